Background: an optimization exercise with open tools, aiming at small area. Do not read the settings as production practice. At most, simulation tests tie the RTL to the original design; equivalence was not proved. The runs stand in the order in which they began. Some may have run side by side, so a run need not build on the results above it, and the first need not be the original design. Some runs may be left out. An edit can pass the tests and still lose a function that they never use. Function not checked in runs 1 to 4: the RTL went through the layout flow alone. Power figures rest on the tool's default switching activity, not on a simulated workload.

$ cat design/flow/run.sh
#!/bin/bash
# synth_recipe.tcl (not shown) runs the flow's synth.tcl, then flattens the netlist and writes it again
# the make line also repeats each setting of config.mk as NAME=value (left out here)
make -C /OpenROAD-flow-scripts/flow DESIGN_CONFIG=/design/flow/config.mk WORK_HOME=/design/flow/orfs CLKGATE_MAP_FILE= SYNTH_SCRIPT=/design/flow/synth_recipe.tcl finish
$ cat design/flow/config.mk
export PLATFORM = sky130hd
export DESIGN_NAME = axis_lbus_seg_packer
export DESIGN_NICKNAME = axis_lbus_seg_packer
export VERILOG_FILES = /design/flow/design.v
export SDC_FILE = /design/flow/constraint.sdc
export NUM_CORES = 4
export LEC_CHECK = 0
export ABC_AREA = 1
export CAP_MARGIN = 20
export CORE_MARGIN = 2
export CORE_UTILIZATION = 60
export SLEW_MARGIN = 20
$ cat design/flow/constraint.sdc
create_clock -name core_clock -period 4.0 [get_ports {clk}]
set_input_delay 0.8000 -clock core_clock [delete_from_list [all_inputs] [get_ports {clk}]]
set_output_delay 0.8000 -clock core_clock [all_outputs]
set_load 0.01 [all_outputs]
$ cat design/flow/design.v
module axis_lbus_seg_packer #(
  parameter int NSEG      = 4,
  parameter int SEG_BYTES = 16
) (
  input  logic                      clk,
  input  logic                      rst_n,
  input  logic [NSEG*128-1:0]       s_axis_tdata,
  input  logic [NSEG*SEG_BYTES-1:0] s_axis_tkeep,
  input  logic                      s_axis_tlast,
  input  logic                      s_axis_tvalid,
  output logic                      s_axis_tready,
  output logic [NSEG*128-1:0]       lbus_data,
  output logic [NSEG-1:0]           lbus_ena,
  output logic [NSEG-1:0]           lbus_sop,
  output logic [NSEG-1:0]           lbus_eop,
  output logic [NSEG-1:0]           lbus_err,
  output logic [NSEG*4-1:0]         lbus_mty,
  input  logic                      lbus_rdy
);
  localparam int PW = NSEG*128 + NSEG*4 + 2;   
  logic [NSEG-1:0]   cv_ena;
  logic [NSEG*4-1:0] cv_mty;
  logic              any_en, cv_err;
  logic tready_q, skid_v_q, in_pkt_q, bad_pkt_q, out_pkt_q;
  logic [PW-1:0] cv_pay, skid_q, out_q, m_pay;
  logic          out_eop_q, out_err_q;
  assign any_en = |s_axis_tkeep;
  always_comb begin : convert
    cv_ena = '0;
    cv_mty = '0;
    for (int s = 0; s < NSEG; s++) begin
      cv_ena[s] = |s_axis_tkeep[SEG_BYTES*s +: SEG_BYTES];
      for (int b = SEG_BYTES-1; b >= 0; b--) begin
        if (s_axis_tkeep[SEG_BYTES*s + b]) cv_mty[4*s +: 4] = 4'(b);
      end
    end
    if (!any_en) begin
      cv_ena[0]   = s_axis_tlast;
      cv_mty[3:0] = {4{s_axis_tlast}};
    end
  end
  logic viol;
  always_comb begin : keep_check
    logic below, above;
    logic [NSEG-1:0] en;
    viol  = 1'b0;
    below = 1'b0;
    for (int s = 0; s < NSEG; s++) en[s] = |s_axis_tkeep[SEG_BYTES*s +: SEG_BYTES];
    for (int s = 0; s < NSEG; s++) begin
      above = 1'b0;
      for (int t = 0; t < NSEG; t++) if (t > s) above = above | en[t];
      if (en[s]) begin
        for (int b = 0; b < SEG_BYTES-1; b++)
          if (s_axis_tkeep[SEG_BYTES*s + b] && !s_axis_tkeep[SEG_BYTES*s + b + 1]) viol = 1'b1;
        if (!s_axis_tkeep[SEG_BYTES*s] && (above || !s_axis_tlast)) viol = 1'b1;
      end else begin
        if (below && above) viol = 1'b1;
        if (above && !below && in_pkt_q) viol = 1'b1;
        if (below && !above && !s_axis_tlast) viol = 1'b1;
      end
      below = below | en[s];
    end
  end
  assign cv_err = ~any_en | bad_pkt_q | viol;
  logic [NSEG-1:0] out_ena_q, skid_ena_q, m_ena;
  logic            out_v, adv, push;
  assign out_v = |out_ena_q;
  assign adv   = ~out_v | lbus_rdy;
  assign push  = s_axis_tvalid & tready_q & (any_en | s_axis_tlast);
  assign m_ena = ({NSEG{s_axis_tvalid & tready_q}} & cv_ena) | ({NSEG{skid_v_q}} & skid_ena_q);
  always_ff @(posedge clk or negedge rst_n) begin
    if (!rst_n) begin
      out_ena_q <= '0;
      skid_v_q  <= 1'b0;
      tready_q  <= 1'b0;
      in_pkt_q  <= 1'b0;
      bad_pkt_q <= 1'b0;
      out_pkt_q <= 1'b0;
    end else begin
      if (adv) out_ena_q <= m_ena;
      skid_v_q <= ~adv & (skid_v_q | push);
      tready_q <= ~(~adv & (skid_v_q | push));
      if (push) begin
        in_pkt_q  <= ~s_axis_tlast;
        bad_pkt_q <= ~s_axis_tlast & (bad_pkt_q | viol);
      end
      if (out_v & lbus_rdy) out_pkt_q <= ~out_eop_q;
    end
  end
  assign cv_pay = {cv_err, s_axis_tlast, cv_mty, s_axis_tdata};
  assign m_pay  = ({PW{tready_q}} & cv_pay) | ({PW{skid_v_q}} & skid_q);
  always_ff @(posedge clk) begin
    skid_ena_q <= m_ena;
    skid_q     <= m_pay;
    if (adv) out_q <= m_pay;
  end
  assign out_eop_q = out_q[PW-2];
  assign out_err_q = out_q[PW-1];
  logic [NSEG-1:0] lowest, highest;
  always_comb begin
    logic seen;
    seen = 1'b0;
    for (int s = 0; s < NSEG; s++) begin
      lowest[s] = out_ena_q[s] & ~seen;
      seen      = seen | out_ena_q[s];
    end
    seen = 1'b0;
    for (int s = NSEG-1; s >= 0; s--) begin
      highest[s] = out_ena_q[s] & ~seen;
      seen       = seen | out_ena_q[s];
    end
  end
  assign s_axis_tready = tready_q;
  assign lbus_data     = out_q[NSEG*128-1:0];
  assign lbus_mty      = out_q[NSEG*128 +: NSEG*4];
  assign lbus_ena      = out_ena_q;
  assign lbus_sop      = lowest & {NSEG{~out_pkt_q}};
  assign lbus_eop      = highest & {NSEG{out_eop_q}};
  assign lbus_err      = highest & {NSEG{out_eop_q & out_err_q}};
endmodule
==> results of run 1 <==
==> Yosys cell counts, drive strengths merged (3+ instances only) <==
| cell | number | area (µm²) |
|---|---|---|
| a21oi | 29 | 145 |
| a22o | 514 | 4500 |
| a31oi | 3 | 18.8 |
| buf | 11 | 46.3 |
| clkbuf | 106 | 398 |
| dfrtp | 9 | 225 |
| dfxtp | 534 | 10700 |
| edfxtp | 530 | 15900 |
| inv | 88 | 330 |
| nand2 | 122 | 488 |
| nand3 | 4 | 25.0 |
| nand4 | 4 | 31.3 |
| nor2 | 56 | 328 |
| nor3 | 9 | 50.1 |
| nor4 | 4 | 25.0 |
| o21ai | 42 | 210 |
| o21bai | 3 | 22.5 |
| o31ai | 4 | 30.0 |
==> cells by family after synthesis <==
family | share of synthesized area, %
AO/OA/AOI/OAI | 14.9
buffers and inverters | 2.32
flip-flops | 80.0
AND/OR/NAND/NOR | 2.82
==> flow_summary.toml, run 1 <==
[synth]
syn_inst = 2081
synth_edf_count = 530
ys_seq_area_share_pct = 80.0
synth_cell_types = 35
yosysWarnings = 1
synthArstFlopShare_pct = 0.839
syn_avg_cell_area_um2 = 16.1
ys_seq_elements = 1073
synth_ff_type = "dfxtp_1"
synth_area_um2 = 33500

[outcome]
stop_stage = "I/O pin placement"
stop_error = "[ERROR PPL-0024] Number of IO pins (1126) exceeds maximum number of available positions (866). Increase the die perimeter from 961.84um to 1531.36um."
status = "aborted with a tool error"

[die]
start_util_pct = 60.8
die_h_um = 240
die_width_um = 240
rows = 86
==> run 2: changes to the inputs <==
--- a/design/flow/config.mk
+++ b/design/flow/config.mk
@@ -5,8 +5,7 @@
 export SDC_FILE = /design/flow/constraint.sdc
 export NUM_CORES = 4
 export LEC_CHECK = 0
-export ABC_AREA = 1
 export CAP_MARGIN = 20
 export CORE_MARGIN = 2
-export CORE_UTILIZATION = 60
+export CORE_UTILIZATION = 40
 export SLEW_MARGIN = 20
==> run 2 against run 1 <==
The run again fails in I/O pin placement. Synthesized cell count is 5.3% lower. Synthesized area is 0.59% lower.
==> flow_summary.toml, run 2 <==
[outcome]
status = "aborted with a tool error"
stop_stage = "I/O pin placement"
stop_error = "[ERROR PPL-0024] Number of IO pins (1126) exceeds maximum number of available positions (1054). Increase the die perimeter from 1171.00um to 1531.36um."

[synth]
synth_edf_count = 530
synth_commonest_cells = "dfxtp_1 (534), edfxtp_1 (530), a22o_1 (516)"
syn_inst = 1971
syn_avg_cell_area_um2 = 16.9
yosysTopAreaCell = "edfxtp_1"
ys_seq_elements = 1073
synth_area_um2 = 33400
synthDominantCellAreaShare_pct = 47.7
synth_ff_type = "dfxtp_1"
synth_cell_types = 54
netlist_top_cells_area = "edfxtp_1 (48%), dfxtp_1 (32%), a22o_1 (14%)"
ys_seq_area_share_pct = 80.5
synth.most_common_cell = "dfxtp_1"
synthArstFlopShare_pct = 0.839
yosysWarnings = 1

[die]
start_util_pct = 40.5
rows = 105
die_width_um = 293
die_h_um = 293
-- run 2: cell types whose count changed after synthesis, sizes merged, moves of 8 or more --
cell    delta
o21ai     -18
and2       +9
nand2     -90
clkbuf     +8
nor2      -23
o31ai      +8
nor4      +13
inv       -61
-- run 2: kinds of logic after synthesis --
family | share of synthesized area [%]
AOI/OAI and AO/OA | 15.7
buffers and inverters | 1.69
DFF | 80.5
muxes | 0.176
and+or+nand+nor | 1.97
==> run 3: changes to the inputs <==
--- a/design/flow/config.mk
+++ b/design/flow/config.mk
@@ -5,7 +5,8 @@
 export SDC_FILE = /design/flow/constraint.sdc
 export NUM_CORES = 4
 export LEC_CHECK = 0
+export ABC_AREA = 1
 export CAP_MARGIN = 20
-export CORE_MARGIN = 2
-export CORE_UTILIZATION = 40
+export CORE_AREA = 4 4 386 386
+export DIE_AREA = 0 0 390 390
 export SLEW_MARGIN = 20
==> run 3 against run 2 <==
The run now finishes clean. Synthesized area grew 0.59%. Synthesized cell count rose by 5.6%.
==> flow_summary.toml, run 3 <==
[cells_and_area]
regArea_um2 = 26800
multiInputGateArea_um2 = 5940
final_common_cell = "clkdlybuf4s50_1"
nets = 3824
area_growth_pct = 53.0
reg_top3 = "out_q (530), skid_q (530)"
drive_above_1_share_pct = 8.40
final_cell_mix = "clkdlybuf4s50_1 (1125), dfxtp_1 (534), edfxtp_1 (530), a22o_1 (514), clkbuf_16 (117)"
n_fill_cell = 13780

[timing]
finClkSkew_ns = 0.0729
tns_ns = 0
finalMaxSlewViolations = 0
min_period_ns = 3.16
fmax_ghz = 0.317
finalSetupViolations = 0
fin_worst_hold_slack_ns = 0.457
worst_slew_pin_slew_ns = 1.08
rsz0062_at_grt = "no"
hold_viol_final = 0
fin_crit_sh_pct = 78.9
slew_headroom_pct = 27.8
setup_slack_ns = 0.845

[setup_path]
r2r_setup_slack_ns = 1.60
crit_required_ns = 3.20
critPathKind = "flip-flop to output pin"
cp_max_fo = 7
path_cells = "nor2_1 -> inv_1 -> nor3_1 -> clkdlybuf4s50_1"
arrival_ns = 2.36
cp-end-kind = "output pin"
critPathSlowestCell = "clkdlybuf4s50_1"
slowest_delay_ns = 0.58
worst_setup_path_start_kind = "flip-flop"

[power]
pwr_density_cell_nw_per_um2 = 675
vdd_drop_max_mv = 0.421
p_leak_uw = 0.0193

[synth]
yosysWarnings = 1
synth_ff_type = "dfxtp_1"
synth_commonest_cells = "dfxtp_1 (534), edfxtp_1 (530), a22o_1 (514)"
ys_seq_area_share_pct = 80.0
synth.most_common_cell = "dfxtp_1"
synth_cell_types = 35
yosysTopAreaCell = "edfxtp_1"
synthArstFlopShare_pct = 0.839
syn_avg_cell_area_um2 = 16.1
netlist_top_cells_area = "edfxtp_1 (47%), dfxtp_1 (32%), a22o_1 (13%)"
synthDominantCellAreaShare_pct = 47.4
syn_inst = 2081
synth_edf_count = 530
ys_seq_elements = 1073
synth_area_um2 = 33500

[outcome]
status = "no timing/DRC/antenna violations"

[die]
start_util_pct = 23.2
die_width_um = 390
io_pins = 1126
dieArea_um2 = 152000
rows = 139
core_um2 = 144000
die_h_um = 390

[detailed_routing]
drt_iter0_drc = 1487
via_count = 22450
firstDrtPassIters = 5
drt.antenna.violating_nets = 0
detail_route.wl_per_cell_um = 24.7
viasPerCell = 4.26
drc = 0
routed_wl_um = 130000

[clocking]
cts_setup_buffers = 0
htreeDepth = 3
cts-root-buf = "clkbuf_16"
clock_sinks = 1073
cts_max_path_buffers = 3
clk_pin_slew_worst_paths_ns = 0.06
holdBufCountCts = 0
cts_buffers = 115
cts-resized-gates = 0
clk-insertion-delay-late_ns = 0.73
cts_tree = "done"

[grt]
grt.overflow.total = 0
antenna_found_initial = 78
grt_pass1_wl_um = 177000
grt_pass1_vias = 22722
grt_use_total_pct = 16.3
grt_max_degree = 166

[placement]
pre_cts_ws_ns = 0.944
port_buffers = 1125
globalplace.congestion = 0.867
dp_hpwl_um = 97900

[flow_run]
max-cap-violations = 0

[min_path]
hold_path.class = "flip-flop to flip-flop"
-- run 3: cell types whose count changed after synthesis, sizes merged, moves of 5 or more --
cell,delta
clkbuf,-8
nor2,+23
a21oi,+6
nor4,-13
nor3,+5
nand4,-5
o31ai,-8
and2,-9
o21ai,+18
inv,+61
or4,-5
nand2,+90
-- run 3: logic make-up after synthesis --
logic type	count (synthesis)	share of synthesized area, %
compound gates	603	14.9
buf+inv	206	2.32
flops	1073	80.0
simple gates	199	2.82
-- run 3: path summary, 6_finish.rpt --
path,startpoint,cells after the start,to
worst max-delay path,out_ena_q[3],4,lbus_err[1]
worst min-delay path,skid_q[522],2,skid_q[522]
worst max register to register,out_ena_q[0],5,out_q[382]
worst min register to register,skid_q[522],2,skid_q[522]
max in group asynchronous,rst_n,1,tready_q
min in group asynchronous,rst_n,1,out_ena_q[2]
-- run 3: metrics by stage --
stage,cells,utilization (%),power [µW],instance area (µm²)
global placement,5029,32.7,23600,47200
detailed placement,5029,32.7,23700,47200
CTS,5248,35.5,35100,51300
global route,5264,35.6,36200,51300
floorplan,2081,-,18700,33600
finish,5269,35.6,34600,51300
-- run 3: final cells by class --
| type | count | share of cell area [%] |
|---|---|---|
| clock buffer | 173 | 6.62 |
| clock inverter | 46 | 1.35 |
| tap | 1903 | 4.64 |
| inverter | 89 | 0.702 |
| timing repair buffer | 1162 | 22.7 |
| multi-input combinational | 802 | 11.6 |
| sequential | 1073 | 52.3 |
| antenna | 21 | 0.102 |
-- run 3: power breakdown --
| group | leakage (µW) | total (µW) | switching [µW] | internal, µW |
|---|---|---|---|---|
| Combinational | 0.00744 | 7790 | 3980 | 3800 |
| Clock | 0.00198 | 11200 | 4530 | 6680 |
| Sequential | 0.00993 | 15600 | 906 | 14700 |
-- run 3: per-layer routing --
layer  global-route usage (%)  vias to the layer above  wire length, µm
met4                     5.25                        6             3680
met2                     28.4                      936            66200
met1                     17.5                    10974            46900
met5                        0                        -               41
met3                     7.42                      258            13200
li1                         -                    10276                -
-- run 3: worst max-delay path, delay by kind of cell (launching register included) --
| kind | cells | cell delay [ns] |
|---|---|---|
| buffers and inverters | 2 | 0.68 |
| and+or+nand+nor | 2 | 0.49 |
| DFF | 1 | 0.46 |
==> run 4: changes to the inputs <==
==> design/flow/flow/run.sh (new file) <==
#!/bin/bash
# Standard layout, with the port buffers made of the smallest buffer cell.
set -euo pipefail
bash standard.sh "BUFFER_PORTS_ARGS=-buffer_cell sky130_fd_sc_hd__buf_1" finish > run_standard.log 2>&1
==> design/flow/standard.sh (new file) <==
#!/bin/bash
# synth_recipe.tcl (not shown) runs the flow's synth.tcl, then flattens the netlist and writes it again
# the make line also repeats each setting of config.mk as NAME=value (left out here)
make -C /OpenROAD-flow-scripts/flow DESIGN_CONFIG=/design/flow/config.mk WORK_HOME=/design/flow/orfs CLKGATE_MAP_FILE= SYNTH_SCRIPT=/design/flow/synth_recipe.tcl "${@:-finish}"
removed: design/flow/run.sh
==> run 4 against run 3 <==
Design area is 14% lower. Largest cell class unchanged. Clock-buffer cell count fell by 10. Highest routed layer unchanged. Total power decreased by 7.3%. Clock skew shrank 0.018 ns. Largest power group unchanged. Fmax up 15%. Synthesized cell count stayed put. Die area did not move.
==> flow_summary.toml, run 4 <==
[grt]
antenna_found_initial = 58
grt_pass1_wl_um = 170000
grt_use_total_pct = 15.6
grt.overflow.total = 0
grt_max_degree = 169
grt_pass1_vias = 22725

[cells_and_area]
final_cell_mix = "buf_1 (1125), dfxtp_1 (534), edfxtp_1 (530), a22o_1 (514), nand2_1 (116)"
reg_top3 = "out_q (530), skid_q (530)"
drive_above_1_share_pct = 8.26
nets = 3823
finalNonFillerCells = 5266
final_common_cell = "buf_1"
area_growth_pct = 31.4

[clocking]
cts_buffers = 112
cts-resized-gates = 0
cts_tree = "done"
holdBufCountCts = 0
htreeDepth = 3
clock_sinks = 1073
cts_max_path_buffers = 3
cts_setup_buffers = 0
clk-insertion-delay-late_ns = 0.72
clk_pin_slew_worst_paths_ns = 0.06
cts-root-buf = "clkbuf_16"

[synth]
synth.most_common_cell = "dfxtp_1"
synth_commonest_cells = "dfxtp_1 (534), edfxtp_1 (530), a22o_1 (514)"
syn_inst = 2081
synthArstFlopShare_pct = 0.839
syn_avg_cell_area_um2 = 16.1
synth_area_um2 = 33500
ys_seq_area_share_pct = 80.0
ys_seq_elements = 1073
synthDominantCellAreaShare_pct = 47.4
yosysWarnings = 1
synth_edf_count = 530
synth_cell_types = 35
netlist_top_cells_area = "edfxtp_1 (47%), dfxtp_1 (32%), a22o_1 (13%)"
yosysTopAreaCell = "edfxtp_1"
synth_ff_type = "dfxtp_1"

[timing]
finalMaxSlewViolations = 0
hold_viol_final = 0
slew_headroom_pct = 24.1
finalSetupViolations = 0
fmax_ghz = 0.365
rsz0062_at_grt = "no"
finClkSkew_ns = 0.0545
min_period_ns = 2.74
worst_slew_pin_slew_ns = 1.14
tns_ns = 0
fin_crit_sh_pct = 68.4

[die]
dieArea_um2 = 152000
core_um2 = 144000
start_util_pct = 23.2
die_width_um = 390
rows = 139
io_pins = 1126
die_h_um = 390

[setup_path]
critPathKind = "flip-flop to output pin"
critPathSlowestCell = "dfrtp_1"
slowest_delay_ns = 0.47
crit_buf_inv = 2
arrival_ns = 1.94
cp-end-kind = "output pin"
path_cells = "nor2_1 -> inv_1 -> nor3_1 -> buf_1"
cp_max_fo = 7
worst_setup_path_start_kind = "flip-flop"
cp_top_family = "simple AND/OR/NAND/NOR gates"
crit_required_ns = 3.20

[detailed_routing]
firstDrtPassIters = 7
routed_wl_um = 125000
drt.antenna.violating_nets = 0
via_count = 22510
viasPerCell = 4.27
drc = 0
detail_route.wl_per_cell_um = 23.8
drt_iter0_drc = 1262

[placement]
port_buffers = 1125
dp_hpwl_um = 94200
placed_cells = 5030
globalplace.congestion = 0.876

[power]
p_int_uw = 22600
power_frac_seq_pct = 49.2
pwr_density_cell_nw_per_um2 = 728
vdd_drop_max_mv = 0.419
p_sw_share_pct = 29.6
switchingPower_uw = 9510
p_clk_share_pct = 32.9
combPwrFrac_pct = 17.9
p_leak_uw = 0.0162

[min_path]
hold_path.class = "primary input to asynchronous set/reset pin"

[outcome]
status = "no timing/DRC/antenna violations"

[flow_run]
max-cap-violations = 0
[run 4: per-layer routing]
layer  global-route usage [%]  vias up  part of all wire [%]
li1                         -    10270                     -
met1                     17.9    11007                    38
met2                     26.7      992                    50
met3                     5.90      239                   9.0
met4                     4.96        2                   3.3
met5                        0        -                 0.011
[run 4: worst paths after layout]
| check | startpoint | endpoint | slack [ns] | depth (start not counted) |
|---|---|---|---|---|
| setup / recovery | out_ena_q[3] | lbus_err[1] | 1.26 | 4 |
| hold / removal | rst_n | in_pkt_q | 0.19 | 1 |
| setup reg to reg | out_ena_q[0] | out_q[224] | 1.47 | 5 |
| hold reg to reg | skid_q[512] | skid_q[512] | 0.45 | 2 |
| max in group asynchronous | rst_n | skid_v_q | 3.17 | 1 |
| min in group core_clock | s_axis_tdata[375] | skid_q[375] | 0.32 | 2 |
[run 4: final cells by class]
| type | count | area [µm²] |
|---|---|---|
| Clock buffer | 163 | 3210 |
| Inverter | 89 | 360 |
| Fill cell | 14594 | 100000 |
| Multi-Input combinational cell | 802 | 5940 |
| Clock inverter | 51 | 612 |
| Antenna cell | 21 | 52.6 |
| Sequential cell | 1073 | 26800 |
| Tap cell | 1903 | 2380 |
| Timing Repair Buffer | 1164 | 4700 |
[run 4: kinds of logic (layout without fill, tap and decap cells)]
logic type / count (synthesis) / count (layout) / synth area share [%]
DFF: 1073 / 1073 / 80.0
AOI/OAI and AO/OA: 603 / 603 / 14.9
buffers and inverters: 206 / 1467 / 2.32
and+or+nand+nor: 199 / 199 / 2.82
other: 0 / 21 / 0
[run 4: per-stage QoR]
step	instance area (µm²)	hold WS (ns)	setup WS (ns)	total power [µW]	utilization [%]
2_1_floorplan	33600	0.418	0.556	18700	-
3_3_place_gp	40200	0.433	1.31	21700	27.8
3_5_place_dp	40200	0.438	1.32	21800	27.8
4_1_cts	44000	0.0866	1.13	32500	30.5
5_1_grt	44100	0.135	1.04	33600	30.5
6_report	44100	0.189	1.26	32100	30.5
[run 4: power groups by stage]
stage                     clock, µW  combinational, µW  sequential, µW
after global routing          11300               6250           16000
after floorplan                   0               2280           16400
after global placement            0               5710           16000
after detailed placement          0               5740           16000
after CTS                     10900               5770           15900
final                         10600               5740           15800
==> run 5: changes to the inputs <==
--- a/design/flow/design.v
+++ b/design/flow/design.v
@@ -63,14 +63,17 @@
   end
   assign cv_err = ~any_en | bad_pkt_q | viol;
   logic [NSEG-1:0] out_ena_q, skid_ena_q, m_ena;
-  logic            out_v, adv, push;
+  logic            out_v, adv, hold, push;
+  logic            out_v2_q;   
   assign out_v = |out_ena_q;
   assign adv   = ~out_v | lbus_rdy;
+  assign hold  = out_v2_q & ~lbus_rdy;
   assign push  = s_axis_tvalid & tready_q & (any_en | s_axis_tlast);
   assign m_ena = ({NSEG{s_axis_tvalid & tready_q}} & cv_ena) | ({NSEG{skid_v_q}} & skid_ena_q);
   always_ff @(posedge clk or negedge rst_n) begin
     if (!rst_n) begin
       out_ena_q <= '0;
+      out_v2_q  <= 1'b0;
       skid_v_q  <= 1'b0;
       tready_q  <= 1'b0;
       in_pkt_q  <= 1'b0;
@@ -78,6 +81,7 @@
       out_pkt_q <= 1'b0;
     end else begin
       if (adv) out_ena_q <= m_ena;
+      if (adv) out_v2_q  <= |m_ena;
       skid_v_q <= ~adv & (skid_v_q | push);
       tready_q <= ~(~adv & (skid_v_q | push));
       if (push) begin
@@ -92,7 +96,7 @@
   always_ff @(posedge clk) begin
     skid_ena_q <= m_ena;
     skid_q     <= m_pay;
-    if (adv) out_q <= m_pay;
+    out_q      <= (m_pay & {PW{adv}}) | (out_q & {PW{hold}});
   end
   assign out_eop_q = out_q[PW-2];
   assign out_err_q = out_q[PW-1];
==> run 5 against run 4 <==
Cell count up 11%. Setup slack worse by 0.19 ns. Die area unchanged. Non-clock buffer count up 8. Critical path depth unchanged. Critical endpoint is now lbus_sop[3].
==> flow_summary.toml, run 5 <==
[outcome]
status = "no timing/DRC/antenna violations"

[synth]
synthArstFlopShare_pct = 0.931
synth_cell_types = 38
syn_inst = 2753
synthSimpleGateAreaFrac_pct = 3.23
synth.most_common_cell = "dfxtp_1"
yosysTopAreaCell = "dfxtp_1"
synth_ff_type = "dfxtp_1"
syn_avg_cell_area_um2 = 12.2
yosysWarnings = 1
synthDominantCellAreaShare_pct = 63.6
ys_seq_elements = 1074
ys_seq_area_share_pct = 64.3
synth_compound_area_share_pct = 28.5
synth_commonest_cells = "dfxtp_1 (1064), a22o_1 (1035), clkbuf_1 (157)"
synth_edf_count = 0
yosys.area_share.xor_xnor_pct = 0
synth_mux_area_share_pct = 0
netlist_top_cells_area = "dfxtp_1 (64%), a22o_1 (27%), clkbuf_1 (1.8%)"
synthAdderAreaFrac_pct = 0
synth_area_um2 = 33500
synth_comb_area_leader = "compound AO/OA/AOI/OAI gates"

[cells_and_area]
final_cell_mix = "buf_1 (1125), dfxtp_1 (1064), a22o_1 (1035), nand2_1 (138), clkbuf_16 (115)"
nets = 4387
drive_above_1_share_pct = 7.62
area_growth_pct = 30.5
final_common_cell = "buf_1"
reg_top3 = "out_q (530), skid_q (530)"
design_area_um2 = 43700
fin_util_pct = 30.3

[power]
power_frac_seq_pct = 44.8
pwr_density_cell_nw_per_um2 = 729
p_total_uw = 31900
combPwrFrac_pct = 20.8
p_sw_share_pct = 30.9
p_leak_uw = 0.0178
p_clk_share_pct = 34.4
vdd_drop_max_mv = 0.436
p_int_uw = 22000
switchingPower_uw = 9850

[grt]
grt_use_total_pct = 16.7
grt_pass1_vias = 26209
grt_pass1_wl_um = 189000
antenna_found_initial = 73
grt_max_degree = 139
grt.overflow.total = 0

[clocking]
cts_setup_buffers = 0
clock_sinks = 1074
cts-root-buf = "clkbuf_16"
htreeDepth = 3
clk-insertion-delay-late_ns = 0.72
cts_buffers = 113
cts_tree = "done"
cts_max_path_buffers = 3
cts-resized-gates = 0
holdBufCountCts = 0
clk_pin_slew_worst_paths_ns = 0.06

[setup_path]
reg2reg_to = "out_q[366]"
crit_start = "out_ena_q[0]"
r2r_setup_slack_ns = 1.32
worst_setup_path_start_kind = "flip-flop"
cp-end-kind = "output pin"
crit_end = "lbus_sop[3]"
cp_max_fo = 5
critPathSlowestCell = "nor4_1"
path_cells = "nor2_1 -> inv_1 -> nor4_1 -> buf_1"
arrival_ns = 2.13
critPathKind = "flip-flop to output pin"
crit_required_ns = 3.20
r2r-start = "out_ena_q[3]"
slowest_delay_ns = 0.53
reg2regPathDepth = 7

[detailed_routing]
via_count = 26861
firstDrtPassIters = 6
routed_wl_um = 136000
drc = 0
detail_route.wl_per_cell_um = 23.4
drt.antenna.violating_nets = 0
viasPerCell = 4.62
drt_iter0_drc = 1517

[placement]
globalplace.congestion = 0.890
dp_hpwl_um = 100000
place_area_um2 = 39800
port_buffers = 1125

[timing]
tns_ns = 0
fin_worst_hold_slack_ns = 0.104
fmax_ghz = 0.341
hold_viol_final = 0
finClkSkew_ns = 0.0370
rsz0062_at_grt = "no"
fin_crit_sh_pct = 73.3
worst_slew_pin_slew_ns = 1.05
finalSetupViolations = 0
slew_headroom_pct = 29.8
min_period_ns = 2.93
finalMaxSlewViolations = 0

[die]
start_util_pct = 23.2
rows = 139
core_um2 = 144000
die_width_um = 390
dieArea_um2 = 152000
die_h_um = 390
io_pins = 1126

[min_path]
hold_path.class = "primary input to asynchronous set/reset pin"

[flow_run]
max-cap-violations = 0
==> run 5: area by class of cell <==
| cell class | count | area [µm²] |
|---|---|---|
| Timing Repair Buffer | 1172 | 4800 |
| Fill cell | 14843 | 101000 |
| Antenna cell | 17 | 42.5 |
| Clock buffer | 155 | 3280 |
| Inverter | 93 | 359 |
| Clock inverter | 54 | 652 |
| Multi-Input combinational cell | 1352 | 10700 |
| Sequential cell | 1074 | 21600 |
| Tap cell | 1903 | 2380 |
==> run 5: per-stage QoR <==
step / cells / setup slack (ns)
5_1_grt: 5815 / 0.981
3_3_place_gp: 5594 / 1.20
4_1_cts: 5803 / 1.02
6_report: 5820 / 1.07
3_5_place_dp: 5594 / 1.12
2_1_floorplan: 2753 / 1.82
==> run 5: power by group through the flow <==
stage                     Clock, µW  Sequential [µW]  Combinational (µW)
after global routing          11700            14500                7220
after CTS                     11300            14300                6740
final                         11000            14300                6630
after floorplan                   0            14900                3170
after global placement            0            14400                6650
after detailed placement          0            14400                6710
==> run 5: how the worst min path moves through the flow <==
stage                            from      endpoint  slack, ns  cells after the start
after floorplan           skid_q[512]   skid_q[512]       0.42                      2
after global placement    skid_q[524]   skid_q[524]       0.44                      2
after detailed placement  skid_q[520]   skid_q[520]       0.44                      2
after CTS                       rst_n  out_ena_q[2]       0.03                      1
after global routing            rst_n      in_pkt_q       0.06                      1
final                           rst_n  out_ena_q[2]       0.10                      1
==> run 5: kinds of logic (layout without fill, tap and decap cells) <==
| group | after synthesis | after routing |
|---|---|---|
| AO/OA/AOI/OAI | 1124 | 1124 |
| AND/OR/NAND/NOR | 228 | 228 |
| other | 0 | 17 |
| flip-flops | 1074 | 1074 |
| buffers and inverters | 327 | 1474 |
==> run 5: worst max-delay path, delay by kind of cell, from the launching register on <==
kind | cells | cell delay, ns
buffers and inverters | 2 | 0.34
AND/OR/NAND/NOR | 2 | 0.64
flip-flops | 1 | 0.46
==> run 5: layer usage <==
layer / vias up / wire [µm] / track usage [%]
li1: 12511 / - / -
met3: 256 / 13400 / 7.01
met1: 12961 / 53600 / 19.6
met5: - / 0 / 0
met2: 1133 / 64900 / 27.9
met4: 0 / 4040 / 5.02
==> run 6: changes to the inputs <==
--- a/design/flow/config.mk
+++ b/design/flow/config.mk
@@ -8,5 +8,8 @@
 export ABC_AREA = 1
 export CAP_MARGIN = 20
 export CORE_AREA = 4 4 386 386
+export CTS_BUF_LIST = sky130_fd_sc_hd__clkbuf_8 sky130_fd_sc_hd__clkbuf_16
+export CTS_CLUSTER_DIAMETER = 60
+export CTS_CLUSTER_SIZE = 20
 export DIE_AREA = 0 0 390 390
 export SLEW_MARGIN = 20
==> run 6 against run 5 <==
Still clean. Sequential share of layout area is 0.66 points higher. Synthesized area stayed put. Clock-buffer cell count is 53 lower. Non-clock buffer count stayed put. Flip-flop and latch count stayed put. Core utilization is 0.40 points lower. Total power is 3.7% lower. Largest cell class unchanged. Largest power group unchanged. Highest routed layer unchanged.
==> flow_summary.toml, run 6 <==
[outcome]
status = "no timing/DRC/antenna violations"

[placement]
port_buffers = 1125
dp_hpwl_um = 100000
pre_cts_ws_ns = 1.12
place_area_um2 = 39800
globalplace.congestion = 0.890

[power]
power_frac_seq_pct = 46.5
p_int_uw = 20600
p_leak_uw = 0.0175
p_sw_share_pct = 32.8
switchingPower_uw = 10100
pwr_density_cell_nw_per_um2 = 711
p_clk_share_pct = 31.9
vdd_drop_max_mv = 0.351
combPwrFrac_pct = 21.6

[synth]
yosysWarnings = 1
syn_avg_cell_area_um2 = 12.2
syn_inst = 2753
ys_seq_elements = 1074
yosysTopAreaCell = "dfxtp_1"
synth_area_um2 = 33500
netlist_top_cells_area = "dfxtp_1 (64%), a22o_1 (27%), clkbuf_1 (1.8%)"
synth_commonest_cells = "dfxtp_1 (1064), a22o_1 (1035), clkbuf_1 (157)"
synth_cell_types = 38
synthArstFlopShare_pct = 0.931
synth.most_common_cell = "dfxtp_1"
synth_edf_count = 0
ys_seq_area_share_pct = 64.3
synth_ff_type = "dfxtp_1"
synthDominantCellAreaShare_pct = 63.6

[clocking]
cts_tree = "done"
clk_pin_slew_worst_paths_ns = 0.08
cts-resized-gates = 0
cts_setup_buffers = 0
clock_sinks = 1074
clk-insertion-delay-late_ns = 0.70
htreeDepth = 3
holdBufCountCts = 0
cts_buffers = 92
cts-root-buf = "clkbuf_16"
cts_max_path_buffers = 3

[setup_path]
cp_max_fo = 5
path_cells = "nor2_1 -> inv_1 -> nor4_1 -> buf_1"
r2r-start = "out_ena_q[3]"
crit_buf_inv = 2
cp-end-kind = "output pin"
crit_start = "out_ena_q[0]"
critPathKind = "flip-flop to output pin"
worst_setup_path_start_kind = "flip-flop"
slowest_delay_ns = 0.52
critPathSlowestCell = "nor4_1"
cp_top_family = "simple AND/OR/NAND/NOR gates"
arrival_ns = 2.13
crit_required_ns = 3.20

[grt]
grt.overflow.total = 0
grt_pass1_vias = 25995
grt_use_total_pct = 16.6
grt_max_degree = 139
antenna_found_initial = 72
grt_pass1_wl_um = 188000

[die]
start_util_pct = 23.2
rows = 139
die_h_um = 390
core_um2 = 144000
io_pins = 1126
die_width_um = 390
dieArea_um2 = 152000

[cells_and_area]
regArea_um2 = 21600
n_fill_cell = 14857
area_growth_pct = 28.8
final_cell_mix = "buf_1 (1125), dfxtp_1 (1064), a22o_1 (1035), nand2_1 (138), clkbuf_16 (94)"
final_common_cell = "buf_1"
design_area_um2 = 43100
drive_above_1_share_pct = 6.97
nets = 4366
reg_top3 = "out_q (530), skid_q (530)"
multiInputGateArea_um2 = 10700

[timing]
worst_slew_pin_slew_ns = 1.08
min_period_ns = 2.93
fmax_ghz = 0.341
slew_headroom_pct = 28.2
tns_ns = 0
hold_viol_final = 0
rsz0062_at_grt = "no"
finalMaxSlewViolations = 0
finClkSkew_ns = 0.0342
fin_worst_hold_slack_ns = 0.0988
setup_slack_ns = 1.07
fin_crit_sh_pct = 73.4
finalSetupViolations = 0

[detailed_routing]
drt_iter0_drc = 1494
via_count = 26780
drc = 0
routed_wl_um = 135000
detail_route.wl_per_cell_um = 23.3
viasPerCell = 4.63
firstDrtPassIters = 5
drt.antenna.violating_nets = 0

[flow_run]
max-cap-violations = 0

[min_path]
hold_path.class = "primary input to asynchronous set/reset pin"
[run 6: area by class of cell]
cell class | count | share of cell area [%]
Multi-Input combinational cell | 1352 | 24.7
Sequential cell | 1074 | 50.0
Clock buffer | 102 | 5.71
Clock inverter | 68 | 2.07
Tap cell | 1903 | 5.52
Antenna cell | 15 | 0.0870
Timing Repair Buffer | 1172 | 11.1
Inverter | 93 | 0.832
[run 6: worst paths after layout]
| check | to | slack, ns | cells past startpoint |
|---|---|---|---|
| worst max-delay path | lbus_sop[3] | 1.07 | 4 |
| worst min-delay path | out_pkt_q | 0.1 | 1 |
| worst max register to register | out_q[310] | 1.32 | 7 |
| worst min register to register | out_q[520] | 0.45 | 2 |
| max in group asynchronous | tready_q | 3.39 | 1 |
| min in group core_clock | skid_q[60] | 0.34 | 2 |
[run 6: through the flow]
stage	utilization (%)	cells	total power [µW]
3_5_place_dp	27.5	5594	21200
6_report	29.9	5779	30700
5_1_grt	29.9	5773	32200
4_1_cts	29.9	5764	31100
3_3_place_gp	27.5	5594	21100
2_1_floorplan	-	2753	18000
[run 6: power groups by stage]
stage	sequential, µW	combinational [µW]	clock, µW
2_1_floorplan	14900	3170	0
3_3_place_gp	14400	6650	0
3_5_place_dp	14400	6710	0
4_1_cts	14200	6730	10100
5_1_grt	14500	7220	10400
6_report	14300	6620	9800
[run 6: kinds of logic after synthesis]
kind of cell / after synthesis / share of synthesized area, %
flip-flops: 1074 / 64.3
AO/OA/AOI/OAI: 1124 / 28.5
AND/OR/NAND/NOR: 228 / 3.23
buffers and inverters: 327 / 3.92
[run 6: worst reg2reg max path: cells and delay by family (launching register included)]
kind | cells | cell delay [ns]
flops | 1 | 0.46
buf+inv | 3 | 1.40
compound gates | 1 | 0.23
simple gates | 3 | 0.55
[run 6: per-layer routing]
| metal | GRT usage [%] | wire, µm | vias to the layer above |
|---|---|---|---|
| met4 | 5.34 | 4120 | 0 |
| met2 | 27.8 | 64500 | 1095 |
| li1 | - | - | 12466 |
| met1 | 19.2 | 52300 | 12938 |
| met5 | 0 | 0 | - |
| met3 | 6.84 | 13900 | 281 |
==> run 7: changes to the inputs <==
--- a/design/flow/config.mk
+++ b/design/flow/config.mk
@@ -8,8 +8,8 @@
 export ABC_AREA = 1
 export CAP_MARGIN = 20
 export CORE_AREA = 4 4 386 386
-export CTS_BUF_LIST = sky130_fd_sc_hd__clkbuf_8 sky130_fd_sc_hd__clkbuf_16
-export CTS_CLUSTER_DIAMETER = 60
-export CTS_CLUSTER_SIZE = 20
+export CTS_BUF_LIST = sky130_fd_sc_hd__clkbuf_4 sky130_fd_sc_hd__clkbuf_8
+export CTS_CLUSTER_DIAMETER = 50
+export CTS_CLUSTER_SIZE = 16
 export DIE_AREA = 0 0 390 390
 export SLEW_MARGIN = 20
==> run 7 against run 6 <==
Still clean. Critical path depth fell by 1. Non-clock buffer count rose by 1. Routed wire length rose by 0.24%. Combinational power barely moved. Core utilization fell by 0.43 points. Cell count rose by 0.78%. Sequential share of layout area rose by 0.72 points. Clock power fell by 15%. Largest cell class unchanged.
==> flow_summary.toml, run 7 <==
[outcome]
status = "no timing/DRC/antenna violations"

[detailed_routing]
drt_iter0_drc = 1482
routed_wl_um = 135000
via_count = 26911
drt.antenna.violating_nets = 0
firstDrtPassIters = 6
viasPerCell = 4.62
detail_route.wl_per_cell_um = 23.2
drc = 0

[synth]
ys_seq_area_share_pct = 64.3
synthDominantCellAreaShare_pct = 63.6
synth_area_um2 = 33500
yosysWarnings = 1
syn_avg_cell_area_um2 = 12.2
yosysTopAreaCell = "dfxtp_1"
ys_seq_elements = 1074
syn_inst = 2753
synth.most_common_cell = "dfxtp_1"
synth_edf_count = 0
synth_commonest_cells = "dfxtp_1 (1064), a22o_1 (1035), clkbuf_1 (157)"
netlist_top_cells_area = "dfxtp_1 (64%), a22o_1 (27%), clkbuf_1 (1.8%)"
synthArstFlopShare_pct = 0.931
synth_cell_types = 38
synth_ff_type = "dfxtp_1"

[die]
core_um2 = 144000
dieArea_um2 = 152000
die_width_um = 390
die_h_um = 390
start_util_pct = 23.2
rows = 139
io_pins = 1126

[power]
pwr_density_cell_nw_per_um2 = 686
p_leak_uw = 0.0172
vdd_drop_max_mv = 0.353

[setup_path]
worst_setup_path_start_kind = "flip-flop"
reg2reg_to = "out_q[366]"
crit_buf_inv = 2
reg2regPathDepth = 7
path_depth = 3
cp_top_family = "simple AND/OR/NAND/NOR gates"
cp_max_fo = 6
critPathKind = "flip-flop to output pin"
path_cells = "inv_1 -> nor4_1 -> buf_1"
arrival_ns = 2.29
crit_required_ns = 3.20
critPathSlowestCell = "nor4_1"
r2r_setup_slack_ns = 1.22
cp-end-kind = "output pin"
slowest_delay_ns = 0.60
r2r-start = "out_ena_q[3]"

[grt]
grt_pass1_vias = 26096
grt_max_degree = 139
antenna_found_initial = 74
grt_use_total_pct = 16.6
grt_pass1_wl_um = 188000
grt.overflow.total = 0

[placement]
dp_hpwl_um = 100000
port_buffers = 1125
globalplace.congestion = 0.890

[clocking]
clk_pin_slew_worst_paths_ns = 0.10
cts_max_path_buffers = 3
cts-resized-gates = 0
cts-root-buf = "clkbuf_8"
htreeDepth = 3
cts_tree = "done"
cts_buffers = 111
holdBufCountCts = 1
clock_sinks = 1074
cts_setup_buffers = 0
clk-insertion-delay-late_ns = 0.83

[timing]
worst_slew_pin_slew_ns = 1.08
finalMaxSlewViolations = 0
finalSetupViolations = 0
fin_crit_sh_pct = 77.2
tns_ns = 0
fin_worst_hold_slack_ns = 0.222
finClkSkew_ns = 0.0595
hold_viol_final = 0
fmax_ghz = 0.324
rsz0062_at_grt = "no"
min_period_ns = 3.09
slew_headroom_pct = 28.1

[cells_and_area]
area_growth_pct = 26.9
fin_util_pct = 29.5
final_common_cell = "buf_1"
reg_top3 = "out_q (530), skid_q (530)"
final_cell_mix = "buf_1 (1125), dfxtp_1 (1064), a22o_1 (1035), nand2_1 (138), clkbuf_8 (119)"
nets = 4386
drive_above_1_share_pct = 7.95

[min_path]
min_delay_path_depth = 2
hold_end = "skid_q[208]"
hold_path.class = "primary input to flip-flop"
holdCritStartpoint = "s_axis_tdata[208]"

[flow_run]
max-cap-violations = 0
## run 7: cell counts after synthesis
No cell type changed its count.
## run 7: cell type report
cell class / instances / area [µm²]
Antenna cell: 22 / 55.1
Clock inverter: 80 / 1010
Fill cell: 14958 / 102000
Sequential cell: 1074 / 21600
Multi-Input combinational cell: 1352 / 10700
Timing Repair Buffer: 1173 / 4810
Tap cell: 1903 / 2380
Clock buffer: 127 / 1700
Inverter: 93 / 359
## run 7: worst reg2reg max path, stage by stage (launching register included)
cell and delay [ns]:
dfrtp_1 0.48, nor2_1 0.17, inv_1 0.10, nor2_1 0.20, nor2_1 0.17, inv_8 0.60, buf_4 0.75, a22o_1 0.22
## run 7: metrics by stage
stage	std cells	area, µm²	setup slack, ns	total power, µW
final	5824	42500	0.911	29200
after detailed placement	5594	39800	1.12	21200
after global placement	5594	39800	1.20	21100
after floorplan	2753	33500	1.82	18000
after CTS	5802	42500	0.824	29600
after global routing	5816	42500	0.787	30700
## run 7: cells by family (layout without fill, tap and decap cells)
kind of cell | after synthesis | count (layout) | share of synthesized area (%)
other | 0 | 22 | 0
buffers and inverters | 327 | 1473 | 3.92
DFF | 1074 | 1074 | 64.3
AOI/OAI and AO/OA | 1124 | 1124 | 28.5
and+or+nand+nor | 228 | 228 | 3.23
## run 7: worst max path at each step
stage,from,end,slack [ns]
2_1_floorplan,s_axis_tkeep[3],out_q[529],1.82
3_3_place_gp,lbus_rdy,out_q[331],1.20
3_5_place_dp,lbus_rdy,out_q[310],1.12
4_1_cts,out_ena_q[0],lbus_sop[3],0.82
5_1_grt,out_ena_q[0],lbus_sop[3],0.79
6_report,out_ena_q[3],lbus_sop[3],0.91
## run 7: report_power, final
group | internal (µW) | switching (µW)
registers | 13100 | 1170
logic | 2560 | 4060
clock network | 3820 | 4490
total | 19500 | 9720
## run 7: per-layer routing
layer / GRT usage, % / vias to the layer above / share of wire, % / wire (µm)
li1: - / 12494 / - / -
met1: 19.4 / 12966 / 39 / 52700
met2: 27.7 / 1153 / 47 / 64100
met3: 7.05 / 298 / 10 / 13800
met4: 4.93 / 0 / 3.3 / 4420
met5: 0 / - / 0 / 0
==> run 8: changes to the inputs <==
==> design/flow/flow/run.sh (replaced) <==
#!/bin/bash
# Standard layout, with the port buffers made of the smallest buffer cell and a clock tree
# of small clustered buffers without dummy loads.
set -euo pipefail
bash standard.sh "BUFFER_PORTS_ARGS=-buffer_cell sky130_fd_sc_hd__buf_1" \
  "CTS_ARGS=-sink_clustering_enable -repair_clock_nets -sink_clustering_size 24 -sink_clustering_max_diameter 60 -buf_list {sky130_fd_sc_hd__clkbuf_8 sky130_fd_sc_hd__clkbuf_16} -dont_use_dummy_load" \
  finish > run_standard.log 2>&1
--- a/design/flow/config.mk
+++ b/design/flow/config.mk
@@ -8,8 +8,5 @@
 export ABC_AREA = 1
 export CAP_MARGIN = 20
 export CORE_AREA = 4 4 386 386
-export CTS_BUF_LIST = sky130_fd_sc_hd__clkbuf_4 sky130_fd_sc_hd__clkbuf_8
-export CTS_CLUSTER_DIAMETER = 50
-export CTS_CLUSTER_SIZE = 16
 export DIE_AREA = 0 0 390 390
 export SLEW_MARGIN = 20
==> run 8 against run 7 <==
Critical path depth up 1. Global-route usage down 0.088 points. Design area down 1.2%. Critical path type unchanged. Die area unchanged. Setup slack better by 0.24 ns. Core utilization down 0.34 points. Fmax up 8.3%. Still clean on timing, DRC and antenna. Combinational power about the same. Critical endpoint unchanged. Sequential power about the same. Flip-flop and latch count unchanged. Sequential share of layout area up 0.60 points.
==> flow_summary.toml, run 8 <==
[outcome]
status = "no timing/DRC/antenna violations"

[setup_path]
arrival_ns = 2.05
critPathKind = "flip-flop to output pin"
worst_setup_path_start_kind = "flip-flop"
slowest_delay_ns = 0.49
cp-end-kind = "output pin"
crit_required_ns = 3.20
critPathSlowestCell = "nor4_1"
cp_max_fo = 5
path_cells = "nor2_1 -> inv_1 -> nor4_1 -> buf_1"

[detailed_routing]
via_count = 26589
drt.antenna.violating_nets = 0
drt_iter0_drc = 1607
viasPerCell = 4.67
firstDrtPassIters = 5
drc = 0
routed_wl_um = 134000
detail_route.wl_per_cell_um = 23.6

[synth]
synthSimpleGateAreaFrac_pct = 3.23
synth_area_um2 = 33500
syn_inst = 2753
synth_cell_types = 38
synth_ff_type = "dfxtp_1"
yosysTopAreaCell = "dfxtp_1"
synth_edf_count = 0
synth.most_common_cell = "dfxtp_1"
synthAdderAreaFrac_pct = 0
yosysWarnings = 1
syn_avg_cell_area_um2 = 12.2
netlist_top_cells_area = "dfxtp_1 (64%), a22o_1 (27%), clkbuf_1 (1.8%)"
synth_compound_area_share_pct = 28.5
synthArstFlopShare_pct = 0.931
synth_commonest_cells = "dfxtp_1 (1064), a22o_1 (1035), clkbuf_1 (157)"
synthDominantCellAreaShare_pct = 63.6
ys_seq_elements = 1074
yosys.area_share.xor_xnor_pct = 0
synth_comb_area_leader = "compound AO/OA/AOI/OAI gates"
synth_mux_area_share_pct = 0
ys_seq_area_share_pct = 64.3

[clocking]
cts_max_path_buffers = 3
cts-resized-gates = 0
cts_buffers = 90
htreeDepth = 3
holdBufCountCts = 0
cts_setup_buffers = 0
clk_pin_slew_worst_paths_ns = 0.08
clk-insertion-delay-late_ns = 0.68
clock_sinks = 1074
cts_tree = "done"
cts-root-buf = "clkbuf_16"

[die]
rows = 139
die_h_um = 390
dieArea_um2 = 152000
die_width_um = 390
io_pins = 1126
core_um2 = 144000
start_util_pct = 23.2

[cells_and_area]
multiInputGateArea_um2 = 10700
area_growth_pct = 25.4
regArea_um2 = 21600
finalNonFillerCells = 5696
reg_top3 = "out_q (530), skid_q (530)"
drive_above_1_share_pct = 5.10
nets = 4364
n_fill_cell = 14948
final_common_cell = "buf_1"
final_cell_mix = "buf_1 (1125), dfxtp_1 (1064), a22o_1 (1035), nand2_1 (138), clkbuf_16 (90)"

[grt]
grt_pass1_vias = 25778
grt_max_degree = 139
grt_use_total_pct = 16.5
grt_pass1_wl_um = 187000
grt.overflow.total = 0
antenna_found_initial = 72

[power]
vdd_drop_max_mv = 0.373
pwr_density_cell_nw_per_um2 = 679
p_leak_uw = 0.0170

[timing]
tns_ns = 0
hold_viol_final = 0
fin_crit_sh_pct = 71.3
fmax_ghz = 0.351
slew_headroom_pct = 28.1
finalSetupViolations = 0
worst_slew_pin_slew_ns = 1.08
rsz0062_at_grt = "no"
finClkSkew_ns = 0.0812
min_period_ns = 2.85
finalMaxSlewViolations = 0

[flow_run]
max-cap-violations = 0

[min_path]
hold_path.class = "primary input to asynchronous set/reset pin"

[placement]
port_buffers = 1125
globalplace.congestion = 0.890
placed_cells = 5594
dp_hpwl_um = 100000
run 8: cell types whose count changed in the layout (fill, tap and decap cells not counted), sizes merged:
cell / before / now
bufinv: 11 / 0
clkbuf: 127 / 90
clkinv: 28 / 0
clkinvlp: 11 / 0
diode: 22 / 12
dlygate4sd3: 1 / 0
inv: 123 / 93
run 8: logic make-up after synthesis:
kind of cell / after synthesis
AO/OA/AOI/OAI: 1124
flip-flops: 1074
buffers and inverters: 327
AND/OR/NAND/NOR: 228
run 8: worst max-delay path, delay by kind of cell, from the launching register on:
family                 cells  cell delay, ns
DFF                        1            0.47
and+or+nand+nor            2            0.61
buffers and inverters      2            0.35
run 8: metal layers:
| layer | share of wire [%] | up-vias | wire (µm) | global-route usage, % |
|---|---|---|---|---|
| li1 | - | 12355 | - | - |
| met1 | 39 | 12811 | 51900 | 19.3 |
| met2 | 48 | 1141 | 64300 | 27.6 |
| met3 | 10 | 282 | 13900 | 6.74 |
| met4 | 3.1 | 0 | 4110 | 5.15 |
| met5 | 0 | - | 0 | 0 |
run 8: layout make-up:
type                    instances  area share, %
diodes                         12         0.0714
clock buffers                  90           5.36
multi-input cells            1352           25.3
inverters                      93          0.854
well taps                    1903           5.66
flip-flops and latches       1074           51.3
repair buffers               1172           11.4
run 8: where the power goes:
part	internal, µW	switching (µW)	leakage [µW]
sequential	13100	1170	0.00906
clock	3940	3740	0.00111
combinational	2560	4060	0.00678
run 8: through the flow:
step | total power (µW) | setup slack (ns) | utilization (%) | hold slack, ns | cell area (µm²)
finish | 28600 | 1.15 | 29.1 | 0.118 | 42000
global route | 30000 | 1.06 | 29.1 | 0.0958 | 42000
CTS | 28900 | 1.10 | 29.1 | 0.0395 | 42000
detailed placement | 21200 | 1.12 | 27.5 | 0.436 | 39800
global placement | 21100 | 1.20 | 27.5 | 0.436 | 39800
floorplan | 18000 | 1.82 | - | 0.422 | 33500
run 8: final timing paths:
check	from	end	slack, ns	cells past startpoint
setup / recovery	out_ena_q[0]	lbus_sop[3]	1.15	4
hold / removal	rst_n	out_pkt_q	0.12	1
setup reg to reg	out_ena_q[2]	out_q[366]	1.34	7
hold reg to reg	skid_q[519]	skid_q[519]	0.45	2
max in group asynchronous	rst_n	tready_q	3.35	1
min in group core_clock	s_axis_tdata[350]	skid_q[350]	0.35	2
==> run 9: changes to the inputs <==
==> design/flow/flow/run.sh (replaced) <==
#!/bin/bash
# Standard layout, with the port buffers made of the smallest buffer cell and a clock tree
# of small clustered buffers without dummy loads.
set -euo pipefail
bash standard.sh "BUFFER_PORTS_ARGS=-buffer_cell sky130_fd_sc_hd__buf_1" \
  "CTS_ARGS=-sink_clustering_enable -repair_clock_nets -sink_clustering_size 16 -sink_clustering_max_diameter 50 -buf_list {sky130_fd_sc_hd__clkbuf_4 sky130_fd_sc_hd__clkbuf_8} -dont_use_dummy_load" \
  finish > run_standard.log 2>&1
==> run 9 against run 8 <==
Total power fell by 5.9%. Clock skew rose by 0.066 ns. Largest power group unchanged. Register-to-register slack got worse by 0.13 ns. Setup slack got worse by 0.22 ns.
==> flow_summary.toml, run 9 <==
[synth]
netlist_top_cells_area = "dfxtp_1 (64%), a22o_1 (27%), clkbuf_1 (1.8%)"
synth_cell_types = 38
ys_seq_elements = 1074
syn_avg_cell_area_um2 = 12.2
ys_seq_area_share_pct = 64.3
synthDominantCellAreaShare_pct = 63.6
synthArstFlopShare_pct = 0.931
synth_ff_type = "dfxtp_1"
synth_edf_count = 0
yosysWarnings = 1
yosysTopAreaCell = "dfxtp_1"
syn_inst = 2753
synth_commonest_cells = "dfxtp_1 (1064), a22o_1 (1035), clkbuf_1 (157)"
synth.most_common_cell = "dfxtp_1"
synth_area_um2 = 33500

[placement]
dp_hpwl_um = 100000
pre_cts_ws_ns = 1.12
port_buffers = 1125
globalplace.congestion = 0.890

[setup_path]
reg2reg_to = "out_q[366]"
arrival_ns = 2.27
cp_max_fo = 4
crit_start = "out_ena_q[1]"
reg2regPathDepth = 7
cp-end-kind = "output pin"
r2r_setup_slack_ns = 1.21
path_depth = 4
cp_top_family = "simple AND/OR/NAND/NOR gates"
critPathKind = "flip-flop to output pin"
worst_setup_path_start_kind = "flip-flop"
crit_buf_inv = 2
slowest_delay_ns = 0.52
crit_required_ns = 3.20
critPathSlowestCell = "nor4_1"
path_cells = "nor2_1 -> inv_1 -> nor4_1 -> buf_1"
r2r-start = "out_ena_q[3]"
crit_end = "lbus_sop[3]"

[detailed_routing]
routed_wl_um = 134000
via_count = 26595
firstDrtPassIters = 5
drt_iter0_drc = 1466
drt.antenna.violating_nets = 0
detail_route.wl_per_cell_um = 23.5
drc = 0
viasPerCell = 4.64

[power]
p_leak_uw = 0.0166
vdd_drop_max_mv = 0.322
pwr_density_cell_nw_per_um2 = 650
p_total_uw = 26900

[cells_and_area]
drive_above_1_share_pct = 5.63
final_cell_mix = "buf_1 (1125), dfxtp_1 (1064), a22o_1 (1035), nand2_1 (138), clkbuf_8 (111)"
fin_util_pct = 28.6
nets = 4386
area_growth_pct = 23.4
n_fill_cell = 15066
reg_top3 = "out_q (530), skid_q (530)"
final_common_cell = "buf_1"

[timing]
fin_worst_hold_slack_ns = 0.232
finClkSkew_ns = 0.147
finalMaxSlewViolations = 0
hold_viol_final = 0
fin_crit_sh_pct = 76.8
worst_slew_pin_slew_ns = 1.08
min_period_ns = 3.07
finalSetupViolations = 0
tns_ns = 0
fmax_ghz = 0.326
slew_headroom_pct = 27.7
rsz0062_at_grt = "no"
setup_slack_ns = 0.929

[die]
die_width_um = 390
start_util_pct = 23.2
rows = 139
dieArea_um2 = 152000
io_pins = 1126
core_um2 = 144000
die_h_um = 390

[clocking]
htreeDepth = 3
cts-resized-gates = 0
cts_buffers = 111
holdBufCountCts = 1
clk_pin_slew_worst_paths_ns = 0.10
cts-root-buf = "clkbuf_8"
cts_max_path_buffers = 3
cts_setup_buffers = 0
clock_sinks = 1074
cts_tree = "done"
clk-insertion-delay-late_ns = 0.83

[grt]
grt_use_total_pct = 16.5
grt_pass1_vias = 25947
grt.overflow.total = 0
grt_pass1_wl_um = 187000
antenna_found_initial = 73
grt_max_degree = 139

[outcome]
status = "no timing/DRC/antenna violations"

[min_path]
hold_path.class = "primary input to flip-flop"

[flow_run]
max-cap-violations = 0
-- run 9: stage by stage --
step,cells,cell area (µm²)
6_report,5728,41300
5_1_grt,5720,41300
2_1_floorplan,2753,33500
3_5_place_dp,5594,39800
4_1_cts,5706,41300
3_3_place_gp,5594,39800
-- run 9: power breakdown --
group | leakage, µW | internal (µW) | switching, µW | total [µW]
registers | 0.00906 | 13100 | 1160 | 14300
logic | 0.00679 | 2560 | 4060 | 6610
clock network | 0.000798 | 2440 | 3550 | 5990
total | 0.0166 | 18100 | 8760 | 26900
-- run 9: logic make-up after synthesis --
| kind of cell | after synthesis | share of synthesized area [%] |
|---|---|---|
| and+or+nand+nor | 228 | 3.23 |
| buffers and inverters | 327 | 3.92 |
| DFF | 1074 | 64.3 |
| AOI/OAI and AO/OA | 1124 | 28.5 |
-- run 9: area by class of cell --
cell class              count  area [µm²]  area share [%]
multi-input cells        1352       10700            25.8
repair buffers           1173        4810            11.6
clock buffers             111        1530            3.70
flip-flops and latches   1074       21600            52.1
well taps                1903        2380            5.76
diodes                     22        55.1           0.133
inverters                  93         359           0.869
-- run 9: worst min path at each step --
stage	slack, ns	from	cells past startpoint	to
after floorplan	0.42	skid_q[512]	2	skid_q[512]
after global placement	0.44	skid_q[524]	2	skid_q[524]
after detailed placement	0.44	skid_q[520]	2	skid_q[520]
after CTS	0.06	s_axis_tdata[313]	2	skid_q[313]
after global routing	0.1	s_axis_tdata[191]	2	skid_q[191]
final	0.23	s_axis_tdata[336]	2	skid_q[336]
-- run 9: metal layers --
metal,routed length (µm),GRT usage (%),vias up
met5,0,0,-
met4,3670,4.87,0
met3,14000,7.00,279
met2,64500,27.7,1114
met1,52300,19.3,12816
li1,-,-,12386
-- run 9: worst reg2reg max path, delay by kind of cell, from the launching register on --
kind	cells	cell delay (ns)
AND/OR/NAND/NOR	3	0.54
buffers and inverters	3	1.41
AO/OA/AOI/OAI	1	0.22
flip-flops	1	0.48
==> run 10: changes to the inputs <==
--- a/design/flow/config.mk
+++ b/design/flow/config.mk
@@ -6,7 +6,7 @@
 export NUM_CORES = 4
 export LEC_CHECK = 0
 export ABC_AREA = 1
-export CAP_MARGIN = 20
+export CAP_MARGIN = 0
 export CORE_AREA = 4 4 386 386
 export DIE_AREA = 0 0 390 390
-export SLEW_MARGIN = 20
+export SLEW_MARGIN = 0
==> run 10 against run 9 <==
Core utilization did not move. First-iteration DRC count did not move. Die area unchanged. Clock power hardly changed. Clock-buffer cell count unchanged. Synthesized cell count unchanged. Routed wire length did not move. Sequential share of layout area unchanged. Register-to-register slack is essentially flat. Via count unchanged.
==> flow_summary.toml, run 10 <==
[timing]
fin_crit_sh_pct = 76.8
finClkSkew_ns = 0.147
finalMaxSlewViolations = 0
tns_ns = 0
rsz0062_at_grt = "no"
min_period_ns = 3.07
worst_slew_pin_slew_ns = 1.08
hold_viol_final = 0
finalSetupViolations = 0
slew_headroom_pct = 27.7
fmax_ghz = 0.326

[power]
combPwrFrac_pct = 24.6
switchingPower_uw = 8760
p_sw_share_pct = 32.6
p_int_uw = 18100
power_frac_seq_pct = 53.1
vdd_drop_max_mv = 0.322
p_total_uw = 26900
pwr_density_cell_nw_per_um2 = 650
p_clk_share_pct = 22.3
p_leak_uw = 0.0166

[setup_path]
worst_setup_path_start_kind = "flip-flop"
crit_required_ns = 3.20
slowest_delay_ns = 0.52
path_cells = "nor2_1 -> inv_1 -> nor4_1 -> buf_1"
reg2regPathDepth = 7
cp_max_fo = 4
path_depth = 4
r2r-start = "out_ena_q[3]"
cp_top_family = "simple AND/OR/NAND/NOR gates"
critPathSlowestCell = "nor4_1"
arrival_ns = 2.27
r2r_setup_slack_ns = 1.21
critPathKind = "flip-flop to output pin"
crit_buf_inv = 2
reg2reg_to = "out_q[366]"
cp-end-kind = "output pin"

[synth]
synth_commonest_cells = "dfxtp_1 (1064), a22o_1 (1035), clkbuf_1 (157)"
synthDominantCellAreaShare_pct = 63.6
yosysTopAreaCell = "dfxtp_1"
synthSimpleGateAreaFrac_pct = 3.23
synth.most_common_cell = "dfxtp_1"
synthAdderAreaFrac_pct = 0
synth_compound_area_share_pct = 28.5
synth_ff_type = "dfxtp_1"
synth_mux_area_share_pct = 0
ys_seq_elements = 1074
synth_comb_area_leader = "compound AO/OA/AOI/OAI gates"
synthArstFlopShare_pct = 0.931
netlist_top_cells_area = "dfxtp_1 (64%), a22o_1 (27%), clkbuf_1 (1.8%)"
syn_avg_cell_area_um2 = 12.2
yosysWarnings = 1
ys_seq_area_share_pct = 64.3
synth_edf_count = 0
synth_cell_types = 38
synth_area_um2 = 33500
yosys.area_share.xor_xnor_pct = 0
syn_inst = 2753

[die]
die_h_um = 390
die_width_um = 390
core_um2 = 144000
rows = 139
dieArea_um2 = 152000
io_pins = 1126
start_util_pct = 23.2

[clocking]
cts-resized-gates = 0
cts-root-buf = "clkbuf_8"
holdBufCountCts = 1
clock_sinks = 1074
cts_setup_buffers = 0
clk-insertion-delay-late_ns = 0.83
htreeDepth = 3
clk_pin_slew_worst_paths_ns = 0.10
cts_max_path_buffers = 3
cts_buffers = 111
cts_tree = "done"

[flow_run]
max-cap-violations = 0

[cells_and_area]
drive_above_1_share_pct = 5.63
area_growth_pct = 23.4
final_cell_mix = "buf_1 (1125), dfxtp_1 (1064), a22o_1 (1035), nand2_1 (138), clkbuf_8 (111)"
reg_top3 = "out_q (530), skid_q (530)"
nets = 4386
n_fill_cell = 15066
final_common_cell = "buf_1"

[grt]
antenna_found_initial = 73
grt_use_total_pct = 16.5
grt_pass1_wl_um = 187000
grt.overflow.total = 0
grt_pass1_vias = 25947
grt_max_degree = 139

[detailed_routing]
detail_route.wl_per_cell_um = 23.5
viasPerCell = 4.64
via_count = 26595
drc = 0
routed_wl_um = 134000
firstDrtPassIters = 5
drt_iter0_drc = 1466
drt.antenna.violating_nets = 0

[placement]
dp_hpwl_um = 100000
port_buffers = 1125
globalplace.congestion = 0.890

[min_path]
hold_end = "skid_q[336]"
holdCritStartpoint = "s_axis_tdata[336]"
min_delay_path_depth = 2
hold_path.class = "primary input to flip-flop"

[outcome]
status = "no timing/DRC/antenna violations"
-- run 10: cell counts after synthesis --
Identical to the previous run, type by type.
-- run 10: kinds of logic (layout without fill, tap and decap cells) --
logic type | Yosys count | in the layout
AOI/OAI and AO/OA | 1124 | 1124
DFF | 1074 | 1074
buffers and inverters | 327 | 1377
and+or+nand+nor | 228 | 228
other | 0 | 22
-- run 10: power by group through the flow --
stage / sequential [µW] / combinational [µW] / clock (µW)
floorplan: 14900 / 3170 / 0
global placement: 14400 / 6650 / 0
detailed placement: 14400 / 6710 / 0
CTS: 14200 / 6730 / 6270
global route: 14500 / 7220 / 6620
finish: 14300 / 6610 / 5990
-- run 10: worst max path at each step --
stage                    startpoint           to
finish                 out_ena_q[1]  lbus_sop[3]
global route           out_ena_q[0]  lbus_sop[3]
CTS                    out_ena_q[0]  lbus_sop[3]
detailed placement         lbus_rdy   out_q[310]
global placement           lbus_rdy   out_q[331]
floorplan           s_axis_tkeep[3]   out_q[529]
-- run 10: final cells by class --
cell class	count	area [µm²]	share of cell area, %
flip-flops and latches	1074	21600	52.1
well taps	1903	2380	5.76
clock buffers	111	1530	3.70
inverters	93	359	0.869
multi-input cells	1352	10700	25.8
diodes	22	55.1	0.133
repair buffers	1173	4810	11.6
-- run 10: metrics by stage --
| stage | area (µm²) | hold WS [ns] | cells | setup slack (ns) | util, % |
|---|---|---|---|---|---|
| CTS | 41300 | 0.0649 | 5706 | 0.820 | 28.6 |
| global placement | 39800 | 0.436 | 5594 | 1.20 | 27.5 |
| detailed placement | 39800 | 0.436 | 5594 | 1.12 | 27.5 |
| finish | 41300 | 0.232 | 5728 | 0.929 | 28.6 |
| floorplan | 33500 | 0.422 | 2753 | 1.82 | - |
| global route | 41300 | 0.0975 | 5720 | 0.787 | 28.6 |
-- run 10: worst register-to-register path: stages (launching register included) --
cell     delay, ns
dfrtp_1       0.48
nor2_1        0.19
inv_1         0.10
nor2_1        0.19
nor2_1        0.16
inv_8         0.63
buf_4         0.68
a22o_1        0.22
-- run 10: layer usage --
layer | part of all wire [%] | GRT usage, % | vias up
li1 | - | - | 12386
met1 | 39 | 19.3 | 12816
met2 | 48 | 27.7 | 1114
met3 | 10 | 7.00 | 279
met4 | 2.7 | 4.87 | 0
met5 | 0 | 0 | -
==> run 11: changes to the inputs <==
==> design/flow/flow/run.sh (replaced) <==
#!/bin/bash
# Standard layout, with the port buffers made of the smallest buffer cell and a clock tree
# of small clustered buffers without dummy loads.
set -euo pipefail
bash standard.sh "BUFFER_PORTS_ARGS=-buffer_cell sky130_fd_sc_hd__buf_1" \
  "CTS_ARGS=-sink_clustering_enable -repair_clock_nets -sink_clustering_size 12 -sink_clustering_max_diameter 40 -buf_list sky130_fd_sc_hd__clkbuf_4 -dont_use_dummy_load" \
  finish > run_standard.log 2>&1
==> run 11 against run 10 <==
Synthesized cell count stayed put. Routed wire length up 3.8%. Critical endpoint unchanged. Combinational power increased by 7.6%. Clock-buffer cell count is 45 higher. Core utilization is 3.3 points higher. Largest power group unchanged. First-iteration DRC count grew 7.2%. Die area is the same. Critical path depth unchanged.
==> flow_summary.toml, run 11 <==
[outcome]
status = "no timing/DRC/antenna violations"

[die]
die_width_um = 390
start_util_pct = 23.2
core_um2 = 144000
io_pins = 1126
dieArea_um2 = 152000
rows = 139
die_h_um = 390

[power]
power_frac_seq_pct = 53.4
p_clk_share_pct = 19.9
vdd_drop_max_mv = 0.312
p_int_uw = 17800
p_sw_share_pct = 33.5
p_leak_uw = 0.0187
pwr_density_cell_nw_per_um2 = 579
combPwrFrac_pct = 26.6
switchingPower_uw = 8950

[cells_and_area]
final_cell_mix = "buf_1 (1125), dfxtp_1 (1064), a22o_1 (1035), dlygate4sd3_1 (514), clkbuf_4 (156)"
final_common_cell = "buf_1"
drive_above_1_share_pct = 5.94
nets = 4944
n_fill_cell = 14570
reg_top3 = "out_q (530), skid_q (530)"
area_growth_pct = 37.8
finalNonFillerCells = 6302

[detailed_routing]
viasPerCell = 4.61
routed_wl_um = 140000
firstDrtPassIters = 5
drt.antenna.violating_nets = 0
drt_iter0_drc = 1571
drc = 0
via_count = 29083
detail_route.wl_per_cell_um = 22.2

[setup_path]
critPathKind = "flip-flop to output pin"
crit_required_ns = 3.20
cp_max_fo = 5
arrival_ns = 2.47
slowest_delay_ns = 0.48
worst_setup_path_start_kind = "flip-flop"
cp-end-kind = "output pin"
path_cells = "nor2_1 -> inv_1 -> nor4_1 -> buf_1"
critPathSlowestCell = "dfrtp_1"

[clocking]
clk_pin_slew_worst_paths_ns = 0.12
cts_max_path_buffers = 3
cts_tree = "done"
htreeDepth = 4
cts_setup_buffers = 0
cts-root-buf = "clkbuf_4"
clk-insertion-delay-late_ns = 1.07
cts_buffers = 156
clock_sinks = 1074

[grt]
grt_use_total_pct = 17.3
grt_pass1_vias = 29327
grt.overflow.total = 0
grt_pass1_wl_um = 199000
grt_max_degree = 139
antenna_found_initial = 61

[synth]
synth.most_common_cell = "dfxtp_1"
syn_inst = 2753
synth_commonest_cells = "dfxtp_1 (1064), a22o_1 (1035), clkbuf_1 (157)"
synthArstFlopShare_pct = 0.931
yosysWarnings = 1
synth_edf_count = 0
ys_seq_elements = 1074
syn_avg_cell_area_um2 = 12.2
ys_seq_area_share_pct = 64.3
netlist_top_cells_area = "dfxtp_1 (64%), a22o_1 (27%), clkbuf_1 (1.8%)"
synth_ff_type = "dfxtp_1"
synthDominantCellAreaShare_pct = 63.6
yosysTopAreaCell = "dfxtp_1"
synth_area_um2 = 33500
synth_cell_types = 38

[timing]
fin_crit_sh_pct = 81.8
finClkSkew_ns = 0.161
finalMaxSlewViolations = 0
fin_worst_hold_slack_ns = 0.252
hold_viol_final = 0
fmax_ghz = 0.305
min_period_ns = 3.27
tns_ns = 0
slew_headroom_pct = 28.6
rsz0062_at_grt = "no"
worst_slew_pin_slew_ns = 1.07
finalSetupViolations = 0

[placement]
dp_hpwl_um = 100000
globalplace.congestion = 0.890
placed_cells = 5594
port_buffers = 1125

[min_path]
hold_path.class = "primary input to flip-flop"

[flow_run]
max-cap-violations = 0
## run 11: cell counts after synthesis
Identical to the previous run, type by type.
## run 11: kinds of logic (layout without fill, tap and decap cells)
kind of cell    count (synthesis)  in the layout  share of synthesized area (%)
compound gates               1124           1124                           28.5
buf+inv                       327           1935                           3.92
flops                        1074           1074                           64.3
other cells                     0             38                              0
simple gates                  228            228                           3.23
## run 11: worst max-delay path, delay by kind of cell, from the launching register on
family	cells	cell delay (ns)
buffers and inverters	2	0.34
flip-flops	1	0.48
AND/OR/NAND/NOR	2	0.59
## run 11: through the flow
step	power, µW	setup WS [ns]	instance area (µm²)	utilization, %
3_3_place_gp	21100	1.20	39800	27.5
4_1_cts	27100	0.464	46100	31.9
3_5_place_dp	21200	1.12	39800	27.5
6_report	26700	0.726	46200	32.0
5_1_grt	28200	0.438	46100	32.0
2_1_floorplan	18000	1.82	33500	-
## run 11: what timing repair did
| item | CTS | global route |
|---|---|---|
| endpoints found under the hold margin | 988 | 0 |
| gates resized for setup | 0 | 0 |
| hold buffers | 514 | 0 |
## run 11: worst paths after layout
path / from / end / slack, ns / cells after the start
setup / recovery: out_ena_q[0] / lbus_sop[3] / 0.73 / 4
hold / removal: s_axis_tdata[177] / skid_q[177] / 0.25 / 2
setup reg to reg: out_ena_q[3] / out_q[370] / 1.24 / 7
hold reg to reg: skid_q[519] / skid_q[519] / 0.45 / 2
max in group asynchronous: rst_n / tready_q / 3.10 / 2
min in group asynchronous: rst_n / out_v2_q / 0.33 / 2
## run 11: layout make-up
| class | count | area [µm²] | area share, % |
|---|---|---|---|
| Multi-Input combinational cell | 1352 | 10700 | 23.1 |
| Antenna cell | 38 | 95.1 | 0.206 |
| Timing Repair Buffer | 1686 | 9950 | 21.5 |
| Inverter | 93 | 359 | 0.778 |
| Sequential cell | 1074 | 21600 | 46.7 |
| Tap cell | 1903 | 2380 | 5.16 |
| Clock buffer | 156 | 1170 | 2.54 |
## run 11: power by group through the flow
stage	Combinational (µW)	Sequential, µW	Clock [µW]
after global routing	7720	14500	6020
final	7110	14300	5330
after global placement	6650	14400	0
after floorplan	3170	14900	0
after CTS	7190	14200	5640
after detailed placement	6710	14400	0
## run 11: metal layers
layer	global-route usage, %	vias to the layer above	part of all wire [%]
met4	7.07	4	3.6
li1	-	13558	-
met3	7.04	321	10
met2	28.4	1305	47
met1	20.1	13895	39
met5	0	-	0.024
==> run 12: changes to the inputs <==
==> design/flow/flow/run.sh (replaced) <==
#!/bin/bash
# Standard layout, with the port buffers made of the smallest buffer cell and a clock tree
# of small clustered buffers without dummy loads.
set -euo pipefail
bash standard.sh "BUFFER_PORTS_ARGS=-buffer_cell sky130_fd_sc_hd__buf_1" \
  "CTS_ARGS=-sink_clustering_enable -repair_clock_nets -sink_clustering_size 20 -sink_clustering_max_diameter 60 -buf_list sky130_fd_sc_hd__clkbuf_8 -dont_use_dummy_load" \
  finish > run_standard.log 2>&1
--- a/design/flow/config.mk
+++ b/design/flow/config.mk
@@ -6,7 +6,7 @@
 export NUM_CORES = 4
 export LEC_CHECK = 0
 export ABC_AREA = 1
-export CAP_MARGIN = 0
+export CAP_MARGIN = 20
 export CORE_AREA = 4 4 386 386
 export DIE_AREA = 0 0 390 390
-export SLEW_MARGIN = 0
+export SLEW_MARGIN = 20
==> run 12 against run 11 <==
Register-to-register slack improved by 0.02 ns. Clock-buffer cell count decreased by 64. First-iteration DRC count decreased by 4.3%. Die area unchanged. Setup slack improved by 0.31 ns. Sequential power about the same. Global-route usage decreased by 0.78 points. Core utilization decreased by 3.5 points. Critical path type unchanged. Largest power group unchanged. Highest routed layer is now met4.
==> flow_summary.toml, run 12 <==
[grt]
use_met2_pct = 27.6
gr-usage-met1_pct = 19.3
grt_use_total_pct = 16.5
grt_pass1_vias = 25727
grt_max_degree = 139
antenna_found_initial = 73
grt.overflow.total = 0
grt_use_met3_pct = 7.07
busiest_layer = "met2"
grt_pass1_wl_um = 187000

[cells_and_area]
design_area_um2 = 41100
final_common_cell = "buf_1"
final_cell_mix = "buf_1 (1125), dfxtp_1 (1064), a22o_1 (1035), nand2_1 (138), clkbuf_8 (92)"
reg_top3 = "out_q (530), skid_q (530)"
area_growth_pct = 22.6
n_fill_cell = 15040
nets = 4367
drive_above_1_share_pct = 5.15

[timing]
setup_slack_ns = 1.04
min_period_ns = 2.96
tns_ns = 0
slew_headroom_pct = 27.6
hold_viol_final = 0
finClkSkew_ns = 0.120
fin_crit_sh_pct = 74.1
finalSetupViolations = 0
rsz0062_at_grt = "no"
fmax_ghz = 0.337
finalMaxSlewViolations = 0
fin_worst_hold_slack_ns = 0.243
worst_slew_pin_slew_ns = 1.09

[clocking]
cts_tree = "done"
htreeDepth = 3
cts_max_path_buffers = 3
clk_pin_slew_worst_paths_ns = 0.12
clk-insertion-delay-late_ns = 0.80
cts_buffers = 92
cts_setup_buffers = 0
cts-root-buf = "clkbuf_8"
clock_sinks = 1074

[flow_run]
max-cap-violations = 0

[detailed_routing]
via_count = 26586
routed_wl_um = 135000
firstDrtPassIters = 5
drt.antenna.violating_nets = 0
detail_route.wl_per_cell_um = 23.6
drc = 0
viasPerCell = 4.66
drt_iter0_drc = 1504

[die]
rows = 139
io_pins = 1126
dieArea_um2 = 152000
die_width_um = 390
core_um2 = 144000
die_h_um = 390
start_util_pct = 23.2

[synth]
synthArstFlopShare_pct = 0.931
synth_commonest_cells = "dfxtp_1 (1064), a22o_1 (1035), clkbuf_1 (157)"
synth.most_common_cell = "dfxtp_1"
synthDominantCellAreaShare_pct = 63.6
syn_avg_cell_area_um2 = 12.2
ys_seq_area_share_pct = 64.3
yosysTopAreaCell = "dfxtp_1"
yosysWarnings = 1
ys_seq_elements = 1074
syn_inst = 2753
netlist_top_cells_area = "dfxtp_1 (64%), a22o_1 (27%), clkbuf_1 (1.8%)"
synth_ff_type = "dfxtp_1"
synth_edf_count = 0
synth_cell_types = 38
synth_area_um2 = 33500

[setup_path]
cp_max_fo = 4
cp-end-kind = "output pin"
path_cells = "nor2_1 -> inv_1 -> nor4_1 -> buf_1"
worst_setup_path_start_kind = "flip-flop"
slowest_delay_ns = 0.52
critPathSlowestCell = "nor4_1"
crit_required_ns = 3.20
critPathKind = "flip-flop to output pin"
arrival_ns = 2.16

[placement]
place_area_um2 = 39800
globalplace.congestion = 0.890
dp_hpwl_um = 100000
pre_cts_ws_ns = 1.12
port_buffers = 1125

[power]
p_leak_uw = 0.0165
p_total_uw = 26400
vdd_drop_max_mv = 0.347
pwr_density_cell_nw_per_um2 = 643

[outcome]
status = "no timing/DRC/antenna violations"

[min_path]
hold_path.class = "primary input to flip-flop"
-- run 12: cell counts after synthesis --
Identical to the previous run, type by type.
-- run 12: worst paths after layout --
path | end | slack, ns | cells after the start | start
worst max register to register | out_q[366] | 1.26 | 7 | out_ena_q[2]
worst min-delay path | skid_q[350] | 0.24 | 2 | s_axis_tdata[350]
min in group asynchronous | out_ena_q[2] | 0.56 | 2 | rst_n
worst min register to register | out_pkt_q | 0.43 | 1 | out_q[528]
max in group asynchronous | tready_q | 2.86 | 2 | rst_n
worst max-delay path | lbus_sop[3] | 1.04 | 4 | out_ena_q[1]
-- run 12: metal layers --
metal  part of all wire, %  vias up
li1                      -    12339
met1                    39    12878
met2                    48     1108
met3                    10      261
met4                   2.8        0
met5                     0        -
-- run 12: repair_timing --
action / CTS / global route
hold endpoints to repair: 10 / 0
hold buffers: 1 / 0
resized for setup: 0 / 0
-- run 12: per-stage QoR --
stage	cells	util (%)
floorplan	2753	-
global placement	5594	27.5
detailed placement	5594	27.5
CTS	5687	28.4
global route	5699	28.4
finish	5705	28.5
-- run 12: area by class of cell --
cell class / count / area, µm² / area share (%)
timing repair buffer: 1173 / 4810 / 11.7
multi-input combinational: 1352 / 10700 / 25.9
clock buffer: 92 / 1270 / 3.08
sequential: 1074 / 21600 / 52.5
antenna: 18 / 45.0 / 0.110
inverter: 93 / 359 / 0.874
tap: 1903 / 2380 / 5.80
-- run 12: cells by family (layout without fill, tap and decap cells) --
family                 after synthesis  count (layout)  share of synthesized area, %
AO/OA/AOI/OAI                     1124            1124                          28.5
buffers and inverters              327            1358                          3.92
flip-flops                        1074            1074                          64.3
other                                0              18                             0
AND/OR/NAND/NOR                    228             228                          3.23
-- run 12: report_power, final --
| group | switching, µW | internal, µW |
|---|---|---|
| Combinational | 4070 | 2560 |
| Clock | 3480 | 2040 |
| Sequential | 1170 | 13100 |
-- run 12: critical path: cells and delay by family (launching register included) --
family                 cells  cell delay, ns
and+or+nand+nor            2            0.65
DFF                        1            0.46
buffers and inverters      2            0.34
==> run 13: changes to the inputs <==
==> design/flow/flow/run.sh (replaced) <==
#!/bin/bash
# Standard layout, with the port buffers made of the smallest buffer cell and a clock tree
# of small clustered buffers without dummy loads.
set -euo pipefail
bash standard.sh "BUFFER_PORTS_ARGS=-buffer_cell sky130_fd_sc_hd__buf_1" REMOVE_ABC_BUFFERS=1 \
  "CTS_ARGS=-sink_clustering_enable -repair_clock_nets -sink_clustering_size 20 -sink_clustering_max_diameter 60 -buf_list sky130_fd_sc_hd__clkbuf_8 -dont_use_dummy_load" \
  finish > run_standard.log 2>&1
==> run 13 against run 12 <==
Still clean. Flip-flop and latch count unchanged. Design area decreased by 0.32%. First-iteration DRC count increased by 4.4%. Clock power decreased by 4.0%. Sequential share of layout area increased by 0.17 points. Routed wire length decreased by 7.3%. Setup slack improved by 0.20 ns. Core utilization decreased by 0.091 points. Die area unchanged. Register-to-register slack improved by 0.15 ns. Critical path type unchanged.
==> flow_summary.toml, run 13 <==
[detailed_routing]
drc = 0
detail_route.wl_per_cell_um = 21.9
viasPerCell = 4.61
drt_iter0_drc = 1570
firstDrtPassIters = 5
via_count = 26275
drt.antenna.violating_nets = 0
routed_wl_um = 125000

[cells_and_area]
drive_above_1_share_pct = 4.85
multiInputGateArea_um2 = 10700
regArea_um2 = 21600
n_fill_cell = 15159
area_growth_pct = 22.2
fin_util_pct = 28.4
nets = 4355
reg_top3 = "out_q (530), skid_q (530)"
final_common_cell = "buf_1"
final_cell_mix = "buf_1 (1125), dfxtp_1 (1064), a22o_1 (1035), nand2_1 (138), clkbuf_8 (85)"

[clocking]
cts_buffers = 85
cts_max_path_buffers = 3
clk-insertion-delay-late_ns = 0.76
cts-root-buf = "clkbuf_8"
cts_tree = "done"
clock_sinks = 1074
clk_pin_slew_worst_paths_ns = 0.12
htreeDepth = 3

[setup_path]
cp_max_fo = 6
arrival_ns = 1.97
slowest_delay_ns = 0.46
cp-end-kind = "output pin"
path_cells = "nor2_1 -> inv_1 -> nor3_1 -> buf_1"
critPathKind = "flip-flop to output pin"
crit_required_ns = 3.20
critPathSlowestCell = "dfrtp_1"
worst_setup_path_start_kind = "flip-flop"

[timing]
finClkSkew_ns = 0.122
fmax_ghz = 0.361
worst_slew_pin_slew_ns = 1.04
rsz0062_at_grt = "no"
slew_headroom_pct = 31.0
finalMaxSlewViolations = 0
min_period_ns = 2.77
fin_crit_sh_pct = 69.2
hold_viol_final = 0
setup_slack_ns = 1.23
tns_ns = 0
finalSetupViolations = 0

[outcome]
status = "no timing/DRC/antenna violations"

[grt]
grt_pass1_vias = 25754
grt_max_degree = 174
grt.overflow.total = 0
grt_pass1_wl_um = 176000
grt_use_total_pct = 15.3
antenna_found_initial = 53

[placement]
pre_cts_ws_ns = 1.21
port_buffers = 1125
dp_hpwl_um = 90400
globalplace.congestion = 0.898

[synth]
synth_edf_count = 0
synth_ff_type = "dfxtp_1"
ys_seq_elements = 1074
synthDominantCellAreaShare_pct = 63.6
yosysTopAreaCell = "dfxtp_1"
synth_commonest_cells = "dfxtp_1 (1064), a22o_1 (1035), clkbuf_1 (157)"
synth_area_um2 = 33500
yosysWarnings = 1
synthArstFlopShare_pct = 0.931
synth.most_common_cell = "dfxtp_1"
syn_avg_cell_area_um2 = 12.2
netlist_top_cells_area = "dfxtp_1 (64%), a22o_1 (27%), clkbuf_1 (1.8%)"
syn_inst = 2753
ys_seq_area_share_pct = 64.3
synth_cell_types = 38

[die]
die_width_um = 390
start_util_pct = 23.2
rows = 139
io_pins = 1126
dieArea_um2 = 152000
core_um2 = 144000
die_h_um = 390

[min_path]
hold_path.class = "primary input to flip-flop"

[flow_run]
max-cap-violations = 0

[power]
p_leak_uw = 0.0164
vdd_drop_max_mv = 0.324
pwr_density_cell_nw_per_um2 = 638
-- run 13: changes by cell type in the layout (fill, tap and decap cells not counted) --
cell      change
diode_2      +11
clkbuf_8      -7
buf_4         -3
buf_12        -2
-- run 13: layout make-up --
type,instances,share of cell area [%]
Timing Repair Buffer,1168,11.6
Antenna cell,29,0.177
Tap cell,1903,5.82
Inverter,93,0.877
Clock buffer,85,2.86
Multi-Input combinational cell,1352,26.0
Sequential cell,1074,52.7
-- run 13: worst paths after layout --
kind | to | slack, ns | startpoint | cells past startpoint
worst max-delay path | lbus_eop[1] | 1.23 | out_ena_q[3] | 4
worst min-delay path | skid_q[484] | 0.25 | s_axis_tdata[484] | 2
worst max register to register | out_q[49] | 1.41 | out_ena_q[3] | 7
worst min register to register | out_q[524] | 0.45 | out_q[524] | 2
max in group asynchronous | tready_q | 2.71 | rst_n | 2
min in group asynchronous | out_ena_q[1] | 0.67 | rst_n | 2
-- run 13: critical path: cells and delay by family (launching register included) --
| kind | cells | cell delay, ns |
|---|---|---|
| DFF | 1 | 0.46 |
| and+or+nand+nor | 2 | 0.48 |
| buffers and inverters | 2 | 0.30 |
-- run 13: kinds of logic after synthesis --
logic type / synth area share (%)
buffers and inverters: 3.92
flip-flops: 64.3
AO/OA/AOI/OAI: 28.5
AND/OR/NAND/NOR: 3.23
-- run 13: where the power goes --
| group | switching, µW | internal [µW] | total (µW) |
|---|---|---|---|
| logic | 4020 | 2540 | 6560 |
| clock network | 3410 | 1900 | 5310 |
| registers | 1140 | 13100 | 14200 |
-- run 13: metal layers --
| layer | vias to the layer above | GRT usage, % | share of wire (%) |
|---|---|---|---|
| met4 | 0 | 7.72 | 4.2 |
| met2 | 1048 | 24.0 | 46 |
| li1 | 12335 | - | - |
| met1 | 12635 | 18.9 | 41 |
| met3 | 257 | 4.77 | 8.4 |
| met5 | - | 0 | 0 |
-- run 13: metrics by stage --
| step | instances | hold WS, ns | area, µm² | total power, µW |
|---|---|---|---|---|
| CTS | 5675 | 0.110 | 40900 | 26400 |
| finish | 5704 | 0.247 | 40900 | 26100 |
| global placement | 5589 | 0.436 | 39700 | 21000 |
| floorplan | 2519 | 0.422 | 32500 | 18600 |
| global route | 5699 | 0.161 | 40900 | 27500 |
| detailed placement | 5589 | 0.438 | 39700 | 21000 |
-- run 13: timing repair --
item	CTS	global route
endpoints found under the hold margin	5	0
gates resized for setup	0	0
hold buffers	1	0
setup buffers	0	0
==> run 14: changes to the inputs <==
==> design/flow/flow/run.sh (replaced) <==
#!/bin/bash
# Standard layout, with the port buffers made of the smallest buffer cell and a clock tree
# of small clustered buffers without dummy loads.
set -euo pipefail
bash standard.sh "BUFFER_PORTS_ARGS=-buffer_cell sky130_fd_sc_hd__buf_1" REMOVE_ABC_BUFFERS=1 \
  "CTS_ARGS=-sink_clustering_enable -repair_clock_nets -sink_clustering_size 20 -sink_clustering_max_diameter 50 -buf_list sky130_fd_sc_hd__clkbuf_8 -dont_use_dummy_load" \
  finish > run_standard.log 2>&1
==> run 14 against run 13 <==
Sequential share of layout area is 0.44 points lower. First-iteration DRC count decreased by 4.5%. Highest routed layer unchanged. Critical path type unchanged. Routed wire length is 0.38% higher. Global-route usage up 0.064 points. Largest power group unchanged. Design area is 0.84% higher. Total power is 2.3% higher. Synthesized cell count did not move. Critical endpoint unchanged. Non-clock buffer count did not move.
==> flow_summary.toml, run 14 <==
[detailed_routing]
routed_wl_um = 125000
drt.antenna.violating_nets = 0
viasPerCell = 4.59
wl_met3_um = 10900
top_layer = "met4"
m1WireLength_um = 50500
drt_iter0_drc = 1499
detail_route.wl_per_cell_um = 21.8
via_count = 26316
drc = 0
met2_length_um = 58200
firstDrtPassIters = 5

[timing]
tns_ns = 0
slew_headroom_pct = 30.2
hold_viol_final = 0
finClkSkew_ns = 0.118
worst_slew_pin_slew_ns = 1.05
fmax_ghz = 0.354
rsz0062_at_grt = "no"
finalMaxSlewViolations = 0
fin_crit_sh_pct = 70.6
fin_worst_hold_slack_ns = 0.194
min_period_ns = 2.82
finalSetupViolations = 0

[power]
vdd_drop_max_mv = 0.397
p_total_uw = 26700
pwr_density_cell_nw_per_um2 = 647
p_leak_uw = 0.0166

[grt]
grt.overflow.total = 0
grt_pass1_wl_um = 177000
grt_max_degree = 174
antenna_found_initial = 56
grt_pass1_vias = 25971
grt_use_total_pct = 15.3

[min_path]
hold_path.class = "primary input to flip-flop"
hold_end = "skid_q[188]"
holdCritStartpoint = "s_axis_tdata[188]"
min_delay_path_depth = 2

[setup_path]
cp_max_fo = 6
r2r_setup_slack_ns = 1.39
reg2reg_to = "out_q[89]"
reg2regPathDepth = 7
r2r-start = "out_ena_q[3]"
cp-end-kind = "output pin"
arrival_ns = 2.02
worst_setup_path_start_kind = "flip-flop"
critPathKind = "flip-flop to output pin"
crit_required_ns = 3.20

[synth]
synthArstFlopShare_pct = 0.931
syn_avg_cell_area_um2 = 12.2
netlist_top_cells_area = "dfxtp_1 (64%), a22o_1 (27%), clkbuf_1 (1.8%)"
synth_cell_types = 38
synth_area_um2 = 33500
ys_seq_area_share_pct = 64.3
synth.most_common_cell = "dfxtp_1"
synthDominantCellAreaShare_pct = 63.6
yosysWarnings = 1
synth_edf_count = 0
ys_seq_elements = 1074
yosysTopAreaCell = "dfxtp_1"
syn_inst = 2753
synth_ff_type = "dfxtp_1"
synth_commonest_cells = "dfxtp_1 (1064), a22o_1 (1035), clkbuf_1 (157)"

[die]
core_um2 = 144000
io_pins = 1126
die_width_um = 390
rows = 139
start_util_pct = 23.2
die_h_um = 390
dieArea_um2 = 152000

[placement]
dp_hpwl_um = 90400
port_buffers = 1125
placed_cells = 5589
globalplace.congestion = 0.898

[outcome]
status = "no timing/DRC/antenna violations"

[cells_and_area]
drive_above_1_share_pct = 5.45
nets = 4379
regArea_um2 = 21600
multiInputGateArea_um2 = 10700
reg_top3 = "out_q (530), skid_q (530)"
area_growth_pct = 23.2
final_cell_mix = "buf_1 (1125), dfxtp_1 (1064), a22o_1 (1035), nand2_1 (138), clkbuf_8 (109)"
final_common_cell = "buf_1"
n_fill_cell = 15128
finalNonFillerCells = 5734

[clocking]
cts_tree = "done"
clk_pin_slew_worst_paths_ns = 0.11
htreeDepth = 3
clock_sinks = 1074
clk-insertion-delay-late_ns = 0.80
cts_buffers = 109
cts-root-buf = "clkbuf_8"
cts_max_path_buffers = 3

[flow_run]
max-cap-violations = 0
run 14: cell count changes in the layout (fill, tap and decap cells not counted), sizes merged:
cell    previous run  this run
diode             29        35
clkbuf            85       109
run 14: logic make-up after synthesis:
logic type             count (synthesis)  share of synthesized area (%)
AOI/OAI and AO/OA                   1124                           28.5
DFF                                 1074                           64.3
buffers and inverters                327                           3.92
and+or+nand+nor                      228                           3.23
run 14: how the worst max path moves through the flow:
stage                     slack (ns)    startpoint          end  cells after the start
after detailed placement        1.21      lbus_rdy    out_q[89]                      5
after global placement          1.26      lbus_rdy     out_q[5]                      5
after CTS                       1.07  out_ena_q[3]  lbus_eop[1]                      4
after global routing            1.04  out_ena_q[3]  lbus_eop[1]                      4
after floorplan               -14.53      lbus_rdy     out_q[0]                      2
final                           1.18  out_ena_q[3]  lbus_eop[1]                      4
run 14: layer usage:
layer | up-vias | track usage [%]
li1 | 12381 | -
met2 | 1013 | 24.0
met5 | - | 0
met1 | 12630 | 18.7
met4 | 0 | 8.45
met3 | 292 | 4.99
run 14: worst max-delay path, cell delays in order, from the launching register on:
cell and delay (ns):
dfrtp_1 0.46, nor2_1 0.17, inv_1 0.09, nor3_1 0.32
buf_1 0.20
run 14: metrics by stage:
stage	area [µm²]	util [%]	setup WS (ns)
finish	41300	28.6	1.18
global route	41300	28.6	1.04
CTS	41200	28.5	1.07
floorplan	32500	-	-14.53
global placement	39700	27.5	1.26
detailed placement	39700	27.5	1.21
run 14: layout make-up:
| cell class | count | share of cell area [%] |
|---|---|---|
| tap | 1903 | 5.77 |
| inverter | 93 | 0.870 |
| clock buffer | 109 | 3.63 |
| sequential | 1074 | 52.2 |
| antenna | 35 | 0.212 |
| multi-input combinational | 1352 | 25.8 |
| timing repair buffer | 1168 | 11.5 |
run 14: power breakdown:
part | total, µW | switching (µW) | internal, µW
registers | 14200 | 1140 | 13100
clock network | 5920 | 3520 | 2400
logic | 6560 | 4020 | 2540
run 14: timing repair:
| action | CTS | global route |
|---|---|---|
| endpoints found under the setup margin | 0 | 0 |
| endpoints found under the hold margin | 7 | 0 |
| hold buffers | 1 | 0 |
| gates resized for setup | 0 | 0 |
| setup buffers | 0 | 0 |
==> run 15: changes to the inputs <==
==> design/flow/flow/run.sh (replaced) <==
#!/bin/bash
# Standard layout, with the port buffers made of the smallest buffer cell and a clock tree
# of small clustered buffers without dummy loads.
set -euo pipefail
bash standard.sh "BUFFER_PORTS_ARGS=-buffer_cell sky130_fd_sc_hd__buf_1" REMOVE_ABC_BUFFERS=1 \
  "CTS_ARGS=-sink_clustering_enable -repair_clock_nets -sink_clustering_size 18 -sink_clustering_max_diameter 60 -buf_list sky130_fd_sc_hd__clkbuf_8 -dont_use_dummy_load" \
  finish > run_standard.log 2>&1
==> run 15 against run 14 <==
Largest cell class unchanged. Clock power is 9.3% lower. Via count hardly changed. Flip-flop and latch count stayed put. Die area stayed put. Sequential share of layout area is 0.40 points higher. Core utilization is 0.21 points lower. Critical path type unchanged. Design area is 0.75% lower. Still clean on timing, DRC and antenna. Critical path depth stayed put. Clock-buffer cell count is 22 lower.
==> flow_summary.toml, run 15 <==
[outcome]
status = "no timing/DRC/antenna violations"

[power]
vdd_drop_max_mv = 0.314
p_total_uw = 26200
pwr_density_cell_nw_per_um2 = 638
p_leak_uw = 0.0164

[synth]
syn_avg_cell_area_um2 = 12.2
netlist_top_cells_area = "dfxtp_1 (64%), a22o_1 (27%), clkbuf_1 (1.8%)"
synth_commonest_cells = "dfxtp_1 (1064), a22o_1 (1035), clkbuf_1 (157)"
syn_inst = 2753
synth_cell_types = 38
yosysTopAreaCell = "dfxtp_1"
ys_seq_area_share_pct = 64.3
synthDominantCellAreaShare_pct = 63.6
yosysWarnings = 1
synthArstFlopShare_pct = 0.931
synth.most_common_cell = "dfxtp_1"
synth_area_um2 = 33500
synth_ff_type = "dfxtp_1"
synth_edf_count = 0
ys_seq_elements = 1074

[grt]
grt_use_total_pct = 15.3
grt_max_degree = 174
grt.overflow.total = 0
grt_pass1_vias = 25745
grt_pass1_wl_um = 176000
antenna_found_initial = 53

[clocking]
htreeDepth = 3
cts_tree = "done"
clk_pin_slew_worst_paths_ns = 0.10
cts_max_path_buffers = 3
cts-root-buf = "clkbuf_8"
clock_sinks = 1074
cts_buffers = 87
clk-insertion-delay-late_ns = 0.78

[die]
die_width_um = 390
core_um2 = 144000
dieArea_um2 = 152000
start_util_pct = 23.2
rows = 139
io_pins = 1126
die_h_um = 390

[timing]
finalSetupViolations = 0
finClkSkew_ns = 0.106
finalMaxSlewViolations = 0
hold_viol_final = 0
fmax_ghz = 0.359
slew_headroom_pct = 33.3
fin_crit_sh_pct = 69.7
min_period_ns = 2.79
worst_slew_pin_slew_ns = 0.990
setup_slack_ns = 1.21
tns_ns = 0
rsz0062_at_grt = "no"

[cells_and_area]
area_growth_pct = 22.3
reg_top3 = "out_q (530), skid_q (530)"
n_fill_cell = 15150
design_area_um2 = 41000
finalNonFillerCells = 5709
multiInputGateArea_um2 = 10700
regArea_um2 = 21600
final_common_cell = "buf_1"
drive_above_1_share_pct = 4.90
final_cell_mix = "buf_1 (1125), dfxtp_1 (1064), a22o_1 (1035), nand2_1 (138), clkbuf_8 (87)"
nets = 4357

[detailed_routing]
drc = 0
viasPerCell = 4.61
drt.antenna.violating_nets = 0
via_count = 26306
drt_iter0_drc = 1684
detail_route.wl_per_cell_um = 21.8
firstDrtPassIters = 7
routed_wl_um = 125000

[setup_path]
cp_top_family = "simple AND/OR/NAND/NOR gates"
crit_required_ns = 3.20
critPathSlowestCell = "dfrtp_1"
crit_buf_inv = 2
critPathKind = "flip-flop to output pin"
path_cells = "nor2_1 -> inv_1 -> nor3_1 -> buf_1"
arrival_ns = 1.99
cp-end-kind = "output pin"
cp_max_fo = 6
worst_setup_path_start_kind = "flip-flop"
slowest_delay_ns = 0.46

[placement]
dp_hpwl_um = 90400
placed_cells = 5589
port_buffers = 1125
pre_cts_ws_ns = 1.21
place_area_um2 = 39700
globalplace.congestion = 0.898

[min_path]
hold_path.class = "primary input to flip-flop"

[flow_run]
max-cap-violations = 0
run 15: repair_timing:
action,in CTS,in global routing
setup buffers,0,0
hold buffers,1,0
gates resized for setup,0,0
endpoints found under the hold margin,6,0
setup endpoints to repair,0,0
run 15: logic make-up after synthesis:
family / count (synthesis) / synth area share (%)
compound gates: 1124 / 28.5
simple gates: 228 / 3.23
flops: 1074 / 64.3
buf+inv: 327 / 3.92
run 15: final cells by class:
class                           count  share of cell area (%)
Multi-Input combinational cell   1352                    26.0
Sequential cell                  1074                    52.6
Antenna cell                       32                   0.195
Tap cell                         1903                    5.81
Clock buffer                       87                    2.92
Timing Repair Buffer             1168                    11.6
Inverter                           93                   0.876
run 15: final timing paths:
path	from	endpoint	slack, ns	cells past startpoint
setup / recovery	out_ena_q[3]	lbus_eop[1]	1.21	4
hold / removal	s_axis_tdata[392]	skid_q[392]	0.26	2
setup reg to reg	out_ena_q[3]	out_q[5]	1.44	7
hold reg to reg	out_q[524]	out_q[524]	0.46	2
max in group asynchronous	rst_n	tready_q	2.68	2
min in group asynchronous	rst_n	out_ena_q[1]	0.66	2
run 15: power by group:
group | switching, µW | internal (µW) | leakage [µW]
combinational | 4010 | 2540 | 0.00676
clock | 3420 | 1940 | 0.000626
sequential | 1140 | 13100 | 0.00906
run 15: stage by stage:
step	util, %	hold WS (ns)
2_1_floorplan	-	0.422
3_3_place_gp	27.5	0.436
3_5_place_dp	27.5	0.438
4_1_cts	28.3	0.105
5_1_grt	28.4	0.137
6_report	28.4	0.255
run 15: metal layers:
metal	global-route usage, %	vias up	part of all wire, %
met2	24.1	1050	47
met3	5.03	271	8.2
met5	0	-	0
met4	7.15	0	4.4
li1	-	12356	-
met1	18.8	12629	41
==> run 16: changes to the inputs <==
--- a/design/flow/config.mk
+++ b/design/flow/config.mk
@@ -9,4 +9,5 @@
 export CAP_MARGIN = 20
 export CORE_AREA = 4 4 386 386
 export DIE_AREA = 0 0 390 390
+export PLACE_DENSITY = 0.85
 export SLEW_MARGIN = 20
==> run 16 against run 15 <==
First-iteration DRC count rose by 12%. Cell count barely moved. Register-to-register slack got worse by 0.40 ns. Synthesized cell count did not move. Fmax fell by 5.9%. Clock-buffer cell count rose by 1. Via count rose by 2.5%. Combinational power rose by 1%. Core utilization barely moved.
==> flow_summary.toml, run 16 <==
[outcome]
status = "no timing/DRC/antenna violations"

[detailed_routing]
drc = 0
drt_iter0_drc = 1879
detail_route.wl_per_cell_um = 23.8
drt.antenna.violating_nets = 0
viasPerCell = 4.72
routed_wl_um = 136000
firstDrtPassIters = 5
via_count = 26975

[timing]
tns_ns = 0
rsz0062_at_grt = "no"
finalMaxSlewViolations = 0
finalSetupViolations = 0
min_period_ns = 2.96
fmax_ghz = 0.337
finClkSkew_ns = 0.124
worst_slew_pin_slew_ns = 1.10
fin_crit_sh_pct = 74.1
slew_headroom_pct = 25.8
hold_viol_final = 0

[cells_and_area]
fin_util_pct = 28.4
reg_top3 = "out_q (530), skid_q (530)"
drive_above_1_share_pct = 4.75
area_growth_pct = 22.3
final_common_cell = "buf_1"
final_cell_mix = "buf_1 (1125), dfxtp_1 (1064), a22o_1 (1035), nand2_1 (138), clkbuf_8 (88)"
nets = 4351

[grt]
grt_max_degree = 140
grt_pass1_wl_um = 189000
antenna_found_initial = 82
grt_use_total_pct = 16.8
grt_pass1_vias = 26366
grt.overflow.total = 0

[clocking]
htreeDepth = 3
cts_tree = "done"
cts_max_path_buffers = 3
cts-resized-gates = 0
cts_setup_buffers = 0
cts_buffers = 88
clk_pin_slew_worst_paths_ns = 0.11
clock_sinks = 1074
clk-insertion-delay-late_ns = 0.78
cts-root-buf = "clkbuf_8"
holdBufCountCts = 1

[setup_path]
worst_setup_path_start_kind = "flip-flop"
cp_max_fo = 50
critPathKind = "flip-flop to flip-flop"
cp-end-kind = "flip-flop"
critPathSlowestCell = "a21boi_0"
crit_required_ns = 4.63
path_common_cell = "inv_1"
slowest_delay_ns = 0.87
path_cells = "nand2_1 -> inv_1 -> a21boi_0 -> inv_1 -> nor3_1 -> o221ai_1"
arrival_ns = 3.59

[flow_run]
max-cap-violations = 0

[power]
vdd_drop_max_mv = 0.424
pwr_density_cell_nw_per_um2 = 642
p_leak_uw = 0.0164

[synth]
synth_area_um2 = 33500
syn_avg_cell_area_um2 = 12.2
synthArstFlopShare_pct = 0.931
netlist_top_cells_area = "dfxtp_1 (64%), a22o_1 (27%), clkbuf_1 (1.8%)"
yosysTopAreaCell = "dfxtp_1"
synth_ff_type = "dfxtp_1"
synth_commonest_cells = "dfxtp_1 (1064), a22o_1 (1035), clkbuf_1 (157)"
synth_edf_count = 0
syn_inst = 2753
yosysWarnings = 1
ys_seq_area_share_pct = 64.3
synth_cell_types = 38
ys_seq_elements = 1074
synthDominantCellAreaShare_pct = 63.6
synth.most_common_cell = "dfxtp_1"

[die]
core_um2 = 144000
io_pins = 1126
start_util_pct = 23.2
rows = 139
die_width_um = 390
die_h_um = 390
dieArea_um2 = 152000

[min_path]
hold_path.class = "primary input to flip-flop"

[placement]
port_buffers = 1125
globalplace.congestion = 0.960
dp_hpwl_um = 103000
run 16: where the power goes:
group	total (µW)	switching, µW	internal [µW]
logic	6650	4120	2530
registers	14300	1230	13100
clock network	5350	3390	1960
total	26300	8740	17600
run 16: path summary, 6_finish.rpt:
check / start / to / slack (ns) / depth (start not counted)
min: s_axis_tdata[283] / skid_q[283] / 0.27 / 2
max reg2reg: tready_q / out_v2_q / 1.04 / 6
min reg2reg: out_q[524] / out_q[524] / 0.45 / 2
max: tready_q / out_v2_q / 1.04 / 6
max in group asynchronous: rst_n / skid_v_q / 2.55 / 2
min in group asynchronous: rst_n / out_v2_q / 0.68 / 2
run 16: metrics by stage:
stage	power, µW	cells	instance area, µm²	hold slack (ns)	setup slack, ns
5_1_grt	27700	5710	41000	0.146	0.904
6_report	26300	5714	41000	0.273	1.04
3_5_place_dp	21200	5582	39600	0.440	0.804
2_1_floorplan	18600	2519	32500	0.422	-14.53
3_3_place_gp	21000	5582	39600	0.435	0.767
4_1_cts	26600	5671	40900	0.122	1.03
run 16: worst max-delay path: cells and delay by family (launching register included):
| family | cells | cell delay (ns) |
|---|---|---|
| AOI/OAI and AO/OA | 2 | 1.07 |
| buffers and inverters | 2 | 0.27 |
| DFF | 1 | 0.81 |
| and+or+nand+nor | 2 | 0.73 |
run 16: final cells by class:
class,count,area [µm²]
multi-input combinational,1352,10700
clock buffer,88,1210
sequential,1074,21600
tap,1903,2380
antenna,43,108
inverter,93,359
timing repair buffer,1161,4710
fill,15029,103000
run 16: kinds of logic (layout without fill, tap and decap cells):
family                 after synthesis  after routing  share of synthesized area [%]
other                                0             43                              0
buffers and inverters              327           1342                           3.92
and+or+nand+nor                    228            228                           3.23
DFF                               1074           1074                           64.3
AOI/OAI and AO/OA                 1124           1124                           28.5
run 16: metal layers:
layer / track usage [%] / part of all wire (%) / wire (µm) / vias to the layer above
met5: 0 / 0.049 / 66 / -
met4: 9.40 / 5.1 / 6980 / 10
met3: 7.91 / 11 / 15400 / 318
met2: 25.7 / 45 / 61600 / 1261
met1: 19.2 / 38 / 51900 / 13045
li1: - / - / - / 12341
==> run 17: changes to the inputs <==
==> design/flow/flow/run.sh (replaced) <==
#!/bin/bash
# Standard layout, with the port buffers made of the smallest buffer cell and a clock tree
# of small clustered buffers without dummy loads.
set -euo pipefail
bash standard.sh "BUFFER_PORTS_ARGS=-buffer_cell sky130_fd_sc_hd__buf_1" REMOVE_ABC_BUFFERS=1 \
  "CTS_ARGS=-sink_clustering_enable -repair_clock_nets -sink_clustering_size 30 -sink_clustering_max_diameter 50 -buf_list sky130_fd_sc_hd__clkbuf_16 -dont_use_dummy_load" \
  finish > run_standard.log 2>&1
==> run 17 against run 16 <==
Still clean. Clock-buffer cell count is 11 higher. Setup slack worse by 0.13 ns. Sequential power hardly changed. Synthesized cell count stayed put. Clock power is 51% higher. Non-clock buffer count is 1 lower. Core utilization is 0.88 points higher. Synthesized area stayed put. Critical path type unchanged. Highest routed layer unchanged.
==> flow_summary.toml, run 17 <==
[timing]
finalSetupViolations = 0
finClkSkew_ns = 0.0901
fmax_ghz = 0.323
tns_ns = 0
hold_viol_final = 0
rsz0062_at_grt = "no"
finalMaxSlewViolations = 0
fin_worst_hold_slack_ns = 0.234
fin_crit_sh_pct = 77.4
worst_slew_pin_slew_ns = 1.13
min_period_ns = 3.10
slew_headroom_pct = 24.0

[cells_and_area]
regArea_um2 = 21600
n_fill_cell = 14875
reg_top3 = "out_q (530), skid_q (530)"
nets = 4361
drive_above_1_share_pct = 5.03
multiInputGateArea_um2 = 10700
final_cell_mix = "buf_1 (1125), dfxtp_1 (1064), a22o_1 (1035), nand2_1 (138), clkbuf_16 (99)"
area_growth_pct = 26.1
final_common_cell = "buf_1"

[synth]
netlist_top_cells_area = "dfxtp_1 (64%), a22o_1 (27%), clkbuf_1 (1.8%)"
synth_ff_type = "dfxtp_1"
ys_seq_elements = 1074
syn_avg_cell_area_um2 = 12.2
synth_edf_count = 0
synthDominantCellAreaShare_pct = 63.6
ys_seq_area_share_pct = 64.3
synth.most_common_cell = "dfxtp_1"
syn_inst = 2753
synth_commonest_cells = "dfxtp_1 (1064), a22o_1 (1035), clkbuf_1 (157)"
yosysTopAreaCell = "dfxtp_1"
yosysWarnings = 1
synth_cell_types = 38
synth_area_um2 = 33500
synthArstFlopShare_pct = 0.931

[detailed_routing]
via_count = 27258
viasPerCell = 4.76
detail_route.wl_per_cell_um = 23.9
routed_wl_um = 137000
drt.antenna.violating_nets = 0
drc = 0
drt_iter0_drc = 1929
firstDrtPassIters = 6

[setup_path]
worst_setup_path_start_kind = "flip-flop"
r2r-start = "tready_q"
critPathKind = "flip-flop to flip-flop"
r2r_setup_slack_ns = 0.90
arrival_ns = 3.61
cp-end-kind = "flip-flop"
reg2regPathDepth = 6
cp_max_fo = 50
reg2reg_to = "out_v2_q"
crit_required_ns = 4.51

[clocking]
cts-root-buf = "clkbuf_16"
cts_buffers = 99
cts-resized-gates = 0
cts_setup_buffers = 0
clock_sinks = 1074
clk-insertion-delay-late_ns = 0.72
htreeDepth = 3
holdBufCountCts = 0
cts_tree = "done"
cts_max_path_buffers = 3
clk_pin_slew_worst_paths_ns = 0.07

[grt]
grt_use_total_pct = 16.9
grt_max_degree = 140
grt_pass1_vias = 26755
grt_pass1_wl_um = 191000
grt.overflow.total = 0
antenna_found_initial = 79

[outcome]
status = "no timing/DRC/antenna violations"

[power]
p_leak_uw = 0.0170
pwr_density_cell_nw_per_um2 = 688
vdd_drop_max_mv = 0.438

[die]
io_pins = 1126
start_util_pct = 23.2
rows = 139
dieArea_um2 = 152000
die_h_um = 390
core_um2 = 144000
die_width_um = 390

[placement]
dp_hpwl_um = 103000
globalplace.congestion = 0.960
port_buffers = 1125

[flow_run]
max-cap-violations = 0

[min_path]
hold_path.class = "primary input to asynchronous set/reset pin"
-- run 17: changes by cell type in the layout (fill, tap and decap cells not counted) --
cell / delta
clkbuf_8: -88
diode_2: +5
clkbuf_16: +99
dlygate4sd3_1: -1
-- run 17: kinds of logic (layout without fill, tap and decap cells) --
group,count (synthesis),after routing,synth area share [%]
DFF,1074,1074,64.3
buffers and inverters,327,1352,3.92
AOI/OAI and AO/OA,1124,1124,28.5
other,0,48,0
and+or+nand+nor,228,228,3.23
-- run 17: layout make-up --
type,count,area share [%]
sequential,1074,51.0
multi-input combinational,1352,25.2
timing repair buffer,1160,11.1
clock buffer,99,5.86
tap,1903,5.64
inverter,93,0.850
antenna,48,0.284
-- run 17: stage by stage --
| step | std cells | setup slack, ns | power (µW) | util [%] | instance area, µm² |
|---|---|---|---|---|---|
| finish | 5729 | 0.902 | 29100 | 29.3 | 42200 |
| global route | 5719 | 0.948 | 30500 | 29.2 | 42200 |
| CTS | 5681 | 1.14 | 29300 | 29.2 | 42100 |
| detailed placement | 5582 | 0.804 | 21200 | 27.5 | 39600 |
| global placement | 5582 | 0.767 | 21000 | 27.5 | 39600 |
| floorplan | 2519 | -14.53 | 18600 | - | 32500 |
-- run 17: worst max path at each step --
stage                           from             to  slack, ns  cells after the start
CTS                         tready_q  s_axis_tready       1.14                      1
detailed placement  s_axis_tkeep[28]       out_v2_q       0.80                      9
finish                      tready_q       out_v2_q       0.90                      6
global route                tready_q       out_v2_q       0.95                      6
floorplan                   lbus_rdy       out_q[0]     -14.53                      2
global placement    s_axis_tkeep[19]       out_v2_q       0.77                      9
-- run 17: where the power goes --
group | leakage (µW) | switching (µW) | internal [µW]
registers | 0.00906 | 1240 | 13100
logic | 0.00672 | 4130 | 2530
clock network | 0.00122 | 3750 | 4310
total | 0.0170 | 9120 | 19900
-- run 17: worst max-delay path: stages (launching register included) --
cell and delay (ns):
dfrtp_4 0.79, nand2_1 0.21, inv_1 0.09, a21boi_0 0.89, inv_1 0.20, nor3_1 0.56
o221ai_1 0.22
-- run 17: per-layer routing --
layer  GRT usage (%)  routed length, µm
met2            25.7              61800
met4            10.0               7600
met3            7.77              15200
met5               0                 17
met1            19.4              52200
==> run 18: changes to the inputs <==
==> design/flow/flow/run.sh (replaced) <==
#!/bin/bash
# Standard layout, with the port buffers made of the smallest buffer cell and a clock tree
# of small clustered buffers without dummy loads.
set -euo pipefail
bash standard.sh "BUFFER_PORTS_ARGS=-buffer_cell sky130_fd_sc_hd__buf_1" REMOVE_ABC_BUFFERS=1 \
  "CTS_ARGS=-sink_clustering_enable -repair_clock_nets -sink_clustering_size 18 -sink_clustering_max_diameter 60 -buf_list sky130_fd_sc_hd__clkbuf_8 -dont_use_dummy_load" \
  finish > run_standard.log 2>&1
--- a/design/flow/config.mk
+++ b/design/flow/config.mk
@@ -9,5 +9,6 @@
 export CAP_MARGIN = 20
 export CORE_AREA = 4 4 386 386
 export DIE_AREA = 0 0 390 390
-export PLACE_DENSITY = 0.85
+export GPL_ROUTABILITY_DRIVEN = 0
+export GPL_TIMING_DRIVEN = 0
 export SLEW_MARGIN = 20
==> run 18 against run 17 <==
Still clean. Critical path depth is 3 lower. Core utilization is 0.46 points lower. Combinational power is 0.9% higher. Cell count is 0.35% lower. Routed wire length is 11% lower. Register-to-register slack worse by 0.08 ns. Worst hold slack better by 0.026 ns. Synthesized area stayed put. Largest cell class unchanged.
==> flow_summary.toml, run 18 <==
[clocking]
htreeDepth = 3
cts_buffers = 92
clk_pin_slew_worst_paths_ns = 0.10
cts_tree = "done"
cts_max_path_buffers = 3
clock_sinks = 1074
clk-insertion-delay-late_ns = 0.78
cts-root-buf = "clkbuf_8"
cts-resized-gates = 0

[synth]
ys_seq_elements = 1074
yosys.area_share.xor_xnor_pct = 0
synth_mux_area_share_pct = 0
synth_commonest_cells = "dfxtp_1 (1064), a22o_1 (1035), clkbuf_1 (157)"
synth_ff_type = "dfxtp_1"
synth_cell_types = 38
syn_inst = 2753
synthDominantCellAreaShare_pct = 63.6
synthSimpleGateAreaFrac_pct = 3.23
synth.most_common_cell = "dfxtp_1"
synth_edf_count = 0
synthAdderAreaFrac_pct = 0
syn_avg_cell_area_um2 = 12.2
yosysTopAreaCell = "dfxtp_1"
netlist_top_cells_area = "dfxtp_1 (64%), a22o_1 (27%), clkbuf_1 (1.8%)"
yosysWarnings = 1
ys_seq_area_share_pct = 64.3
synth_area_um2 = 33500
synth_compound_area_share_pct = 28.5
synthArstFlopShare_pct = 0.931
synth_comb_area_leader = "compound AO/OA/AOI/OAI gates"

[die]
rows = 139
core_um2 = 144000
start_util_pct = 23.2
die_width_um = 390
io_pins = 1126
dieArea_um2 = 152000
die_h_um = 390

[timing]
worst_slew_pin_slew_ns = 1.09
finalSetupViolations = 0
fmax_ghz = 0.309
tns_ns = 0
hold_viol_final = 0
finClkSkew_ns = 0.0969
fin_crit_sh_pct = 81.0
fin_worst_hold_slack_ns = 0.260
slew_headroom_pct = 26.6
finalMaxSlewViolations = 0
min_period_ns = 3.24
rsz0062_at_grt = "no"

[cells_and_area]
fin_util_pct = 28.8
final_cell_mix = "buf_1 (1125), dfxtp_1 (1064), a22o_1 (1035), nand2_1 (138), clkbuf_8 (92)"
nets = 4364
area_growth_pct = 24.1
reg_top3 = "out_q (530), skid_q (530)"
drive_above_1_share_pct = 5.08
final_common_cell = "buf_1"

[setup_path]
cp_max_fo = 59
arrival_ns = 2.44
crit_required_ns = 3.20
reg2regPathDepth = 8
r2r-start = "out_ena_q[3]"
crit_start = "tready_q"
critPathKind = "flip-flop to output pin"
reg2reg_to = "out_q[508]"
crit_end = "s_axis_tready"
worst_setup_path_start_kind = "flip-flop"
r2r_setup_slack_ns = 0.82
cp-end-kind = "output pin"

[outcome]
status = "no timing/DRC/antenna violations"

[grt]
grt_pass1_vias = 25836
grt_pass1_wl_um = 174000
grt_max_degree = 114
antenna_found_initial = 49
grt.overflow.total = 0
grt_use_total_pct = 15.1

[detailed_routing]
drt.antenna.violating_nets = 0
drc = 0
firstDrtPassIters = 5
viasPerCell = 4.61
drt_iter0_drc = 1540
routed_wl_um = 122000
detail_route.wl_per_cell_um = 21.4
via_count = 26337

[power]
vdd_drop_max_mv = 0.348
pwr_density_cell_nw_per_um2 = 635
p_leak_uw = 0.0167

[flow_run]
max-cap-violations = 0

[placement]
dp_hpwl_um = 89600
port_buffers = 1125

[min_path]
hold_path.class = "primary input to flip-flop"
[run 18: timing repair]
action | 4_1_cts | 5_1_grt
hold buffers | 1 | 0
setup buffers | 0 | 0
endpoints found under the hold margin | 6 | 0
[run 18: metal layers]
metal | routed length (µm) | GRT usage, % | vias up
met3 | 10600 | 5.03 | 240
met1 | 49400 | 18.2 | 12754
met4 | 4580 | 7.01 | 0
li1 | - | - | 12352
met2 | 57700 | 24.2 | 991
met5 | 0 | 0 | -
[run 18: cells by family after synthesis]
group                  Yosys count
buffers and inverters          327
flip-flops                    1074
AND/OR/NAND/NOR                228
AO/OA/AOI/OAI                 1124
[run 18: report_power, final]
group | leakage [µW] | switching [µW] | internal, µW
Combinational | 0.00697 | 3990 | 2730
Sequential | 0.00906 | 1110 | 13100
Clock | 0.000662 | 3440 | 2050
[run 18: through the flow]
stage / setup slack, ns / total power, µW / std cells / instance area [µm²]
3_5_place_dp: 0.443 / 21200 / 5591 / 40200
6_report: 0.760 / 26400 / 5709 / 41600
3_3_place_gp: -29.25 / 20400 / 5547 / 39200
4_1_cts: 0.626 / 26700 / 5684 / 41500
2_1_floorplan: -14.53 / 18600 / 2519 / 32500
5_1_grt: 0.589 / 27900 / 5702 / 41600
[run 18: cell type report]
type,instances,area (µm²)
Antenna cell,25,62.6
Tap cell,1903,2380
Inverter,93,359
Timing Repair Buffer,1170,5310
Clock buffer,92,1270
Sequential cell,1074,21600
Multi-Input combinational cell,1352,10700
Fill cell,15134,103000
[run 18: worst min-delay path by stage]
| stage | from | endpoint | cells past startpoint | slack, ns |
|---|---|---|---|---|
| floorplan | skid_q[512] | skid_q[512] | 2 | 0.42 |
| global placement | skid_q[513] | skid_q[513] | 1 | 0.44 |
| detailed placement | skid_q[520] | skid_q[520] | 2 | 0.44 |
| CTS | s_axis_tdata[328] | skid_q[328] | 2 | 0.11 |
| global route | s_axis_tdata[419] | skid_q[419] | 2 | 0.16 |
| finish | s_axis_tdata[328] | skid_q[328] | 2 | 0.26 |
[run 18: worst max-delay path: stages, from the launching register on]
cell and delay, ns:
dfrtp_4 0.75, buf_16 0.33, buf_16 0.28, buf_1 0.19
==> run 19: changes to the inputs <==
--- a/design/flow/config.mk
+++ b/design/flow/config.mk
@@ -7,8 +7,6 @@
 export LEC_CHECK = 0
 export ABC_AREA = 1
 export CAP_MARGIN = 20
-export CORE_AREA = 4 4 386 386
-export DIE_AREA = 0 0 390 390
-export GPL_ROUTABILITY_DRIVEN = 0
-export GPL_TIMING_DRIVEN = 0
+export CORE_AREA = 4 4 556 216
+export DIE_AREA = 0 0 560 220
 export SLEW_MARGIN = 20
==> run 19 against run 18 <==
Clock power down 6.4%. Fmax rose by 13%. Non-clock buffer count shrank 7. Via count grew 5.3%. Global-route usage rose by 7.4 points. Worst hold slack gained 0.035 ns. Critical path depth decreased by 1. Core utilization up 6.1 points. Critical endpoint unchanged. Highest routed layer is now met5.
==> flow_summary.toml, run 19 <==
[grt]
antenna_found_initial = 43
grt.overflow.total = 0
grt_pass1_vias = 25564
grt_pass1_wl_um = 200000
grt_use_total_pct = 22.4
grt_max_degree = 145

[synth]
yosysWarnings = 1
ys_seq_area_share_pct = 64.3
synth_area_um2 = 33500
synth_ff_type = "dfxtp_1"
ys_seq_elements = 1074
syn_inst = 2753
synth_edf_count = 0
synth_cell_types = 38
synth.most_common_cell = "dfxtp_1"
synthArstFlopShare_pct = 0.931
synthDominantCellAreaShare_pct = 63.6
syn_avg_cell_area_um2 = 12.2
synth_commonest_cells = "dfxtp_1 (1064), a22o_1 (1035), clkbuf_1 (157)"
netlist_top_cells_area = "dfxtp_1 (64%), a22o_1 (27%), clkbuf_1 (1.8%)"
yosysTopAreaCell = "dfxtp_1"

[flow_run]
max-cap-violations = 0

[clocking]
cts_max_path_buffers = 3
cts_buffers = 73
clk-insertion-delay-late_ns = 0.74
htreeDepth = 3
clk_pin_slew_worst_paths_ns = 0.12
holdBufCountCts = 1
cts-root-buf = "clkbuf_8"
cts_tree = "done"
clock_sinks = 1074
cts-resized-gates = 0
cts_setup_buffers = 0

[setup_path]
cp-end-kind = "output pin"
r2r-start = "out_ena_q[3]"
path_cells = "buf_12 -> buf_1"
arrival_ns = 2.08
crit_start = "tready_q"
path_depth = 2
cp_top_family = "buffers and inverters"
crit_required_ns = 3.20
cp_max_fo = 129
reg2regPathDepth = 7
crit_buf_inv = 2
critPathSlowestCell = "dfrtp_4"
worst_setup_path_start_kind = "flip-flop"
r2r_setup_slack_ns = 1.45
critPathKind = "flip-flop to output pin"
reg2reg_to = "out_q[216]"
slowest_delay_ns = 0.52

[detailed_routing]
routed_wl_um = 149000
drt_iter0_drc = 3010
drt.antenna.violating_nets = 0
detail_route.wl_per_cell_um = 28.0
drc = 0
firstDrtPassIters = 5
via_count = 27736
viasPerCell = 5.21

[timing]
finClkSkew_ns = 0.0761
min_period_ns = 2.88
fmax_ghz = 0.348
finalSetupViolations = 0
rsz0062_at_grt = "no"
hold_viol_final = 0
fin_crit_sh_pct = 71.9
worst_slew_pin_slew_ns = 0.871
tns_ns = 0
finalMaxSlewViolations = 0
slew_headroom_pct = 41.9

[cells_and_area]
n_fill_cell = 11640
area_growth_pct = 20.3
final_cell_mix = "buf_1 (1125), dfxtp_1 (1064), a22o_1 (1035), nand2_1 (138), inv_1 (79)"
drive_above_1_share_pct = 4.42
reg_top3 = "out_q (530), skid_q (530)"
final_common_cell = "buf_1"
multiInputGateArea_um2 = 10700
nets = 4338
regArea_um2 = 21600

[placement]
globalplace.congestion = 0.960
dp_hpwl_um = 112000
port_buffers = 1125

[die]
die_width_um = 560
start_util_pct = 29.0
io_pins = 1126
core_um2 = 116000
dieArea_um2 = 123000
rows = 77
die_h_um = 220

[min_path]
hold_path.class = "primary input to flip-flop"
min_delay_path_depth = 2
holdCritStartpoint = "s_axis_tdata[328]"
hold_end = "skid_q[328]"

[outcome]
status = "no timing/DRC/antenna violations"

[power]
p_total_uw = 26400
pwr_density_cell_nw_per_um2 = 656
p_leak_uw = 0.0163
vdd_drop_max_mv = 0.386
## run 19: changes by cell type in the layout (fill, tap and decap cells not counted), sizes merged
cell	delta
buf	-7
clkbuf	-19
diode	+3
## run 19: area by class of cell
| class | count | share of cell area [%] |
|---|---|---|
| Timing Repair Buffer | 1163 | 11.7 |
| Antenna cell | 28 | 0.174 |
| Multi-Input combinational cell | 1352 | 26.4 |
| Clock buffer | 73 | 2.49 |
| Inverter | 93 | 0.891 |
| Tap cell | 1540 | 4.78 |
| Sequential cell | 1074 | 53.5 |
## run 19: routing by layer
metal | vias up | share of wire [%] | GRT usage (%)
li1 | 12290 | - | -
met1 | 13979 | 45 | 31.6
met2 | 1199 | 44 | 32.8
met3 | 254 | 8.5 | 6.89
met4 | 14 | 2.8 | 6.65
met5 | - | 0.058 | 0
## run 19: through the flow
stage	area, µm²	hold WS (ns)	util (%)	setup WS (ns)	cells
final	40300	0.295	34.9	1.12	5323
after global routing	40300	0.212	34.9	1.01	5308
after CTS	40200	0.200	34.8	1.05	5295
after detailed placement	39200	0.438	34.0	0.856	5221
after global placement	39200	0.440	34.0	0.867	5221
after floorplan	32500	0.422	-	-14.53	2519
## run 19: kinds of logic after synthesis
family / synth area share [%]
buffers and inverters: 3.92
AND/OR/NAND/NOR: 3.23
AO/OA/AOI/OAI: 28.5
flip-flops: 64.3
## run 19: where the power goes
part,leakage (µW),internal (µW),switching [µW]
Combinational,0.00675,2530,4440
Clock,0.000525,1650,3490
Sequential,0.00906,13100,1240
## run 19: worst max-delay path by stage
stage	end	slack, ns
after floorplan	out_q[0]	-14.53
after global placement	out_q[529]	0.87
after detailed placement	out_q[529]	0.86
after CTS	s_axis_tready	1.05
after global routing	s_axis_tready	1.01
final	s_axis_tready	1.12
## run 19: worst reg2reg max path, stage by stage (launching register included)
cell and delay, ns:
dfrtp_1 0.45, nor2_1 0.18, inv_1 0.10, nor2_1 0.17, nor2_1 0.15, inv_8 0.56, buf_12 0.51, a22o_1 0.34
==> run 20: changes to the inputs <==
==> design/flow/flow/run.sh (replaced) <==
#!/bin/bash
# Standard layout, with the port buffers made of the smallest buffer cell and a clock tree
# of small clustered buffers without dummy loads.
set -euo pipefail
bash standard.sh "BUFFER_PORTS_ARGS=-buffer_cell sky130_fd_sc_hd__buf_1" REMOVE_ABC_BUFFERS=1 \
  "CTS_ARGS=-sink_clustering_enable -repair_clock_nets -sink_clustering_size 16 -sink_clustering_max_diameter 45 -buf_list sky130_fd_sc_hd__clkbuf_8 -dont_use_dummy_load" \
  finish > run_standard.log 2>&1
--- a/design/flow/config.mk
+++ b/design/flow/config.mk
@@ -7,6 +7,6 @@
 export LEC_CHECK = 0
 export ABC_AREA = 1
 export CAP_MARGIN = 20
-export CORE_AREA = 4 4 556 216
-export DIE_AREA = 0 0 560 220
+export CORE_AREA = 4 4 636 136
+export DIE_AREA = 0 0 640 140
 export SLEW_MARGIN = 20
==> run 20 against run 19 <==
Clock-buffer cell count grew 4. Clock power about the same. Fmax rose by 3.5%. Synthesized area did not move. Setup slack better by 0.097 ns. Largest cell class unchanged. Core utilization increased by 13 points.
==> flow_summary.toml, run 20 <==
[outcome]
status = "no timing/DRC/antenna violations"

[synth]
yosysWarnings = 1
syn_inst = 2753
synthArstFlopShare_pct = 0.931
netlist_top_cells_area = "dfxtp_1 (64%), a22o_1 (27%), clkbuf_1 (1.8%)"
ys_seq_area_share_pct = 64.3
ys_seq_elements = 1074
synth_edf_count = 0
synth_ff_type = "dfxtp_1"
syn_avg_cell_area_um2 = 12.2
yosysTopAreaCell = "dfxtp_1"
synth_area_um2 = 33500
synthDominantCellAreaShare_pct = 63.6
synth.most_common_cell = "dfxtp_1"
synth_commonest_cells = "dfxtp_1 (1064), a22o_1 (1035), clkbuf_1 (157)"
synth_cell_types = 38

[clocking]
cts-resized-gates = 0
cts_max_path_buffers = 3
htreeDepth = 3
cts_buffers = 77
cts_tree = "done"
clk-insertion-delay-late_ns = 0.68
cts-root-buf = "clkbuf_8"
holdBufCountCts = 0
clk_pin_slew_worst_paths_ns = 0.10
clock_sinks = 1074
cts_setup_buffers = 0

[grt]
grt_max_degree = 165
grt_pass1_vias = 24653
antenna_found_initial = 21
grt.overflow.total = 0
grt_use_total_pct = 23.3
grt_pass1_wl_um = 162000

[timing]
tns_ns = 0
finalSetupViolations = 0
slew_headroom_pct = 33.7
finalMaxSlewViolations = 0
hold_viol_final = 0
worst_slew_pin_slew_ns = 0.994
fmax_ghz = 0.360
rsz0062_at_grt = "no"
min_period_ns = 2.78
finClkSkew_ns = 0.0471
fin_crit_sh_pct = 69.5

[placement]
port_buffers = 1125
placed_cells = 4804
dp_hpwl_um = 78500
globalplace.congestion = 0.913

[setup_path]
crit_start = "tready_q"
worst_setup_path_start_kind = "flip-flop"
r2r-start = "out_ena_q[3]"
slowest_delay_ns = 0.60
crit_required_ns = 3.20
arrival_ns = 1.98
cp_max_fo = 83
critPathKind = "flip-flop to output pin"
path_cells = "buf_12 -> buf_1"
critPathSlowestCell = "dfrtp_4"
cp-end-kind = "output pin"

[flow_run]
max-cap-violations = 0

[min_path]
hold_path.class = "primary input to asynchronous set/reset pin"

[detailed_routing]
drt.antenna.violating_nets = 0
drt_iter0_drc = 1924
detail_route.wl_per_cell_um = 22.5
drc = 0
via_count = 25733
routed_wl_um = 111000
firstDrtPassIters = 7
viasPerCell = 5.25

[cells_and_area]
regArea_um2 = 21600
fin_util_pct = 48.3
n_fill_cell = 7822
drive_above_1_share_pct = 4.47
area_growth_pct = 18.8
finalNonFillerCells = 4904
multiInputGateArea_um2 = 10700
final_common_cell = "buf_1"
reg_top3 = "out_q (530), skid_q (530)"
final_cell_mix = "buf_1 (1125), dfxtp_1 (1064), a22o_1 (1035), nand2_1 (138), inv_1 (79)"
nets = 4339

[die]
dieArea_um2 = 89600
die_h_um = 140
rows = 48
io_pins = 1126
start_util_pct = 40.6
core_um2 = 82500
die_width_um = 640

[power]
p_leak_uw = 0.0163
vdd_drop_max_mv = 0.246
pwr_density_cell_nw_per_um2 = 644
==> run 20: cell counts after synthesis <==
Identical to the previous run, type by type.
==> run 20: logic make-up after synthesis <==
family                 share of synthesized area, %
AO/OA/AOI/OAI                                  28.5
flip-flops                                     64.3
buffers and inverters                          3.92
AND/OR/NAND/NOR                                3.23
==> run 20: layout make-up <==
cell class                      count  share of cell area (%)
Antenna cell                       23                   0.145
Multi-Input combinational cell   1352                    26.8
Timing Repair Buffer             1160                    11.8
Tap cell                         1125                    3.54
Clock buffer                       77                    2.66
Inverter                           93                   0.902
Sequential cell                  1074                    54.2
==> run 20: metal layers <==
| metal | vias up | wire length (µm) | global-route usage [%] |
|---|---|---|---|
| met5 | - | 30 | 0 |
| met4 | 6 | 3130 | 8.23 |
| met2 | 544 | 55800 | 40.2 |
| met3 | 195 | 4340 | 3.97 |
| met1 | 12712 | 47200 | 29.7 |
| li1 | 12276 | - | - |
==> run 20: worst max-delay path: cells and delay by family (launching register included) <==
kind     cells  cell delay, ns
flops        1            0.60
buf+inv      2            0.65
==> run 20: worst paths after layout <==
path                                 end  slack (ns)  cells after the start
max in group asynchronous       skid_v_q        3.34                      1
max                        s_axis_tready        1.22                      2
min                            out_pkt_q        0.13                      1
max reg2reg                    out_q[89]        1.50                      7
min reg2reg                   out_q[516]        0.46                      2
min in group core_clock      skid_q[395]        0.34                      2
==> run 20: through the flow <==
step	hold WS (ns)	setup slack, ns	cell area, µm²	power [µW]
global route	0.0809	1.08	39800	26900
CTS	0.0351	1.12	39700	25800
floorplan	0.422	-14.53	32500	18600
detailed placement	0.436	1.19	38700	20700
global placement	0.434	1.19	38700	20600
finish	0.127	1.22	39800	25600
==> run 20: where the power goes <==
group          switching [µW]  internal [µW]
Sequential               1080          13100
Combinational            3800           2530
Clock                    3390           1740
==> run 21: changes to the inputs <==
--- a/design/flow/design.v
+++ b/design/flow/design.v
@@ -50,8 +50,7 @@
       above = 1'b0;
       for (int t = 0; t < NSEG; t++) if (t > s) above = above | en[t];
       if (en[s]) begin
-        for (int b = 0; b < SEG_BYTES-1; b++)
-          if (s_axis_tkeep[SEG_BYTES*s + b] && !s_axis_tkeep[SEG_BYTES*s + b + 1]) viol = 1'b1;
+        if (|(s_axis_tkeep[SEG_BYTES*s +: SEG_BYTES-1] & ~s_axis_tkeep[SEG_BYTES*s+1 +: SEG_BYTES-1])) viol = 1'b1;
         if (!s_axis_tkeep[SEG_BYTES*s] && (above || !s_axis_tlast)) viol = 1'b1;
       end else begin
         if (below && above) viol = 1'b1;
==> design/flow/flow/run.sh (replaced) <==
#!/bin/bash
# Standard layout, with the port buffers made of the smallest buffer cell and a clock tree
# of small clustered buffers without dummy loads.
set -euo pipefail
bash standard.sh "BUFFER_PORTS_ARGS=-buffer_cell sky130_fd_sc_hd__buf_1" REMOVE_ABC_BUFFERS=1 \
  "CTS_ARGS=-sink_clustering_enable -repair_clock_nets -sink_clustering_size 14 -sink_clustering_max_diameter 40 -buf_list sky130_fd_sc_hd__clkbuf_8 -dont_use_dummy_load" \
  finish > run_standard.log 2>&1
--- a/design/flow/config.mk
+++ b/design/flow/config.mk
@@ -7,6 +7,6 @@
 export LEC_CHECK = 0
 export ABC_AREA = 1
 export CAP_MARGIN = 20
-export CORE_AREA = 4 4 636 136
-export DIE_AREA = 0 0 640 140
+export CORE_AREA = 4 4 676 96
+export DIE_AREA = 0 0 680 100
 export SLEW_MARGIN = 20
==> run 21 against run 20 <==
Clock-buffer cell count grew 9. Synthesized area is 0.28% lower. Non-clock buffer count fell by 7. Fmax rose by 8.1%. Critical path type unchanged. Critical endpoint unchanged. Largest cell class unchanged.
==> flow_summary.toml, run 21 <==
[detailed_routing]
detail_route.wl_per_cell_um = 20.9
firstDrtPassIters = 5
drc = 0
via_count = 26051
viasPerCell = 5.68
drt_iter0_drc = 1907
routed_wl_um = 96100
drt.antenna.violating_nets = 0

[setup_path]
worst_setup_path_start_kind = "flip-flop"
crit_required_ns = 3.20
path_cells = "buf_1"
cp-end-kind = "output pin"
slowest_delay_ns = 0.77
critPathKind = "flip-flop to output pin"
cp_max_fo = 29
arrival_ns = 1.77
crit_buf_inv = 1
critPathSlowestCell = "dfrtp_4"
cp_top_family = "flip-flops"

[synth]
ys_seq_area_share_pct = 64.5
synth_ff_type = "dfxtp_1"
synthArstFlopShare_pct = 0.931
yosysTopAreaCell = "dfxtp_1"
synth_area_um2 = 33400
yosysWarnings = 1
ys_seq_elements = 1074
syn_inst = 2741
netlist_top_cells_area = "dfxtp_1 (64%), a22o_1 (27%), clkbuf_1 (1.8%)"
synth_edf_count = 0
syn_avg_cell_area_um2 = 12.2
synth.most_common_cell = "dfxtp_1"
synthDominantCellAreaShare_pct = 63.7
synth_cell_types = 34
synth_commonest_cells = "dfxtp_1 (1064), a22o_1 (1037), clkbuf_1 (158)"

[power]
p_total_uw = 25400
vdd_drop_max_mv = 0.325
p_leak_uw = 0.0163
pwr_density_cell_nw_per_um2 = 646

[timing]
slew_headroom_pct = 28.4
min_period_ns = 2.57
rsz0062_at_grt = "no"
tns_ns = 0
setup_slack_ns = 1.43
finClkSkew_ns = 0.0330
finalMaxSlewViolations = 0
worst_slew_pin_slew_ns = 1.07
finalSetupViolations = 0
fmax_ghz = 0.389
hold_viol_final = 0
fin_crit_sh_pct = 64.3

[cells_and_area]
reg_top3 = "out_q (530), skid_q (530)"
drive_above_1_share_pct = 4.19
nets = 4329
final_common_cell = "buf_1"
multiInputGateArea_um2 = 10600
n_fill_cell = 4899
area_growth_pct = 17.8
regArea_um2 = 21600
final_cell_mix = "buf_1 (1125), dfxtp_1 (1064), a22o_1 (1037), nand2_1 (131), clkbuf_8 (86)"

[clocking]
cts_max_path_buffers = 3
cts-resized-gates = 0
cts_buffers = 86
cts-root-buf = "clkbuf_8"
cts_tree = "done"
clk_pin_slew_worst_paths_ns = 0.10
clock_sinks = 1074
htreeDepth = 3
holdBufCountCts = 0
cts_setup_buffers = 0
clk-insertion-delay-late_ns = 0.71

[min_path]
hold_path.class = "primary input to asynchronous set/reset pin"

[die]
die_width_um = 680
dieArea_um2 = 68000
start_util_pct = 55.4
io_pins = 1126
rows = 33
core_um2 = 60300
die_h_um = 100

[placement]
pre_cts_ws_ns = 1.33
port_buffers = 1125
dp_hpwl_um = 64100
globalplace.congestion = 0.883

[grt]
grt_pass1_wl_um = 147000
grt_max_degree = 175
antenna_found_initial = 0
grt.overflow.total = 0
grt_pass1_vias = 26155
grt_use_total_pct = 26.7

[outcome]
status = "no timing/DRC/antenna violations"

[flow_run]
max-cap-violations = 0
[run 21: changes by cell type after synthesis, sizes merged, moves of 2 or more]
cell | previous run | this run
nand3 | 9 | 6
o211ai | 0 | 2
nor3 | 10 | 13
a211oi | 3 | 1
inv | 93 | 78
nor2 | 57 | 65
nand2 | 143 | 140
o21ai | 41 | 39
nand4 | 6 | 2
a22o | 1035 | 1037
nand3b | 0 | 2
[run 21: final cells by class]
class / instances / area share (%)
diodes: 2 / 0.0127
clock buffers: 86 / 3.01
inverters: 79 / 0.785
multi-input cells: 1354 / 27.0
flip-flops and latches: 1074 / 54.8
well taps: 840 / 2.67
repair buffers: 1153 / 11.8
[run 21: report_power, final]
| part | switching (µW) | total [µW] | internal [µW] |
|---|---|---|---|
| logic | 3400 | 5840 | 2440 |
| registers | 1130 | 14200 | 13000 |
| clock network | 3480 | 5420 | 1930 |
[run 21: path summary, 6_finish.rpt]
kind / from / end / slack [ns] / depth (start not counted)
max in group asynchronous: rst_n / skid_v_q / 3.53 / 1
setup / recovery: tready_q / s_axis_tready / 1.43 / 1
setup reg to reg: out_ena_q[3] / out_q[158] / 1.56 / 7
hold / removal: rst_n / bad_pkt_q / 0.06 / 1
hold reg to reg: skid_q[529] / skid_q[529] / 0.46 / 2
min in group core_clock: s_axis_tdata[294] / skid_q[294] / 0.34 / 2
[run 21: stage by stage]
| step | instance area [µm²] | hold slack, ns | utilization (%) | instances |
|---|---|---|---|---|
| final | 39400 | 0.0598 | 65.3 | 4588 |
| after global routing | 39400 | 0.0275 | 65.3 | 4586 |
| after CTS | 39400 | 0.00863 | 65.3 | 4586 |
| after detailed placement | 38200 | 0.442 | 63.3 | 4500 |
| after global placement | 38200 | 0.436 | 63.3 | 4500 |
| after floorplan | 32500 | 0.422 | - | 2507 |
[run 21: per-layer routing]
metal	part of all wire, %	GRT usage [%]	vias up
met3	4.9	5.43	198
met5	0	0	-
met4	3.0	8.31	0
met1	42	33.4	12861
met2	50	47.4	774
li1	-	-	12218
[run 21: cell families (layout without fill, tap and decap cells)]
group / count (synthesis) / count (layout) / share of synthesized area (%)
compound gates: 1123 / 1123 / 28.6
flops: 1074 / 1074 / 64.5
buf+inv: 313 / 1318 / 3.79
simple gates: 231 / 231 / 3.08
other cells: 0 / 2 / 0
==> run 22: changes to the inputs <==
==> design/flow/flow/run.sh (replaced) <==
#!/bin/bash
# Standard layout, with the port buffers made of the smallest buffer cell and a clock tree
# of small clustered buffers without dummy loads.
set -euo pipefail
bash standard.sh "BUFFER_PORTS_ARGS=-buffer_cell sky130_fd_sc_hd__buf_1" REMOVE_ABC_BUFFERS=1 \
  "CTS_ARGS=-sink_clustering_enable -repair_clock_nets -sink_clustering_size 16 -sink_clustering_max_diameter 45 -buf_list sky130_fd_sc_hd__clkbuf_8 -dont_use_dummy_load" \
  finish > run_standard.log 2>&1
--- a/design/flow/config.mk
+++ b/design/flow/config.mk
@@ -7,6 +7,6 @@
 export LEC_CHECK = 0
 export ABC_AREA = 1
 export CAP_MARGIN = 20
-export CORE_AREA = 4 4 676 96
-export DIE_AREA = 0 0 680 100
+export CORE_AREA = 4 4 636 136
+export DIE_AREA = 0 0 640 140
 export SLEW_MARGIN = 20
==> run 22 against run 21 <==
Critical path depth is 2 higher. Routed wire length is 16% higher. Clock skew is 0.038 ns higher. Total power is 0.27% lower. Core utilization is 17 points lower. Critical endpoint is now lbus_err[2].
==> flow_summary.toml, run 22 <==
[power]
combPwrFrac_pct = 24.2
p_leak_uw = 0.0163
vdd_drop_max_mv = 0.217
power_frac_seq_pct = 55.5
pwr_density_cell_nw_per_um2 = 638
p_clk_share_pct = 20.3
switchingPower_uw = 8130
p_int_uw = 17200
p_sw_share_pct = 32.1

[clocking]
clk-insertion-delay-late_ns = 0.70
cts_setup_buffers = 0
htreeDepth = 3
clk_pin_slew_worst_paths_ns = 0.11
cts_buffers = 77
holdBufCountCts = 0
cts_max_path_buffers = 3
clock_sinks = 1074
cts_tree = "done"
cts-root-buf = "clkbuf_8"
cts-resized-gates = 0

[synth]
synthDominantCellAreaShare_pct = 63.7
synthArstFlopShare_pct = 0.931
synth_area_um2 = 33400
ys_seq_area_share_pct = 64.5
ys_seq_elements = 1074
syn_inst = 2741
synth_ff_type = "dfxtp_1"
syn_avg_cell_area_um2 = 12.2
yosysTopAreaCell = "dfxtp_1"
synth_commonest_cells = "dfxtp_1 (1064), a22o_1 (1037), clkbuf_1 (158)"
synth.most_common_cell = "dfxtp_1"
yosysWarnings = 1
synth_cell_types = 34
synth_edf_count = 0
netlist_top_cells_area = "dfxtp_1 (64%), a22o_1 (27%), clkbuf_1 (1.8%)"

[timing]
finalMaxSlewViolations = 0
worst_slew_pin_slew_ns = 1.07
hold_viol_final = 0
fin_crit_sh_pct = 67.9
rsz0062_at_grt = "no"
fmax_ghz = 0.368
slew_headroom_pct = 28.8
finClkSkew_ns = 0.0711
finalSetupViolations = 0
tns_ns = 0
fin_worst_hold_slack_ns = 0.0795
min_period_ns = 2.72

[grt]
gr-usage-met1_pct = 29.9
grt_pass1_vias = 24476
grt_use_met3_pct = 4.10
grt_max_degree = 161
grt.overflow.total = 0
busiest_layer = "met2"
antenna_found_initial = 24
grt_pass1_wl_um = 161000
grt_use_total_pct = 23.3
use_met2_pct = 40.0

[detailed_routing]
via_count = 25844
viasPerCell = 5.28
drt.antenna.violating_nets = 0
detail_route.wl_per_cell_um = 22.7
firstDrtPassIters = 5
routed_wl_um = 111000
drc = 0
drt_iter0_drc = 2166

[setup_path]
crit_required_ns = 3.20
arrival_ns = 1.92
worst_setup_path_start_kind = "flip-flop"
critPathKind = "flip-flop to output pin"
cp-end-kind = "output pin"
cp_max_fo = 4

[placement]
port_buffers = 1125
placed_cells = 4799
globalplace.congestion = 0.916
dp_hpwl_um = 79500

[die]
die_h_um = 140
io_pins = 1126
rows = 48
die_width_um = 640
core_um2 = 82500
dieArea_um2 = 89600
start_util_pct = 40.5

[cells_and_area]
finalNonFillerCells = 4894
final_common_cell = "buf_1"
final_cell_mix = "buf_1 (1125), dfxtp_1 (1064), a22o_1 (1037), nand2_1 (131), clkbuf_8 (77)"
drive_above_1_share_pct = 4.32
area_growth_pct = 18.9
fin_util_pct = 48.2
reg_top3 = "out_q (530), skid_q (530)"
nets = 4334

[outcome]
status = "no timing/DRC/antenna violations"

[min_path]
hold_path.class = "primary input to asynchronous set/reset pin"

[flow_run]
max-cap-violations = 0
==> run 22: critical path, cell delays in order (launching register included) <==
cell and delay [ns]:
dfxtp_1 0.45, nand2_1 0.16, nor3_1 0.39, buf_1 0.25
==> run 22: cells by family (layout without fill, tap and decap cells) <==
logic type | after synthesis | after routing | share of synthesized area, %
buffers and inverters | 313 | 1323 | 3.79
other | 0 | 18 | 0
DFF | 1074 | 1074 | 64.5
AOI/OAI and AO/OA | 1123 | 1123 | 28.6
and+or+nand+nor | 231 | 231 | 3.08
==> run 22: per-stage QoR <==
step / setup WS, ns / power [µW] / instance area (µm²)
floorplan: -14.53 / 18300 / 32500
global placement: 0.732 / 20400 / 38600
detailed placement: 0.850 / 20400 / 38600
CTS: 1.26 / 25500 / 39700
global route: 1.17 / 26600 / 39700
finish: 1.28 / 25400 / 39700
==> run 22: metal layers <==
metal,wire length (µm),vias to the layer above
met4,3510,16
met1,47500,12781
li1,-,12252
met3,4490,218
met5,97,-
met2,55700,577
==> run 22: path summary, 6_finish.rpt <==
path                              startpoint     endpoint  slack [ns]  cells after the start
max                               out_q[529]  lbus_err[2]        1.28                      3
min                                    rst_n    out_pkt_q        0.08                      1
max reg2reg                     out_ena_q[3]   out_q[317]        1.40                      7
min reg2reg                       out_q[513]   out_q[513]        0.46                      2
max in group asynchronous              rst_n     skid_v_q        3.42                      1
min in group core_clock    s_axis_tdata[161]  skid_q[161]        0.33                      2
==> run 22: power groups by stage <==
stage / sequential (µW) / combinational, µW / clock (µW)
floorplan: 15100 / 3290 / 0
CTS: 14000 / 6180 / 5260
finish: 14100 / 6130 / 5150
global route: 14300 / 6590 / 5700
global placement: 14300 / 6100 / 0
detailed placement: 14300 / 6170 / 0
==> run 22: layout make-up <==
type / instances / area [µm²]
multi-input cells: 1354 / 10600
repair buffers: 1167 / 4740
well taps: 1125 / 1410
inverters: 79 / 309
diodes: 18 / 45.0
flip-flops and latches: 1074 / 21600
clock buffers: 77 / 1060
fillers: 7717 / 42700
==> run 23: changes to the inputs <==
==> design/flow/flow/run.sh (replaced) <==
#!/bin/bash
# The standard layout (standard.sh) with these changes:
# - synthesis maps the combinational logic with flow/abc_logic.script (flow/my_synth.tcl);
#   the registers are the standard synthesis's;
# - port buffers are the smallest buffer cell;
# - buffers that ABC inserted are removed before placement (repair_design rebuilds what is needed);
# - the clock tree uses clustered clkbuf_8 leaves and no dummy loads.
set -euo pipefail
work=$(pwd)
sed "s#SYNTH_SCRIPT=[^ ]*#SYNTH_SCRIPT=$work/flow/my_synth.tcl#" standard.sh > my_standard.sh
grep -q "SYNTH_SCRIPT=$work/flow/my_synth.tcl" my_standard.sh
bash my_standard.sh "BUFFER_PORTS_ARGS=-buffer_cell sky130_fd_sc_hd__buf_1" REMOVE_ABC_BUFFERS=1 \
  "CTS_ARGS=-sink_clustering_enable -repair_clock_nets -sink_clustering_size 16 -sink_clustering_max_diameter 45 -buf_list sky130_fd_sc_hd__clkbuf_8 -dont_use_dummy_load" \
  finish > run_standard.log 2>&1
==> design/flow/flow/abc_logic.script (new file) <==
strash
&get -n
&st
&synch2
&if -m -K 6
&mfs
&st
&dch -f
&nf -R 1000
&put
topo
==> design/flow/flow/my_synth.tcl (new file) <==
# The standard flow's synthesis (synth_recipe.tcl in the work folder), with one change: the ABC run that maps
# the combinational logic uses flow/abc_logic.script. Registers are mapped before ABC runs, so
# they are the same as in the standard synthesis.
set my_flow_dir [file dirname [file normalize [info script]]]
set my_abc_script [file join $my_flow_dir abc_logic.script]
proc abc {args} {
  set i [lsearch -exact $args -script]
  if { $i >= 0 } { lset args [expr { $i + 1 }] $::my_abc_script }
  yosys abc {*}$args
}
source [file join [file dirname $my_flow_dir] synth_recipe.tcl]
==> run 23 against run 22 <==
Via count down 1.2%. Setup slack worse by 0.072 ns. Flip-flop and latch count unchanged. Fmax down 2.6%. Critical path type is now primary input to flip-flop. Critical endpoint is now out_q[529]. Highest routed layer is now met4.
==> flow_summary.toml, run 23 <==
[outcome]
status = "no timing/DRC/antenna violations"

[timing]
finalSetupViolations = 0
slew_headroom_pct = 40.9
worst_slew_pin_slew_ns = 0.887
fin_crit_sh_pct = 69.7
fin_worst_hold_slack_ns = 0.0783
finalMaxSlewViolations = 0
rsz0062_at_grt = "no"
hold_viol_final = 0
finClkSkew_ns = 0.0496
fmax_ghz = 0.359
min_period_ns = 2.79
tns_ns = 0

[setup_path]
arrival_ns = 3.37
worst_setup_path_start_kind = "primary input"
r2r_setup_slack_ns = 1.63
path_cells = "buf_1 -> nor4_1 -> nand3_1 -> nor3_1 -> buf_4 -> nor2_1 -> nor4_1 -> nor2_1 -> or4_1 -> o21ai_0 -> nand2_1 -> a22o_1"
cp_max_fo = 4
critPathKind = "primary input to flip-flop"
cp-end-kind = "flip-flop"
slowest_delay_ns = 0.54
critPathSlowestCell = "or4_1"
crit_required_ns = 4.58

[clocking]
holdBufCountCts = 0
clock_sinks = 1074
cts_tree = "done"
clk-insertion-delay-late_ns = 0.72
cts-resized-gates = 0
cts_setup_buffers = 0
cts_max_path_buffers = 3
clk_pin_slew_worst_paths_ns = 0.11
htreeDepth = 3
cts-root-buf = "clkbuf_8"
cts_buffers = 77

[die]
core_um2 = 82500
die_h_um = 140
io_pins = 1126
dieArea_um2 = 89600
die_width_um = 640
start_util_pct = 38.9
rows = 48

[synth]
synth_area_um2 = 32100
synthArstFlopShare_pct = 0.931
synth_cell_types = 37
syn_avg_cell_area_um2 = 13.4
ys_seq_area_share_pct = 67.2
syn_inst = 2393
netlist_top_cells_area = "dfxtp_1 (66%), a22o_1 (29%), nor2_1 (1.0%)"
yosysWarnings = 1
synth_commonest_cells = "dfxtp_1 (1064), a22o_1 (1048), nor2_1 (88)"
ys_seq_elements = 1074
synth.most_common_cell = "dfxtp_1"
yosysTopAreaCell = "dfxtp_1"
synthDominantCellAreaShare_pct = 66.4
synth_ff_type = "dfxtp_1"
synth_edf_count = 0

[detailed_routing]
detail_route.wl_per_cell_um = 22.7
drt_iter0_drc = 1846
routed_wl_um = 109000
drt.antenna.violating_nets = 0
firstDrtPassIters = 6
viasPerCell = 5.30
drc = 0
via_count = 25521

[cells_and_area]
nets = 4243
design_area_um2 = 39500
area_growth_pct = 23.4
final_common_cell = "buf_1"
reg_top3 = "out_q (530), skid_q (530)"
final_cell_mix = "buf_1 (1125), dfxtp_1 (1064), a22o_1 (1048), nor2_1 (88), clkbuf_8 (77)"
drive_above_1_share_pct = 3.99
finalNonFillerCells = 4811
n_fill_cell = 7741

[grt]
grt.overflow.total = 0
grt_pass1_vias = 24619
grt_use_total_pct = 23.0
grt_pass1_wl_um = 160000
grt_max_degree = 143
antenna_found_initial = 18

[placement]
dp_hpwl_um = 77700
port_buffers = 1125
globalplace.congestion = 0.906
place_area_um2 = 38400
placed_cells = 4708

[min_path]
hold_path.class = "primary input to asynchronous set/reset pin"

[power]
vdd_drop_max_mv = 0.265
pwr_density_cell_nw_per_um2 = 612
p_total_uw = 24200
p_leak_uw = 0.0158

[flow_run]
max-cap-violations = 0
-- run 23: where the power goes --
group | total (µW) | switching, µW | internal, µW
Clock | 5130 | 3390 | 1740
Combinational | 5370 | 3150 | 2220
Sequential | 13700 | 958 | 12700
Total | 24200 | 7490 | 16700
-- run 23: layer usage --
| metal | track usage (%) | routed length, µm | up-vias |
|---|---|---|---|
| met1 | 29.2 | 46200 | 12616 |
| met4 | 9.11 | 3720 | 0 |
| li1 | - | - | 12091 |
| met3 | 3.83 | 4480 | 216 |
| met2 | 39.3 | 54800 | 598 |
| met5 | 0 | 0 | - |
-- run 23: layout make-up --
cell class / instances / area, µm² / share of cell area, %
antenna: 26 / 65.1 / 0.165
tap: 1125 / 1410 / 3.56
inverter: 13 / 48.8 / 0.123
multi-input combinational: 1306 / 10500 / 26.5
sequential: 1074 / 21600 / 54.5
timing repair buffer: 1190 / 4940 / 12.5
clock buffer: 77 / 1060 / 2.68
-- run 23: logic make-up after synthesis --
group                  Yosys count  share of synthesized area (%)
DFF                           1074                           67.2
buffers and inverters           13                          0.152
AOI/OAI and AO/OA             1131                           30.3
and+or+nand+nor                175                           2.37
-- run 23: worst max-delay path: cells and delay by family --
kind	cells	cell delay (ns)
compound gates	2	0.37
simple gates	8	1.91
buf+inv	2	0.29
-- run 23: path summary, 6_finish.rpt --
kind / from / cells past startpoint / endpoint
min in group core_clock: s_axis_tdata[41] / 2 / skid_q[41]
setup reg to reg: out_ena_q[3] / 4 / out_q[106]
setup / recovery: s_axis_tkeep[24] / 12 / out_q[529]
max in group asynchronous: rst_n / 1 / skid_v_q
hold / removal: rst_n / 1 / bad_pkt_q
hold reg to reg: skid_q[521] / 2 / skid_q[521]
-- run 23: through the flow --
| stage | setup slack (ns) | utilization (%) |
|---|---|---|
| after detailed placement | 0.515 | 46.6 |
| after CTS | 1.24 | 47.9 |
| after floorplan | -15.88 | - |
| after global routing | 1.03 | 47.9 |
| final | 1.21 | 48.0 |
| after global placement | 0.534 | 46.6 |
==> run 24: changes to the inputs <==
--- a/design/flow/flow/run.sh
+++ b/design/flow/flow/run.sh
@@ -10,5 +10,5 @@
 sed "s#SYNTH_SCRIPT=[^ ]*#SYNTH_SCRIPT=$work/flow/my_synth.tcl#" standard.sh > my_standard.sh
 grep -q "SYNTH_SCRIPT=$work/flow/my_synth.tcl" my_standard.sh
 bash my_standard.sh "BUFFER_PORTS_ARGS=-buffer_cell sky130_fd_sc_hd__buf_1" REMOVE_ABC_BUFFERS=1 \
-  "CTS_ARGS=-sink_clustering_enable -repair_clock_nets -sink_clustering_size 16 -sink_clustering_max_diameter 45 -buf_list sky130_fd_sc_hd__clkbuf_8 -dont_use_dummy_load" \
+  "CTS_ARGS=-sink_clustering_enable -repair_clock_nets -sink_clustering_size 28 -sink_clustering_max_diameter 45 -buf_list sky130_fd_sc_hd__clkbuf_16 -dont_use_dummy_load" \
   finish > run_standard.log 2>&1
==> run 24 against run 23 <==
Still clean. Register-to-register slack better by 0.02 ns. Cell count shrank 0.62%. Clock skew fell by 0.0029 ns. Total power up 0.79%. Global-route usage decreased by 0.33 points. Sequential share of layout area decreased by 0.098 points. Setup slack got worse by 0.046 ns. Fmax shrank 1.6%. Combinational power barely moved. Critical path type unchanged.
==> flow_summary.toml, run 24 <==
[synth]
synth.most_common_cell = "dfxtp_1"
yosysTopAreaCell = "dfxtp_1"
synthSimpleGateAreaFrac_pct = 2.37
synth_area_um2 = 32100
yosysWarnings = 1
synth_edf_count = 0
synth_cell_types = 37
ys_seq_area_share_pct = 67.2
synth_ff_type = "dfxtp_1"
netlist_top_cells_area = "dfxtp_1 (66%), a22o_1 (29%), nor2_1 (1.0%)"
synth_compound_area_share_pct = 30.3
syn_inst = 2393
yosys.area_share.xor_xnor_pct = 0
syn_avg_cell_area_um2 = 13.4
synthArstFlopShare_pct = 0.931
synth_mux_area_share_pct = 0
synthAdderAreaFrac_pct = 0
ys_seq_elements = 1074
synthDominantCellAreaShare_pct = 66.4
synth_commonest_cells = "dfxtp_1 (1064), a22o_1 (1048), nor2_1 (88)"
synth_comb_area_leader = "compound AO/OA/AOI/OAI gates"

[placement]
port_buffers = 1125
globalplace.congestion = 0.906
pre_cts_ws_ns = 0.515
dp_hpwl_um = 77700

[clocking]
cts-resized-gates = 0
cts-root-buf = "clkbuf_16"
clk_pin_slew_worst_paths_ns = 0.10
clock_sinks = 1074
cts_setup_buffers = 0
holdBufCountCts = 0
htreeDepth = 2
cts_buffers = 45
cts_max_path_buffers = 3
clk-insertion-delay-late_ns = 0.63
cts_tree = "done"

[setup_path]
critPathSlowestCell = "or4_1"
cp_top_family = "simple AND/OR/NAND/NOR gates"
critPathKind = "primary input to flip-flop"
worst_setup_path_start_kind = "primary input"
arrival_ns = 3.36
crit_required_ns = 4.52
slowest_delay_ns = 0.54
cp-end-kind = "flip-flop"
crit_buf_inv = 2
path_cells = "buf_1 -> nor4_1 -> nand3_1 -> nor3_1 -> buf_4 -> nor2_1 -> nor4_1 -> nor2_1 -> or4_1 -> o21ai_0 -> nand2_1 -> a22o_1"
cp_max_fo = 4

[timing]
tns_ns = 0
setup_slack_ns = 1.17
hold_viol_final = 0
finClkSkew_ns = 0.0467
slew_headroom_pct = 35.7
fin_crit_sh_pct = 70.8
finalMaxSlewViolations = 0
fmax_ghz = 0.353
worst_slew_pin_slew_ns = 0.964
rsz0062_at_grt = "no"
min_period_ns = 2.83
finalSetupViolations = 0

[cells_and_area]
drive_above_1_share_pct = 3.14
final_common_cell = "buf_1"
reg_top3 = "out_q (530), skid_q (530)"
n_fill_cell = 7723
final_cell_mix = "buf_1 (1125), dfxtp_1 (1064), a22o_1 (1048), nor2_1 (88), buf_4 (47)"
area_growth_pct = 23.6
nets = 4211
fin_util_pct = 48.0

[power]
p_clk_share_pct = 21.8
pwr_density_cell_nw_per_um2 = 615
p_leak_uw = 0.0158
p_sw_share_pct = 30.3
switchingPower_uw = 7390
p_int_uw = 17000
combPwrFrac_pct = 22.0
power_frac_seq_pct = 56.2
p_total_uw = 24400
vdd_drop_max_mv = 0.309

[detailed_routing]
firstDrtPassIters = 5
drt.antenna.violating_nets = 0
drt_iter0_drc = 1677
routed_wl_um = 108000
viasPerCell = 5.30
detail_route.wl_per_cell_um = 22.6
drc = 0
via_count = 25342

[grt]
grt_use_total_pct = 22.7
grt.overflow.total = 0
grt_pass1_wl_um = 158000
grt_max_degree = 143
grt_pass1_vias = 24402
antenna_found_initial = 18

[min_path]
hold_path.class = "primary input to asynchronous set/reset pin"

[die]
die_width_um = 640
die_h_um = 140
dieArea_um2 = 89600
start_util_pct = 38.9
io_pins = 1126
core_um2 = 82500
rows = 48

[outcome]
status = "no timing/DRC/antenna violations"

[flow_run]
max-cap-violations = 0
[run 24: cell count changes in the layout (fill, tap and decap cells not counted)]
cell and delta:
diode_2 +2, clkbuf_8 -77, clkbuf_16 +45
[run 24: logic make-up after synthesis]
| kind of cell | Yosys count |
|---|---|
| compound gates | 1131 |
| simple gates | 175 |
| flops | 1074 |
| buf+inv | 13 |
[run 24: routing by layer]
layer / vias to the layer above / GRT usage, % / share of wire [%]
met5: - / 0 / 0.0083
met4: 2 / 8.35 / 3.1
met3: 186 / 3.37 / 3.7
met2: 556 / 39.4 / 51
met1: 12567 / 28.7 / 42
li1: 12031 / - / -
[run 24: area by class of cell]
type                       count  area (µm²)  area share, %
multi-input combinational   1306       10500           26.4
inverter                      13        48.8          0.123
sequential                  1074       21600           54.4
tap                         1125        1410           3.55
clock buffer                  45        1130           2.84
timing repair buffer        1190        4940           12.5
antenna                       28        70.1          0.177
[run 24: worst reg2reg max path, stage by stage (launching register included)]
cell,delay (ns)
dfrtp_1,0.52
nor4_1,0.46
or2_4,0.56
buf_12,0.45
a22o_1,0.33
[run 24: worst paths after layout]
path | from | end | slack (ns) | cells past startpoint
hold / removal | rst_n | tready_q | 0.14 | 1
hold reg to reg | skid_q[521] | skid_q[521] | 0.46 | 2
setup / recovery | s_axis_tkeep[24] | out_q[529] | 1.17 | 12
max in group asynchronous | rst_n | skid_v_q | 3.41 | 1
setup reg to reg | out_ena_q[3] | out_q[505] | 1.65 | 4
min in group core_clock | s_axis_tdata[160] | skid_q[160] | 0.42 | 2
[run 24: power by group through the flow]
stage	clock [µW]	sequential [µW]	combinational (µW)
after floorplan	0	14500	3010
after global placement	0	13900	5350
after detailed placement	0	13900	5390
after CTS	5430	13700	5420
after global routing	5850	13900	5780
final	5320	13700	5360
[run 24: per-stage QoR]
step	cell area [µm²]	std cells	hold WS (ns)
4_1_cts	39500	4753	0.123
3_5_place_dp	38400	4708	0.434
2_1_floorplan	32100	2393	0.417
6_report	39600	4781	0.144
3_3_place_gp	38400	4708	0.429
5_1_grt	39600	4770	0.146
==> run 25: changes to the inputs <==
--- a/design/flow/flow/run.sh
+++ b/design/flow/flow/run.sh
@@ -10,5 +10,5 @@
 sed "s#SYNTH_SCRIPT=[^ ]*#SYNTH_SCRIPT=$work/flow/my_synth.tcl#" standard.sh > my_standard.sh
 grep -q "SYNTH_SCRIPT=$work/flow/my_synth.tcl" my_standard.sh
 bash my_standard.sh "BUFFER_PORTS_ARGS=-buffer_cell sky130_fd_sc_hd__buf_1" REMOVE_ABC_BUFFERS=1 \
-  "CTS_ARGS=-sink_clustering_enable -repair_clock_nets -sink_clustering_size 28 -sink_clustering_max_diameter 45 -buf_list sky130_fd_sc_hd__clkbuf_16 -dont_use_dummy_load" \
+  "CTS_ARGS=-sink_clustering_enable -repair_clock_nets -sink_clustering_size 18 -sink_clustering_max_diameter 45 -buf_list sky130_fd_sc_hd__clkbuf_8 -dont_use_dummy_load" \
   finish > run_standard.log 2>&1
==> run 25 against run 24 <==
Design area decreased by 0.45%. Critical path type unchanged. Non-clock buffer count unchanged. Core utilization decreased by 0.21 points. Clock skew decreased by 0.0020 ns. Sequential power about the same. Clock-buffer cell count increased by 24. Die area unchanged. Via count increased by 0.54%. Critical endpoint unchanged. Synthesized cell count unchanged. Fmax increased by 1.9%. Clock power decreased by 7.9%.
==> flow_summary.toml, run 25 <==
[die]
io_pins = 1126
die_h_um = 140
start_util_pct = 38.9
dieArea_um2 = 89600
die_width_um = 640
core_um2 = 82500
rows = 48

[synth]
synth_cell_types = 37
synthAdderAreaFrac_pct = 0
synthArstFlopShare_pct = 0.931
synth_ff_type = "dfxtp_1"
yosysWarnings = 1
ys_seq_elements = 1074
synth.most_common_cell = "dfxtp_1"
yosys.area_share.xor_xnor_pct = 0
yosysTopAreaCell = "dfxtp_1"
netlist_top_cells_area = "dfxtp_1 (66%), a22o_1 (29%), nor2_1 (1.0%)"
synth_edf_count = 0
synth_area_um2 = 32100
ys_seq_area_share_pct = 67.2
synth_commonest_cells = "dfxtp_1 (1064), a22o_1 (1048), nor2_1 (88)"
synth_mux_area_share_pct = 0
synthDominantCellAreaShare_pct = 66.4
synth_comb_area_leader = "compound AO/OA/AOI/OAI gates"
synthSimpleGateAreaFrac_pct = 2.37
synth_compound_area_share_pct = 30.3
syn_inst = 2393
syn_avg_cell_area_um2 = 13.4

[power]
power_frac_seq_pct = 57.2
switchingPower_uw = 7430
p_clk_share_pct = 20.4
vdd_drop_max_mv = 0.229
pwr_density_cell_nw_per_um2 = 607
p_sw_share_pct = 31.0
p_leak_uw = 0.0158
p_int_uw = 16500
combPwrFrac_pct = 22.4

[grt]
grt_pass1_wl_um = 159000
antenna_found_initial = 19
grt_max_degree = 143
grt.overflow.total = 0
grt_pass1_vias = 24553
grt_use_total_pct = 22.9

[clocking]
clk-insertion-delay-late_ns = 0.71
cts-resized-gates = 0
cts-root-buf = "clkbuf_8"
cts_max_path_buffers = 3
holdBufCountCts = 0
cts_setup_buffers = 0
cts_tree = "done"
clock_sinks = 1074
cts_buffers = 69
clk_pin_slew_worst_paths_ns = 0.11
htreeDepth = 3

[setup_path]
arrival_ns = 3.36
crit_buf_inv = 2
r2r-start = "out_ena_q[3]"
reg2regPathDepth = 4
reg2reg_to = "out_q[354]"
critPathSlowestCell = "or4_1"
cp_top_family = "simple AND/OR/NAND/NOR gates"
cp-end-kind = "flip-flop"
critPathKind = "primary input to flip-flop"
worst_setup_path_start_kind = "primary input"
crit_start = "s_axis_tkeep[24]"
slowest_delay_ns = 0.54
crit_required_ns = 4.58
crit_end = "out_q[529]"
cp_max_fo = 4
r2r_setup_slack_ns = 1.66
path_depth = 12
path_cells = "buf_1 -> nor4_1 -> nand3_1 -> nor3_1 -> buf_4 -> nor2_1 -> nor4_1 -> nor2_1 -> or4_1 -> o21ai_0 -> nand2_1 -> a22o_1"

[timing]
fmax_ghz = 0.360
finClkSkew_ns = 0.0447
min_period_ns = 2.78
fin_crit_sh_pct = 69.5
hold_viol_final = 0
tns_ns = 0
fin_worst_hold_slack_ns = 0.0923
rsz0062_at_grt = "no"
finalSetupViolations = 0
finalMaxSlewViolations = 0
worst_slew_pin_slew_ns = 0.941
slew_headroom_pct = 37.3

[detailed_routing]
drt.antenna.violating_nets = 0
viasPerCell = 5.30
detail_route.wl_per_cell_um = 22.7
drc = 0
via_count = 25480
routed_wl_um = 109000
firstDrtPassIters = 5
drt_iter0_drc = 1768

[cells_and_area]
multiInputGateArea_um2 = 10500
nets = 4235
reg_top3 = "out_q (530), skid_q (530)"
final_cell_mix = "buf_1 (1125), dfxtp_1 (1064), a22o_1 (1048), nor2_1 (88), clkbuf_8 (69)"
regArea_um2 = 21600
design_area_um2 = 39400
fin_util_pct = 47.8
n_fill_cell = 7744
final_common_cell = "buf_1"
area_growth_pct = 23.0
drive_above_1_share_pct = 3.78

[outcome]
status = "no timing/DRC/antenna violations"

[flow_run]
max-cap-violations = 0

[placement]
place_area_um2 = 38400
dp_hpwl_um = 77700
globalplace.congestion = 0.906
port_buffers = 1125

[min_path]
hold_path.class = "primary input to asynchronous set/reset pin"
==> run 25: cell counts after synthesis <==
Identical to the previous run, type by type.
==> run 25: power groups by stage <==
stage	sequential (µW)	combinational [µW]	clock, µW
floorplan	14500	3010	0
global placement	13900	5350	0
detailed placement	13900	5390	0
CTS	13700	5420	5020
global route	13900	5780	5460
finish	13700	5360	4900
==> run 25: logic make-up (layout without fill, tap and decap cells) <==
family | after synthesis | after routing
simple gates | 175 | 175
flops | 1074 | 1074
compound gates | 1131 | 1131
buf+inv | 13 | 1272
other cells | 0 | 28
==> run 25: final cells by class <==
class                      instances  area share [%]
inverter                          13           0.124
sequential                      1074            54.7
multi-input combinational       1306            26.5
tap                             1125            3.57
timing repair buffer            1190            12.5
antenna                           28           0.178
clock buffer                      69            2.41
==> run 25: per-stage QoR <==
stage / power, µW / instances / worst slack (ns)
after CTS: 24100 / 4777 / 1.22
after global routing: 25100 / 4795 / 1.04
after global placement: 19200 / 4708 / 0.534
final: 23900 / 4805 / 1.22
after floorplan: 17600 / 2393 / -15.88
after detailed placement: 19300 / 4708 / 0.515
==> run 25: worst min-delay path by stage <==
stage                 from     endpoint  slack [ns]  cells past startpoint
2_1_floorplan  skid_q[517]  skid_q[517]        0.42                      2
3_3_place_gp   skid_q[529]  skid_q[529]        0.43                      2
3_5_place_dp   skid_q[521]  skid_q[521]        0.43                      2
4_1_cts              rst_n    bad_pkt_q        0.04                      1
5_1_grt              rst_n     tready_q        0.06                      1
6_report             rst_n     tready_q        0.09                      1
==> run 25: per-layer routing <==
metal	global-route usage, %	share of wire [%]	wire, µm
met2	39.2	51	55200
met4	9.04	3.1	3410
met3	3.70	3.8	4190
met5	0	0.0083	9
met1	29.2	42	46100
==> run 26: changes to the inputs <==
--- a/design/flow/flow/run.sh
+++ b/design/flow/flow/run.sh
@@ -10,5 +10,5 @@
 sed "s#SYNTH_SCRIPT=[^ ]*#SYNTH_SCRIPT=$work/flow/my_synth.tcl#" standard.sh > my_standard.sh
 grep -q "SYNTH_SCRIPT=$work/flow/my_synth.tcl" my_standard.sh
 bash my_standard.sh "BUFFER_PORTS_ARGS=-buffer_cell sky130_fd_sc_hd__buf_1" REMOVE_ABC_BUFFERS=1 \
-  "CTS_ARGS=-sink_clustering_enable -repair_clock_nets -sink_clustering_size 18 -sink_clustering_max_diameter 45 -buf_list sky130_fd_sc_hd__clkbuf_8 -dont_use_dummy_load" \
+  "CTS_ARGS=-sink_clustering_enable -repair_clock_nets -sink_clustering_size 16 -sink_clustering_max_diameter 45 -buf_list sky130_fd_sc_hd__clkbuf_8 -dont_use_dummy_load" \
   finish > run_standard.log 2>&1
--- a/design/flow/config.mk
+++ b/design/flow/config.mk
@@ -6,7 +6,7 @@
 export NUM_CORES = 4
 export LEC_CHECK = 0
 export ABC_AREA = 1
-export CAP_MARGIN = 20
+export CAP_MARGIN = 0
 export CORE_AREA = 4 4 636 136
 export DIE_AREA = 0 0 640 140
-export SLEW_MARGIN = 20
+export SLEW_MARGIN = 0
==> run 26 against run 25 <==
Critical path depth did not move. Clock skew rose by 0.0049 ns. Die area did not move. Cell count rose by 0.12%. Clock-buffer cell count rose by 8. Worst hold slack got worse by 0.014 ns. Sequential power barely moved. Sequential share of layout area fell by 0.15 points. Core utilization rose by 0.13 points. Highest routed layer is now met4.
==> flow_summary.toml, run 26 <==
[outcome]
status = "no timing/DRC/antenna violations"

[cells_and_area]
area_growth_pct = 23.4
n_fill_cell = 7741
multiInputGateArea_um2 = 10500
final_cell_mix = "buf_1 (1125), dfxtp_1 (1064), a22o_1 (1048), nor2_1 (88), clkbuf_8 (77)"
final_common_cell = "buf_1"
drive_above_1_share_pct = 3.99
regArea_um2 = 21600
nets = 4243
reg_top3 = "out_q (530), skid_q (530)"

[timing]
finClkSkew_ns = 0.0496
worst_slew_pin_slew_ns = 0.887
rsz0062_at_grt = "no"
fin_worst_hold_slack_ns = 0.0783
fin_crit_sh_pct = 69.7
fmax_ghz = 0.359
tns_ns = 0
min_period_ns = 2.79
finalSetupViolations = 0
slew_headroom_pct = 40.9
finalMaxSlewViolations = 0
hold_viol_final = 0

[clocking]
holdBufCountCts = 0
cts_setup_buffers = 0
cts-root-buf = "clkbuf_8"
cts_buffers = 77
htreeDepth = 3
cts_max_path_buffers = 3
clk-insertion-delay-late_ns = 0.72
clock_sinks = 1074
clk_pin_slew_worst_paths_ns = 0.11
cts_tree = "done"
cts-resized-gates = 0

[synth]
syn_inst = 2393
synth.most_common_cell = "dfxtp_1"
yosysTopAreaCell = "dfxtp_1"
synth_commonest_cells = "dfxtp_1 (1064), a22o_1 (1048), nor2_1 (88)"
synth_edf_count = 0
synth_comb_area_leader = "compound AO/OA/AOI/OAI gates"
synthAdderAreaFrac_pct = 0
synth_mux_area_share_pct = 0
ys_seq_area_share_pct = 67.2
netlist_top_cells_area = "dfxtp_1 (66%), a22o_1 (29%), nor2_1 (1.0%)"
synthSimpleGateAreaFrac_pct = 2.37
synth_ff_type = "dfxtp_1"
synth_compound_area_share_pct = 30.3
synthArstFlopShare_pct = 0.931
synth_area_um2 = 32100
synthDominantCellAreaShare_pct = 66.4
yosys.area_share.xor_xnor_pct = 0
syn_avg_cell_area_um2 = 13.4
synth_cell_types = 37
yosysWarnings = 1
ys_seq_elements = 1074

[setup_path]
r2r_setup_slack_ns = 1.63
cp_max_fo = 4
worst_setup_path_start_kind = "primary input"
crit_required_ns = 4.58
slowest_delay_ns = 0.54
critPathSlowestCell = "or4_1"
cp-end-kind = "flip-flop"
path_cells = "buf_1 -> nor4_1 -> nand3_1 -> nor3_1 -> buf_4 -> nor2_1 -> nor4_1 -> nor2_1 -> or4_1 -> o21ai_0 -> nand2_1 -> a22o_1"
r2r-start = "out_ena_q[3]"
reg2regPathDepth = 4
critPathKind = "primary input to flip-flop"
crit_start = "s_axis_tkeep[24]"
crit_end = "out_q[529]"
arrival_ns = 3.37
reg2reg_to = "out_q[106]"

[power]
pwr_density_cell_nw_per_um2 = 612
power_frac_seq_pct = 56.6
p_sw_share_pct = 31.0
combPwrFrac_pct = 22.2
p_clk_share_pct = 21.2
p_leak_uw = 0.0158
p_int_uw = 16700
vdd_drop_max_mv = 0.265
switchingPower_uw = 7490

[detailed_routing]
wl_met3_um = 4480
met2_length_um = 54800
drc = 0
drt.antenna.violating_nets = 0
drt_iter0_drc = 1846
via_count = 25521
m1WireLength_um = 46200
viasPerCell = 5.30
firstDrtPassIters = 6
detail_route.wl_per_cell_um = 22.7
top_layer = "met4"
routed_wl_um = 109000

[placement]
port_buffers = 1125
dp_hpwl_um = 77700
globalplace.congestion = 0.906

[die]
core_um2 = 82500
start_util_pct = 38.9
dieArea_um2 = 89600
io_pins = 1126
die_h_um = 140
rows = 48
die_width_um = 640

[grt]
grt_pass1_vias = 24619
grt.overflow.total = 0
grt_max_degree = 143
grt_use_total_pct = 23.0
grt_pass1_wl_um = 160000
antenna_found_initial = 18

[flow_run]
max-cap-violations = 0

[min_path]
hold_path.class = "primary input to asynchronous set/reset pin"
run 26: changes by cell type in the layout (fill, tap and decap cells not counted), sizes merged:
cell / change
clkbuf: +8
diode: -2
run 26: per-stage QoR:
step / cell area [µm²] / util, % / cells / power (µW) / setup WS (ns)
after global placement: 38400 / 46.6 / 4708 / 19200 / 0.534
after global routing: 39500 / 47.9 / 4802 / 25400 / 1.03
final: 39500 / 48.0 / 4811 / 24200 / 1.21
after detailed placement: 38400 / 46.6 / 4708 / 19300 / 0.515
after floorplan: 32100 / - / 2393 / 17600 / -15.88
after CTS: 39500 / 47.9 / 4785 / 24300 / 1.24
run 26: worst max-delay path: cells and delay by family:
family          cells  cell delay (ns)
buf+inv             2             0.29
simple gates        8             1.91
compound gates      2             0.37
run 26: power by group through the flow:
stage | clock network, µW | logic (µW) | registers (µW)
after global placement | 0 | 5350 | 13900
after floorplan | 0 | 3010 | 14500
after CTS | 5270 | 5420 | 13700
after detailed placement | 0 | 5390 | 13900
after global routing | 5690 | 5780 | 13900
final | 5130 | 5370 | 13700
run 26: area by class of cell:
type                       count  share of cell area [%]
clock buffer                  77                    2.68
antenna                       26                   0.165
multi-input combinational   1306                    26.5
inverter                      13                   0.123
tap                         1125                    3.56
sequential                  1074                    54.5
timing repair buffer        1190                    12.5
run 26: cell families after synthesis:
group | Yosys count
compound gates | 1131
buf+inv | 13
flops | 1074
simple gates | 175
run 26: how the worst min path moves through the flow:
stage | from | to | cells after the start
final | rst_n | bad_pkt_q | 1
after global placement | skid_q[529] | skid_q[529] | 2
after CTS | rst_n | out_ena_q[2] | 1
after detailed placement | skid_q[521] | skid_q[521] | 2
after floorplan | skid_q[517] | skid_q[517] | 2
after global routing | rst_n | out_ena_q[2] | 1
run 26: per-layer routing:
layer / up-vias / global-route usage (%)
li1: 12091 / -
met4: 0 / 9.11
met5: - / 0
met1: 12616 / 29.2
met3: 216 / 3.83
met2: 598 / 39.3
==> run 27: changes to the inputs <==
--- a/design/flow/config.mk
+++ b/design/flow/config.mk
@@ -9,4 +9,5 @@
 export CAP_MARGIN = 0
 export CORE_AREA = 4 4 636 136
 export DIE_AREA = 0 0 640 140
+export GPL_TIMING_DRIVEN = 0
 export SLEW_MARGIN = 0
==> run 27 against run 26 <==
Still clean. Combinational power is 1% higher. Core utilization is 0.22 points higher. Design area is 0.46% higher. Worst hold slack better by 0.014 ns. Sequential share of layout area is 0.25 points lower. Critical path type is now flip-flop to output pin.
==> flow_summary.toml, run 27 <==
[outcome]
status = "no timing/DRC/antenna violations"

[clocking]
htreeDepth = 3
clk_pin_slew_worst_paths_ns = 0.11
cts_max_path_buffers = 3
cts-resized-gates = 0
cts_tree = "done"
cts-root-buf = "clkbuf_8"
cts_buffers = 77
cts_setup_buffers = 0
clk-insertion-delay-late_ns = 0.67
holdBufCountCts = 0
clock_sinks = 1074

[timing]
rsz0062_at_grt = "no"
tns_ns = 0
worst_slew_pin_slew_ns = 0.776
min_period_ns = 3.62
fmax_ghz = 0.276
hold_viol_final = 0
finalSetupViolations = 0
finalMaxSlewViolations = 0
fin_crit_sh_pct = 90.5
fin_worst_hold_slack_ns = 0.0923
finClkSkew_ns = 0.0544
slew_headroom_pct = 48.3

[synth]
synthAdderAreaFrac_pct = 0
synthDominantCellAreaShare_pct = 66.4
syn_avg_cell_area_um2 = 13.4
synth_comb_area_leader = "compound AO/OA/AOI/OAI gates"
ys_seq_elements = 1074
synth_ff_type = "dfxtp_1"
synth_edf_count = 0
netlist_top_cells_area = "dfxtp_1 (66%), a22o_1 (29%), nor2_1 (1.0%)"
synth.most_common_cell = "dfxtp_1"
yosysTopAreaCell = "dfxtp_1"
yosysWarnings = 1
synthSimpleGateAreaFrac_pct = 2.37
synth_commonest_cells = "dfxtp_1 (1064), a22o_1 (1048), nor2_1 (88)"
synthArstFlopShare_pct = 0.931
synth_cell_types = 37
synth_mux_area_share_pct = 0
ys_seq_area_share_pct = 67.2
yosys.area_share.xor_xnor_pct = 0
synth_compound_area_share_pct = 30.3
synth_area_um2 = 32100
syn_inst = 2393

[setup_path]
arrival_ns = 2.82
cp-end-kind = "output pin"
critPathKind = "flip-flop to output pin"
reg2regPathDepth = 7
worst_setup_path_start_kind = "flip-flop"
cp_max_fo = 81
crit_required_ns = 3.20

[grt]
grt_pass1_wl_um = 157000
antenna_found_initial = 12
grt_use_total_pct = 22.7
grt_pass1_vias = 23991
grt.overflow.total = 0
grt_max_degree = 82

[placement]
port_buffers = 1125
dp_hpwl_um = 77100
globalplace.congestion = 0.881
placed_cells = 4680

[detailed_routing]
drt.antenna.violating_nets = 0
via_count = 25378
detail_route.wl_per_cell_um = 22.6
routed_wl_um = 108000
drc = 0
viasPerCell = 5.31
firstDrtPassIters = 5
drt_iter0_drc = 1985

[cells_and_area]
n_fill_cell = 7699
multiInputGateArea_um2 = 10500
nets = 4215
reg_top3 = "out_q (530), skid_q (530)"
final_common_cell = "buf_1"
regArea_um2 = 21600
fin_util_pct = 48.2
area_growth_pct = 23.9
drive_above_1_share_pct = 3.25
finalNonFillerCells = 4775
final_cell_mix = "buf_1 (1125), dfxtp_1 (1064), a22o_1 (1048), nor2_1 (88), clkbuf_8 (77)"

[die]
start_util_pct = 38.9
core_um2 = 82500
die_h_um = 140
dieArea_um2 = 89600
die_width_um = 640
io_pins = 1126
rows = 48

[power]
p_total_uw = 24200
p_leak_uw = 0.0159
vdd_drop_max_mv = 0.246
pwr_density_cell_nw_per_um2 = 610

[min_path]
hold_path.class = "primary input to asynchronous set/reset pin"

[flow_run]
max-cap-violations = 0
[run 27: cell count changes in the layout (fill, tap and decap cells not counted)]
cell,change
buf_4,-47
buf_16,+23
diode_2,-8
buf_12,-4
[run 27: kinds of logic (layout without fill, tap and decap cells)]
kind of cell           Yosys count  count (layout)
buffers and inverters           13            1252
AO/OA/AOI/OAI                 1131            1131
other                            0              18
AND/OR/NAND/NOR                175             175
flip-flops                    1074            1074
[run 27: where the power goes]
group | switching (µW) | internal [µW]
clock network | 3390 | 1740
registers | 936 | 12700
logic | 3150 | 2280
total | 7480 | 16800
[run 27: critical path, stage by stage (launching register included)]
cell and delay, ns:
dfrtp_4 0.77, buf_16 0.31, buf_16 0.31, buf_16 0.35
buf_1 0.20
[run 27: path summary, 6_finish.rpt]
path | startpoint | to | slack (ns)
worst max-delay path | tready_q | s_axis_tready | 0.38
worst min-delay path | rst_n | bad_pkt_q | 0.09
worst max register to register | out_ena_q[3] | out_q[457] | 0.48
worst min register to register | skid_q[521] | skid_q[521] | 0.46
max in group asynchronous | rst_n | skid_v_q | 3.45
min in group core_clock | s_axis_tdata[308] | skid_q[308] | 0.34
[run 27: layout make-up]
class | count | share of cell area (%)
inverters | 13 | 0.123
multi-input cells | 1306 | 26.4
flip-flops and latches | 1074 | 54.3
diodes | 18 | 0.113
repair buffers | 1162 | 12.9
clock buffers | 77 | 2.67
well taps | 1125 | 3.54
[run 27: routing by layer]
metal / global-route usage [%] / up-vias / part of all wire (%)
met5: 0 / - / 0
met4: 8.20 / 0 / 3.1
met3: 3.43 / 194 / 3.7
met2: 39.0 / 530 / 50
met1: 29.0 / 12633 / 43
li1: - / 12021 / -
[run 27: stage by stage]
step,setup slack [ns],cell area (µm²)
floorplan,-15.88,32100
global placement,-30.41,37700
detailed placement,0.143,38600
CTS,0.342,39700
global route,0.207,39700
finish,0.380,39700
==> run 28: changes to the inputs <==
==> design/flow/config.mk (replaced) <==
export PLATFORM = sky130hd
export DESIGN_NAME = axis_lbus_seg_packer
export DESIGN_NICKNAME = axis_lbus_seg_packer
export VERILOG_FILES = /design/flow/design.v
export SDC_FILE = /design/flow/constraint.sdc
export NUM_CORES = 4
export LEC_CHECK = 0
export ABC_AREA = 1
export CAP_MARGIN = 20
export CORE_AREA = 4 4 596 176
export DIE_AREA = 0 0 600 180
export SLEW_MARGIN = 20
==> run 28 against run 27 <==
Still clean. Clock skew up 0.0065 ns. Non-clock buffer count up 33. Design area up 0.27%. Cell count up 5.3%. Clock-buffer cell count up 2. Global-route usage up 2.8 points. Synthesized area unchanged. Die area up 21%. Sequential share of layout area down 0.15 points. Fmax up 23%. Critical path type is now primary input to flip-flop. Largest cell class unchanged. Largest power group unchanged.
==> flow_summary.toml, run 28 <==
[clocking]
cts-resized-gates = 0
cts_buffers = 79
cts_tree = "done"
clock_sinks = 1074
holdBufCountCts = 0
cts_max_path_buffers = 3
cts_setup_buffers = 0
clk_pin_slew_worst_paths_ns = 0.10
clk-insertion-delay-late_ns = 0.68
cts-root-buf = "clkbuf_8"
htreeDepth = 3

[synth]
ys_seq_elements = 1074
netlist_top_cells_area = "dfxtp_1 (66%), a22o_1 (29%), nor2_1 (1.0%)"
yosysTopAreaCell = "dfxtp_1"
synthDominantCellAreaShare_pct = 66.4
yosysWarnings = 1
synth_commonest_cells = "dfxtp_1 (1064), a22o_1 (1048), nor2_1 (88)"
synthArstFlopShare_pct = 0.931
synth_edf_count = 0
synth_area_um2 = 32100
syn_inst = 2393
synth_ff_type = "dfxtp_1"
synth.most_common_cell = "dfxtp_1"
syn_avg_cell_area_um2 = 13.4
synth_cell_types = 37
ys_seq_area_share_pct = 67.2

[detailed_routing]
routed_wl_um = 146000
drt_iter0_drc = 2734
detail_route.wl_per_cell_um = 29.0
firstDrtPassIters = 7
drt.antenna.violating_nets = 0
viasPerCell = 5.37
drc = 0
via_count = 26997

[placement]
globalplace.congestion = 1.02
dp_hpwl_um = 112000
pre_cts_ws_ns = 0.441
port_buffers = 1125

[timing]
fmax_ghz = 0.341
setup_slack_ns = 1.07
fin_crit_sh_pct = 73.3
slew_headroom_pct = 32.4
finalMaxSlewViolations = 0
finalSetupViolations = 0
worst_slew_pin_slew_ns = 1.00
rsz0062_at_grt = "no"
tns_ns = 0
finClkSkew_ns = 0.0609
min_period_ns = 2.93
hold_viol_final = 0

[power]
p_clk_share_pct = 21.2
p_int_uw = 16700
vdd_drop_max_mv = 0.259
pwr_density_cell_nw_per_um2 = 622
combPwrFrac_pct = 23.1
p_sw_share_pct = 32.5
power_frac_seq_pct = 55.7
switchingPower_uw = 8050
p_leak_uw = 0.0159

[min_path]
hold_path.class = "primary input to asynchronous set/reset pin"

[flow_run]
max-cap-violations = 0

[setup_path]
crit_required_ns = 4.55
r2r_setup_slack_ns = 1.50
cp_max_fo = 4
arrival_ns = 3.49
cp-end-kind = "flip-flop"
worst_setup_path_start_kind = "primary input"
reg2regPathDepth = 9
critPathKind = "primary input to flip-flop"
reg2reg_to = "out_q[529]"
r2r-start = "bad_pkt_q"

[grt]
antenna_found_initial = 26
grt_pass1_vias = 25622
grt_use_total_pct = 25.4
grt_max_degree = 142
grt.overflow.total = 0
grt_pass1_wl_um = 201000

[die]
die_h_um = 180
io_pins = 1126
dieArea_um2 = 108000
start_util_pct = 32.1
core_um2 = 99800
die_width_um = 600
rows = 62

[cells_and_area]
drive_above_1_share_pct = 4.17
reg_top3 = "out_q (530), skid_q (530)"
final_common_cell = "buf_1"
nets = 4250
final_cell_mix = "buf_1 (1125), dfxtp_1 (1064), a22o_1 (1048), nor2_1 (88), clkbuf_8 (79)"
area_growth_pct = 24.3

[outcome]
status = "no timing/DRC/antenna violations"
==> run 28: metrics by stage <==
| stage | hold WS (ns) | cells | utilization, % | instance area, µm² | power (µW) |
|---|---|---|---|---|---|
| final | 0.184 | 5027 | 39.9 | 39800 | 24800 |
| after global routing | 0.144 | 5019 | 39.9 | 39800 | 25900 |
| after CTS | 0.0963 | 5011 | 39.9 | 39800 | 24900 |
| after detailed placement | 0.446 | 4932 | 38.8 | 38700 | 19700 |
| after global placement | 0.434 | 4932 | 38.8 | 38700 | 19600 |
| after floorplan | 0.417 | 2393 | - | 32100 | 17600 |
==> run 28: kinds of logic (layout without fill, tap and decap cells) <==
| kind of cell | count (synthesis) | in the layout | share of synthesized area [%] |
|---|---|---|---|
| compound gates | 1131 | 1131 | 30.3 |
| buf+inv | 13 | 1287 | 0.152 |
| flops | 1074 | 1074 | 67.2 |
| other cells | 0 | 16 | 0 |
| simple gates | 175 | 175 | 2.37 |
==> run 28: metal layers <==
layer  GRT usage, %  share of wire (%)  up-vias
met3           4.19                5.7      170
met1           36.5                 46    13842
met4           5.28                2.0        4
li1               -                  -    12065
met5              0              0.019        -
met2           40.3                 46      916
==> run 28: power groups by stage <==
| stage | registers [µW] | clock network, µW | logic [µW] |
|---|---|---|---|
| 3_3_place_gp | 14000 | 0 | 5670 |
| 5_1_grt | 14000 | 5810 | 6060 |
| 4_1_cts | 13800 | 5390 | 5740 |
| 3_5_place_dp | 14000 | 0 | 5710 |
| 6_report | 13800 | 5270 | 5720 |
| 2_1_floorplan | 14500 | 0 | 3010 |
==> run 28: worst max-delay path by stage <==
| stage | from | to | slack (ns) | depth (start not counted) |
|---|---|---|---|---|
| after floorplan | lbus_rdy | out_q[0] | -15.88 | 2 |
| after global placement | s_axis_tkeep[24] | out_q[529] | 0.41 | 12 |
| after detailed placement | s_axis_tkeep[24] | out_q[529] | 0.44 | 12 |
| after CTS | s_axis_tkeep[24] | out_q[529] | 1.20 | 12 |
| after global routing | s_axis_tkeep[8] | out_q[529] | 1.06 | 11 |
| final | s_axis_tkeep[8] | out_q[529] | 1.07 | 11 |
==> run 28: cell type report <==
type | instances | area [µm²]
diodes | 16 | 40.0
clock buffers | 79 | 1090
fillers | 9873 | 59900
inverters | 13 | 48.8
multi-input cells | 1306 | 10500
flip-flops and latches | 1074 | 21600
well taps | 1344 | 1680
repair buffers | 1195 | 4950
==> run 28: critical path, cell delays in order <==
cell	delay, ns
buf_1	0.10
nor2_1	0.22
a21oi_1	0.08
nor3_1	0.47
o211ai_1	0.32
nor4_1	0.40
nor2_1	0.08
or4_1	0.55
o21ai_0	0.18
nand2_1	0.09
a22o_1	0.19
==> run 29: changes to the inputs <==
--- a/design/flow/flow/run.sh
+++ b/design/flow/flow/run.sh
@@ -10,5 +10,5 @@
 sed "s#SYNTH_SCRIPT=[^ ]*#SYNTH_SCRIPT=$work/flow/my_synth.tcl#" standard.sh > my_standard.sh
 grep -q "SYNTH_SCRIPT=$work/flow/my_synth.tcl" my_standard.sh
 bash my_standard.sh "BUFFER_PORTS_ARGS=-buffer_cell sky130_fd_sc_hd__buf_1" REMOVE_ABC_BUFFERS=1 \
-  "CTS_ARGS=-sink_clustering_enable -repair_clock_nets -sink_clustering_size 16 -sink_clustering_max_diameter 45 -buf_list sky130_fd_sc_hd__clkbuf_8 -dont_use_dummy_load" \
+  "CTS_ARGS=-sink_clustering_enable -repair_clock_nets -sink_clustering_size 18 -sink_clustering_max_diameter 40 -buf_list sky130_fd_sc_hd__clkbuf_8 -dont_use_dummy_load" \
   finish > run_standard.log 2>&1
--- a/design/flow/config.mk
+++ b/design/flow/config.mk
@@ -7,6 +7,6 @@
 export LEC_CHECK = 0
 export ABC_AREA = 1
 export CAP_MARGIN = 20
-export CORE_AREA = 4 4 596 176
-export DIE_AREA = 0 0 600 180
+export CORE_AREA = 4 4 636 136
+export DIE_AREA = 0 0 640 140
 export SLEW_MARGIN = 20
==> run 29 against run 28 <==
Still clean on timing, DRC and antenna. Via count fell by 5.4%. Die area fell by 17%. Cell count fell by 4.4%. Critical path type unchanged. Critical endpoint unchanged. Largest power group unchanged. Highest routed layer is now met4.
==> flow_summary.toml, run 29 <==
[synth]
synth_commonest_cells = "dfxtp_1 (1064), a22o_1 (1048), nor2_1 (88)"
ys_seq_elements = 1074
synth_ff_type = "dfxtp_1"
synthAdderAreaFrac_pct = 0
synthSimpleGateAreaFrac_pct = 2.37
synthDominantCellAreaShare_pct = 66.4
netlist_top_cells_area = "dfxtp_1 (66%), a22o_1 (29%), nor2_1 (1.0%)"
syn_inst = 2393
syn_avg_cell_area_um2 = 13.4
yosys.area_share.xor_xnor_pct = 0
synth_edf_count = 0
yosysTopAreaCell = "dfxtp_1"
synth_compound_area_share_pct = 30.3
synth_cell_types = 37
synth_mux_area_share_pct = 0
ys_seq_area_share_pct = 67.2
synth.most_common_cell = "dfxtp_1"
synth_area_um2 = 32100
synthArstFlopShare_pct = 0.931
yosysWarnings = 1
synth_comb_area_leader = "compound AO/OA/AOI/OAI gates"

[grt]
grt_max_degree = 143
grt_use_total_pct = 22.9
grt_pass1_vias = 24577
grt.overflow.total = 0
grt_pass1_wl_um = 159000
antenna_found_initial = 18

[detailed_routing]
drt.antenna.violating_nets = 0
detail_route.wl_per_cell_um = 22.7
top_layer = "met4"
viasPerCell = 5.32
m1WireLength_um = 46000
wl_met3_um = 4660
firstDrtPassIters = 7
drc = 0
drt_iter0_drc = 1843
met2_length_um = 54700
routed_wl_um = 109000
via_count = 25552

[power]
pwr_density_cell_nw_per_um2 = 607
p_leak_uw = 0.0158
p_total_uw = 24000
vdd_drop_max_mv = 0.265

[cells_and_area]
nets = 4235
area_growth_pct = 23.0
n_fill_cell = 7734
final_cell_mix = "buf_1 (1125), dfxtp_1 (1064), a22o_1 (1048), nor2_1 (88), clkbuf_8 (69)"
drive_above_1_share_pct = 3.78
reg_top3 = "out_q (530), skid_q (530)"
final_common_cell = "buf_1"

[timing]
finalSetupViolations = 0
slew_headroom_pct = 37.5
fin_crit_sh_pct = 69.4
rsz0062_at_grt = "no"
finClkSkew_ns = 0.0406
tns_ns = 0
finalMaxSlewViolations = 0
hold_viol_final = 0
worst_slew_pin_slew_ns = 0.938
min_period_ns = 2.78
fmax_ghz = 0.360

[die]
die_width_um = 640
start_util_pct = 38.9
die_h_um = 140
io_pins = 1126
core_um2 = 82500
rows = 48
dieArea_um2 = 89600

[placement]
dp_hpwl_um = 77700
port_buffers = 1125
globalplace.congestion = 0.906

[clocking]
cts-root-buf = "clkbuf_8"
cts_buffers = 69
cts_setup_buffers = 0
cts-resized-gates = 0
clk-insertion-delay-late_ns = 0.71
htreeDepth = 3
cts_tree = "done"
holdBufCountCts = 0
cts_max_path_buffers = 3
clock_sinks = 1074
clk_pin_slew_worst_paths_ns = 0.11

[setup_path]
r2r-start = "out_ena_q[3]"
arrival_ns = 3.36
cp-end-kind = "flip-flop"
cp_max_fo = 4
crit_start = "s_axis_tkeep[24]"
crit_required_ns = 4.59
worst_setup_path_start_kind = "primary input"
critPathKind = "primary input to flip-flop"

[flow_run]
max-cap-violations = 0

[min_path]
hold_path.class = "primary input to asynchronous set/reset pin"

[outcome]
status = "no timing/DRC/antenna violations"
## run 29: cell counts after synthesis
Identical to the previous run, type by type.
## run 29: cell type report
cell class                 count  area (µm²)  share of cell area, %
timing repair buffer        1190        4940                   12.5
multi-input combinational   1306       10500                   26.5
clock buffer                  69         950                   2.41
antenna                       28        70.1                  0.178
inverter                      13        48.8                  0.124
tap                         1125        1410                   3.57
sequential                  1074       21600                   54.7
## run 29: cell families (layout without fill, tap and decap cells)
family | count (synthesis) | in the layout
buffers and inverters | 13 | 1272
AND/OR/NAND/NOR | 175 | 175
other | 0 | 28
AO/OA/AOI/OAI | 1131 | 1131
flip-flops | 1074 | 1074
## run 29: layer usage
layer | vias to the layer above | GRT usage, %
met5 | - | 0
met4 | 0 | 9.08
met3 | 216 | 3.85
met2 | 628 | 39.1
met1 | 12639 | 29.2
li1 | 12069 | -
## run 29: final timing paths
kind                                to  slack (ns)  cells past startpoint
setup / recovery            out_q[529]        1.22                     12
hold / removal                tready_q        0.08                      1
setup reg to reg            out_q[505]        1.63                      4
hold reg to reg            skid_q[521]        0.46                      2
max in group asynchronous     skid_v_q        3.48                      1
min in group core_clock    skid_q[479]        0.32                      2
## run 29: power breakdown
part           total (µW)  internal, µW  leakage [µW]  switching, µW
clock network        4900          1570      0.000496           3330
logic                5370          2220       0.00621           3150
registers           13700         12700       0.00906            958
## run 29: metrics by stage
stage                     worst slack [ns]  util [%]  area [µm²]  cells  hold WS (ns)
after floorplan                     -15.88         -       32100   2393         0.417
after global placement               0.534      46.6       38400   4708         0.429
after detailed placement             0.515      46.6       38400   4708         0.434
after CTS                             1.25      47.7       39400   4777        0.0362
after global routing                  1.04      47.8       39400   4794        0.0526
final                                 1.22      47.8       39400   4805        0.0804
## run 29: critical path, cell delays in order
cell and delay (ns):
buf_1 0.13, nor4_1 0.47, nand3_1 0.18, nor3_1 0.22, buf_4 0.16, nor2_1 0.04, nor4_1 0.32, nor2_1 0.06
or4_1 0.54, o21ai_0 0.18, nand2_1 0.08, a22o_1 0.19
==> run 30: changes to the inputs <==
--- a/design/flow/config.mk
+++ b/design/flow/config.mk
@@ -9,4 +9,5 @@
 export CAP_MARGIN = 20
 export CORE_AREA = 4 4 636 136
 export DIE_AREA = 0 0 640 140
+export PLACE_DENSITY = 0.75
 export SLEW_MARGIN = 20
==> run 30 against run 29 <==
Still clean on timing, DRC and antenna. Routed wire length up 22%. Clock-buffer cell count unchanged. Via count up 6.3%. Register-to-register slack worse by 0.08 ns. Critical path type unchanged. Largest power group unchanged.
==> flow_summary.toml, run 30 <==
[outcome]
status = "no timing/DRC/antenna violations"

[die]
core_um2 = 82500
die_h_um = 140
die_width_um = 640
rows = 48
dieArea_um2 = 89600
start_util_pct = 38.9
io_pins = 1126

[cells_and_area]
multiInputGateArea_um2 = 10500
design_area_um2 = 39300
final_common_cell = "buf_1"
nets = 4225
final_cell_mix = "buf_1 (1125), dfxtp_1 (1064), a22o_1 (1048), nor2_1 (88), clkbuf_8 (69)"
n_fill_cell = 7702
reg_top3 = "out_q (530), skid_q (530)"
area_growth_pct = 22.6
drive_above_1_share_pct = 3.51
regArea_um2 = 21600

[clocking]
cts_buffers = 69
cts-resized-gates = 0
cts_max_path_buffers = 3
htreeDepth = 3
clock_sinks = 1074
clk-insertion-delay-late_ns = 0.71
cts-root-buf = "clkbuf_8"
cts_tree = "done"
holdBufCountCts = 0
clk_pin_slew_worst_paths_ns = 0.11
cts_setup_buffers = 0

[detailed_routing]
drt_iter0_drc = 3407
routed_wl_um = 133000
via_count = 27157
drt.antenna.violating_nets = 0
drc = 0
detail_route.wl_per_cell_um = 27.9
viasPerCell = 5.69
firstDrtPassIters = 6

[min_path]
hold_path.class = "primary input to asynchronous set/reset pin"

[timing]
fin_crit_sh_pct = 75.0
finalSetupViolations = 0
min_period_ns = 3.00
hold_viol_final = 0
slew_headroom_pct = 36.5
fmax_ghz = 0.333
finClkSkew_ns = 0.0678
rsz0062_at_grt = "no"
worst_slew_pin_slew_ns = 0.952
tns_ns = 0
finalMaxSlewViolations = 0
fin_worst_hold_slack_ns = 0.0923

[flow_run]
max-cap-violations = 0

[synth]
ys_seq_area_share_pct = 67.2
synth_area_um2 = 32100
synth_cell_types = 37
yosysTopAreaCell = "dfxtp_1"
synth.most_common_cell = "dfxtp_1"
synth_compound_area_share_pct = 30.3
synth_comb_area_leader = "compound AO/OA/AOI/OAI gates"
synth_edf_count = 0
synth_ff_type = "dfxtp_1"
synthSimpleGateAreaFrac_pct = 2.37
yosysWarnings = 1
syn_avg_cell_area_um2 = 13.4
yosys.area_share.xor_xnor_pct = 0
ys_seq_elements = 1074
synthAdderAreaFrac_pct = 0
netlist_top_cells_area = "dfxtp_1 (66%), a22o_1 (29%), nor2_1 (1.0%)"
synth_mux_area_share_pct = 0
synthDominantCellAreaShare_pct = 66.4
syn_inst = 2393
synthArstFlopShare_pct = 0.931
synth_commonest_cells = "dfxtp_1 (1064), a22o_1 (1048), nor2_1 (88)"

[setup_path]
crit_required_ns = 4.59
worst_setup_path_start_kind = "primary input"
arrival_ns = 3.59
crit_buf_inv = 2
critPathKind = "primary input to flip-flop"
slowest_delay_ns = 0.63
path_cells = "buf_1 -> nor4_1 -> nand3_1 -> nor3_1 -> buf_4 -> nor2_1 -> nor4_1 -> nor2_1 -> or4_1 -> o21ai_0 -> nand2_1 -> a22o_1"
cp_max_fo = 4
cp-end-kind = "flip-flop"
cp_top_family = "simple AND/OR/NAND/NOR gates"
critPathSlowestCell = "nor4_1"

[grt]
grt_use_total_pct = 28.1
antenna_found_initial = 6
grt_pass1_wl_um = 185000
grt_max_degree = 139
grt_pass1_vias = 24767
grt.overflow.total = 0

[power]
p_total_uw = 24500
p_leak_uw = 0.0157
pwr_density_cell_nw_per_um2 = 623
vdd_drop_max_mv = 0.241

[placement]
globalplace.congestion = 0.999
dp_hpwl_um = 102000
place_area_um2 = 38300
port_buffers = 1125
[run 30: final timing paths]
path                            cells past startpoint           end  slack (ns)         startpoint
worst min register to register                      2   skid_q[517]        0.46        skid_q[517]
worst max register to register                      5    out_q[368]        1.55       out_ena_q[2]
worst max-delay path                               12    out_q[529]         1.0   s_axis_tkeep[27]
min in group core_clock                             2   skid_q[129]        0.34  s_axis_tdata[129]
worst min-delay path                                1  out_ena_q[3]        0.09              rst_n
max in group asynchronous                           1      tready_q        3.44              rst_n
[run 30: layout make-up]
cell class,instances,share of cell area [%]
Antenna cell,6,0.0382
Clock buffer,69,2.42
Inverter,13,0.124
Multi-Input combinational cell,1306,26.6
Sequential cell,1074,54.9
Tap cell,1125,3.58
Timing Repair Buffer,1180,12.3
[run 30: cells by family (layout without fill, tap and decap cells)]
group           count (synthesis)  in the layout
compound gates               1131           1131
flops                        1074           1074
simple gates                  175            175
buf+inv                        13           1262
other cells                     0              6
[run 30: through the flow]
stage / util [%] / std cells / setup WS (ns)
2_1_floorplan: - / 2393 / -15.88
3_3_place_gp: 46.5 / 4698 / 0.317
3_5_place_dp: 46.5 / 4698 / 0.359
4_1_cts: 47.6 / 4767 / 1.11
5_1_grt: 47.6 / 4770 / 0.860
6_report: 47.7 / 4773 / 0.999
[run 30: report_power, final]
| part | switching (µW) | internal (µW) |
|---|---|---|
| Combinational | 3560 | 2200 |
| Sequential | 1060 | 12700 |
| Clock | 3340 | 1570 |
| Total | 7970 | 16500 |
[run 30: layer usage]
metal	global-route usage [%]	part of all wire, %
met2	41.3	43
met3	6.12	8.4
met5	0	0
met1	41.8	46
met4	6.88	2.7
==> run 31: changes to the inputs <==
--- a/design/flow/config.mk
+++ b/design/flow/config.mk
@@ -9,5 +9,5 @@
 export CAP_MARGIN = 20
 export CORE_AREA = 4 4 636 136
 export DIE_AREA = 0 0 640 140
-export PLACE_DENSITY = 0.75
+export PLACE_DENSITY = 0.45
 export SLEW_MARGIN = 20
==> run 31 against run 30 <==
Still clean. Via count is 4.2% lower. Total power is 2.3% lower. Routed wire length is 19% lower. Fmax is 2.7% higher. Register-to-register slack worse by 0.08 ns. First-iteration DRC count is 55% lower.
==> flow_summary.toml, run 31 <==
[outcome]
status = "no timing/DRC/antenna violations"

[timing]
finalSetupViolations = 0
setup_slack_ns = 1.08
finClkSkew_ns = 0.0433
tns_ns = 0
rsz0062_at_grt = "no"
finalMaxSlewViolations = 0
fin_crit_sh_pct = 73.0
slew_headroom_pct = 32.8
fmax_ghz = 0.342
hold_viol_final = 0
min_period_ns = 2.92
worst_slew_pin_slew_ns = 1.01

[setup_path]
critPathKind = "flip-flop to output pin"
path_cells = "buf_1"
cp-end-kind = "output pin"
crit_required_ns = 3.20
cp_top_family = "flip-flops"
worst_setup_path_start_kind = "flip-flop"
slowest_delay_ns = 1.01
arrival_ns = 2.12
cp_max_fo = 50
critPathSlowestCell = "dfrtp_4"
crit_buf_inv = 1

[cells_and_area]
fin_util_pct = 48.0
reg_top3 = "out_q (530), skid_q (530)"
final_common_cell = "buf_1"
drive_above_1_share_pct = 4.12
area_growth_pct = 23.4
design_area_um2 = 39600
nets = 4248
n_fill_cell = 7809
final_cell_mix = "buf_1 (1125), dfxtp_1 (1064), a22o_1 (1048), nor2_1 (88), clkbuf_8 (69)"

[power]
switchingPower_uw = 7350
pwr_density_cell_nw_per_um2 = 604
power_frac_seq_pct = 57.3
p_total_uw = 23900
p_int_uw = 16500
combPwrFrac_pct = 22.1
p_leak_uw = 0.0159
p_clk_share_pct = 20.6
p_sw_share_pct = 30.8
vdd_drop_max_mv = 0.203

[detailed_routing]
routed_wl_um = 108000
drc = 0
detail_route.wl_per_cell_um = 22.4
via_count = 26004
viasPerCell = 5.41
drt.antenna.violating_nets = 0
firstDrtPassIters = 5
drt_iter0_drc = 1548

[clocking]
clk_pin_slew_worst_paths_ns = 0.12
cts_buffers = 69
cts_tree = "done"
cts_setup_buffers = 0
cts_max_path_buffers = 3
cts-root-buf = "clkbuf_8"
clk-insertion-delay-late_ns = 0.68
cts-resized-gates = 0
htreeDepth = 3
holdBufCountCts = 0
clock_sinks = 1074

[synth]
ys_seq_elements = 1074
yosysWarnings = 1
synthArstFlopShare_pct = 0.931
syn_avg_cell_area_um2 = 13.4
yosysTopAreaCell = "dfxtp_1"
syn_inst = 2393
synthDominantCellAreaShare_pct = 66.4
synth_edf_count = 0
synth_ff_type = "dfxtp_1"
synth_area_um2 = 32100
synth.most_common_cell = "dfxtp_1"
netlist_top_cells_area = "dfxtp_1 (66%), a22o_1 (29%), nor2_1 (1.0%)"
synth_cell_types = 37
synth_commonest_cells = "dfxtp_1 (1064), a22o_1 (1048), nor2_1 (88)"
ys_seq_area_share_pct = 67.2

[placement]
place_area_um2 = 38600
pre_cts_ws_ns = 0.418
port_buffers = 1125
globalplace.congestion = 0.905
dp_hpwl_um = 75700

[die]
rows = 48
start_util_pct = 38.9
die_h_um = 140
dieArea_um2 = 89600
core_um2 = 82500
io_pins = 1126
die_width_um = 640

[grt]
grt.overflow.total = 0
grt_pass1_wl_um = 162000
grt_max_degree = 137
grt_use_total_pct = 22.8
grt_pass1_vias = 26060
antenna_found_initial = 19

[min_path]
hold_path.class = "primary input to asynchronous set/reset pin"

[flow_run]
max-cap-violations = 0
## run 31: stage by stage
step	hold WS, ns	std cells
4_1_cts	0.000996	4790
5_1_grt	0.0430	4807
3_5_place_dp	0.436	4721
2_1_floorplan	0.417	2393
6_report	0.0730	4810
3_3_place_gp	0.433	4721
## run 31: area by class of cell
type | instances | area [µm²] | share of cell area (%)
Antenna cell | 20 | 50.0 | 0.127
Clock buffer | 69 | 950 | 2.40
Inverter | 13 | 48.8 | 0.123
Multi-Input combinational cell | 1306 | 10500 | 26.5
Sequential cell | 1074 | 21600 | 54.5
Tap cell | 1125 | 1410 | 3.56
Timing Repair Buffer | 1203 | 5070 | 12.8
## run 31: logic make-up after synthesis
kind of cell | after synthesis | share of synthesized area [%]
AOI/OAI and AO/OA | 1131 | 30.3
DFF | 1074 | 67.2
and+or+nand+nor | 175 | 2.37
buffers and inverters | 13 | 0.152
## run 31: per-layer routing
| layer | part of all wire, % | track usage (%) |
|---|---|---|
| met5 | 0.026 | 0 |
| met1 | 40 | 26.7 |
| met3 | 3.3 | 3.51 |
| met2 | 53 | 42.4 |
| met4 | 3.0 | 7.63 |
## run 31: final timing paths
| kind | from | end | slack, ns | cells past startpoint |
|---|---|---|---|---|
| worst min-delay path | rst_n | out_ena_q[0] | 0.07 | 1 |
| max in group asynchronous | rst_n | tready_q | 3.49 | 1 |
| min in group core_clock | s_axis_tdata[434] | skid_q[434] | 0.35 | 2 |
| worst min register to register | skid_q[517] | skid_q[517] | 0.46 | 2 |
| worst max-delay path | tready_q | s_axis_tready | 1.08 | 1 |
| worst max register to register | out_ena_q[3] | out_q[111] | 1.47 | 5 |
## run 31: power by group through the flow
| stage | combinational, µW | clock (µW) | sequential (µW) |
|---|---|---|---|
| after floorplan | 3010 | 0 | 14500 |
| after CTS | 5360 | 5120 | 13700 |
| after global placement | 5230 | 0 | 13900 |
| final | 5280 | 4930 | 13700 |
| after detailed placement | 5330 | 0 | 13900 |
| after global routing | 5710 | 5530 | 13900 |
==> run 32: changes to the inputs <==
--- a/design/flow/flow/run.sh
+++ b/design/flow/flow/run.sh
@@ -10,5 +10,5 @@
 sed "s#SYNTH_SCRIPT=[^ ]*#SYNTH_SCRIPT=$work/flow/my_synth.tcl#" standard.sh > my_standard.sh
 grep -q "SYNTH_SCRIPT=$work/flow/my_synth.tcl" my_standard.sh
 bash my_standard.sh "BUFFER_PORTS_ARGS=-buffer_cell sky130_fd_sc_hd__buf_1" REMOVE_ABC_BUFFERS=1 \
-  "CTS_ARGS=-sink_clustering_enable -repair_clock_nets -sink_clustering_size 18 -sink_clustering_max_diameter 40 -buf_list sky130_fd_sc_hd__clkbuf_8 -dont_use_dummy_load" \
+  "CTS_ARGS=-sink_clustering_enable -repair_clock_nets -sink_clustering_size 16 -sink_clustering_max_diameter 40 -buf_list sky130_fd_sc_hd__clkbuf_8 -dont_use_dummy_load" \
   finish > run_standard.log 2>&1
--- a/design/flow/config.mk
+++ b/design/flow/config.mk
@@ -9,5 +9,5 @@
 export CAP_MARGIN = 20
 export CORE_AREA = 4 4 636 136
 export DIE_AREA = 0 0 640 140
-export PLACE_DENSITY = 0.45
+export PLACE_DENSITY = 0.9
 export SLEW_MARGIN = 20
==> run 32 against run 31 <==
Total power increased by 5.0%. Die area unchanged. Sequential share of layout area shrank 0.22 points. Synthesized area unchanged. Core utilization increased by 0.19 points. Register-to-register slack gained 0.11 ns. Sequential power hardly changed. Global-route usage increased by 7.9 points. Worst hold slack better by 0.040 ns. Largest cell class unchanged.
==> flow_summary.toml, run 32 <==
[outcome]
status = "no timing/DRC/antenna violations"

[clocking]
clk_pin_slew_worst_paths_ns = 0.12
cts_buffers = 78
holdBufCountCts = 0
cts_setup_buffers = 0
clk-insertion-delay-late_ns = 0.71
cts-resized-gates = 0
cts-root-buf = "clkbuf_8"
htreeDepth = 3
cts_max_path_buffers = 3
clock_sinks = 1074
cts_tree = "done"

[placement]
globalplace.congestion = 1.05
pre_cts_ws_ns = 0.301
port_buffers = 1125
dp_hpwl_um = 113000
place_area_um2 = 38600

[min_path]
hold_path.class = "primary input to asynchronous set/reset pin"

[power]
p_clk_share_pct = 20.9
p_int_uw = 16800
pwr_density_cell_nw_per_um2 = 632
p_total_uw = 25100
power_frac_seq_pct = 55.2
p_leak_uw = 0.0159
vdd_drop_max_mv = 0.281
switchingPower_uw = 8340
p_sw_share_pct = 33.2
combPwrFrac_pct = 23.9

[setup_path]
arrival_ns = 3.63
critPathKind = "primary input to flip-flop"
worst_setup_path_start_kind = "primary input"
r2r-start = "out_ena_q[2]"
slowest_delay_ns = 0.53
reg2reg_to = "out_q[508]"
reg2regPathDepth = 5
crit_required_ns = 4.57
r2r_setup_slack_ns = 1.58
path_cells = "buf_1 -> nor4_1 -> nand3_1 -> nor3_1 -> nor2_1 -> nor4_1 -> nor2_1 -> or4_1 -> o21ai_0 -> nand2_1 -> a22o_1"
critPathSlowestCell = "or4_1"
cp_max_fo = 4
cp-end-kind = "flip-flop"

[detailed_routing]
drc = 0
drt.antenna.violating_nets = 0
detail_route.wl_per_cell_um = 30.2
via_count = 27854
viasPerCell = 5.79
firstDrtPassIters = 6
routed_wl_um = 145000
drt_iter0_drc = 3542

[synth]
synth_area_um2 = 32100
synth_edf_count = 0
synth.most_common_cell = "dfxtp_1"
netlist_top_cells_area = "dfxtp_1 (66%), a22o_1 (29%), nor2_1 (1.0%)"
ys_seq_area_share_pct = 67.2
synthArstFlopShare_pct = 0.931
syn_inst = 2393
syn_avg_cell_area_um2 = 13.4
synthDominantCellAreaShare_pct = 66.4
ys_seq_elements = 1074
synth_ff_type = "dfxtp_1"
yosysWarnings = 1
yosysTopAreaCell = "dfxtp_1"
synth_commonest_cells = "dfxtp_1 (1064), a22o_1 (1048), nor2_1 (88)"
synth_cell_types = 37

[die]
dieArea_um2 = 89600
die_h_um = 140
io_pins = 1126
die_width_um = 640
start_util_pct = 38.9
core_um2 = 82500
rows = 48

[cells_and_area]
reg_top3 = "out_q (530), skid_q (530)"
area_growth_pct = 23.9
drive_above_1_share_pct = 4.41
design_area_um2 = 39700
final_cell_mix = "buf_1 (1125), dfxtp_1 (1064), a22o_1 (1048), nor2_1 (88), clkbuf_8 (78)"
nets = 4259
final_common_cell = "buf_1"

[timing]
rsz0062_at_grt = "no"
finalSetupViolations = 0
min_period_ns = 3.06
finalMaxSlewViolations = 0
tns_ns = 0
finClkSkew_ns = 0.0897
fin_worst_hold_slack_ns = 0.113
hold_viol_final = 0
worst_slew_pin_slew_ns = 0.911
fin_crit_sh_pct = 76.6
fmax_ghz = 0.326
setup_slack_ns = 0.936
slew_headroom_pct = 39.2

[grt]
grt_pass1_vias = 25195
grt_max_degree = 112
antenna_found_initial = 22
grt_pass1_wl_um = 199000
grt_use_total_pct = 30.7
grt.overflow.total = 0

[flow_run]
max-cap-violations = 0
## run 32: cell types whose count changed in the layout (fill, tap and decap cells not counted)
cell      delta
buf_12       +3
clkbuf_8     +9
diode_2      -7
buf_4        -1
## run 32: how the worst max path moves through the flow
stage | to | cells after the start | startpoint
final | out_q[529] | 11 | s_axis_tkeep[24]
after global routing | out_q[529] | 11 | s_axis_tkeep[24]
after global placement | out_q[529] | 11 | s_axis_tkeep[24]
after floorplan | out_q[0] | 2 | lbus_rdy
after CTS | out_q[529] | 11 | s_axis_tkeep[24]
after detailed placement | out_q[529] | 11 | s_axis_tkeep[24]
## run 32: cells by family after synthesis
kind of cell / Yosys count / synth area share (%)
compound gates: 1131 / 30.3
simple gates: 175 / 2.37
flops: 1074 / 67.2
buf+inv: 13 / 0.152
## run 32: area by class of cell
cell class	instances	area (µm²)
fill	7559	42700
sequential	1074	21600
multi-input combinational	1306	10500
timing repair buffer	1205	5120
tap	1125	1410
clock buffer	78	1070
inverter	13	48.8
antenna	13	32.5
## run 32: per-stage QoR
step	util [%]	instances
2_1_floorplan	-	2393
3_3_place_gp	46.8	4723
3_5_place_dp	46.8	4723
4_1_cts	48.1	4801
5_1_grt	48.1	4808
6_report	48.2	4814
## run 32: critical path: cells and delay by family
family,cells,cell delay [ns]
buffers and inverters,1,0.11
AO/OA/AOI/OAI,2,0.37
AND/OR/NAND/NOR,8,2.34
## run 32: power by group through the flow
stage               clock [µW]  sequential, µW  combinational (µW)
global route              5690           14000                6250
floorplan                    0           14500                3010
global placement             0           14000                5800
detailed placement           0           14000                5860
CTS                       5250           13800                5900
finish                    5240           13900                6000
## run 32: routing by layer
metal | GRT usage [%] | wire [µm] | share of wire [%] | vias to the layer above
met5 | 0 | 72 | 0.050 | -
met4 | 6.05 | 2970 | 2.0 | 10
met3 | 8.37 | 14200 | 9.8 | 231
met2 | 44.7 | 62100 | 43 | 1344
met1 | 45.4 | 65800 | 45 | 14153
li1 | - | - | - | 12116
==> run 33: changes to the inputs <==
--- a/design/flow/config.mk
+++ b/design/flow/config.mk
@@ -9,5 +9,5 @@
 export CAP_MARGIN = 20
 export CORE_AREA = 4 4 636 136
 export DIE_AREA = 0 0 640 140
-export PLACE_DENSITY = 0.9
+export PLACE_DENSITY = 0.75
 export SLEW_MARGIN = 20
==> run 33 against run 32 <==
First-iteration DRC count down 9.2%. Combinational power is 4.0% lower. Synthesized cell count is the same. Critical path type unchanged. Critical endpoint unchanged. Largest cell class unchanged.
==> flow_summary.toml, run 33 <==
[timing]
hold_viol_final = 0
finalMaxSlewViolations = 0
rsz0062_at_grt = "no"
fin_crit_sh_pct = 75.8
slew_headroom_pct = 37.2
setup_slack_ns = 0.967
finClkSkew_ns = 0.0615
finalSetupViolations = 0
min_period_ns = 3.03
fmax_ghz = 0.330
tns_ns = 0
worst_slew_pin_slew_ns = 0.942
fin_worst_hold_slack_ns = 0.0841

[power]
p_leak_uw = 0.0158
power_frac_seq_pct = 55.8
p_sw_share_pct = 32.5
pwr_density_cell_nw_per_um2 = 627
combPwrFrac_pct = 23.3
switchingPower_uw = 8030
p_int_uw = 16700
p_clk_share_pct = 20.8
vdd_drop_max_mv = 0.239

[detailed_routing]
drt.antenna.violating_nets = 0
viasPerCell = 5.70
routed_wl_um = 134000
drc = 0
firstDrtPassIters = 5
detail_route.wl_per_cell_um = 27.9
drt_iter0_drc = 3217
via_count = 27279

[synth]
synth_commonest_cells = "dfxtp_1 (1064), a22o_1 (1048), nor2_1 (88)"
synth_cell_types = 37
syn_inst = 2393
ys_seq_elements = 1074
synthDominantCellAreaShare_pct = 66.4
yosysTopAreaCell = "dfxtp_1"
synth_ff_type = "dfxtp_1"
synth_area_um2 = 32100
yosysWarnings = 1
synthArstFlopShare_pct = 0.931
synth.most_common_cell = "dfxtp_1"
netlist_top_cells_area = "dfxtp_1 (66%), a22o_1 (29%), nor2_1 (1.0%)"
syn_avg_cell_area_um2 = 13.4
synth_edf_count = 0
ys_seq_area_share_pct = 67.2

[die]
rows = 48
die_width_um = 640
die_h_um = 140
start_util_pct = 38.9
io_pins = 1126
core_um2 = 82500
dieArea_um2 = 89600

[clocking]
holdBufCountCts = 0
clock_sinks = 1074
clk-insertion-delay-late_ns = 0.71
cts_tree = "done"
cts-root-buf = "clkbuf_8"
cts-resized-gates = 0
cts_max_path_buffers = 3
cts_setup_buffers = 0
htreeDepth = 3
cts_buffers = 77
clk_pin_slew_worst_paths_ns = 0.11

[setup_path]
cp_max_fo = 4
reg2reg_to = "out_q[17]"
crit_end = "out_q[529]"
crit_required_ns = 4.58
arrival_ns = 3.62
r2r-start = "out_ena_q[3]"
reg2regPathDepth = 5
critPathKind = "primary input to flip-flop"
crit_start = "s_axis_tkeep[27]"
worst_setup_path_start_kind = "primary input"
cp-end-kind = "flip-flop"
r2r_setup_slack_ns = 1.56

[cells_and_area]
final_common_cell = "buf_1"
reg_top3 = "out_q (530), skid_q (530)"
final_cell_mix = "buf_1 (1125), dfxtp_1 (1064), a22o_1 (1048), nor2_1 (88), clkbuf_8 (77)"
drive_above_1_share_pct = 3.73
nets = 4233
area_growth_pct = 23.0

[outcome]
status = "no timing/DRC/antenna violations"

[flow_run]
max-cap-violations = 0

[grt]
grt_pass1_wl_um = 186000
grt.overflow.total = 0
grt_max_degree = 139
grt_use_total_pct = 28.2
grt_pass1_vias = 24844
antenna_found_initial = 12

[placement]
port_buffers = 1125
dp_hpwl_um = 102000
globalplace.congestion = 0.999
pre_cts_ws_ns = 0.359

[min_path]
hold_path.class = "primary input to asynchronous set/reset pin"
==> run 33: cell counts after synthesis <==
No cell type changed its count.
==> run 33: kinds of logic after synthesis <==
logic type,after synthesis,synth area share (%)
DFF,1074,67.2
and+or+nand+nor,175,2.37
AOI/OAI and AO/OA,1131,30.3
buffers and inverters,13,0.152
==> run 33: worst min path at each step <==
stage,startpoint,endpoint,slack [ns],depth (start not counted)
3_3_place_gp,skid_q[529],skid_q[529],0.43,2
3_5_place_dp,skid_q[529],skid_q[529],0.44,2
6_report,rst_n,in_pkt_q,0.08,1
4_1_cts,rst_n,in_pkt_q,0.04,1
2_1_floorplan,skid_q[517],skid_q[517],0.42,2
5_1_grt,rst_n,bad_pkt_q,0.08,1
==> run 33: power by group through the flow <==
| stage | Sequential (µW) | Clock [µW] | Combinational [µW] |
|---|---|---|---|
| 2_1_floorplan | 14500 | 0 | 3010 |
| 3_3_place_gp | 13900 | 0 | 5600 |
| 3_5_place_dp | 14000 | 0 | 5650 |
| 4_1_cts | 13700 | 5180 | 5700 |
| 5_1_grt | 14000 | 5630 | 6070 |
| 6_report | 13800 | 5140 | 5760 |
==> run 33: final cells by class <==
cell class / count / area (µm²)
inverter: 13 / 48.8
fill: 7690 / 43000
antenna: 10 / 25.0
sequential: 1074 / 21600
clock buffer: 77 / 1060
tap: 1125 / 1410
timing repair buffer: 1180 / 4850
multi-input combinational: 1306 / 10500
==> run 33: through the flow <==
step / std cells / total power, µW / utilization (%) / cell area (µm²)
after detailed placement: 4698 / 19600 / 46.5 / 38300
after floorplan: 2393 / 17600 / - / 32100
after global routing: 4782 / 25700 / 47.8 / 39400
after CTS: 4775 / 24600 / 47.8 / 39400
after global placement: 4698 / 19500 / 46.5 / 38300
final: 4785 / 24700 / 47.8 / 39400
==> run 33: critical path, cell delays in order <==
cell and delay [ns]:
buf_1 0.13, nor4_1 0.63, nand3_1 0.20, nor3_1 0.29, buf_4 0.17, nor2_1 0.04
nor4_1 0.30, nor2_1 0.06, or4_1 0.54, o21ai_0 0.17, nand2_1 0.08, a22o_1 0.19
==> run 33: metal layers <==
layer | up-vias | part of all wire [%] | global-route usage [%] | routed length (µm)
li1 | 12046 | - | - | -
met1 | 13828 | 46 | 41.6 | 60900
met2 | 1191 | 44 | 41.5 | 58200
met3 | 214 | 8.3 | 6.41 | 11100
met4 | 0 | 2.5 | 7.01 | 3400
met5 | - | 0 | 0 | 0
==> run 34: changes to the inputs <==
--- a/design/flow/flow/run.sh
+++ b/design/flow/flow/run.sh
@@ -10,5 +10,5 @@
 sed "s#SYNTH_SCRIPT=[^ ]*#SYNTH_SCRIPT=$work/flow/my_synth.tcl#" standard.sh > my_standard.sh
 grep -q "SYNTH_SCRIPT=$work/flow/my_synth.tcl" my_standard.sh
 bash my_standard.sh "BUFFER_PORTS_ARGS=-buffer_cell sky130_fd_sc_hd__buf_1" REMOVE_ABC_BUFFERS=1 \
-  "CTS_ARGS=-sink_clustering_enable -repair_clock_nets -sink_clustering_size 16 -sink_clustering_max_diameter 40 -buf_list sky130_fd_sc_hd__clkbuf_8 -dont_use_dummy_load" \
+  "CTS_ARGS=-sink_clustering_enable -repair_clock_nets -sink_clustering_size 10 -sink_clustering_max_diameter 35 -buf_list sky130_fd_sc_hd__buf_4 -dont_use_dummy_load" \
   finish > run_standard.log 2>&1
==> run 34 against run 33 <==
Combinational power hardly changed. Cell count grew 0.96%. Synthesized area stayed put. Via count increased by 0.87%. Global-route usage grew 0.13 points. Still clean on timing, DRC and antenna. Largest cell class unchanged. Worst hold slack better by 0.12 ns. Critical path type unchanged. Synthesized cell count unchanged. Clock power decreased by 3%. First-iteration DRC count rose by 6.5%. Highest routed layer is now met5. Clock-buffer cell count grew 41. Sequential share of layout area is 0.21 points higher. Critical endpoint unchanged. Sequential power about the same.
==> flow_summary.toml, run 34 <==
[setup_path]
arrival_ns = 3.62
cp_max_fo = 4
critPathKind = "primary input to flip-flop"
crit_required_ns = 4.71
worst_setup_path_start_kind = "primary input"
cp-end-kind = "flip-flop"

[power]
power_frac_seq_pct = 56.2
p_leak_uw = 0.0158
p_sw_share_pct = 33.1
p_int_uw = 16400
combPwrFrac_pct = 23.5
pwr_density_cell_nw_per_um2 = 625
vdd_drop_max_mv = 0.237
switchingPower_uw = 8130
p_clk_share_pct = 20.3

[die]
dieArea_um2 = 89600
die_width_um = 640
core_um2 = 82500
die_h_um = 140
start_util_pct = 38.9
io_pins = 1126
rows = 48

[synth]
yosysTopAreaCell = "dfxtp_1"
netlist_top_cells_area = "dfxtp_1 (66%), a22o_1 (29%), nor2_1 (1.0%)"
synth_cell_types = 37
synth_commonest_cells = "dfxtp_1 (1064), a22o_1 (1048), nor2_1 (88)"
synth_ff_type = "dfxtp_1"
syn_avg_cell_area_um2 = 13.4
synth_area_um2 = 32100
synth.most_common_cell = "dfxtp_1"
synthArstFlopShare_pct = 0.931
ys_seq_elements = 1074
yosysWarnings = 1
syn_inst = 2393
synthDominantCellAreaShare_pct = 66.4
synth_edf_count = 0
ys_seq_area_share_pct = 67.2

[cells_and_area]
area_growth_pct = 22.5
final_common_cell = "buf_1"
final_cell_mix = "buf_1 (1125), dfxtp_1 (1064), a22o_1 (1048), buf_4 (156), nor2_1 (88)"
multiInputGateArea_um2 = 10500
drive_above_1_share_pct = 4.79
regArea_um2 = 21600
nets = 4275
reg_top3 = "out_q (530), skid_q (530)"
finalNonFillerCells = 4831
n_fill_cell = 7767

[timing]
fin_crit_sh_pct = 72.5
tns_ns = 0
rsz0062_at_grt = "no"
fmax_ghz = 0.345
finalMaxSlewViolations = 0
worst_slew_pin_slew_ns = 0.956
min_period_ns = 2.90
finClkSkew_ns = 0.0874
slew_headroom_pct = 36.3
finalSetupViolations = 0
hold_viol_final = 0

[clocking]
cts_max_path_buffers = 3
cts-root-buf = "buf_4"
clk_pin_slew_worst_paths_ns = 0.12
cts_setup_buffers = 0
clock_sinks = 1074
htreeDepth = 3
cts_buffers = 118
cts_tree = "done"
clk-insertion-delay-late_ns = 0.81

[detailed_routing]
firstDrtPassIters = 6
routed_wl_um = 134000
via_count = 27516
detail_route.wl_per_cell_um = 27.8
drt_iter0_drc = 3426
drc = 0
viasPerCell = 5.70
drt.antenna.violating_nets = 0

[min_path]
hold_path.class = "primary input to flip-flop"

[grt]
grt_use_total_pct = 28.3
grt.overflow.total = 0
grt_pass1_wl_um = 187000
antenna_found_initial = 15
grt_pass1_vias = 25083
grt_max_degree = 139

[outcome]
status = "no timing/DRC/antenna violations"

[placement]
dp_hpwl_um = 102000
globalplace.congestion = 0.999
placed_cells = 4698
port_buffers = 1125

[flow_run]
max-cap-violations = 0
## run 34: path summary, 6_finish.rpt
| check | start | end | slack, ns | depth (start not counted) |
|---|---|---|---|---|
| worst max-delay path | s_axis_tkeep[27] | out_q[529] | 1.10 | 12 |
| worst min-delay path | s_axis_tdata[395] | skid_q[395] | 0.20 | 2 |
| worst max register to register | out_ena_q[3] | out_q[17] | 1.54 | 5 |
| worst min register to register | skid_q[529] | skid_q[529] | 0.46 | 2 |
| max in group asynchronous | rst_n | tready_q | 2.93 | 2 |
| min in group asynchronous | rst_n | out_ena_q[3] | 0.57 | 2 |
## run 34: timing repair
| item | 4_1_cts | 5_1_grt |
|---|---|---|
| endpoints found under the hold margin | 10 | 0 |
| gates resized for setup | 0 | 0 |
| hold buffers | 1 | 0 |
## run 34: logic make-up (layout without fill, tap and decap cells)
| family | after synthesis | after routing | synth area share [%] |
|---|---|---|---|
| compound gates | 1131 | 1131 | 30.3 |
| other cells | 0 | 14 | 0 |
| buf+inv | 13 | 1312 | 0.152 |
| flops | 1074 | 1074 | 67.2 |
| simple gates | 175 | 175 | 2.37 |
## run 34: power groups by stage
stage | Clock, µW | Combinational, µW | Sequential, µW
finish | 4990 | 5760 | 13800
global route | 5530 | 6060 | 14000
CTS | 5050 | 5690 | 13700
detailed placement | 0 | 5650 | 14000
global placement | 0 | 5600 | 13900
floorplan | 0 | 3010 | 14500
## run 34: per-stage QoR
step | hold WS, ns | power (µW) | instance area [µm²] | utilization [%] | worst slack, ns
after CTS | 0.0782 | 24500 | 39200 | 47.6 | 1.07
after global routing | 0.0994 | 25600 | 39200 | 47.6 | 0.952
after floorplan | 0.417 | 17600 | 32100 | - | -15.88
after global placement | 0.429 | 19500 | 38300 | 46.5 | 0.317
final | 0.204 | 24500 | 39300 | 47.6 | 1.10
after detailed placement | 0.437 | 19600 | 38300 | 46.5 | 0.359
## run 34: metal layers
layer	vias to the layer above	routed length, µm	global-route usage [%]
li1	12133	-	-
met1	13901	61300	42.0
met2	1264	58200	41.3
met3	212	11400	6.57
met4	6	3270	7.06
met5	-	27	0
## run 34: area by class of cell
class	instances	share of cell area (%)
diodes	14	0.0892
clock buffers	118	2.26
inverters	13	0.124
multi-input cells	1306	26.7
flip-flops and latches	1074	54.9
well taps	1125	3.59
repair buffers	1181	12.4
## run 34: critical path, cell delays in order
cell     delay (ns)
buf_1          0.12
nor4_1         0.64
nand3_1        0.22
nor3_1         0.28
buf_4          0.17
nor2_1         0.04
nor4_1         0.30
nor2_1         0.06
or4_1          0.54
o21ai_0        0.18
nand2_1        0.09
a22o_1         0.19
==> run 35: changes to the inputs <==
--- a/design/flow/flow/run.sh
+++ b/design/flow/flow/run.sh
@@ -10,5 +10,5 @@
 sed "s#SYNTH_SCRIPT=[^ ]*#SYNTH_SCRIPT=$work/flow/my_synth.tcl#" standard.sh > my_standard.sh
 grep -q "SYNTH_SCRIPT=$work/flow/my_synth.tcl" my_standard.sh
 bash my_standard.sh "BUFFER_PORTS_ARGS=-buffer_cell sky130_fd_sc_hd__buf_1" REMOVE_ABC_BUFFERS=1 \
-  "CTS_ARGS=-sink_clustering_enable -repair_clock_nets -sink_clustering_size 10 -sink_clustering_max_diameter 35 -buf_list sky130_fd_sc_hd__buf_4 -dont_use_dummy_load" \
+  "CTS_ARGS=-sink_clustering_enable -repair_clock_nets -sink_clustering_size 14 -sink_clustering_max_diameter 40 -buf_list sky130_fd_sc_hd__buf_6 -dont_use_dummy_load" \
   finish > run_standard.log 2>&1
==> run 35 against run 34 <==
Flip-flop and latch count stayed put. Combinational power hardly changed. Register-to-register slack better by 0.03 ns. Synthesized cell count stayed put. Clock power is 4% higher. Largest power group unchanged. Core utilization is 0.082 points higher. Setup slack worse by 0.090 ns. Critical endpoint unchanged. Global-route usage is 0.087 points lower. Still clean on timing, DRC and antenna. Cell count is 0.72% lower.
==> flow_summary.toml, run 35 <==
[outcome]
status = "no timing/DRC/antenna violations"

[synth]
syn_avg_cell_area_um2 = 13.4
yosysWarnings = 1
synth_area_um2 = 32100
synth_mux_area_share_pct = 0
yosys.area_share.xor_xnor_pct = 0
synth_commonest_cells = "dfxtp_1 (1064), a22o_1 (1048), nor2_1 (88)"
synth_comb_area_leader = "compound AO/OA/AOI/OAI gates"
synth_compound_area_share_pct = 30.3
synthArstFlopShare_pct = 0.931
synth.most_common_cell = "dfxtp_1"
synth_cell_types = 37
synth_edf_count = 0
syn_inst = 2393
yosysTopAreaCell = "dfxtp_1"
synthSimpleGateAreaFrac_pct = 2.37
synthDominantCellAreaShare_pct = 66.4
synthAdderAreaFrac_pct = 0
netlist_top_cells_area = "dfxtp_1 (66%), a22o_1 (29%), nor2_1 (1.0%)"
ys_seq_area_share_pct = 67.2
ys_seq_elements = 1074
synth_ff_type = "dfxtp_1"

[setup_path]
slowest_delay_ns = 0.61
arrival_ns = 3.57
cp-end-kind = "flip-flop"
crit_buf_inv = 2
path_cells = "buf_1 -> nor4_1 -> nand3_1 -> nor3_1 -> buf_4 -> nor2_1 -> nor4_1 -> nor2_1 -> or4_1 -> o21ai_0 -> nand2_1 -> a22o_1"
worst_setup_path_start_kind = "primary input"
critPathKind = "primary input to flip-flop"
cp_top_family = "simple AND/OR/NAND/NOR gates"
cp_max_fo = 4
critPathSlowestCell = "nor4_1"
crit_required_ns = 4.58

[cells_and_area]
n_fill_cell = 7719
reg_top3 = "out_q (530), skid_q (530)"
area_growth_pct = 22.7
drive_above_1_share_pct = 3.96
final_common_cell = "buf_1"
final_cell_mix = "buf_1 (1125), dfxtp_1 (1064), a22o_1 (1048), nor2_1 (88), buf_6 (86)"
fin_util_pct = 47.7
nets = 4242

[timing]
rsz0062_at_grt = "no"
fin_worst_hold_slack_ns = 0.0940
slew_headroom_pct = 35.8
hold_viol_final = 0
finalMaxSlewViolations = 0
finalSetupViolations = 0
tns_ns = 0
fmax_ghz = 0.334
finClkSkew_ns = 0.0654
worst_slew_pin_slew_ns = 0.963
min_period_ns = 2.99
fin_crit_sh_pct = 74.8

[clocking]
cts_buffers = 86
cts_setup_buffers = 0
clock_sinks = 1074
cts_tree = "done"
htreeDepth = 3
cts-resized-gates = 0
cts_max_path_buffers = 3
holdBufCountCts = 0
cts-root-buf = "buf_6"
clk-insertion-delay-late_ns = 0.69
clk_pin_slew_worst_paths_ns = 0.11

[grt]
grt_pass1_vias = 24801
grt_pass1_wl_um = 186000
antenna_found_initial = 9
grt_use_total_pct = 28.3
grt.overflow.total = 0
grt_max_degree = 139

[placement]
globalplace.congestion = 0.999
dp_hpwl_um = 102000
port_buffers = 1125

[power]
switchingPower_uw = 8120
vdd_drop_max_mv = 0.313
p_clk_share_pct = 20.9
p_int_uw = 16600
pwr_density_cell_nw_per_um2 = 629
combPwrFrac_pct = 23.3
p_leak_uw = 0.0157
p_total_uw = 24700
p_sw_share_pct = 32.8
power_frac_seq_pct = 55.8

[die]
die_width_um = 640
dieArea_um2 = 89600
start_util_pct = 38.9
rows = 48
io_pins = 1126
die_h_um = 140
core_um2 = 82500

[min_path]
hold_path.class = "primary input to asynchronous set/reset pin"

[detailed_routing]
drt.antenna.violating_nets = 0
routed_wl_um = 134000
viasPerCell = 5.67
drt_iter0_drc = 3263
firstDrtPassIters = 6
drc = 0
via_count = 27205
detail_route.wl_per_cell_um = 27.9

[flow_run]
max-cap-violations = 0
run 35: cell counts after synthesis:
No cell type changed its count.
run 35: final cells by class:
type / count / area, µm² / area share (%)
flip-flops and latches: 1074 / 21600 / 54.8
multi-input cells: 1306 / 10500 / 26.6
repair buffers: 1180 / 4850 / 12.3
well taps: 1125 / 1410 / 3.58
clock buffers: 86 / 968 / 2.46
inverters: 13 / 48.8 / 0.124
diodes: 12 / 30.0 / 0.0764
run 35: worst register-to-register path, delay by kind of cell (launching register included):
family,cells,cell delay [ns]
simple gates,2,0.99
buf+inv,2,0.65
flops,1,0.50
compound gates,1,0.23
run 35: cell families after synthesis:
kind of cell	after synthesis
and+or+nand+nor	175
DFF	1074
AOI/OAI and AO/OA	1131
buffers and inverters	13
run 35: metal layers:
metal / global-route usage (%) / wire length [µm] / up-vias
li1: - / - / 12092
met1: 41.9 / 61000 / 13761
met2: 41.4 / 58000 / 1140
met3: 6.66 / 11400 / 212
met4: 6.48 / 3460 / 0
met5: 0 / 0 / -
run 35: power by group through the flow:
stage / combinational, µW / sequential (µW) / clock [µW]
final: 5750 / 13800 / 5170
after global routing: 6060 / 14000 / 5690
after CTS: 5700 / 13700 / 5220
after detailed placement: 5650 / 14000 / 0
after global placement: 5600 / 13900 / 0
after floorplan: 3010 / 14500 / 0
run 35: metrics by stage:
stage	cells	worst slack (ns)	cell area (µm²)
after global placement	4698	0.317	38300
after detailed placement	4698	0.359	38300
after floorplan	2393	-15.88	32100
final	4796	1.01	39300
after CTS	4784	1.10	39300
after global routing	4790	0.843	39300
run 35: worst paths after layout:
kind                                        start          end  slack [ns]  cells past startpoint
worst max-delay path             s_axis_tkeep[27]   out_q[529]        1.01                     12
worst min-delay path                        rst_n    out_pkt_q        0.09                      1
worst max register to register       out_ena_q[2]   out_q[142]        1.57                      5
worst min register to register        skid_q[517]  skid_q[517]        0.46                      2
max in group asynchronous                   rst_n     tready_q        3.43                      1
min in group core_clock         s_axis_tdata[395]  skid_q[395]        0.36                      2
==> run 36: changes to the inputs <==
--- a/design/flow/flow/run.sh
+++ b/design/flow/flow/run.sh
@@ -10,5 +10,5 @@
 sed "s#SYNTH_SCRIPT=[^ ]*#SYNTH_SCRIPT=$work/flow/my_synth.tcl#" standard.sh > my_standard.sh
 grep -q "SYNTH_SCRIPT=$work/flow/my_synth.tcl" my_standard.sh
 bash my_standard.sh "BUFFER_PORTS_ARGS=-buffer_cell sky130_fd_sc_hd__buf_1" REMOVE_ABC_BUFFERS=1 \
-  "CTS_ARGS=-sink_clustering_enable -repair_clock_nets -sink_clustering_size 14 -sink_clustering_max_diameter 40 -buf_list sky130_fd_sc_hd__buf_6 -dont_use_dummy_load" \
+  "CTS_ARGS=-sink_clustering_enable -repair_clock_nets -sink_clustering_size 16 -sink_clustering_max_diameter 40 -buf_list sky130_fd_sc_hd__buf_6 -dont_use_dummy_load" \
   finish > run_standard.log 2>&1
==> run 36 against run 35 <==
Synthesized area unchanged. Critical path type unchanged. Global-route usage about the same. Highest routed layer unchanged. Clock-buffer cell count down 9.
==> flow_summary.toml, run 36 <==
[outcome]
status = "no timing/DRC/antenna violations"

[cells_and_area]
reg_top3 = "out_q (530), skid_q (530)"
nets = 4233
finalNonFillerCells = 4787
design_area_um2 = 39200
multiInputGateArea_um2 = 10500
fin_util_pct = 47.6
drive_above_1_share_pct = 3.73
area_growth_pct = 22.4
n_fill_cell = 7739
final_cell_mix = "buf_1 (1125), dfxtp_1 (1064), a22o_1 (1048), nor2_1 (88), buf_6 (77)"
regArea_um2 = 21600
final_common_cell = "buf_1"

[power]
power_frac_seq_pct = 56.3
p_total_uw = 24500
p_leak_uw = 0.0157
p_clk_share_pct = 20.2
vdd_drop_max_mv = 0.249
p_sw_share_pct = 32.9
combPwrFrac_pct = 23.5
switchingPower_uw = 8060
pwr_density_cell_nw_per_um2 = 624
p_int_uw = 16400

[synth]
synth_edf_count = 0
yosysWarnings = 1
synthArstFlopShare_pct = 0.931
synth_commonest_cells = "dfxtp_1 (1064), a22o_1 (1048), nor2_1 (88)"
yosysTopAreaCell = "dfxtp_1"
syn_avg_cell_area_um2 = 13.4
syn_inst = 2393
ys_seq_area_share_pct = 67.2
synth_cell_types = 37
synth_ff_type = "dfxtp_1"
synth.most_common_cell = "dfxtp_1"
ys_seq_elements = 1074
synthDominantCellAreaShare_pct = 66.4
netlist_top_cells_area = "dfxtp_1 (66%), a22o_1 (29%), nor2_1 (1.0%)"
synth_area_um2 = 32100

[detailed_routing]
via_count = 27262
detail_route.wl_per_cell_um = 27.9
routed_wl_um = 134000
drc = 0
firstDrtPassIters = 6
viasPerCell = 5.70
drt_iter0_drc = 3106
drt.antenna.violating_nets = 0

[die]
core_um2 = 82500
start_util_pct = 38.9
rows = 48
dieArea_um2 = 89600
io_pins = 1126
die_h_um = 140
die_width_um = 640

[grt]
grt_pass1_wl_um = 186000
grt.overflow.total = 0
antenna_found_initial = 11
grt_use_total_pct = 28.2
grt_max_degree = 139
grt_pass1_vias = 24763

[timing]
finClkSkew_ns = 0.0612
slew_headroom_pct = 35.3
finalMaxSlewViolations = 0
min_period_ns = 3.00
tns_ns = 0
hold_viol_final = 0
worst_slew_pin_slew_ns = 0.970
finalSetupViolations = 0
fin_crit_sh_pct = 75.0
fmax_ghz = 0.333
rsz0062_at_grt = "no"

[setup_path]
crit_required_ns = 4.55
worst_setup_path_start_kind = "primary input"
cp-end-kind = "flip-flop"
arrival_ns = 3.55
critPathKind = "primary input to flip-flop"
cp_max_fo = 4

[flow_run]
max-cap-violations = 0

[clocking]
clk-insertion-delay-late_ns = 0.69
clock_sinks = 1074
holdBufCountCts = 0
cts-resized-gates = 0
clk_pin_slew_worst_paths_ns = 0.11
cts_tree = "done"
cts-root-buf = "buf_6"
cts_max_path_buffers = 3
cts_setup_buffers = 0
htreeDepth = 3
cts_buffers = 77

[placement]
dp_hpwl_um = 102000
port_buffers = 1125
place_area_um2 = 38300
placed_cells = 4698
globalplace.congestion = 0.999

[min_path]
hold_path.class = "primary input to asynchronous set/reset pin"
run 36: cell counts after synthesis:
No cell type changed its count.
run 36: layout make-up:
class / instances / area share, %
timing repair buffer: 1180 / 12.4
clock buffer: 77 / 2.21
inverter: 13 / 0.124
sequential: 1074 / 55.0
antenna: 12 / 0.0766
tap: 1125 / 3.59
multi-input combinational: 1306 / 26.7
run 36: worst paths after layout:
check	start	endpoint	slack (ns)	depth (start not counted)
max	s_axis_tkeep[27]	out_q[529]	1.0	12
min	rst_n	bad_pkt_q	0.13	1
max reg2reg	out_ena_q[3]	out_q[17]	1.55	5
min reg2reg	skid_q[517]	skid_q[517]	0.47	2
max in group asynchronous	rst_n	tready_q	3.40	1
min in group core_clock	s_axis_tdata[204]	skid_q[204]	0.35	2
run 36: cell families (layout without fill, tap and decap cells):
kind of cell    after synthesis  count (layout)  share of synthesized area [%]
compound gates             1131            1131                           30.3
other cells                   0              12                              0
buf+inv                      13            1270                          0.152
simple gates                175             175                           2.37
flops                      1074            1074                           67.2
run 36: through the flow:
stage                     hold slack, ns  setup WS [ns]
after floorplan                    0.417         -15.88
after detailed placement           0.437          0.359
after CTS                         0.0790           1.08
final                              0.132          0.999
after global routing               0.106          0.826
after global placement             0.429          0.317
run 36: metal layers:
metal  track usage, %  vias up  share of wire, %
li1                 -    12069                 -
met1             41.5    13797                45
met2             41.6     1188                44
met3             6.69      208               8.7
met4             6.62        0               2.5
met5                0        -                 0
run 36: power groups by stage:
stage	clock [µW]	combinational, µW	sequential (µW)
floorplan	0	3010	14500
global placement	0	5600	13900
detailed placement	0	5650	14000
CTS	4980	5700	13700
global route	5430	6060	14000
finish	4940	5760	13800
run 36: worst max-delay path: stages:
cell,delay (ns)
buf_1,0.13
nor4_1,0.61
nand3_1,0.20
nor3_1,0.27
buf_4,0.17
nor2_1,0.04
nor4_1,0.30
nor2_1,0.06
or4_1,0.54
o21ai_0,0.16
nand2_1,0.08
a22o_1,0.19

separate check: timing with driven ports:
In the flow no input, the clock included, has a driving cell. The finished layouts below were timed again as built, in two steps.
Step 1 assumes that a clkbuf_16 drives the clock port and a buf_2 every other input.
Step 2 moves the port delays by t, midway between the first and last clock arrival at a register: inputs arrive t later, outputs are due t later. That takes back most of the time a late clock gives input paths.
a / b / c = no drivers / after step 1 / after step 2; a / b = the first two.
run	shift t [ns]	setup WS [ns]	latest minus earliest clock arrival (ns)	worst data-port slew with drivers (ns)
run 3	0.775	0.845 / 0.765 / 0.904	0.077 / 0.078	0.24
run 4	0.768	1.264 / 1.189 / 1.180	0.059 / 0.059	0.17
run 5	0.778	1.069 / 0.990 / 1.069	0.038 / 0.038	0.20
run 6	0.766	1.066 / 0.987 / 1.136	0.037 / 0.037	0.18
run 7	0.875	0.911 / 0.834 / 1.050	0.070 / 0.070	0.21
run 8	0.726	1.148 / 1.069 / 1.103	0.094 / 0.094	0.20
run 9	0.828	0.929 / 0.853 / 1.086	0.147 / 0.147	0.20
run 10	0.828	0.929 / 0.853 / 1.086	0.147 / 0.147	0.20
run 11	1.073	0.726 / 0.649 / 0.568	0.163 / 0.163	0.18
run 12	0.814	1.035 / 0.958 / 1.053	0.122 / 0.122	0.18
run 13	0.793	1.232 / 1.158 / 1.182	0.161 / 0.161	0.17
run 14	0.843	1.178 / 1.102 / 1.170	0.167 / 0.167	0.18
run 15	0.805	1.211 / 1.138 / 1.207	0.118 / 0.118	0.17
run 16	0.785	1.036 / 1.036 / 0.644	0.124 / 0.124	0.24
run 17	0.736	0.902 / 0.902 / 0.468	0.115 / 0.115	0.22
run 18	0.793	0.760 / 0.684 / 0.424	0.128 / 0.128	0.15
run 19	0.756	1.123 / 1.075 / 0.652	0.086 / 0.087	0.22
run 20	0.704	1.220 / 1.185 / 1.171	0.070 / 0.070	0.16
run 21	0.776	1.427 / 1.339 / 1.276	0.036 / 0.036	0.07
run 22	0.700	1.285 / 1.251 / 0.736	0.081 / 0.081	0.19
run 23	0.719	1.213 / 1.224 / 0.505	0.071 / 0.071	0.10
run 24	0.644	1.166 / 1.184 / 0.540	0.048 / 0.048	0.11
run 25	0.719	1.221 / 1.235 / 0.516	0.054 / 0.054	0.11
run 26	0.719	1.213 / 1.224 / 0.505	0.071 / 0.071	0.10
run 27	0.701	0.380 / 0.340 / 0.177	0.082 / 0.083	0.15
run 28	0.705	1.067 / 1.083 / 0.378	0.081 / 0.081	0.24
run 29	0.722	1.225 / 1.237 / 0.514	0.057 / 0.057	0.10
run 30	0.707	0.999 / 0.966 / 0.259	0.071 / 0.070	0.25
run 31	0.740	1.078 / 1.001 / 0.396	0.048 / 0.048	0.08
run 32	0.710	0.936 / 0.945 / 0.235	0.091 / 0.091	0.23
run 33	0.717	0.967 / 0.935 / 0.218	0.066 / 0.066	0.22
run 34	0.818	1.099 / 1.062 / 0.244	0.122 / 0.122	0.25
run 35	0.693	1.009 / 0.985 / 0.292	0.066 / 0.066	0.23
run 36	0.686	0.999 / 0.976 / 0.290	0.075 / 0.076	0.22
After both steps every run listed still meets setup and hold. For run 34, which loses most, drivers alone change the setup slack by -0.037 ns; drivers and shift together by -0.855 ns.
